This is an optimization exercise on Yosys and OpenROAD, whose aim is small area, a short achievable clock period and few clock cycles per item, not a production implementation. RTL that was checked went through simulation tests only; none was proved equivalent to the original. Order is by start time. A run may have started before the one above it ended, and the first run may already hold edits. The series may have gaps, and a smaller design here may also do less where the tests do not look. For run 2, only the layout was checked, not whether the RTL still works. Power and IR drop assume default switching activity.

## design.v

```verilog
`default_nettype none
package sacf_pkg;
   localparam int PosWidth = 24;
   localparam int SizeWidth = 20;
   localparam int VelWidth = 21;
   localparam int EdgeWidth = PosWidth + 1;
   localparam int DiffWidth = PosWidth + 2;
   localparam int MagWidth = VelWidth;
   localparam int QuoWidth = 16;
   localparam int TimeWidth = QuoWidth + 1;
   localparam int BitsPerStage = 2;
   localparam int DivStages = QuoWidth / BitsPerStage;
   localparam int NumStages = DivStages + 3;
   localparam logic [TimeWidth-1:0] ONE_FRAME = TimeWidth'(65536);
   localparam logic AXIS_X = 1'b0;
   localparam logic AXIS_Y = 1'b1;
   localparam int SetupBits = 2 * (3 + MagWidth + 2 * DiffWidth) - 1;
   localparam int PipeBits = 2 * (1 + MagWidth + 2 * (2 + MagWidth + QuoWidth)) + 1;
   typedef struct packed {
      logic                        still;
      logic                        fail;
      logic [MagWidth-1:0]         mag;
      logic signed [DiffWidth-1:0] en;
      logic signed [DiffWidth-1:0] ex;
   } setup_axis_type;
   typedef struct packed {
      setup_axis_type x;
      setup_axis_type y;
      logic           blocked;
   } setup_type;
   typedef struct packed {
      logic                zero;
      logic                sat;
      logic [MagWidth-1:0] rem;
      logic [QuoWidth-1:0] quo;
   } lane_type;
   typedef struct packed {
      logic                still;
      logic [MagWidth-1:0] mag;
      lane_type            en;
      lane_type            ex;
   } div_axis_type;
   typedef struct packed {
      div_axis_type x;
      div_axis_type y;
      logic         fail;
   } pipe_type;
   function automatic setup_axis_type axis_setup(
      input logic signed [VelWidth-1:0] v,
      input logic signed [PosWidth-1:0] pos_a,
      input logic [SizeWidth-1:0]       size_a,
      input logic signed [PosWidth-1:0] pos_b,
      input logic [SizeWidth-1:0]       size_b
   );
      setup_axis_type r;
      logic signed [DiffWidth-1:0] amin;
      logic signed [DiffWidth-1:0] amax;
      logic signed [DiffWidth-1:0] bmin;
      logic signed [DiffWidth-1:0] bmax;
      logic [VelWidth:0] nv;
      amin = DiffWidth'(pos_a);
      bmin = DiffWidth'(pos_b);
      amax = amin + $signed({{(DiffWidth-SizeWidth){1'b0}}, size_a});
      bmax = bmin + $signed({{(DiffWidth-SizeWidth){1'b0}}, size_b});
      nv = -{v[VelWidth-1], v};
      r.still = (v == '0);
      if (v == '0) begin
         r.fail = !((bmin <= amax) && (amin <= bmax));
         r.mag = '0;
         r.en = '0;
         r.ex = '0;
      end else if (v[VelWidth-1]) begin
         r.fail = (amax < bmin);
         r.mag = nv[MagWidth-1:0];
         r.en = amin - bmax;
         r.ex = amax - bmin;
      end else begin
         r.fail = (amin > bmax);
         r.mag = v[MagWidth-1:0];
         r.en = bmin - amax;
         r.ex = bmax - amin;
      end
      axis_setup = r;
   endfunction
   function automatic lane_type lane_init(
      input logic signed [DiffWidth-1:0] n,
      input logic [MagWidth-1:0]         mag,
      input logic                        still
   );
      lane_type r;
      r.zero = still || n[DiffWidth-1] || (n == '0);
      r.sat = !r.zero && (n[DiffWidth-2:0] >= {{(DiffWidth-1-MagWidth){1'b0}}, mag});
      r.rem = n[MagWidth-1:0];
      r.quo = '0;
      lane_init = r;
   endfunction
   function automatic lane_type lane_step(
      input lane_type            l,
      input logic [MagWidth-1:0] mag
   );
      lane_type r;
      logic [MagWidth:0] t;
      r = l;
      for (int i = 0; i < BitsPerStage; i++) begin
         t = {r.rem, 1'b0};
         if (t >= {1'b0, mag}) begin
            t = t - {1'b0, mag};
            r.quo = {r.quo[QuoWidth-2:0], 1'b1};
         end else begin
            r.quo = {r.quo[QuoWidth-2:0], 1'b0};
         end
         r.rem = t[MagWidth-1:0];
      end
      lane_step = r;
   endfunction
   function automatic logic [TimeWidth-1:0] lane_time(input lane_type l);
      if (l.zero) begin
         lane_time = '0;
      end else if (l.sat) begin
         lane_time = ONE_FRAME;
      end else begin
         lane_time = {1'b0, l.quo};
      end
   endfunction
endpackage
`default_nettype wire
`default_nettype none
module sacf_setup (
   input  wire logic                                  clock,
   input  wire logic                                  load,
   input  wire logic signed [sacf_pkg::PosWidth-1:0]  a_x,
   input  wire logic signed [sacf_pkg::PosWidth-1:0]  a_y,
   input  wire logic [sacf_pkg::SizeWidth-1:0]        a_width,
   input  wire logic [sacf_pkg::SizeWidth-1:0]        a_height,
   input  wire logic signed [sacf_pkg::PosWidth-1:0]  b_x,
   input  wire logic signed [sacf_pkg::PosWidth-1:0]  b_y,
   input  wire logic [sacf_pkg::SizeWidth-1:0]        b_width,
   input  wire logic [sacf_pkg::SizeWidth-1:0]        b_height,
   input  wire logic signed [sacf_pkg::VelWidth-1:0]  rel_vel_x,
   input  wire logic signed [sacf_pkg::VelWidth-1:0]  rel_vel_y,
   input  wire logic                                  pair_blocked,
   output logic [sacf_pkg::SetupBits-1:0]             setup_out
);
   sacf_pkg::setup_type setup_ff;
   sacf_pkg::setup_type setup_in;
   always_comb begin
      setup_in.x = sacf_pkg::axis_setup(rel_vel_x, a_x, a_width, b_x, b_width);
      setup_in.y = sacf_pkg::axis_setup(rel_vel_y, a_y, a_height, b_y, b_height);
      setup_in.blocked = pair_blocked;
   end
   always_ff @(posedge clock) begin
      if (load) begin
         setup_ff <= setup_in;
      end
   end
   assign setup_out = setup_ff;
endmodule
`default_nettype wire
`default_nettype none
module sacf_prep (
   input  wire logic                clock,
   input  wire logic                load,
   input  wire logic [sacf_pkg::SetupBits-1:0] setup_vec,
   output logic [sacf_pkg::PipeBits-1:0]       pipe_out
);
   sacf_pkg::setup_type setup_in;
   assign setup_in = setup_vec;
   sacf_pkg::pipe_type pipe_ff;
   sacf_pkg::pipe_type pipe_in;
   always_comb begin
      pipe_in.x.still = setup_in.x.still;
      pipe_in.x.mag = setup_in.x.mag;
      pipe_in.x.en = sacf_pkg::lane_init(setup_in.x.en, setup_in.x.mag, setup_in.x.still);
      pipe_in.x.ex = sacf_pkg::lane_init(setup_in.x.ex, setup_in.x.mag, setup_in.x.still);
      pipe_in.y.still = setup_in.y.still;
      pipe_in.y.mag = setup_in.y.mag;
      pipe_in.y.en = sacf_pkg::lane_init(setup_in.y.en, setup_in.y.mag, setup_in.y.still);
      pipe_in.y.ex = sacf_pkg::lane_init(setup_in.y.ex, setup_in.y.mag, setup_in.y.still);
      pipe_in.fail = setup_in.blocked || setup_in.x.fail || setup_in.y.fail;
   end
   always_ff @(posedge clock) begin
      if (load) begin
         pipe_ff <= pipe_in;
      end
   end
   assign pipe_out = pipe_ff;
endmodule
`default_nettype wire
`default_nettype none
module sacf_div_step (
   input  wire logic           clock,
   input  wire logic           load,
   input  wire logic [sacf_pkg::PipeBits-1:0] pipe_vec,
   output logic [sacf_pkg::PipeBits-1:0] pipe_out
);
   sacf_pkg::pipe_type pipe_in;
   assign pipe_in = pipe_vec;
   sacf_pkg::pipe_type pipe_ff;
   sacf_pkg::pipe_type step_in;
   always_comb begin
      step_in = pipe_in;
      step_in.x.en = sacf_pkg::lane_step(pipe_in.x.en, pipe_in.x.mag);
      step_in.x.ex = sacf_pkg::lane_step(pipe_in.x.ex, pipe_in.x.mag);
      step_in.y.en = sacf_pkg::lane_step(pipe_in.y.en, pipe_in.y.mag);
      step_in.y.ex = sacf_pkg::lane_step(pipe_in.y.ex, pipe_in.y.mag);
   end
   always_ff @(posedge clock) begin
      if (load) begin
         pipe_ff <= step_in;
      end
   end
   assign pipe_out = pipe_ff;
endmodule
`default_nettype wire
`default_nettype none
module sacf_resolve (
   input  wire logic                             clock,
   input  wire logic                             load,
   input  wire logic [sacf_pkg::PipeBits-1:0] pipe_vec,
   output logic                                  hit,
   output logic [sacf_pkg::TimeWidth-1:0]        hit_time,
   output logic                                  hit_axis
);
   sacf_pkg::pipe_type pipe_in;
   assign pipe_in = pipe_vec;
   logic                 hit_ff;
   logic [sacf_pkg::TimeWidth-1:0] time_ff;
   logic                 axis_ff;
   logic                 hit_in;
   logic [sacf_pkg::TimeWidth-1:0] time_in;
   logic                 axis_in;
   logic [sacf_pkg::TimeWidth-1:0] start;
   logic [sacf_pkg::TimeWidth-1:0] stop;
   logic [sacf_pkg::TimeWidth-1:0] te_y;
   logic [sacf_pkg::TimeWidth-1:0] tx_y;
   logic                 axis;
   always_comb begin
      start = sacf_pkg::lane_time(pipe_in.x.en);
      stop = pipe_in.x.still ? sacf_pkg::ONE_FRAME : sacf_pkg::lane_time(pipe_in.x.ex);
      axis = sacf_pkg::AXIS_X;
      te_y = sacf_pkg::lane_time(pipe_in.y.en);
      tx_y = sacf_pkg::lane_time(pipe_in.y.ex);
      if (!pipe_in.y.still) begin
         if (te_y > start) begin
            start = te_y;
            axis = sacf_pkg::AXIS_Y;
         end
         if (tx_y < stop) begin
            stop = tx_y;
         end
      end
      hit_in = !pipe_in.fail && (start < stop);
      time_in = hit_in ? start : '0;
      axis_in = hit_in ? axis : sacf_pkg::AXIS_X;
   end
   always_ff @(posedge clock) begin
      if (load) begin
         hit_ff <= hit_in;
         time_ff <= time_in;
         axis_ff <= axis_in;
      end
   end
   assign hit = hit_ff;
   assign hit_time = time_ff;
   assign hit_axis = axis_ff;
endmodule
`default_nettype wire
`default_nettype none
module swept_aabb_first_contact_top (
   input  wire logic                                 clock,
   input  wire logic                                 reset,
   input  wire logic                                 req_valid,
   output logic                                      req_stall,
   input  wire logic signed [sacf_pkg::PosWidth-1:0] req_a_x,
   input  wire logic signed [sacf_pkg::PosWidth-1:0] req_a_y,
   input  wire logic [sacf_pkg::SizeWidth-1:0]       req_a_width,
   input  wire logic [sacf_pkg::SizeWidth-1:0]       req_a_height,
   input  wire logic signed [sacf_pkg::PosWidth-1:0] req_b_x,
   input  wire logic signed [sacf_pkg::PosWidth-1:0] req_b_y,
   input  wire logic [sacf_pkg::SizeWidth-1:0]       req_b_width,
   input  wire logic [sacf_pkg::SizeWidth-1:0]       req_b_height,
   input  wire logic signed [sacf_pkg::VelWidth-1:0] req_rel_vel_x,
   input  wire logic signed [sacf_pkg::VelWidth-1:0] req_rel_vel_y,
   input  wire logic                                 req_pair_blocked,
   output logic                                      rsp_valid,
   input  wire logic                                 rsp_stall,
   output logic                                      rsp_hit,
   output logic [sacf_pkg::TimeWidth-1:0]            rsp_hit_time,
   output logic                                      rsp_hit_axis
);
   logic [sacf_pkg::NumStages-1:0] valid_ff;
   logic [sacf_pkg::NumStages-1:0] valid_in;
   logic [sacf_pkg::NumStages-1:0] ready;
   logic [sacf_pkg::SetupBits-1:0] setup;
   logic [(sacf_pkg::DivStages+1)*sacf_pkg::PipeBits-1:0] pipe;
   always_comb begin
      ready[sacf_pkg::NumStages-1] = !valid_ff[sacf_pkg::NumStages-1] || !rsp_stall;
      for (int k = sacf_pkg::NumStages - 2; k >= 0; k--) begin
         ready[k] = !valid_ff[k] || ready[k+1];
      end
      valid_in[0] = req_valid;
      for (int k = 1; k < sacf_pkg::NumStages; k++) begin
         valid_in[k] = valid_ff[k-1];
      end
   end
   always_ff @(posedge clock) begin
      if (reset) begin
         valid_ff <= '0;
      end else begin
         for (int k = 0; k < sacf_pkg::NumStages; k++) begin
            if (ready[k]) begin
               valid_ff[k] <= valid_in[k];
            end
         end
      end
   end
   assign req_stall = !ready[0];
   assign rsp_valid = valid_ff[sacf_pkg::NumStages-1];
   sacf_setup u_setup (
      .clock        (clock),
      .load         (ready[0]),
      .a_x          (req_a_x),
      .a_y          (req_a_y),
      .a_width      (req_a_width),
      .a_height     (req_a_height),
      .b_x          (req_b_x),
      .b_y          (req_b_y),
      .b_width      (req_b_width),
      .b_height     (req_b_height),
      .rel_vel_x    (req_rel_vel_x),
      .rel_vel_y    (req_rel_vel_y),
      .pair_blocked (req_pair_blocked),
      .setup_out    (setup)
   );
   sacf_prep u_prep (
      .clock    (clock),
      .load     (ready[1]),
      .setup_vec (setup),
      .pipe_out (pipe[0 +: sacf_pkg::PipeBits])
   );
   for (genvar s = 0; s < sacf_pkg::DivStages; s++) begin : g_div
      sacf_div_step u_step (
         .clock    (clock),
         .load     (ready[s+2]),
         .pipe_vec (pipe[s*sacf_pkg::PipeBits +: sacf_pkg::PipeBits]),
         .pipe_out (pipe[(s+1)*sacf_pkg::PipeBits +: sacf_pkg::PipeBits])
      );
   end
   sacf_resolve u_resolve (
      .clock    (clock),
      .load     (ready[sacf_pkg::NumStages-1]),
      .pipe_vec (pipe[sacf_pkg::DivStages*sacf_pkg::PipeBits +: sacf_pkg::PipeBits]),
      .hit      (rsp_hit),
      .hit_time (rsp_hit_time),
      .hit_axis (rsp_hit_axis)
   );
endmodule
`default_nettype wire
```

## run.sh

```bash
#!/bin/bash
# synth_recipe.tcl (not shown) runs the flow's synth.tcl, then flattens the netlist and writes it again
# the make line also repeats each setting of config.mk as NAME=value (left out here)
make -C /OpenROAD-flow-scripts/flow DESIGN_CONFIG=/design/flow/config.mk WORK_HOME=/design/flow/orfs CLKGATE_MAP_FILE= SYNTH_SCRIPT=/design/flow/synth_recipe.tcl finish
```

## config.mk

```make
export PLATFORM = sky130hd
export DESIGN_NAME = swept_aabb_first_contact_top
export DESIGN_NICKNAME = swept_aabb_first_contact_top
export VERILOG_FILES = /design/flow/design.v
export SDC_FILE = /design/flow/constraint.sdc
export NUM_CORES = 4
export LEC_CHECK = 0
export CAP_MARGIN = 20
export CORE_MARGIN = 2
export CORE_UTILIZATION = 40
export SLEW_MARGIN = 20
```

## constraint.sdc

```tcl
create_clock -name core_clock -period 7.0 [get_ports {clock}]
set_input_delay 1.4000 -clock core_clock [delete_from_list [all_inputs] [get_ports {clock}]]
set_output_delay 1.4000 -clock core_clock [all_outputs]
set_load 0.01 [all_outputs]
```

==> summary.md, run 1 <==
| Metric | Value |
|---|---|
| FF+latch count, synth | 1576 |
| Placement-stage cell area | 149300 sq um |
| Cell type group with the largest total delay on the critical path | compound AO/OA/AOI/OAI gates |
| Ranking of synthesized cells by area | sky130_fd_sc_hd__edfxtp_1 34%, sky130_fd_sc_hd__ha_1 16%, sky130_fd_sc_hd__xnor2_1 5.7% |
| Library cells used by synthesis | 112 |
| Starting DRT DRC Count | 6310 |
| Clock tree from TritonCTS | done |
| Number of hold violations in the final report | 0 |
| HP Class | flip-flop to flip-flop |
| Site row count | 216 |
| Initial Util | 0.4015 |
| H-tree lvl count | 4 |
| Grt ovf | 0 |
| Final Slew Violations | 0 |
| Nets@finish | 17100 |
| Cell breakdown of the critical path | inv_1 > ha_1 > a21o_1 > a31o_2 > a2111oi_2 > nor4_1 > o21ai_0 > a31oi_1 > a2bb2oi_2 > mux2_2 > ha_1 > or3_1 > or3_1 > o221ai_1 > a211oi_1 > a311o_1 > a21o_1 > a21oi_2 > o21ai_2 > buf_4 > mux2_2 |
| Fmax | between 150 and 200 MHz |
| Post-detail-place hpwl | 304300 um |
| Last element of the critical path | g_div[1].u_step.pipe_ff[18]$_DFFE_PP_ |
| Count of input and output buffers | between 200 and 250 |
| Worst relative slew slack | 0.2973 |
| Area delta synth->final | 11.92% |
| Latest clock arrival within the worst-skew pair | 0.88 ns |
| Endpoint of the lowest-slack register-to-register path | g_div[1].u_step.pipe_ff[18]$_DFFE_PP_ |
| Cell at the root of the clock tree | sky130_fd_sc_hd__clkbuf_16 |
| Max stage delay cell, worst path | sky130_fd_sc_hd__a2bb2oi_2 |
| Share of cells above drive strength 1 | 0.1074 |
| Global-route wire length before repair | 583300 um |
| Net count after synthesis | 16560 |
| Fin Clk Skew | between 0.09 and 0.1 ns |
| Number of placed I/O pins | 244 |
| DR pass1 iterations | 7 |
| Max-cap viol count | 0 |
| Critical Path RT | 7.62 ns |
| Chip Height | about 600 um |
| Number of buffer and inverter instances along the worst setup path | 2 |
| Maximum fanout along the worst path | 22 |
| Final routed wire length divided by cell count | 18.86 um |
| Post-synth top area cell | sky130_fd_sc_hd__edfxtp_1 |
| Via count of the first global-routing pass | 106500 |
| Proportion of synthesized chip area in sequential cells | 0.3402 |
| Most used flip-flop cell after synthesis | sky130_fd_sc_hd__edfxtp_1 |
| Number of enable flip-flop cells after synthesis | 1565 |
| Antenna violations before repair | 6 |
| Number of vias in the routed layout | 108700 |
| Full die area | between 300000 and 400000 sq um |
| Number of endpoints failing setup at the final stage | 0 |
| Total wire length after detailed routing | 374000 um |
| Clock transition at the register clock pins on the worst setup and hold paths after CTS | 0.06 ns |
| Post-route clock period utilization | 0.9509 |
| Area of the core | 345700 sq um |
| Num Clock Sinks | 1576 |
| Endpoint arrival time on the critical path | 7.28 ns |
| Delay of the slowest cell on the worst path | between 0.5 and 0.6 ns |
| Synthesis Warnings | 5 |
| Endpoint class of the critical path | flip-flop |
| Origin of the worst setup path | g_div[0].u_step.pipe_ff[81]$_DFFE_PP_ |
| GR Util All Layers | 0.2072 |
| RePlAce Congestion | 0.9344 |
| Util after Layout | 0.4493 |
| Cell types with the highest counts after synthesis | 1729 x sky130_fd_sc_hd__ha_1, 1565 x sky130_fd_sc_hd__edfxtp_1, 1224 x sky130_fd_sc_hd__a21oi_1 |
| Run status | finished clean |
| Synthesized instance count | 14560 |
| Instance count on the critical path | 21 |
| Flop2flop setup slack | 0.34 ns |
| Final period demand of the worst path | 6.656 ns |
| Post-DR vias/cell | 5.482 |
| Largest net degree at the start of global routing | 150 |
| Number of hold buffers added after cts | 0 |
| Post-synthesis async set-or-reset flop share | 0 |
| Tightest Pin Transition | 1.028 ns |
| Total CTS buffers | 184 |
| Worst flop-to-flop path startpoint | g_div[0].u_step.pipe_ff[81]$_DFFE_PP_ |
| Startpoint type of the worst setup path | flip-flop |
| WS Path Type | flip-flop to flip-flop |
| Cell count after placement | 19500 |
| Leading cell type by number of instances after synthesis | sky130_fd_sc_hd__ha_1 |
| Final routed DRC violation total | 0 |
| Cell Area, Synth | 138800 sq um |
| Overall die width | 593 um |
| Area share of the leading cell type in the synthesized netlist | 0.3387 |
| Path depth of the worst reg2reg path | 21 |
| Final design instance area without fill | 155300 sq um |
| Number of nets with antenna violations after detailed routing | 0 |
| Non-filler instance count after layout | 19830 |
| Mean area per synthesized cell | 9.529 sq um |
| Deepest clock path buffer count | 4 |
| Unrepaired setup endpoints after global routing | no |
registers in the layout, indices dropped and copies added, names as in the netlist:
name / cells
g_div.u_step.pipe_ff: 1258
u_prep.pipe_ff: 137
u_resolve.axis_ff: 1
u_resolve.hit_ff: 1
u_resolve.time_ff: 17
u_setup.setup_ff: 151
valid_ff: 11
through the flow:
stage | hold slack (ns) | worst slack (ns) | TNS [ns]
2_1_floorplan | 0.4003 | -8.162 | -3645.13
3_3_place_gp | 0.4013 | 0.03318 | 0
3_5_place_dp | 0.4045 | 0.1272 | 0
4_1_cts | 0.3287 | 0.3872 | 0
5_1_grt | 0.3387 | 0.05682 | 0
6_report | 0.3385 | 0.3437 | 0
cell families after synthesis:
group,synth area share
buffers and inverters,0.03598
adders and majority gates,0.1622
DFF,0.3402
AOI/OAI and AO/OA,0.1953
xor gates and xnor gates,0.08022
muxes,0.05703
and+or+nand+nor,0.1289
worst register-to-register path, cell delays in order, from the launching register on:
cell and delay [ns]:
sky130_fd_sc_hd__edfxtp_1 0.40, sky130_fd_sc_hd__inv_1 0.14, sky130_fd_sc_hd__ha_1 0.48, sky130_fd_sc_hd__a21o_1 0.21
sky130_fd_sc_hd__a31o_2 0.22, sky130_fd_sc_hd__a2111oi_2 0.11, sky130_fd_sc_hd__nor4_1 0.36, sky130_fd_sc_hd__o21ai_0 0.17
sky130_fd_sc_hd__a31oi_1 0.33, sky130_fd_sc_hd__a2bb2oi_2 0.57, sky130_fd_sc_hd__mux2_2 0.44, sky130_fd_sc_hd__ha_1 0.23
sky130_fd_sc_hd__or3_1 0.40, sky130_fd_sc_hd__or3_1 0.32, sky130_fd_sc_hd__o221ai_1 0.36, sky130_fd_sc_hd__a211oi_1 0.22
sky130_fd_sc_hd__a311o_1 0.43, sky130_fd_sc_hd__a21o_1 0.20, sky130_fd_sc_hd__a21oi_2 0.19, sky130_fd_sc_hd__o21ai_2 0.06
sky130_fd_sc_hd__buf_4 0.24, sky130_fd_sc_hd__mux2_2 0.33
cells in the final DEF, fill, tap and decap left out, types with 33 or more instances in the layout:
master	n
sky130_fd_sc_hd__ha_1	1729
sky130_fd_sc_hd__edfxtp_1	1565
sky130_fd_sc_hd__a21oi_1	1220
sky130_fd_sc_hd__nor2_1	1076
sky130_fd_sc_hd__nand2_1	1006
sky130_fd_sc_hd__inv_1	935
sky130_fd_sc_hd__xnor2_1	896
sky130_fd_sc_hd__o21ai_0	883
sky130_fd_sc_hd__mux2_2	661
sky130_fd_sc_hd__a21o_1	517
sky130_fd_sc_hd__buf_4	401
sky130_fd_sc_hd__xor2_1	375
sky130_fd_sc_hd__nor3_1	298
sky130_fd_sc_hd__nand3_1	242
sky130_fd_sc_hd__clkdlybuf4s50_1	241
sky130_fd_sc_hd__o21a_1	235
sky130_fd_sc_hd__nor2b_1	209
sky130_fd_sc_hd__o21bai_1	187
sky130_fd_sc_hd__clkbuf_16	187
sky130_fd_sc_hd__nand2b_1	181
sky130_fd_sc_hd__nand4_1	166
sky130_fd_sc_hd__o31ai_1	153
sky130_fd_sc_hd__a31oi_1	136
sky130_fd_sc_hd__a211oi_1	122
sky130_fd_sc_hd__or3_1	105
sky130_fd_sc_hd__and2_1	102
sky130_fd_sc_hd__or2_2	90
sky130_fd_sc_hd__o211ai_1	90
sky130_fd_sc_hd__and3_1	85
sky130_fd_sc_hd__nor4_1	64
sky130_fd_sc_hd__a21boi_0	53
sky130_fd_sc_hd__a31o_2	51
sky130_fd_sc_hd__a211o_1	51
sky130_fd_sc_hd__o31a_1	47
sky130_fd_sc_hd__fa_1	44
sky130_fd_sc_hd__o22ai_1	39
sky130_fd_sc_hd__o41ai_1	37
sky130_fd_sc_hd__buf_12	33
routing by layer:
layer | wire length, um | GRT usage
met1 | 169300 | 0.2657
met2 | 177600 | 0.3609
met3 | 12900 | 0.01994
met4 | 14200 | 0.07552
met5 | 13 | 0
how the worst min path moves through the flow:
stage | to | cells after the start | start
after CTS | g_div[3].u_step.pipe_ff[144]$_DFFE_PP_ | 0 | g_div[2].u_step.pipe_ff[142]$_DFFE_PP_
after floorplan | g_div[0].u_step.pipe_ff[0]$_DFFE_PP_ | 0 | u_prep.pipe_ff[0]$_DFFE_PP_
after global routing | g_div[3].u_step.pipe_ff[144]$_DFFE_PP_ | 0 | g_div[2].u_step.pipe_ff[142]$_DFFE_PP_
after global placement | g_div[7].u_step.pipe_ff[51]$_DFFE_PP_ | 0 | g_div[6].u_step.pipe_ff[49]$_DFFE_PP_
final | g_div[3].u_step.pipe_ff[144]$_DFFE_PP_ | 0 | g_div[2].u_step.pipe_ff[142]$_DFFE_PP_
after detailed placement | g_div[2].u_step.pipe_ff[0]$_DFFE_PP_ | 0 | g_div[1].u_step.pipe_ff[0]$_DFFE_PP_
area by class of cell:
cell class / instances / area [sq um]
timing repair buffer: 677 / 6093
multi-input combinational: 11720 / 86730
clock inverter: 110 / 1155
fill: 32990 / 190400
antenna: 2 / 5.005
tap: 4578 / 5728
clock buffer: 219 / 4800
sequential: 1576 / 47220
inverter: 950 / 3580
timing repair:
item	4_1_cts	5_1_grt
setup buffers	0	0
setup endpoints to repair	0	1
resized for setup	0	1
Testbench counts, summed over its fixed seeds: cycles 12,088, items 12,000.
Power of run 1 is left out: the tool's default activity adds up to more than one toggle a clock period on the data nets, which glitch-free logic cannot reach.
==> run 2: changes to the inputs <==
==> design.v (replaced) <==
`default_nettype none
package sacf_pkg;
   localparam int PosWidth = 24;
   localparam int SizeWidth = 20;
   localparam int VelWidth = 21;
   localparam int DiffWidth = PosWidth + 2;
   localparam int MagWidth = VelWidth;
   localparam int RemWidth = MagWidth - 1;
   localparam int QuoWidth = 16;
   localparam int TimeWidth = QuoWidth + 1;
endpackage
`default_nettype wire
`default_nettype none
module sacf_setup (
   input  wire logic signed [sacf_pkg::VelWidth-1:0]  v,
   input  wire logic signed [sacf_pkg::PosWidth-1:0]  pos_a,
   input  wire logic [sacf_pkg::SizeWidth-1:0]        size_a,
   input  wire logic signed [sacf_pkg::PosWidth-1:0]  pos_b,
   input  wire logic [sacf_pkg::SizeWidth-1:0]        size_b,
   output logic signed [sacf_pkg::PosWidth:0]         e,
   output logic [sacf_pkg::SizeWidth-1:0]             w1,
   output logic [sacf_pkg::SizeWidth-1:0]             w2,
   output logic [sacf_pkg::MagWidth-1:0]              mag,
   output logic                                       still
);
   localparam int PW = sacf_pkg::PosWidth;
   logic                 neg;
   logic signed [PW:0]   x;
   logic signed [PW:0]   y;
   always_comb begin
      neg = v[sacf_pkg::VelWidth-1];
      still = (v == '0);
      x = (PW+1)'(neg ? pos_a : pos_b);
      y = (PW+1)'(neg ? pos_b : pos_a);
      e = x - y;
      w1 = neg ? size_b : size_a;
      w2 = neg ? size_a : size_b;
      mag = neg ? (~v + 1'b1) : v;
      if (still) mag[sacf_pkg::MagWidth-1] = 1'b1;
   end
endmodule
module sacf_setup_dist (
   input  wire logic signed [sacf_pkg::PosWidth:0]    e,
   input  wire logic [sacf_pkg::SizeWidth-1:0]        w1,
   input  wire logic [sacf_pkg::SizeWidth-1:0]        w2,
   input  wire logic                                  still,
   output logic signed [sacf_pkg::DiffWidth-1:0]      d_in,
   output logic signed [sacf_pkg::DiffWidth-1:0]      d_out,
   output logic                                       fail
);
   localparam int DW = sacf_pkg::DiffWidth;
   always_comb begin
      d_in = DW'(e) - $signed({{(DW-sacf_pkg::SizeWidth){1'b0}}, w1});
      d_out = DW'(e) + $signed({{(DW-sacf_pkg::SizeWidth){1'b0}}, w2});
      fail = d_out[DW-1] || (still && !d_in[DW-1] && (d_in != '0));
   end
endmodule
`default_nettype wire
`default_nettype none
module sacf_prep (
   input  wire logic signed [sacf_pkg::DiffWidth-1:0] d,
   input  wire logic [sacf_pkg::MagWidth-1:0]         mag,
   input  wire logic                                  force_zero,
   input  wire logic                                  force_sat,
   output logic [sacf_pkg::RemWidth-1:0]              rem,
   output logic                                       sat
);
   localparam int DW = sacf_pkg::DiffWidth;
   logic zero;
   logic big;
   always_comb begin
      zero = !force_sat && (force_zero || d[DW-1] || (d == '0));
      big = (d[DW-2:0] >= {{(DW-1-sacf_pkg::MagWidth){1'b0}}, mag});
      sat = force_sat || (!zero && big);
      rem = (zero || sat) ? '0 : d[sacf_pkg::RemWidth-1:0];
   end
endmodule
`default_nettype wire
`default_nettype none
module sacf_div_step (
   input  wire logic [sacf_pkg::RemWidth-1:0] rem_in,
   input  wire logic [sacf_pkg::MagWidth-1:0] mag,
   output logic                               q,
   output logic [sacf_pkg::RemWidth-1:0]      rem_out
);
   logic [sacf_pkg::MagWidth:0] t;
   always_comb begin
      t = {1'b0, rem_in, 1'b0} - {1'b0, mag};
      q = !t[sacf_pkg::MagWidth];
      rem_out = q ? t[sacf_pkg::RemWidth-1:0] : {rem_in[sacf_pkg::RemWidth-2:0], 1'b0};
   end
endmodule
`default_nettype wire
`default_nettype none
module sacf_resolve (
   input  wire logic [5:0] st_in,
   input  wire logic [3:0] qb,
   output logic [5:0]      st_out,
   output logic            tin_bit
);
   logic gx, gy, lt1, gt1, lt2, gt2;
   always_comb begin
      {gx, gy, lt1, gt1, lt2, gt2} = st_in;
      tin_bit = gx ? qb[0] : (gy ? qb[2] : (qb[0] | qb[2]));
      st_out[5] = gx || (!gy && qb[0] && !qb[2]);
      st_out[4] = gy || (!gx && qb[2] && !qb[0]);
      st_out[3] = lt1 || (!gt1 && !tin_bit && qb[1]);
      st_out[2] = gt1 || (!lt1 && tin_bit && !qb[1]);
      st_out[1] = lt2 || (!gt2 && !tin_bit && qb[3]);
      st_out[0] = gt2 || (!lt2 && tin_bit && !qb[3]);
   end
endmodule
`default_nettype wire
`default_nettype none
module swept_aabb_first_contact_top (
   input  wire logic                                 clock,
   input  wire logic                                 reset,
   input  wire logic                                 req_valid,
   output logic                                      req_stall,
   input  wire logic signed [sacf_pkg::PosWidth-1:0] req_a_x,
   input  wire logic signed [sacf_pkg::PosWidth-1:0] req_a_y,
   input  wire logic [sacf_pkg::SizeWidth-1:0]       req_a_width,
   input  wire logic [sacf_pkg::SizeWidth-1:0]       req_a_height,
   input  wire logic signed [sacf_pkg::PosWidth-1:0] req_b_x,
   input  wire logic signed [sacf_pkg::PosWidth-1:0] req_b_y,
   input  wire logic [sacf_pkg::SizeWidth-1:0]       req_b_width,
   input  wire logic [sacf_pkg::SizeWidth-1:0]       req_b_height,
   input  wire logic signed [sacf_pkg::VelWidth-1:0] req_rel_vel_x,
   input  wire logic signed [sacf_pkg::VelWidth-1:0] req_rel_vel_y,
   input  wire logic                                 req_pair_blocked,
   output logic                                      rsp_valid,
   input  wire logic                                 rsp_stall,
   output logic                                      rsp_hit,
   output logic [sacf_pkg::TimeWidth-1:0]            rsp_hit_time,
   output logic                                      rsp_hit_axis
);
   localparam int PW = sacf_pkg::PosWidth;
   localparam int SW = sacf_pkg::SizeWidth;
   localparam int VW = sacf_pkg::VelWidth;
   localparam int DW = sacf_pkg::DiffWidth;
   localparam int MW = sacf_pkg::MagWidth;
   localparam int RW = sacf_pkg::RemWidth;
   localparam int QW = sacf_pkg::QuoWidth;
   localparam int StepsPerStage = 1;
   localparam int DivStages = QW / StepsPerStage;
   localparam int Latency = DivStages + 3;
   localparam int FifoDepth = Latency + 1;
   localparam int FifoAw = $clog2(FifoDepth);
   localparam int CntW = $clog2(FifoDepth + 2) + 1;
   localparam int ResW = QW + 2;    
   logic                accept;
   logic [Latency-1:0]  vld;
   logic [CntW-1:0]     credit_used;
   logic                out_valid;
   logic [ResW-1:0]     out_res;
   logic                deliver;
   logic                res_valid;
   logic [ResW-1:0]     res;
   assign req_stall = (credit_used >= CntW'(FifoDepth + 1));
   assign accept = req_valid && !req_stall && !reset;
   assign deliver = out_valid && !rsp_stall;
   always_ff @(posedge clock) begin
      if (reset) begin
         vld <= '0;
         credit_used <= '0;
      end else begin
         vld <= {vld[Latency-2:0], accept};
         credit_used <= credit_used + CntW'(accept) - CntW'(deliver);
      end
   end
   assign res_valid = vld[Latency-1];
   logic signed [PW-1:0] in_ax, in_ay, in_bx, in_by;
   logic [SW-1:0]        in_aw, in_ah, in_bw, in_bh;
   logic signed [VW-1:0] in_vx, in_vy;
   logic                 in_blk;
   always_ff @(posedge clock) begin
      in_ax <= req_a_x;
      in_ay <= req_a_y;
      in_bx <= req_b_x;
      in_by <= req_b_y;
      in_aw <= req_a_width;
      in_ah <= req_a_height;
      in_bw <= req_b_width;
      in_bh <= req_b_height;
      in_vx <= req_rel_vel_x;
      in_vy <= req_rel_vel_y;
      in_blk <= req_pair_blocked;
   end
   logic signed [PW:0]   su_e_x, su_e_y;
   logic [SW-1:0]        su_w1_x, su_w2_x, su_w1_y, su_w2_y;
   logic [MW-1:0]        su_mag_x, su_mag_y;
   logic                 su_still_x, su_still_y;
   sacf_setup u_setup_x (
      .v(in_vx), .pos_a(in_ax), .size_a(in_aw), .pos_b(in_bx), .size_b(in_bw),
      .e(su_e_x), .w1(su_w1_x), .w2(su_w2_x), .mag(su_mag_x), .still(su_still_x)
   );
   sacf_setup u_setup_y (
      .v(in_vy), .pos_a(in_ay), .size_a(in_ah), .pos_b(in_by), .size_b(in_bh),
      .e(su_e_y), .w1(su_w1_y), .w2(su_w2_y), .mag(su_mag_y), .still(su_still_y)
   );
   logic signed [PW:0]   s0_e_x, s0_e_y;
   logic [SW-1:0]        s0_w1_x, s0_w2_x, s0_w1_y, s0_w2_y;
   logic [MW-1:0]        s0_mag_x, s0_mag_y;
   logic                 s0_still_x, s0_still_y, s0_blk;
   always_ff @(posedge clock) begin
      s0_e_x <= su_e_x;
      s0_e_y <= su_e_y;
      s0_w1_x <= su_w1_x;
      s0_w2_x <= su_w2_x;
      s0_w1_y <= su_w1_y;
      s0_w2_y <= su_w2_y;
      s0_mag_x <= su_mag_x;
      s0_mag_y <= su_mag_y;
      s0_still_x <= su_still_x;
      s0_still_y <= su_still_y;
      s0_blk <= in_blk;
   end
   logic signed [DW-1:0] su_din_x, su_dout_x, su_din_y, su_dout_y;
   logic                 su_fail_x, su_fail_y;
   sacf_setup_dist u_dist_x (
      .e(s0_e_x), .w1(s0_w1_x), .w2(s0_w2_x), .still(s0_still_x),
      .d_in(su_din_x), .d_out(su_dout_x), .fail(su_fail_x)
   );
   sacf_setup_dist u_dist_y (
      .e(s0_e_y), .w1(s0_w1_y), .w2(s0_w2_y), .still(s0_still_y),
      .d_in(su_din_y), .d_out(su_dout_y), .fail(su_fail_y)
   );
   logic signed [DW-1:0] s1_din_x, s1_dout_x, s1_din_y, s1_dout_y;
   logic [MW-1:0]        s1_mag_x, s1_mag_y;
   logic                 s1_still_x, s1_still_y, s1_fail;
   always_ff @(posedge clock) begin
      s1_din_x <= su_din_x;
      s1_dout_x <= su_dout_x;
      s1_din_y <= su_din_y;
      s1_dout_y <= su_dout_y;
      s1_mag_x <= s0_mag_x;
      s1_mag_y <= s0_mag_y;
      s1_still_x <= s0_still_x;
      s1_still_y <= s0_still_y;
      s1_fail <= s0_blk || su_fail_x || su_fail_y;
   end
   logic [4*RW-1:0] pr_rem;
   logic [3:0]      pr_sat;
   logic [5:0]      pr_st;
   logic            pr_tin;
   sacf_prep u_prep_0 (.d(s1_din_x), .mag(s1_mag_x), .force_zero(s1_still_x), .force_sat(1'b0),
                       .rem(pr_rem[0*RW +: RW]), .sat(pr_sat[0]));
   sacf_prep u_prep_1 (.d(s1_dout_x), .mag(s1_mag_x), .force_zero(1'b0), .force_sat(s1_still_x),
                       .rem(pr_rem[1*RW +: RW]), .sat(pr_sat[1]));
   sacf_prep u_prep_2 (.d(s1_din_y), .mag(s1_mag_y), .force_zero(s1_still_y), .force_sat(1'b0),
                       .rem(pr_rem[2*RW +: RW]), .sat(pr_sat[2]));
   sacf_prep u_prep_3 (.d(s1_dout_y), .mag(s1_mag_y), .force_zero(1'b0), .force_sat(s1_still_y),
                       .rem(pr_rem[3*RW +: RW]), .sat(pr_sat[3]));
   sacf_resolve u_res_top (.st_in(6'b0), .qb(pr_sat), .st_out(pr_st), .tin_bit(pr_tin));
   logic [DivStages*4*RW-1:0] p_rem;
   logic [DivStages*2*MW-1:0] p_mag;
   logic [DivStages*6-1:0]    p_st;
   logic [DivStages*QW-1:0]   p_tin;
   logic [DivStages-1:0]      p_fail;
   always_ff @(posedge clock) begin
      p_rem[0 +: 4*RW] <= pr_rem;
      p_mag[0 +: 2*MW] <= {s1_mag_y, s1_mag_x};
      p_st[0 +: 6] <= pr_st;
      p_fail[0] <= s1_fail;
   end
   assign p_tin[0 +: QW] = '0;
   logic [5:0]    fin_st;
   logic [QW-1:0] fin_tin;
   logic          fin_fail;
   for (genvar k = 0; k < DivStages; k++) begin : g_div
      logic [RW-1:0] rem [0:StepsPerStage][0:3];
      logic [5:0]    st [0:StepsPerStage];
      logic [QW-1:0] tin [0:StepsPerStage];
      logic [3:0]    qb [0:StepsPerStage-1];
      for (genvar l = 0; l < 4; l++) begin : g_lane_in
         assign rem[0][l] = p_rem[(k*4+l)*RW +: RW];
      end
      assign st[0] = p_st[k*6 +: 6];
      assign tin[0] = p_tin[k*QW +: QW];
      for (genvar j = 0; j < StepsPerStage; j++) begin : g_step
         for (genvar l = 0; l < 4; l++) begin : g_lane
            sacf_div_step u_step (
               .rem_in(rem[j][l]),
               .mag(p_mag[(k*2+l/2)*MW +: MW]),
               .q(qb[j][l]),
               .rem_out(rem[j+1][l])
            );
         end
         logic tb;
         sacf_resolve u_res (.st_in(st[j]), .qb(qb[j]), .st_out(st[j+1]), .tin_bit(tb));
         assign tin[j+1] = {tin[j][QW-2:0], tb};
      end
      if (k < DivStages - 1) begin : g_reg
         always_ff @(posedge clock) begin
            for (int l = 0; l < 4; l++) begin
               p_rem[((k+1)*4+l)*RW +: RW] <= rem[StepsPerStage][l];
            end
            p_mag[(k+1)*2*MW +: 2*MW] <= p_mag[k*2*MW +: 2*MW];
            p_st[(k+1)*6 +: 6] <= st[StepsPerStage];
            p_tin[(k+1)*QW +: QW] <= tin[StepsPerStage];
            p_fail[k+1] <= p_fail[k];
         end
      end else begin : g_last
         assign fin_st = st[StepsPerStage];
         assign fin_tin = tin[StepsPerStage];
         assign fin_fail = p_fail[k];
      end
   end
   logic fin_hit;
   assign fin_hit = !fin_fail && fin_st[3] && fin_st[1];
   assign res = {fin_hit, fin_hit ? fin_tin : QW'(0), fin_hit && fin_st[4]};
   logic [ResW-1:0]   fifo_mem [0:FifoDepth-1];
   logic [FifoAw-1:0] wr_ptr, rd_ptr;
   logic [FifoAw:0]   fifo_cnt;
   logic              out_load;
   logic              fifo_empty;
   logic              fifo_push;
   logic              fifo_pop;
   assign fifo_empty = (fifo_cnt == '0);
   assign out_load = !out_valid || deliver;
   assign fifo_pop = out_load && !fifo_empty;
   assign fifo_push = res_valid && !(out_load && fifo_empty);
   always_ff @(posedge clock) begin
      if (reset) begin
         out_valid <= 1'b0;
         wr_ptr <= '0;
         rd_ptr <= '0;
         fifo_cnt <= '0;
      end else begin
         if (out_load) begin
            out_valid <= !fifo_empty || res_valid;
         end
         if (fifo_push) begin
            wr_ptr <= (wr_ptr == FifoAw'(FifoDepth - 1)) ? '0 : wr_ptr + 1'b1;
         end
         if (fifo_pop) begin
            rd_ptr <= (rd_ptr == FifoAw'(FifoDepth - 1)) ? '0 : rd_ptr + 1'b1;
         end
         fifo_cnt <= fifo_cnt + (FifoAw+1)'(fifo_push) - (FifoAw+1)'(fifo_pop);
      end
   end
   always_ff @(posedge clock) begin
      if (out_load) begin
         out_res <= fifo_empty ? res : fifo_mem[rd_ptr];
      end
      if (fifo_push) begin
         fifo_mem[wr_ptr] <= res;
      end
   end
   assign rsp_valid = out_valid;
   assign rsp_hit = out_res[ResW-1];
   assign rsp_hit_time = {1'b0, out_res[1 +: QW]};
   assign rsp_hit_axis = out_res[0];
endmodule
`default_nettype wire
==> run 2 against run 1 <==
Compared with the run above: still clean on timing, DRC and antenna; synthesized cell count rose by 5.9%; first-iteration DRC count fell by 20%; via count fell by 1.6%; register-to-register slack improved by 2.2 ns; area after synthesis rose by 9.3%; cell area rose by 10%; worst setup slack improved by 2.2 ns; flip-flop and latch count rose by 1576; sequential share of layout area rose by 8.6 points; core utilization rose by 0.35 points; hold slack got worse by 0.042 ns; highest routed layer is now met4.
==> summary.md, run 2 <==
| Metric | Value |
|---|---|
| Run status | finished clean |
| Synthesis Warnings | between 100 and 150 |
| Most used flip-flop cell after synthesis | sky130_fd_sc_hd__dfxtp_1 |
| Starting DRT DRC Count | 5056 |
| Worst vdd ir | 0.2295 mV |
| Number of vias in the routed layout | 106900 |
| Final Slew Violations | 0 |
| Number of endpoints failing setup at the final stage | 0 |
| Nets@finish | 17580 |
| Post-DR vias/cell | between 5 and 6 |
| HP Class | flip-flop to flip-flop |
| Post-route clock period utilization | 0.6374 |
| Final period demand of the worst path | 4.462 ns |
| Global-route wire length before repair | 558900 um |
| Post CTS Setup Buffer Count | 0 |
| Largest net degree at the start of global routing | between 60 and 70 |
| Cell Area, Synth | 151700 sq um |
| Library cells used by synthesis | 98 |
| Fraction of synthesized cell area in xor and xnor cells | 0.06328 |
| Grt ovf | 0 |
| Site row count | 226 |
| Area of the core | 378300 sq um |
| Cell type group with the largest total delay on the critical path | compound AO/OA/AOI/OAI gates |
| Mux cell area share after synthesis | 0.05279 |
| Post-synth top area cell | sky130_fd_sc_hd__dfxtp_1 |
| Cell types with the highest counts after synthesis | 2774 x sky130_fd_sc_hd__dfxtp_1, 1514 x sky130_fd_sc_hd__ha_1, 1273 x sky130_fd_sc_hd__a21oi_1 |
| Full die area | 384200 sq um |
| Fmax | between 200 and 250 MHz |
| Final routed wire length divided by cell count | 16.49 um |
| Endpoint arrival time on the critical path | about 5.3 ns |
| Fin Clk Skew | 0.05211 ns |
| Unrepaired setup endpoints after global routing | no |
| Count of input and output buffers | around 240 |
| Post-synthesis async set-or-reset flop share | 0 |
| Post-detail-place hpwl | 272100 um |
| Largest register by flop count | p_rem |
| FF+latch count, synth | 3152 |
| Number of buffer and inverter instances along the worst setup path | 1 |
| Synthesized instance count | roughly 15000 |
| Critical Path RT | 7.85 ns |
| Tightest Pin Transition | 1.071 ns |
| Via count of the first global-routing pass | 108800 |
| Share of cells above drive strength 1 | 0.08711 |
| Number of enable flip-flop cells after synthesis | between 300 and 400 |
| Area share of the leading cell type in the synthesized netlist | 0.3661 |
| WS Path Type | flip-flop to flip-flop |
| Latest clock arrival within the worst-skew pair | 0.92 ns |
| Ranking of synthesized cells by area | sky130_fd_sc_hd__dfxtp_1 37%, sky130_fd_sc_hd__ha_1 12%, sky130_fd_sc_hd__edfxtp_1 7.5% |
| Net count after synthesis | 17230 |
| Overall die width | slightly above 600 um |
| Proportion of synthesized chip area in sequential cells | 0.4409 |
| Num Clock Sinks | approximately 3200 |
| Startpoint type of the worst setup path | flip-flop |
| Area delta synth->final | 12.93% |
| Most frequent cells in the layout | 2769 x sky130_fd_sc_hd__dfxtp_1, 1514 x sky130_fd_sc_hd__ha_1, 1258 x sky130_fd_sc_hd__a21oi_1, 1202 x sky130_fd_sc_hd__nor2_1, 1091 x sky130_fd_sc_hd__inv_1 |
| Static Leak | 74.93 nW |
| Number of nets with antenna violations after detailed routing | 0 |
| Accumulated negative setup slack | 0 ns |
| Number of hold buffers added after cts | 0 |
| Cell at the root of the clock tree | sky130_fd_sc_hd__clkbuf_16 |
| Total wire length after detailed routing | 347300 um |
| Delay of the slowest cell on the worst path | approximately 0.70 ns |
| Max-cap viol count | 0 |
| Clock transition at the register clock pins on the worst setup and hold paths after CTS | 0.06 ns |
| Adder-cell share of the synthesized area | 0.1338 |
| Number of hold violations in the final report | 0 |
| H-tree lvl count | 5 |
| Clock tree from TritonCTS | done |
| Most frequent standard cell in the layout excluding fill and tap cells | sky130_fd_sc_hd__dfxtp_1 |
| Number of placed I/O pins | 244 |
| Initial Util | 0.4010 |
| Antenna violations before repair | 6 |
| Cell breakdown of the critical path | buf_4 > mux2i_1 > ha_1 > nor2b_1 > o21ai_0 > a21boi_0 > o41ai_1 > o21ai_0 > o21ai_0 > o211ai_1 > o211ai_1 > or4b_2 > o211ai_1 |
| Max FFs per register | 1280 |
| Worst relative slew slack | 0.2764 |
| Endpoint class of the critical path | flip-flop |
| GR Util All Layers | 0.1777 |
| Compound-Gate Fraction of Synth Area | 0.1536 |
| Post-CTS Resized | 0 |
| Leading cell type by number of instances after synthesis | sky130_fd_sc_hd__dfxtp_1 |
| DR pass1 iterations | 5 |
| Worst-case hold slack | 0.2963 ns |
| Fraction of the mapped netlist area in simple logic gates | 0.1201 |
| Chip Height | between 600 and 700 um |
| Final routed DRC violation total | 0 |
| RePlAce Congestion | about 0.91 |
| Maximum fanout along the worst path | 43 |
| Mean area per synthesized cell | 9.837 sq um |
| Deepest clock path buffer count | 4 |
| Overall Power | approximately 81 mW |
| Power per cell area | roughly 470 nW/um^2 |
| Main combinational cell family by area after synthesis | compound AO/OA/AOI/OAI gates |
| Total CTS buffers | between 300 and 400 |
| Max stage delay cell, worst path | sky130_fd_sc_hd__dfxtp_4 |
## run 2: cell types whose count changed after synthesis, moves of 149 or more
cell                       change
sky130_fd_sc_hd__nor2_1      +149
sky130_fd_sc_hd__edfxtp_1   -1187
sky130_fd_sc_hd__xnor2_1     -251
sky130_fd_sc_hd__a21o_1      -153
sky130_fd_sc_hd__inv_1       +153
sky130_fd_sc_hd__mux2_2      -245
sky130_fd_sc_hd__dfxtp_1    +2763
sky130_fd_sc_hd__ha_1        -215
## run 2: final cells by class
type | count | area [sq um]
clock buffer | 471 | 9562
tap | 5016 | 6276
sequential | 3152 | 66900
antenna | 6 | 15.01
fill | 35790 | 207000
clock inverter | 123 | 1551
timing repair buffer | 332 | 3098
multi-input combinational | 10870 | 79820
inverter | 1091 | 4095
## run 2: power breakdown
group	leakage (nW)	total (mW)	switching [mW]	internal, mW
Combinational	42.2	36.3	20.0	16.3
Clock	5.43	17.7	7.24	10.5
Sequential	27.3	26.8	3.29	23.5
## run 2: per-layer routing
| layer | vias up | wire length (um) | global-route usage | share of wire |
|---|---|---|---|---|
| met5 | - | 0 | 0 | 0 |
| met4 | 0 | 15910 | 0.07857 | 0.046 |
| met3 | 713 | 10220 | 0.01937 | 0.029 |
| met2 | 1681 | 174500 | 0.3342 | 0.50 |
| met1 | 49400 | 146600 | 0.2006 | 0.42 |
| li1 | 55140 | - | - | - |
## run 2: final timing paths
check | cells past startpoint | end | from | slack, ns
setup reg to reg | 13 | s0_e_x[23]$_DFF_P_ | in_vx[20]$_DFF_P_ | 2.54
hold reg to reg | 0 | g_div[8].tin[0][1]$_DFF_P_ | g_div[7].tin[0][0]$_DFF_P_ | 0.30
setup / recovery | 13 | s0_e_x[23]$_DFF_P_ | in_vx[20]$_DFF_P_ | 2.54
hold / removal | 0 | g_div[8].tin[0][1]$_DFF_P_ | g_div[7].tin[0][0]$_DFF_P_ | 0.30
## run 2: metrics by stage
| stage | cells | worst slack [ns] | instance area (sq um) | util |
|---|---|---|---|---|
| after global placement | 20460 | 2.291 | 160200 | 0.4234 |
| after global routing | 21060 | 2.089 | 171300 | 0.4528 |
| after detailed placement | 20460 | 2.415 | 160200 | 0.4234 |
| after floorplan | 15420 | 3.030 | 151700 | - |
| final | 21060 | 2.538 | 171300 | 0.4528 |
| after CTS | 21050 | 2.485 | 171300 | 0.4528 |
## run 2: kinds of logic (layout without fill, tap and decap cells)
group | count (synthesis) | after routing
simple gates | 3839 | 3839
compound gates | 3740 | 3740
flops | 3152 | 3152
fa+ha+maj | 1582 | 1582
buf+inv | 1402 | 2017
xor+xnor | 1096 | 1096
mux | 610 | 610
other cells | 1 | 7
## run 2: worst register-to-register path, cell delays in order, from the launching register on
cell and delay [ns]:
sky130_fd_sc_hd__dfxtp_4 0.70, sky130_fd_sc_hd__buf_4 0.48, sky130_fd_sc_hd__mux2i_1 0.23, sky130_fd_sc_hd__ha_1 0.22, sky130_fd_sc_hd__nor2b_1 0.06, sky130_fd_sc_hd__o21ai_0 0.20
sky130_fd_sc_hd__a21boi_0 0.21, sky130_fd_sc_hd__o41ai_1 0.51, sky130_fd_sc_hd__o21ai_0 0.34, sky130_fd_sc_hd__o21ai_0 0.39, sky130_fd_sc_hd__o211ai_1 0.18, sky130_fd_sc_hd__o211ai_1 0.19
sky130_fd_sc_hd__or4b_2 0.61, sky130_fd_sc_hd__o211ai_1 0.11
==> run 3: changes to the inputs <==
==> design.v (replaced) <==
`default_nettype none
package sacf_pkg;
   localparam int PosWidth = 24;
   localparam int SizeWidth = 20;
   localparam int VelWidth = 21;
   localparam int DiffWidth = PosWidth + 2;
   localparam int MagWidth = VelWidth;
   localparam int RemWidth = MagWidth - 1;
   localparam int QuoWidth = 16;
   localparam int TimeWidth = QuoWidth + 1;
endpackage
`default_nettype wire
`default_nettype none
module sacf_setup_sel (
   input  wire logic                                  neg,
   input  wire logic signed [sacf_pkg::PosWidth-1:0]  pos_a,
   input  wire logic [sacf_pkg::SizeWidth-1:0]        size_a,
   input  wire logic signed [sacf_pkg::PosWidth-1:0]  pos_b,
   input  wire logic [sacf_pkg::SizeWidth-1:0]        size_b,
   output logic signed [sacf_pkg::PosWidth-1:0]       x,
   output logic signed [sacf_pkg::PosWidth-1:0]       y,
   output logic [sacf_pkg::SizeWidth-1:0]             w1,
   output logic [sacf_pkg::SizeWidth-1:0]             w2
);
   assign x = neg ? pos_a : pos_b;
   assign y = neg ? pos_b : pos_a;
   assign w1 = neg ? size_b : size_a;
   assign w2 = neg ? size_a : size_b;
endmodule
module sacf_setup (
   input  wire logic signed [sacf_pkg::VelWidth-1:0]  v,
   input  wire logic signed [sacf_pkg::PosWidth-1:0]  x,
   input  wire logic signed [sacf_pkg::PosWidth-1:0]  y,
   input  wire logic [sacf_pkg::SizeWidth-1:0]        w1,
   input  wire logic [sacf_pkg::SizeWidth-1:0]        w2,
   output logic signed [sacf_pkg::DiffWidth-1:0]      d_in,
   output logic signed [sacf_pkg::DiffWidth-1:0]      d_out,
   output logic [sacf_pkg::MagWidth-1:0]              nmag,
   output logic                                       still,
   output logic                                       fail
);
   localparam int DW = sacf_pkg::DiffWidth;
   localparam int SW = sacf_pkg::SizeWidth;
   logic [DW-1:0] xe, ny, nw1, pw2;
   logic [DW-1:0] si, ci, so, co;
   always_comb begin
      xe = {{(DW-sacf_pkg::PosWidth){x[sacf_pkg::PosWidth-1]}}, x};
      ny = ~{{(DW-sacf_pkg::PosWidth){y[sacf_pkg::PosWidth-1]}}, y};
      nw1 = ~{{(DW-SW){1'b0}}, w1};
      pw2 = {{(DW-SW){1'b0}}, w2};
      si = xe ^ ny ^ nw1;
      ci = (xe & ny) | (xe & nw1) | (ny & nw1);
      d_in = $signed(si - {~ci[DW-2:0], 1'b0});    
      so = xe ^ ny ^ pw2;
      co = (xe & ny) | (xe & pw2) | (ny & pw2);
      d_out = $signed(so + {co[DW-2:0], 1'b1});
      still = (v == '0);
      nmag = v[sacf_pkg::VelWidth-1] ? (v - 1'b1) : ~v;
      if (still) nmag[sacf_pkg::MagWidth-1] = 1'b0;
      fail = d_out[DW-1];
   end
endmodule
`default_nettype wire
`default_nettype none
module sacf_prep (
   input  wire logic signed [sacf_pkg::DiffWidth-1:0] d,
   input  wire logic [sacf_pkg::MagWidth-1:0]         nmag,
   input  wire logic                                  force_zero,
   input  wire logic                                  force_sat,
   output logic [sacf_pkg::RemWidth-1:0]              rem,
   output logic                                       sat,
   output logic                                       pos
);
   localparam int DW = sacf_pkg::DiffWidth;
   logic zero;
   logic big;
   always_comb begin
      pos = !d[DW-1] && (d != '0);
      zero = !force_sat && (force_zero || !pos);
      big = (d[DW-2:0] >= {{(DW-1-sacf_pkg::MagWidth){1'b0}}, ~nmag});
      sat = force_sat || (!zero && big);
      rem = (zero || sat) ? '0 : d[sacf_pkg::RemWidth-1:0];
   end
endmodule
`default_nettype wire
`default_nettype none
module sacf_div_step (
   input  wire logic [sacf_pkg::RemWidth-1:0] rem_in,
   input  wire logic [sacf_pkg::MagWidth-1:0] nmag,
   output logic                               q,
   output logic [sacf_pkg::RemWidth-1:0]      rem_out
);
   logic [sacf_pkg::MagWidth:0] t;
   always_comb begin
      t = {1'b0, rem_in, 1'b0} + {1'b1, nmag} + 1'b1;    
      q = !t[sacf_pkg::MagWidth];
      rem_out = q ? t[sacf_pkg::RemWidth-1:0] : {rem_in[sacf_pkg::RemWidth-2:0], 1'b0};
   end
endmodule
`default_nettype wire
`default_nettype none
module sacf_resolve (
   input  wire logic [5:0] st_in,
   input  wire logic [3:0] qb,
   output logic [5:0]      st_out,
   output logic            tin_bit
);
   logic gx, gy, lt1, gt1, lt2, gt2;
   always_comb begin
      {gx, gy, lt1, gt1, lt2, gt2} = st_in;
      tin_bit = gx ? qb[0] : (gy ? qb[2] : (qb[0] | qb[2]));
      st_out[5] = gx || (!gy && qb[0] && !qb[2]);
      st_out[4] = gy || (!gx && qb[2] && !qb[0]);
      st_out[3] = lt1 || (!gt1 && !tin_bit && qb[1]);
      st_out[2] = gt1 || (!lt1 && tin_bit && !qb[1]);
      st_out[1] = lt2 || (!gt2 && !tin_bit && qb[3]);
      st_out[0] = gt2 || (!lt2 && tin_bit && !qb[3]);
   end
endmodule
`default_nettype wire
`default_nettype none
module swept_aabb_first_contact_top (
   input  wire logic                                 clock,
   input  wire logic                                 reset,
   input  wire logic                                 req_valid,
   output logic                                      req_stall,
   input  wire logic signed [sacf_pkg::PosWidth-1:0] req_a_x,
   input  wire logic signed [sacf_pkg::PosWidth-1:0] req_a_y,
   input  wire logic [sacf_pkg::SizeWidth-1:0]       req_a_width,
   input  wire logic [sacf_pkg::SizeWidth-1:0]       req_a_height,
   input  wire logic signed [sacf_pkg::PosWidth-1:0] req_b_x,
   input  wire logic signed [sacf_pkg::PosWidth-1:0] req_b_y,
   input  wire logic [sacf_pkg::SizeWidth-1:0]       req_b_width,
   input  wire logic [sacf_pkg::SizeWidth-1:0]       req_b_height,
   input  wire logic signed [sacf_pkg::VelWidth-1:0] req_rel_vel_x,
   input  wire logic signed [sacf_pkg::VelWidth-1:0] req_rel_vel_y,
   input  wire logic                                 req_pair_blocked,
   output logic                                      rsp_valid,
   input  wire logic                                 rsp_stall,
   output logic                                      rsp_hit,
   output logic [sacf_pkg::TimeWidth-1:0]            rsp_hit_time,
   output logic                                      rsp_hit_axis
);
   localparam int PW = sacf_pkg::PosWidth;
   localparam int SW = sacf_pkg::SizeWidth;
   localparam int VW = sacf_pkg::VelWidth;
   localparam int DW = sacf_pkg::DiffWidth;
   localparam int MW = sacf_pkg::MagWidth;
   localparam int RW = sacf_pkg::RemWidth;
   localparam int QW = sacf_pkg::QuoWidth;
   localparam int StepsPerStage = 1;
   localparam int DivStages = QW / StepsPerStage;
   localparam int Latency = DivStages + 2;
   localparam int TmrW = 5;      
   localparam int ResW = QW + 2;    
   logic                accept;
   logic [Latency-1:0]  vld;        
   logic [Latency-1:0]  tok;        
   logic                res_valid;
   logic                res_tok;
   logic [ResW-1:0]     res;
   logic                out_valid;
   logic [ResW-1:0]     out_res;
   logic                skid_valid;
   logic [ResW-1:0]     skid_res;
   logic [TmrW-1:0]     tmr;        
   logic                stall_ff;
   logic                recirc;
   logic                enq;
   logic                out_load;
   logic                skid_valid_next;
   logic [TmrW-1:0]     tmr_next;
   logic                recirc_next;
   assign res_valid = vld[Latency-1];
   assign res_tok = tok[Latency-1];
   assign recirc = res_valid && (skid_valid || (tmr != '0));
   assign enq = res_valid && !recirc;
   assign out_load = !out_valid || !rsp_stall;
   assign accept = req_valid && !stall_ff;
   assign req_stall = stall_ff;
   always_comb begin
      if (out_load) begin
         skid_valid_next = 1'b0;
      end else begin
         skid_valid_next = skid_valid || enq;
      end
      if (tmr != '0) begin
         tmr_next = tmr - 1'b1;
      end else if (recirc) begin
         tmr_next = TmrW'(Latency - 1);
      end else begin
         tmr_next = '0;
      end
      recirc_next = vld[Latency-2] && (skid_valid_next || (tmr_next != '0));
   end
   always_ff @(posedge clock) begin
      if (reset) begin
         vld <= '0;
         tok <= '0;
         out_valid <= 1'b0;
         skid_valid <= 1'b0;
         tmr <= '0;
         stall_ff <= 1'b0;
      end else begin
         vld <= {vld[Latency-2:0], recirc || accept};
         tok <= {tok[Latency-2:0], recirc};
         if (out_load) begin
            out_valid <= skid_valid || enq;
         end
         skid_valid <= skid_valid_next;
         tmr <= tmr_next;
         stall_ff <= recirc || (|tok[Latency-3:0]) || recirc_next;
      end
   end
   always_ff @(posedge clock) begin
      if (out_load) begin
         out_res <= skid_valid ? skid_res : res;
      end
      if (!skid_valid) begin
         skid_res <= res;
      end
   end
   logic signed [PW-1:0] sel_x_x, sel_y_x, sel_x_y, sel_y_y;
   logic [SW-1:0]        sel_w1_x, sel_w2_x, sel_w1_y, sel_w2_y;
   sacf_setup_sel u_sel_x (
      .neg(req_rel_vel_x[VW-1]), .pos_a(req_a_x), .size_a(req_a_width), .pos_b(req_b_x),
      .size_b(req_b_width), .x(sel_x_x), .y(sel_y_x), .w1(sel_w1_x), .w2(sel_w2_x)
   );
   sacf_setup_sel u_sel_y (
      .neg(req_rel_vel_y[VW-1]), .pos_a(req_a_y), .size_a(req_a_height), .pos_b(req_b_y),
      .size_b(req_b_height), .x(sel_x_y), .y(sel_y_y), .w1(sel_w1_y), .w2(sel_w2_y)
   );
   logic signed [PW-1:0] in_xx, in_yx, in_xy, in_yy;
   logic [SW-1:0]        in_w1x, in_w2x, in_w1y, in_w2y;
   logic signed [VW-1:0] in_vx, in_vy;
   logic                 in_blk;
   always_ff @(posedge clock) begin
      in_xx <= sel_x_x;
      in_yx <= sel_y_x;
      in_xy <= sel_x_y;
      in_yy <= sel_y_y;
      in_w1x <= sel_w1_x;
      in_w2x <= sel_w2_x;
      in_w1y <= sel_w1_y;
      in_w2y <= sel_w2_y;
      in_vx <= recirc ? VW'(res) : req_rel_vel_x;
      in_vy <= req_rel_vel_y;
      in_blk <= req_pair_blocked;
   end
   logic signed [DW-1:0] su_din_x, su_dout_x, su_din_y, su_dout_y;
   logic [MW-1:0]        su_mag_x, su_mag_y;
   logic                 su_still_x, su_still_y, su_fail_x, su_fail_y;
   sacf_setup u_setup_x (
      .v(in_vx), .x(in_xx), .y(in_yx), .w1(in_w1x), .w2(in_w2x),
      .d_in(su_din_x), .d_out(su_dout_x), .nmag(su_mag_x), .still(su_still_x), .fail(su_fail_x)
   );
   sacf_setup u_setup_y (
      .v(in_vy), .x(in_xy), .y(in_yy), .w1(in_w1y), .w2(in_w2y),
      .d_in(su_din_y), .d_out(su_dout_y), .nmag(su_mag_y), .still(su_still_y), .fail(su_fail_y)
   );
   logic signed [DW-1:0] s1_din_x, s1_dout_x, s1_din_y, s1_dout_y;
   logic [MW-1:0]        s1_mag_x, s1_mag_y;
   logic                 s1_still_x, s1_still_y, s1_fail;
   always_ff @(posedge clock) begin
      s1_din_x <= su_din_x;
      s1_dout_x <= su_dout_x;
      s1_din_y <= su_din_y;
      s1_dout_y <= su_dout_y;
      s1_mag_x <= su_mag_x;
      s1_mag_y <= su_mag_y;
      s1_still_x <= su_still_x;
      s1_still_y <= su_still_y;
      s1_fail <= in_blk || su_fail_x || su_fail_y;
   end
   logic [4*RW-1:0] pr_rem;
   logic [3:0]      pr_sat;
   logic [3:0]      pr_pos;
   logic [5:0]      pr_st;
   logic            pr_tin;
   sacf_prep u_prep_0 (.d(s1_din_x), .nmag(s1_mag_x), .force_zero(s1_still_x), .force_sat(1'b0),
                       .rem(pr_rem[0*RW +: RW]), .sat(pr_sat[0]), .pos(pr_pos[0]));
   sacf_prep u_prep_1 (.d(s1_dout_x), .nmag(s1_mag_x), .force_zero(1'b0), .force_sat(s1_still_x),
                       .rem(pr_rem[1*RW +: RW]), .sat(pr_sat[1]), .pos(pr_pos[1]));
   sacf_prep u_prep_2 (.d(s1_din_y), .nmag(s1_mag_y), .force_zero(s1_still_y), .force_sat(1'b0),
                       .rem(pr_rem[2*RW +: RW]), .sat(pr_sat[2]), .pos(pr_pos[2]));
   sacf_prep u_prep_3 (.d(s1_dout_y), .nmag(s1_mag_y), .force_zero(1'b0), .force_sat(s1_still_y),
                       .rem(pr_rem[3*RW +: RW]), .sat(pr_sat[3]), .pos(pr_pos[3]));
   sacf_resolve u_res_top (.st_in(6'b0), .qb(pr_sat), .st_out(pr_st), .tin_bit(pr_tin));
   logic [DivStages*4*RW-1:0] p_rem;
   logic [DivStages*2*MW-1:0] p_mag;
   logic [DivStages*6-1:0]    p_st;
   logic [DivStages*QW-1:0]   p_tin;
   logic [DivStages-1:0]      p_fail;
   always_ff @(posedge clock) begin
      p_rem[0 +: 4*RW] <= pr_rem;
      p_mag[0 +: 2*MW] <= {s1_mag_y, s1_mag_x};
      p_st[0 +: 6] <= pr_st;
      p_fail[0] <= s1_fail || (s1_still_x && pr_pos[0]) || (s1_still_y && pr_pos[2]);
   end
   assign p_tin[0 +: QW] = '0;
   logic [5:0]    fin_st;
   logic [QW-1:0] fin_tin;
   logic          fin_fail;
   for (genvar k = 0; k < DivStages; k++) begin : g_div
      logic [RW-1:0] rem [0:StepsPerStage][0:3];
      logic [5:0]    st [0:StepsPerStage];
      logic [QW-1:0] tin [0:StepsPerStage];
      logic [3:0]    qb [0:StepsPerStage-1];
      for (genvar l = 0; l < 4; l++) begin : g_lane_in
         assign rem[0][l] = p_rem[(k*4+l)*RW +: RW];
      end
      assign st[0] = p_st[k*6 +: 6];
      assign tin[0] = p_tin[k*QW +: QW];
      for (genvar j = 0; j < StepsPerStage; j++) begin : g_step
         for (genvar l = 0; l < 4; l++) begin : g_lane
            sacf_div_step u_step (
               .rem_in(rem[j][l]),
               .nmag(p_mag[(k*2+l/2)*MW +: MW]),
               .q(qb[j][l]),
               .rem_out(rem[j+1][l])
            );
         end
         logic tb;
         sacf_resolve u_res (.st_in(st[j]), .qb(qb[j]), .st_out(st[j+1]), .tin_bit(tb));
         assign tin[j+1] = {tin[j][QW-2:0], tb};
      end
      if (k < DivStages - 1) begin : g_reg
         always_ff @(posedge clock) begin
            for (int l = 0; l < 4; l++) begin
               p_rem[((k+1)*4+l)*RW +: RW] <= rem[StepsPerStage][l];
            end
            p_mag[(k+1)*2*MW +: 2*MW] <= p_mag[k*2*MW +: 2*MW];
            p_st[(k+1)*6 +: 6] <= st[StepsPerStage];
            p_tin[(k+1)*QW +: QW] <= tin[StepsPerStage];
            p_fail[k+1] <= p_fail[k];
         end
      end else begin : g_last
         assign fin_st = st[StepsPerStage];
         assign fin_tin = tin[StepsPerStage];
         assign fin_fail = p_fail[k];
      end
   end
   logic fin_hit;
   assign fin_hit = !fin_fail && fin_st[3] && fin_st[1];
   assign res = res_tok ? ~p_mag[(DivStages-1)*2*MW +: ResW]
                        : {fin_hit, fin_hit ? fin_tin : QW'(0), fin_hit && fin_st[4]};
   assign rsp_valid = out_valid;
   assign rsp_hit = out_res[ResW-1];
   assign rsp_hit_time = {1'b0, out_res[1 +: QW]};
   assign rsp_hit_axis = out_res[0];
endmodule
`default_nettype wire
--- a/config.mk
+++ b/config.mk
@@ -9,3 +9,4 @@
 export CORE_MARGIN = 2
-export CORE_UTILIZATION = 40
+export CORE_UTILIZATION = 55
+export SETUP_SLACK_MARGIN = 3.5
 export SLEW_MARGIN = 20
==> run 3 against run 2 <==
Compared with the run above: sequential share of layout area shrank 4.2 points; sequential power shrank 14%; cell area shrank 11%; synthesized cell count shrank 7.8%; combinational power shrank 4%; non-clock buffer count grew 94; via count shrank 2.9%; critical path depth shrank 1.
==> summary.md, run 3 <==
| Metric | Value |
|---|---|
| Run status | finished clean |
| Total CTS buffers | 305 |
| Unrepaired setup endpoints after global routing | yes |
| Power share of the combinational group | 0.473 |
| FF+latch count, synth | 2632 |
| Chip Height | 494.5 um |
| Post-synthesis async set-or-reset flop share | 0 |
| Power per cell area | 483.0 nW/um^2 |
| Grt ovf | 0 |
| Overall die width | 494.5 um |
| Number of hold violations in the final report | 0 |
| DR pass1 iterations | 9 |
| Max-cap viol count | 0 |
| Post-detail-place hpwl | 272800 um |
| Number of placed I/O pins | 244 |
| Antenna violations before repair | 18 |
| Final Slew Violations | 0 |
| Synthesis Warnings | around 120 |
| Num Clock Sinks | 2632 |
| Cell at the root of the clock tree | sky130_fd_sc_hd__clkbuf_16 |
| Register share of total power | 0.314 |
| Accumulated negative setup slack | 0 ns |
| Number of nets with antenna violations after detailed routing | 0 |
| Proportion of synthesized chip area in sequential cells | 0.3995 |
| Cell count after placement | 17440 |
| Most frequent cells in the layout | 2566 x sky130_fd_sc_hd__dfxtp_1, 1444 x sky130_fd_sc_hd__ha_1, 1275 x sky130_fd_sc_hd__nand2_1, 1099 x sky130_fd_sc_hd__o21ai_0, 1063 x sky130_fd_sc_hd__a21oi_1 |
| Worst vdd ir | 0.2206 mV |
| Deepest clock path buffer count | 4 |
| Largest register by flop count | p_rem |
| Cell types with the highest counts after synthesis | 2614 x sky130_fd_sc_hd__dfxtp_1, 1477 x sky130_fd_sc_hd__ha_1, 1276 x sky130_fd_sc_hd__nand2_1 |
| Cell Area, Synth | 132300 sq um |
| Final routed DRC violation total | 0 |
| Starting DRT DRC Count | 5992 |
| Startpoint type of the worst setup path | flip-flop |
| Largest net degree at the start of global routing | 90 |
| Max FFs per register | 1280 |
| WS Path Type | flip-flop to flip-flop |
| H-tree lvl count | 5 |
| Static Leak | 67.03 nW |
| Tightest Pin Transition | 1.055 ns |
| Clock transition at the register clock pins on the worst setup and hold paths after CTS | 0.06 ns |
| Final routed wire length divided by cell count | ~20 um |
| Most frequent standard cell in the layout excluding fill and tap cells | sky130_fd_sc_hd__dfxtp_1 |
| Latest clock arrival within the worst-skew pair | between 0.9 and 1 ns |
| Number of enable flip-flop cells after synthesis | 18 |
| Post-synth top area cell | sky130_fd_sc_hd__dfxtp_1 |
| Non-filler instance count after layout | 18100 |
| Nets@finish | approximately 17000 |
| GR Util All Layers | 0.2805 |
| Net switching power of the design | between 20 and 30 mW |
| Fin Clk Skew | 0.05985 ns |
| Full die area | 244500 sq um |
| Filler cell count | a little under 20000 |
| Fmax | 286.4 MHz |
| Global-route wire length before repair | around 550000 um |
| Overall Power | between 70 and 80 mW |
| Library cells used by synthesis | 90 |
| RePlAce Congestion | 0.9438 |
| Cell Int Power | around 44 mW |
| Synthesized instance count | ~14000 |
| Ranking of synthesized cells by area | sky130_fd_sc_hd__dfxtp_1 40%, sky130_fd_sc_hd__ha_1 14%, sky130_fd_sc_hd__o21ai_0 4.3% |
| Via count of the first global-routing pass | 105200 |
| Clock tree from TritonCTS | done |
| Site row count | 180 |
| Count of input and output buffers | 242 |
| Clock group share of total power | 0.213 |
| Number of endpoints failing setup at the final stage | 0 |
| Total wire length after detailed routing | 354500 um |
| Share of cells above drive strength 1 | 0.1006 |
| Most used flip-flop cell after synthesis | sky130_fd_sc_hd__dfxtp_1 |
| Leading cell type by number of instances after synthesis | sky130_fd_sc_hd__dfxtp_1 |
| HP Class | flip-flop to flip-flop |
| Final period demand of the worst path | 3.492 ns |
| Endpoint arrival time on the critical path | 4.33 ns |
| Area of the core | 239900 sq um |
| Worst relative slew slack | 0.2904 |
| Post-route clock period utilization | 0.4989 |
| Number of vias in the routed layout | 103900 |
| Endpoint class of the critical path | flip-flop |
| Post-DR vias/cell | around 5.7 |
| Critical Path RT | 7.84 ns |
| Fraction of power spent switching nets | 0.3993 |
| Mean area per synthesized cell | about 9.3 sq um |
| Area share of the leading cell type in the synthesized netlist | 0.3954 |
| Net count after synthesis | between 15000 and 20000 |
| Maximum fanout along the worst path | 5 |
| Area delta synth->final | 14.83% |
| Initial Util | 0.5517 |
==> run 3: cell types whose count changed in the layout (fill, tap and decap cells not counted), sizes merged, moves of 88 or more <==
cell,previous run,this run
buf,90,178
xnor2,645,495
mux4,108,0
o21ai,889,1166
nand2,940,1276
a21oi,1278,1142
nor2,1226,984
edfxtp,378,18
dfxtp,2774,2614
inv,1103,724
==> run 3: per-stage QoR <==
stage	util	setup WS [ns]	hold WS [ns]	instance area, sq um
after floorplan	-	3.513	0.3096	132300
after global placement	0.5776	2.606	0.3099	138500
after detailed placement	0.5777	2.832	0.3121	138600
after CTS	0.6258	3.366	0.3140	150100
after global routing	0.6335	3.404	0.3203	152000
final	0.6335	3.508	0.3083	152000
==> run 3: power groups by stage <==
stage	Clock [mW]	Combinational (mW)	Sequential, mW
global route	16.6	38.5	23.4
floorplan	0	24.7	21.5
detailed placement	0	32.0	23.2
finish	15.6	34.7	23.1
CTS	15.9	33.3	23.0
global placement	0	31.1	23.2
==> run 3: cells by family (layout without fill, tap and decap cells) <==
group | after synthesis | after routing | synth area share
other | 1 | 14 | 0.00002834
multiplexers | 405 | 405 | 0.03440
AO/OA/AOI/OAI | 3901 | 3917 | 0.1817
buffers and inverters | 985 | 1658 | 0.02873
adder cells (fa/ha/maj) | 1621 | 1621 | 0.1614
AND/OR/NAND/NOR | 3679 | 3680 | 0.1286
flip-flops | 2632 | 2632 | 0.3995
XOR/XNOR | 990 | 990 | 0.06552
==> run 3: final cells by class <==
type / count / area (sq um) / area share
antenna: 13 / 32.53 / 0.0002141
clock buffer: 421 / 8622 / 0.05674
clock inverter: 94 / 1176 / 0.007740
inverter: 717 / 2691 / 0.01771
multi-input combinational: 10610 / 78070 / 0.5138
sequential: 2632 / 52940 / 0.3484
tap: 3185 / 3985 / 0.02623
timing repair buffer: 426 / 4443 / 0.02924
==> run 3: what timing repair did <==
action                                  CTS  global route
setup buffers                            49            58
pin swaps                                65            91
cloned                                   17             8
endpoints found under the setup margin  631           626
gates resized for setup                 244           297
hold endpoints to repair                  0             0
hold buffers                              0             0
==> run 3: critical path, stage by stage, from the launching register on <==
cell                        delay (ns)
sky130_fd_sc_hd__dfxtp_4          0.37
sky130_fd_sc_hd__ha_4             0.26
sky130_fd_sc_hd__a21o_1           0.22
sky130_fd_sc_hd__a21oi_4          0.20
sky130_fd_sc_hd__o22ai_4          0.12
sky130_fd_sc_hd__o31a_1           0.29
sky130_fd_sc_hd__a41oi_2          0.26
sky130_fd_sc_hd__o31ai_4          0.13
sky130_fd_sc_hd__o41a_1           0.37
sky130_fd_sc_hd__a21o_1           0.22
sky130_fd_sc_hd__a21oi_4          0.24
sky130_fd_sc_hd__bufbuf_16        0.33
sky130_fd_sc_hd__mux2_2           0.36
==> run 3: final timing paths <==
path                                                   from                          end  slack (ns)  depth (start not counted)
worst max-delay path                      p_mag[67]$_DFF_P_           p_rem[239]$_DFF_P_        3.51                         12
worst min-delay path            g_div[13].tin[0][3]$_DFF_P_  g_div[14].tin[0][4]$_DFF_P_        0.31                          0
worst max register to register            p_mag[67]$_DFF_P_           p_rem[239]$_DFF_P_        3.51                         12
worst min register to register  g_div[13].tin[0][3]$_DFF_P_  g_div[14].tin[0][4]$_DFF_P_        0.31                          0
==> run 3: metal layers <==
layer / vias up / global-route usage / wire length, um
met2: 2501 / 0.5079 / 176600
met1: 49140 / 0.3207 / 143900
met4: 8 / 0.1467 / 19280
li1: 51390 / - / -
met3: 843 / 0.03571 / 14630
met5: - / 0 / 52
Testbench counts for the RTL of run 3, summed over its fixed seeds: cycles 12,152, items 12,000.
==> run 4: changes to the inputs <==
--- a/design.v
+++ b/design.v
@@ -152,3 +152,3 @@
    localparam int DivStages = QW / StepsPerStage;
-   localparam int Latency = DivStages + 2;
+   localparam int Latency = DivStages + 3;
    localparam int TmrW = 5;      
@@ -344,4 +344,6 @@
    assign fin_hit = !fin_fail && fin_st[3] && fin_st[1];
-   assign res = res_tok ? ~p_mag[(DivStages-1)*2*MW +: ResW]
-                        : {fin_hit, fin_hit ? fin_tin : QW'(0), fin_hit && fin_st[4]};
+   always_ff @(posedge clock) begin
+      res <= tok[Latency-2] ? ~p_mag[(DivStages-1)*2*MW +: ResW]
+                            : {fin_hit, fin_hit ? fin_tin : QW'(0), fin_hit && fin_st[4]};
+   end
    assign rsp_valid = out_valid;
--- a/config.mk
+++ b/config.mk
@@ -10,3 +10,3 @@
 export CORE_UTILIZATION = 55
-export SETUP_SLACK_MARGIN = 3.5
+export SETUP_SLACK_MARGIN = 4.0
 export SLEW_MARGIN = 20
==> run 4 against run 3 <==
Compared with the run above: still clean on timing, DRC and antenna; first-iteration DRC count is 2.3% lower; highest routed layer is now met4; non-clock buffer count is 321 higher; via count is 2.5% higher.
==> summary.md, run 4 <==
| Metric | Value |
|---|---|
| Final Slew Violations | 0 |
| Compound-Gate Fraction of Synth Area | 0.1825 |
| Mux cell area share after synthesis | 0.04763 |
| WS Path Type | flip-flop to flip-flop |
| Share of cells above drive strength 1 | 0.1860 |
| Via count of the first global-routing pass | 107200 |
| Proportion of synthesized chip area in sequential cells | 0.3986 |
| Final worst-path setup slack | between 3 and 4 ns |
| Endpoint class of the critical path | flip-flop |
| Final period demand of the worst path | 3.202 ns |
| Fraction of synthesized cell area in xor and xnor cells | 0.06851 |
| Accumulated negative setup slack | 0 ns |
| Total CTS buffers | about 300 |
| Cell at the root of the clock tree | sky130_fd_sc_hd__clkbuf_16 |
| DR pass1 iterations | 5 |
| Worst-case hold slack | 0.3066 ns |
| WHS Path Cells | 0 |
| Cell types with the highest counts after synthesis | 2633 x sky130_fd_sc_hd__dfxtp_1, 1477 x sky130_fd_sc_hd__ha_1, 1286 x sky130_fd_sc_hd__a21oi_1 |
| Site row count | 180 |
| Most frequent cells in the layout | 2451 x sky130_fd_sc_hd__dfxtp_1, 1331 x sky130_fd_sc_hd__ha_1, 1170 x sky130_fd_sc_hd__a21oi_1, 997 x sky130_fd_sc_hd__nor2_1, 873 x sky130_fd_sc_hd__nand2_1 |
| Full die area | about 250000 sq um |
| Largest register by flop count | p_rem |
| Critical Path RT | between 7 and 8 ns |
| Startpoint type of the worst setup path | flip-flop |
| Post-synthesis async set-or-reset flop share | 0 |
| Latest clock arrival within the worst-skew pair | 0.94 ns |
| H-tree lvl count | 5 |
| Adder-cell share of the synthesized area | 0.1599 |
| Maximum fanout along the worst path | 4 |
| Cell breakdown of the critical path | inv_2 > fa_2 > inv_2 > fa_2 > nor2b_4 > o21ai_2 > a21oi_2 > o41ai_4 > or4b_4 > a21oi_4 > a211oi_4 > a21oi_2 > xnor2_1 |
| Initial Util | 0.5544 |
| Delay of the slowest cell on the worst path | 0.56 ns |
| GR Util All Layers | 0.2887 |
| Most frequent standard cell in the layout excluding fill and tap cells | sky130_fd_sc_hd__dfxtp_1 |
| HP Class | flip-flop to flip-flop |
| Num Clock Sinks | 2651 |
| Fraction of the mapped netlist area in simple logic gates | 0.1167 |
| Run status | finished clean |
| Flop2flop setup slack | 3.80 ns |
| Max-cap viol count | 0 |
| Worst setup slack before clock tree synthesis | between 2 and 3 ns |
| Static Leak | 70.05 nW |
| Synthesized instance count | 13990 |
| Nets@finish | ~17000 |
| Number of vias in the routed layout | 106500 |
| Ranking of synthesized cells by area | sky130_fd_sc_hd__dfxtp_1 39%, sky130_fd_sc_hd__ha_1 14%, sky130_fd_sc_hd__a21oi_1 4.8% |
| Mean area per synthesized cell | 9.547 sq um |
| Endpoint of the lowest-slack register-to-register path | s1_dout_x[24]$_DFF_P_ |
| Total wire length after detailed routing | 382000 um |
| Antenna violations before repair | 12 |
| Final routed DRC violation total | 0 |
| Main combinational cell family by area after synthesis | compound AO/OA/AOI/OAI gates |
| Min-delay src | g_div[14].tin[0][11]$_DFF_P_ |
| Max stage delay cell, worst path | sky130_fd_sc_hd__fa_2 |
| Count of input and output buffers | 242 |
| FF+latch count, synth | around 2700 |
| Area of the core | 241000 sq um |
| Overall die width | 496.9 um |
| Leading cell type by number of instances after synthesis | sky130_fd_sc_hd__dfxtp_1 |
| Cell Area, Synth | 133600 sq um |
| Fin Clk Skew | 0.05699 ns |
| Unrepaired setup endpoints after global routing | yes |
| Area delta synth->final | 21.41% |
| Filler cell count | 18610 |
| Number of enable flip-flop cells after synthesis | 18 |
| Fmax | 312.3 MHz |
| Path depth of the worst reg2reg path | 13 |
| Net count after synthesis | 15840 |
| Worst flop-to-flop path startpoint | in_yx[0]$_DFF_P_ |
| Largest net degree at the start of global routing | 90 |
| Number of buffer and inverter instances along the worst setup path | 2 |
| Final routed wire length divided by cell count | 20.97 um |
| Clock tree from TritonCTS | done |
| Clock transition at the register clock pins on the worst setup and hold paths after CTS | 0.06 ns |
| Tightest Pin Transition | 1.237 ns |
| Post-route clock period utilization | 0.4575 |
| Max FFs per register | 1280 |
| Worst relative slew slack | 0.1750 |
| Chip Height | between 400 and 500 um |
| Post-DR vias/cell | 5.847 |
| Global-route wire length before repair | just under 600000 um |
| Number of endpoints failing setup at the final stage | 0 |
| Number of hold violations in the final report | 0 |
| Power per cell area | 516.0 nW/um^2 |
| Post-detail-place hpwl | 278400 um |
| Number of nets with antenna violations after detailed routing | 0 |
| Starting DRT DRC Count | approximately 6000 |
| Endpoint arrival time on the critical path | 4.04 ns |
| Number of hold buffers added after cts | 0 |
| Cell type group with the largest total delay on the critical path | compound AO/OA/AOI/OAI gates |
| Number of placed I/O pins | 244 |
| RePlAce Congestion | 0.9344 |
| Synthesis Warnings | 117 |
| Grt ovf | 0 |
| Most used flip-flop cell after synthesis | sky130_fd_sc_hd__dfxtp_1 |
| Overall Power | 83.70 mW |
| Area share of the leading cell type in the synthesized netlist | 0.3946 |
| Util after Layout | 0.6731 |
| Deepest clock path buffer count | 4 |
| Post-synth top area cell | sky130_fd_sc_hd__dfxtp_1 |
| Worst Hold End | g_div[15].tin[0][12]$_DFF_P_ |
| Worst vdd ir | 0.2756 mV |
| Library cells used by synthesis | between 90 and 100 |
-- run 4: changes by cell type after synthesis, sizes merged, moves of 47 or more --
cell,before,now
nor2,984,1035
nand2,1276,883
o21ai,1166,937
clkbuf,195,148
a21oi,1129,1287
inv,716,638
mux2,398,549
o31ai,169,115
-- run 4: stage by stage --
stage / cell area (sq um) / cells
global route: 162200 / 18220
floorplan: 133700 / 13990
CTS: 156700 / 17980
finish: 162200 / 18220
detailed placement: 139700 / 17230
global placement: 139700 / 17230
-- run 4: metal layers --
metal	part of all wire	global-route usage	vias to the layer above
met3	0.039	0.03172	960
met4	0.060	0.1546	0
met2	0.50	0.5222	2529
li1	-	-	51730
met5	0	0	-
met1	0.40	0.3329	51320
-- run 4: kinds of logic (layout without fill, tap and decap cells) --
logic type,count (synthesis),in the layout
compound gates,3902,3918
xor+xnor,1045,1045
fa+ha+maj,1621,1621
buf+inv,892,1902
flops,2651,2651
mux,566,566
other cells,1,17
simple gates,3315,3315
-- run 4: cell type report --
class / count / area (sq um) / share of cell area
Multi-Input combinational cell: 10470 / 84080 / 0.5184
Clock inverter: 116 / 1396 / 0.008609
Clock buffer: 400 / 8646 / 0.05330
Timing Repair Buffer: 747 / 8060 / 0.04969
Sequential cell: 2651 / 53580 / 0.3303
Inverter: 639 / 2414 / 0.01488
Antenna cell: 16 / 40.04 / 0.0002468
Tap cell: 3185 / 3985 / 0.02457
-- run 4: repair_timing --
item | 4_1_cts | 5_1_grt
cloned | 37 | 33
pin swaps | 289 | 374
setup endpoints to repair | 1389 | 988
endpoints found under the hold margin | 0 | 0
gates resized for setup | 1116 | 771
setup buffers | 191 | 195
-- run 4: report_power, final --
part           switching [mW]  leakage, nW  internal (mW)  total (mW)
sequential               3.73         22.2           20.0        23.8
clock                    6.28         4.97           9.69        16.0
combinational            23.5         42.8           20.5        44.0
total                    33.5         70.1           50.2        83.7
-- run 4: how the worst max path moves through the flow --
stage	startpoint	end	cells after the start
2_1_floorplan	in_yx[0]$_DFF_P_	s1_dout_x[24]$_DFF_P_	13
3_3_place_gp	p_mag[641]$_DFF_P_	res[17]$_DFF_P_	11
3_5_place_dp	p_mag[640]$_DFF_P_	res[14]$_DFF_P_	11
4_1_cts	in_yy[2]$_DFF_P_	s1_din_y[18]$_DFF_P_	12
5_1_grt	in_xy[13]$_DFF_P_	s1_dout_y[24]$_DFF_P_	12
6_report	in_yx[0]$_DFF_P_	s1_dout_x[24]$_DFF_P_	13
-- run 4: worst register-to-register path, cell delays in order, from the launching register on --
cell and delay [ns]:
sky130_fd_sc_hd__dfxtp_2 0.33, sky130_fd_sc_hd__inv_2 0.04, sky130_fd_sc_hd__fa_2 0.56, sky130_fd_sc_hd__inv_2 0.05
sky130_fd_sc_hd__fa_2 0.36, sky130_fd_sc_hd__nor2b_4 0.12, sky130_fd_sc_hd__o21ai_2 0.09, sky130_fd_sc_hd__a21oi_2 0.23
sky130_fd_sc_hd__o41ai_4 0.12, sky130_fd_sc_hd__or4b_4 0.53, sky130_fd_sc_hd__a21oi_4 0.24, sky130_fd_sc_hd__a211oi_4 0.11
sky130_fd_sc_hd__a21oi_2 0.18, sky130_fd_sc_hd__xnor2_1 0.15
Testbench counts for the RTL of run 4, summed over its fixed seeds: cycles 12,160, items 12,000.
==> run 5: changes to the inputs <==
--- a/config.mk
+++ b/config.mk
@@ -7,2 +7,3 @@
 export LEC_CHECK = 0
+export ABC_AREA = 1
 export CAP_MARGIN = 20
==> run 5 against run 4 <==
Compared with the run above: sequential share of layout area decreased by 0.46 points; flip-flop and latch count is the same; first-iteration DRC count rose by 66%; highest routed layer is now met5.
==> summary.md, run 5 <==
| Metric | Value |
|---|---|
| Max stage delay cell, worst path | sky130_fd_sc_hd__edfxtp_1 |
| Cell types with the highest counts after synthesis | 4186 x sky130_fd_sc_hd__nand2_1, 2633 x sky130_fd_sc_hd__dfxtp_1, 1883 x sky130_fd_sc_hd__inv_1 |
| Maximum fanout along the worst path | 1 |
| WHS Path Cells | 0 |
| Count of input and output buffers | 242 |
| Worst vdd ir | 0.2501 mV |
| Most frequent standard cell in the layout excluding fill and tap cells | sky130_fd_sc_hd__nand2_1 |
| Most used flip-flop cell after synthesis | sky130_fd_sc_hd__dfxtp_1 |
| Delay of the slowest cell on the worst path | 0.37 ns |
| GR Util All Layers | 0.3229 |
| Worst flop-to-flop path startpoint | p_mag[501]$_DFF_P_ |
| Post-DR vias/cell | 5.526 |
| Cell breakdown of the critical path | clkdlybuf4s15_2 |
| Library cells used by synthesis | 59 |
| Overall die width | 522.7 um |
| Post-synth top area cell | sky130_fd_sc_hd__dfxtp_1 |
| Max-cap viol count | 0 |
| Final routed DRC violation total | 0 |
| Synthesized instance count | 19360 |
| Accumulated negative setup slack | 0 ns |
| Initial Util | 0.5528 |
| Startpoint type of the worst setup path | flip-flop |
| Ranking of synthesized cells by area | sky130_fd_sc_hd__dfxtp_1 36%, sky130_fd_sc_hd__ha_1 12%, sky130_fd_sc_hd__nand2_1 11% |
| RePlAce Congestion | between 0.9 and 1 |
| Latest clock arrival within the worst-skew pair | 0.92 ns |
| Mean area per synthesized cell | 7.646 sq um |
| Critical Path RT | 5.60 ns |
| Site row count | between 150 and 200 |
| Number of enable flip-flop cells after synthesis | 18 |
| Overall Power | 80.94 mW |
| Power per cell area | 495.1 nW/um^2 |
| Endpoint class of the critical path | output pin |
| Post-route clock period utilization | 0.4190 |
| Nets@finish | 21470 |
| Number of endpoints failing setup at the final stage | 0 |
| Full die area | 273200 sq um |
| Filler cell count | 24870 |
| Area delta synth->final | 10.47% |
| Share of cells above drive strength 1 | 0.04658 |
| Area share of the leading cell type in the synthesized netlist | 0.3562 |
| Proportion of synthesized chip area in sequential cells | 0.3598 |
| Largest net degree at the start of global routing | ~120 |
| Tightest Pin Transition | 0.9336 ns |
| Number of buffer and inverter instances along the worst setup path | 1 |
| WS Path Type | flip-flop to output pin |
| Worst Hold End | p_fail[14]$_DFF_P_ |
| Post-synthesis async set-or-reset flop share | 0 |
| Number of nets with antenna violations after detailed routing | 0 |
| Area of the core | 267700 sq um |
| Final period demand of the worst path | just under 3 ns |
| Num Clock Sinks | 2651 |
| Path depth of the worst reg2reg path | 8 |
| Static Leak | 77.63 nW |
| Grt ovf | 0 |
| Number of vias in the routed layout | 129400 |
| Antenna violations before repair | 9 |
| Cell at the root of the clock tree | sky130_fd_sc_hd__clkbuf_16 |
| Worst relative slew slack | 0.3776 |
| Max FFs per register | ~1300 |
| Via count of the first global-routing pass | 121600 |
| Deepest clock path buffer count | 4 |
| Flop2flop setup slack | 4.07 ns |
| Total CTS buffers | 289 |
| Largest register by flop count | p_rem |
| HP Class | flip-flop to flip-flop |
| Endpoint of the lowest-slack register-to-register path | p_rem[1006]$_DFF_P_ |
| Global-route wire length before repair | 693400 um |
| Final Slew Violations | 0 |
| Leading cell type by number of instances after synthesis | sky130_fd_sc_hd__nand2_1 |
| Number of hold violations in the final report | 0 |
| Synthesis Warnings | 117 |
| Clock tree from TritonCTS | done |
| Fmax | 340.9 MHz |
| Min-delay src | p_fail[13]$_DFF_P_ |
| Fin Clk Skew | 0.04492 ns |
| Unrepaired setup endpoints after global routing | yes |
| Run status | finished clean |
| FF+latch count, synth | 2651 |
| Total wire length after detailed routing | 456600 um |
| Post-detail-place hpwl | 370600 um |
| Net count after synthesis | 21200 |
| Final routed wire length divided by cell count | 19.50 um |
| Most frequent cells in the layout | 4183 x sky130_fd_sc_hd__nand2_1, 2629 x sky130_fd_sc_hd__dfxtp_1, 1875 x sky130_fd_sc_hd__inv_1, 1734 x sky130_fd_sc_hd__nor2_1, 1677 x sky130_fd_sc_hd__a21oi_1 |
| DR pass1 iterations | 6 |
| H-tree lvl count | 5 |
| Chip Height | 522.7 um |
| Starting DRT DRC Count | 9706 |
| Cell Area, Synth | ~150000 sq um |
| Util after Layout | 0.6107 |
| Number of placed I/O pins | 244 |
| Clock transition at the register clock pins on the worst setup and hold paths after CTS | about 0.06 ns |
| Cell type group with the largest total delay on the critical path | flip-flops |
| Endpoint arrival time on the critical path | approximately 1.5 ns |
| Number of hold buffers added after cts | 0 |
-- run 5: cell count changes after synthesis, moves of 121 or more --
cell | previous run | this run
sky130_fd_sc_hd__o21ai_0 | 907 | 1028
sky130_fd_sc_hd__nand2_1 | 883 | 4186
sky130_fd_sc_hd__nand4_1 | 64 | 358
sky130_fd_sc_hd__mux2_2 | 546 | 0
sky130_fd_sc_hd__o21ai_1 | 25 | 431
sky130_fd_sc_hd__a31oi_1 | 94 | 217
sky130_fd_sc_hd__xor2_1 | 511 | 372
sky130_fd_sc_hd__inv_1 | 638 | 1883
sky130_fd_sc_hd__o21a_1 | 230 | 57
sky130_fd_sc_hd__nor2_1 | 1035 | 1739
sky130_fd_sc_hd__nor2b_1 | 215 | 0
sky130_fd_sc_hd__nand3_1 | 180 | 800
sky130_fd_sc_hd__a21oi_1 | 1286 | 1681
sky130_fd_sc_hd__nand2b_1 | 189 | 2
-- run 5: how the worst max path moves through the flow --
stage	start	to	slack, ns	depth (start not counted)
after floorplan	in_yx[1]$_DFF_P_	s1_din_x[17]$_DFF_P_	4.53	10
after global placement	req_rel_vel_x[20]	in_xx[21]$_DFF_P_	3.72	6
after detailed placement	req_rel_vel_x[20]	in_w1x[18]$_DFF_P_	3.69	6
after CTS	p_mag[422]$_DFF_P_	p_rem[883]$_DFF_P_	3.92	9
after global routing	p_mag[32]$_DFF_P_	p_rem[127]$_DFF_P_	3.95	9
final	out_res[14]$_DFFE_PP_	rsp_hit_time[13]	4.07	1
-- run 5: power breakdown --
part / internal, mW / switching, mW / leakage (nW)
Combinational: 14.5 / 26.2 / 50.5
Clock: 9.62 / 6.56 / 4.95
Sequential: 20.0 / 4.02 / 22.2
Total: 44.1 / 36.8 / 77.6
-- run 5: kinds of logic after synthesis --
group | count (synthesis) | share of synthesized area
AOI/OAI and AO/OA | 4187 | 0.1594
xor gates and xnor gates | 934 | 0.05528
buffers and inverters | 2224 | 0.06178
DFF | 2651 | 0.3598
adders and majority gates | 1621 | 0.1444
other | 1 | 0.00002534
and+or+nand+nor | 7737 | 0.2193
-- run 5: layout make-up --
cell class,count,area (sq um),share of cell area
clock buffer,358,7989,0.04887
tap,3552,4444,0.02719
multi-input combinational,14480,85700,0.5242
timing repair inverter,7,52.55,0.0003214
sequential,2651,53260,0.3258
clock inverter,164,2166,0.01325
timing repair buffer,261,2531,0.01548
antenna,4,10.01,0.00006123
inverter,1939,7337,0.04488
-- run 5: repair_timing --
action	4_1_cts	5_1_grt
setup endpoints to repair	104	232
gates cloned	5	2
endpoints found under the hold margin	0	0
setup buffers	0	1
pin swaps	0	3
gates resized for setup	73	54
-- run 5: per-stage QoR --
| stage | setup slack, ns | cells | cell area (sq um) | hold slack (ns) |
|---|---|---|---|---|
| 3_3_place_gp | 3.720 | 22880 | 153100 | 0.3101 |
| 2_1_floorplan | 4.525 | 19360 | 148000 | 0.3096 |
| 3_5_place_dp | 3.689 | 22880 | 153100 | 0.3121 |
| 6_report | 4.067 | 23420 | 163500 | 0.3187 |
| 4_1_cts | 3.919 | 23410 | 163300 | 0.3218 |
| 5_1_grt | 3.945 | 23410 | 163500 | 0.3253 |
-- run 5: per-layer routing --
layer	up-vias	wire, um	global-route usage
met3	704	25750	0.03698
met2	3690	205900	0.5270
met1	59300	210700	0.4473
met4	4	14260	0.09660
met5	-	25	0
li1	65690	-	-
==> run 6: changes to the inputs <==
--- a/design.v
+++ b/design.v
@@ -92,8 +92,146 @@
 );
-   logic [sacf_pkg::MagWidth:0] t;
-   always_comb begin
-      t = {1'b0, rem_in, 1'b0} + {1'b1, nmag} + 1'b1;    
-      q = !t[sacf_pkg::MagWidth];
-      rem_out = q ? t[sacf_pkg::RemWidth-1:0] : {rem_in[sacf_pkg::RemWidth-2:0], 1'b0};
-   end
+   logic [20:0] a;
+   logic [20:0] pb;    
+   logic [20:0] t;
+   assign a = {rem_in, 1'b0};
+   assign pb = a ^ nmag;
+   wire g0_0 = 1'b1;
+   wire p0_0 = 1'b0;
+   wire g1_0 = a[0] & nmag[0];
+   wire p1_0 = pb[0];
+   wire g2_0 = a[1] & nmag[1];
+   wire p2_0 = pb[1];
+   wire g3_0 = a[2] & nmag[2];
+   wire p3_0 = pb[2];
+   wire g4_0 = a[3] & nmag[3];
+   wire p4_0 = pb[3];
+   wire g5_0 = a[4] & nmag[4];
+   wire p5_0 = pb[4];
+   wire g6_0 = a[5] & nmag[5];
+   wire p6_0 = pb[5];
+   wire g7_0 = a[6] & nmag[6];
+   wire p7_0 = pb[6];
+   wire g8_0 = a[7] & nmag[7];
+   wire p8_0 = pb[7];
+   wire g9_0 = a[8] & nmag[8];
+   wire p9_0 = pb[8];
+   wire g10_0 = a[9] & nmag[9];
+   wire p10_0 = pb[9];
+   wire g11_0 = a[10] & nmag[10];
+   wire p11_0 = pb[10];
+   wire g12_0 = a[11] & nmag[11];
+   wire p12_0 = pb[11];
+   wire g13_0 = a[12] & nmag[12];
+   wire p13_0 = pb[12];
+   wire g14_0 = a[13] & nmag[13];
+   wire p14_0 = pb[13];
+   wire g15_0 = a[14] & nmag[14];
+   wire p15_0 = pb[14];
+   wire g16_0 = a[15] & nmag[15];
+   wire p16_0 = pb[15];
+   wire g17_0 = a[16] & nmag[16];
+   wire p17_0 = pb[16];
+   wire g18_0 = a[17] & nmag[17];
+   wire p18_0 = pb[17];
+   wire g19_0 = a[18] & nmag[18];
+   wire p19_0 = pb[18];
+   wire g20_0 = a[19] & nmag[19];
+   wire p20_0 = pb[19];
+   wire g21_0 = a[20] & nmag[20];
+   wire p21_0 = pb[20];
+   wire g1_1 = g1_0 | (p1_0 & g0_0);
+   wire p1_1 = p1_0 & p0_0;
+   wire g3_1 = g3_0 | (p3_0 & g2_0);
+   wire p3_1 = p3_0 & p2_0;
+   wire g5_1 = g5_0 | (p5_0 & g4_0);
+   wire p5_1 = p5_0 & p4_0;
+   wire g7_1 = g7_0 | (p7_0 & g6_0);
+   wire p7_1 = p7_0 & p6_0;
+   wire g9_1 = g9_0 | (p9_0 & g8_0);
+   wire p9_1 = p9_0 & p8_0;
+   wire g11_1 = g11_0 | (p11_0 & g10_0);
+   wire p11_1 = p11_0 & p10_0;
+   wire g13_1 = g13_0 | (p13_0 & g12_0);
+   wire p13_1 = p13_0 & p12_0;
+   wire g15_1 = g15_0 | (p15_0 & g14_0);
+   wire p15_1 = p15_0 & p14_0;
+   wire g17_1 = g17_0 | (p17_0 & g16_0);
+   wire p17_1 = p17_0 & p16_0;
+   wire g19_1 = g19_0 | (p19_0 & g18_0);
+   wire p19_1 = p19_0 & p18_0;
+   wire g21_1 = g21_0 | (p21_0 & g20_0);
+   wire p21_1 = p21_0 & p20_0;
+   wire g3_2 = g3_1 | (p3_1 & g1_1);
+   wire p3_2 = p3_1 & p1_1;
+   wire g7_2 = g7_1 | (p7_1 & g5_1);
+   wire p7_2 = p7_1 & p5_1;
+   wire g11_2 = g11_1 | (p11_1 & g9_1);
+   wire p11_2 = p11_1 & p9_1;
+   wire g15_2 = g15_1 | (p15_1 & g13_1);
+   wire p15_2 = p15_1 & p13_1;
+   wire g19_2 = g19_1 | (p19_1 & g17_1);
+   wire p19_2 = p19_1 & p17_1;
+   wire g7_3 = g7_2 | (p7_2 & g3_2);
+   wire p7_3 = p7_2 & p3_2;
+   wire g15_3 = g15_2 | (p15_2 & g11_2);
+   wire p15_3 = p15_2 & p11_2;
+   wire g15_4 = g15_3 | (p15_3 & g7_3);
+   wire p15_4 = p15_3 & p7_3;
+   wire g11_3 = g11_2 | (p11_2 & g7_3);
+   wire p11_3 = p11_2 & p7_3;
+   wire g19_3 = g19_2 | (p19_2 & g15_4);
+   wire p19_3 = p19_2 & p15_4;
+   wire g5_2 = g5_1 | (p5_1 & g3_2);
+   wire p5_2 = p5_1 & p3_2;
+   wire g9_2 = g9_1 | (p9_1 & g7_3);
+   wire p9_2 = p9_1 & p7_3;
+   wire g13_2 = g13_1 | (p13_1 & g11_3);
+   wire p13_2 = p13_1 & p11_3;
+   wire g17_2 = g17_1 | (p17_1 & g15_4);
+   wire p17_2 = p17_1 & p15_4;
+   wire g21_2 = g21_1 | (p21_1 & g19_3);
+   wire p21_2 = p21_1 & p19_3;
+   wire g2_1 = g2_0 | (p2_0 & g1_1);
+   wire p2_1 = p2_0 & p1_1;
+   wire g4_1 = g4_0 | (p4_0 & g3_2);
+   wire p4_1 = p4_0 & p3_2;
+   wire g6_1 = g6_0 | (p6_0 & g5_2);
+   wire p6_1 = p6_0 & p5_2;
+   wire g8_1 = g8_0 | (p8_0 & g7_3);
+   wire p8_1 = p8_0 & p7_3;
+   wire g10_1 = g10_0 | (p10_0 & g9_2);
+   wire p10_1 = p10_0 & p9_2;
+   wire g12_1 = g12_0 | (p12_0 & g11_3);
+   wire p12_1 = p12_0 & p11_3;
+   wire g14_1 = g14_0 | (p14_0 & g13_2);
+   wire p14_1 = p14_0 & p13_2;
+   wire g16_1 = g16_0 | (p16_0 & g15_4);
+   wire p16_1 = p16_0 & p15_4;
+   wire g18_1 = g18_0 | (p18_0 & g17_2);
+   wire p18_1 = p18_0 & p17_2;
+   wire g20_1 = g20_0 | (p20_0 & g19_3);
+   wire p20_1 = p20_0 & p19_3;
+   assign t[0] = pb[0] ^ g0_0;
+   assign t[1] = pb[1] ^ g1_1;
+   assign t[2] = pb[2] ^ g2_1;
+   assign t[3] = pb[3] ^ g3_2;
+   assign t[4] = pb[4] ^ g4_1;
+   assign t[5] = pb[5] ^ g5_2;
+   assign t[6] = pb[6] ^ g6_1;
+   assign t[7] = pb[7] ^ g7_3;
+   assign t[8] = pb[8] ^ g8_1;
+   assign t[9] = pb[9] ^ g9_2;
+   assign t[10] = pb[10] ^ g10_1;
+   assign t[11] = pb[11] ^ g11_3;
+   assign t[12] = pb[12] ^ g12_1;
+   assign t[13] = pb[13] ^ g13_2;
+   assign t[14] = pb[14] ^ g14_1;
+   assign t[15] = pb[15] ^ g15_4;
+   assign t[16] = pb[16] ^ g16_1;
+   assign t[17] = pb[17] ^ g17_2;
+   assign t[18] = pb[18] ^ g18_1;
+   assign t[19] = pb[19] ^ g19_3;
+   assign t[20] = pb[20] ^ g20_1;
+   assign q = g21_2;
+   assign rem_out = q ? t[sacf_pkg::RemWidth-1:0] : a[sacf_pkg::RemWidth-1:0];
 endmodule
--- a/config.mk
+++ b/config.mk
@@ -11,2 +11,4 @@
 export CORE_UTILIZATION = 55
+export CTS_CLUSTER_DIAMETER = 80
+export CTS_CLUSTER_SIZE = 25
 export SETUP_SLACK_MARGIN = 4.0
==> run 6 against run 5 <==
Compared with the run above: largest cell class unchanged; clock power fell by 36%; count of clock-buffer cells in the layout fell by 197; sequential power fell by 3%; critical endpoint is now rsp_hit_time[4]; cell count fell by 25%; fmax rose by 0.55%; die area fell by 11%; critical path type unchanged; non-clock buffer count fell by 9; total power fell by 22%; via count fell by 30%; flip-flop and latch count did not move.
==> summary.md, run 6 <==
| Metric | Value |
|---|---|
| Run status | finished clean |
| Area of the multi-input gates | about 72000 sq um |
| Post-synth top area cell | sky130_fd_sc_hd__dfxtp_1 |
| Endpoint class of the critical path | output pin |
| Number of hold buffers added after cts | 0 |
| Register share of total power | 0.370 |
| Site row count | 179 |
| Deepest clock path buffer count | 3 |
| Largest net degree at the start of global routing | 98 |
| Cell Int Power | 36.19 mW |
| Number of endpoints failing setup at the final stage | 0 |
| Count of input and output buffers | 242 |
| Final period demand of the worst path | 2.917 ns |
| Post-synthesis async set-or-reset flop share | 0 |
| Via count of the first global-routing pass | slightly above 90000 |
| Leading cell type by number of instances after synthesis | sky130_fd_sc_hd__nand2_1 |
| Util after Layout | 0.5942 |
| Post-route clock period utilization | 0.4167 |
| Number of enable flip-flop cells after synthesis | 18 |
| Fmax | 342.8 MHz |
| Cell count after placement | 17230 |
| Ranking of synthesized cells by area | sky130_fd_sc_hd__dfxtp_1 40%, sky130_fd_sc_hd__ha_1 14%, sky130_fd_sc_hd__nand2_1 9.9% |
| Num Clock Sinks | 2651 |
| Number of vias in the routed layout | around 90000 |
| RePlAce Congestion | 0.9009 |
| Most used flip-flop cell after synthesis | sky130_fd_sc_hd__dfxtp_1 |
| Worst setup slack before clock tree synthesis | about 3.8 ns |
| DR pass1 iterations | 7 |
| Path depth of the worst reg2reg path | 16 |
| Starting DRT DRC Count | 3983 |
| Area delta synth->final | 7.354% |
| Origin of the worst setup path | out_res[5]$_DFFE_PP_ |
| Mean area per synthesized cell | 9.368 sq um |
| Filler cell count | 20640 |
| Delay of the slowest cell on the worst path | 0.39 ns |
| Non-filler instance count after layout | 17500 |
| Unrepaired setup endpoints after global routing | yes |
| Max-cap viol count | 0 |
| Cell breakdown of the critical path | dlygate4sd2_1 |
| WHS Path Cells | 0 |
| WS Path Type | flip-flop to output pin |
| Max FFs per register | 1280 |
| Area of all sequential standard cells | ~53000 sq um |
| Share of cells above drive strength 1 | 0.08020 |
| Largest register by flop count | p_rem |
| Number of placed I/O pins | 244 |
| Final routed DRC violation total | 0 |
| GR Util All Layers | 0.2402 |
| Latest clock arrival within the worst-skew pair | roughly 0.83 ns |
| Synthesis Warnings | roughly 120 |
| Critical Path RT | approximately 5.6 ns |
| Maximum fanout along the worst path | 1 |
| Endpoint of the lowest-slack register-to-register path | s1_dout_y[21]$_DFF_P_ |
| Total wire length after detailed routing | 290200 um |
| FF+latch count, synth | about 2700 |
| Synthesized instance count | 14070 |
| Worst relative slew slack | 0.3453 |
| Proportion of synthesized chip area in sequential cells | 0.4041 |
| Library cells used by synthesis | 59 |
| Initial Util | 0.5535 |
| Tightest Pin Transition | about 0.98 ns |
| Flop2flop setup slack | 4.16 ns |
| Cell Area, Synth | 131800 sq um |
| Number of hold violations in the final report | 0 |
| Grt ovf | 0 |
| Worst flop-to-flop path startpoint | in_xy[2]$_DFF_P_ |
| Final worst-path setup slack | 4.083 ns |
| Total CTS buffers | 148 |
| Worst-case hold slack | approximately 0.30 ns |
| Cell types with the highest counts after synthesis | 3463 x sky130_fd_sc_hd__nand2_1, 2633 x sky130_fd_sc_hd__dfxtp_1, 1477 x sky130_fd_sc_hd__ha_1 |
| Number of nets with antenna violations after detailed routing | 0 |
| Instance count on the critical path | 1 |
| Global-route wire length before repair | 478800 um |
| Post-detail-place hpwl | 238100 um |
| Clock transition at the register clock pins on the worst setup and hold paths after CTS | 0.09 ns |
| Clock group share of total power | 0.164 |
| Net count after synthesis | between 15000 and 20000 |
| Accumulated negative setup slack | 0 ns |
| Cell at the root of the clock tree | sky130_fd_sc_hd__clkbuf_16 |
| Most frequent standard cell in the layout excluding fill and tap cells | sky130_fd_sc_hd__nand2_1 |
| Last element of the critical path | rsp_hit_time[4] |
| Clock tree from TritonCTS | done |
| Worst vdd ir | 0.2376 mV |
| Overall die width | 493.5 um |
| Cell type group with the largest total delay on the critical path | flip-flops |
| Static Leak | 66.89 nW |
| Nets@finish | 16540 |
| Area of the core | approximately 240000 sq um |
| Fin Clk Skew | 0.03955 ns |
| Final Slew Violations | 0 |
| Chip Height | around 500 um |
| HP Class | flip-flop to flip-flop |
| Endpoint arrival time on the critical path | 1.52 ns |
| Net switching power of the design | 26.65 mW |
| Area share of the leading cell type in the synthesized netlist | 0.4000 |
| Fraction of power spent switching nets | 0.4241 |
| Most frequent cells in the layout | 3456 x sky130_fd_sc_hd__nand2_1, 2628 x sky130_fd_sc_hd__dfxtp_1, 1474 x sky130_fd_sc_hd__ha_1, 1232 x sky130_fd_sc_hd__inv_1, 772 x sky130_fd_sc_hd__a21oi_1 |
| Max stage delay cell, worst path | sky130_fd_sc_hd__edfxtp_1 |
| Final routed wire length divided by cell count | 16.59 um |
| Power share of the combinational group | 0.466 |
| H-tree lvl count | 4 |
| Startpoint type of the worst setup path | flip-flop |
| Full die area | 243500 sq um |
| Number of buffer and inverter instances along the worst setup path | 1 |
| Power per cell area | between 400 and 500 nW/um^2 |
| Post-DR vias/cell | a little over 5 |
| Antenna violations before repair | 7 |
[run 6: changes by cell type in the layout (fill, tap and decap cells not counted), sizes merged, moves of 197 or more]
cell and delta:
nor2 -1273, o21ai -498, clkbuf -197, a21oi -907, a31oi -209, inv -612, nand4 -205, nand3 -362
fa +480, nand2 -576, nor3 -226
[run 6: through the flow]
stage | instance area [sq um] | total power, mW
6_report | 141500 | 62.83
5_1_grt | 141500 | 68.48
4_1_cts | 141200 | 63.44
3_5_place_dp | 136000 | 53.03
3_3_place_gp | 136000 | 51.87
2_1_floorplan | 131800 | 46.01
[run 6: how the worst min path moves through the flow]
stage                                start                            to  slack (ns)
2_1_floorplan   g_div[9].tin[0][0]$_DFF_P_   g_div[10].tin[0][1]$_DFF_P_        0.31
4_1_cts         g_div[2].tin[0][1]$_DFF_P_    g_div[3].tin[0][2]$_DFF_P_        0.31
6_report        g_div[2].tin[0][1]$_DFF_P_    g_div[3].tin[0][2]$_DFF_P_        0.30
5_1_grt         g_div[2].tin[0][1]$_DFF_P_    g_div[3].tin[0][2]$_DFF_P_        0.31
3_3_place_gp   g_div[12].tin[0][7]$_DFF_P_   g_div[13].tin[0][8]$_DFF_P_        0.31
3_5_place_dp   g_div[11].tin[0][9]$_DFF_P_  g_div[12].tin[0][10]$_DFF_P_        0.31
[run 6: kinds of logic after synthesis]
kind of cell | share of synthesized area
XOR/XNOR | 0.04839
buffers and inverters | 0.05434
adder cells (fa/ha/maj) | 0.2351
AO/OA/AOI/OAI | 0.1014
flip-flops | 0.4041
AND/OR/NAND/NOR | 0.1567
other | 0.00002846
[run 6: layout make-up]
cell class	count	share of cell area
repair buffers	252	0.01755
multi-input cells	9867	0.5056
clock inverters	96	0.009570
flip-flops and latches	2651	0.3765
well taps	3167	0.02801
clock buffers	161	0.02725
inverters	1299	0.03548
diodes	3	0.00005307
[run 6: layer usage]
metal  global-route usage  wire length, um
met2               0.4415           148100
met1               0.3011           128000
met5                    0               23
met3              0.02253             7436
met4              0.05837             6740
[run 6: power by group through the flow]
stage / clock [mW] / combinational, mW / sequential, mW
global placement: 0 / 28.3 / 23.6
CTS: 10.6 / 29.5 / 23.3
global route: 11.1 / 33.5 / 23.8
floorplan: 0 / 23.8 / 22.2
finish: 10.3 / 29.3 / 23.2
detailed placement: 0 / 29.4 / 23.7
[run 6: timing repair]
action	in CTS	in global routing
resized for setup	28	92
pin swaps	0	5
endpoints found under the hold margin	0	0
setup buffers	0	5
endpoints found under the setup margin	31	275
Testbench counts for the RTL of run 6, summed over its fixed seeds: cycles 12,160, items 12,000.
==> run 7: changes to the inputs <==
--- a/config.mk
+++ b/config.mk
@@ -13,3 +13,3 @@
 export CTS_CLUSTER_SIZE = 25
-export SETUP_SLACK_MARGIN = 4.0
+export SETUP_SLACK_MARGIN = 4.3
 export SLEW_MARGIN = 20
==> run 7 against run 6 <==
Compared with the run above: still clean; flip-flop and latch count did not move; combinational power rose by 5%; via count rose by 0.78%; register-to-register slack improved by 0.15 ns; worst setup slack improved by 0.13 ns; clock skew fell by 0.00055 ns; first-iteration DRC count rose by 4.9%; count of clock-buffer cells in the layout did not move; hold slack improved by 0.00052 ns; highest routed layer unchanged.
==> summary.md, run 7 <==
| Metric | Value |
|---|---|
| Run status | finished clean |
| FF+latch count, synth | about 2700 |
| Area of the multi-input gates | between 70000 and 80000 sq um |
| Overall die width | ~490 um |
| Max FFs per register | 1280 |
| Grt ovf | 0 |
| Final routed DRC violation total | 0 |
| Power per cell area | approximately 450 nW/um^2 |
| Cell breakdown of the critical path | buf_2 |
| WS Path Type | flip-flop to output pin |
| Static Leak | 67.61 nW |
| Worst relative slew slack | 0.4464 |
| Cell types with the highest counts after synthesis | 3463 x sky130_fd_sc_hd__nand2_1, 2633 x sky130_fd_sc_hd__dfxtp_1, 1477 x sky130_fd_sc_hd__ha_1 |
| Site row count | 179 |
| Fraction of power spent switching nets | 0.4249 |
| DR pass1 iterations | 8 |
| Critical Path RT | ~5.6 ns |
| Cell type group with the largest total delay on the critical path | flip-flops |
| Count of input and output buffers | around 240 |
| Chip Height | 493.5 um |
| Post-synthesis async set-or-reset flop share | 0 |
| Most used flip-flop cell after synthesis | sky130_fd_sc_hd__dfxtp_1 |
| Met2 Wirelength | 151200 um |
| Total wire length after detailed routing | slightly below 300000 um |
| Number of endpoints failing setup at the final stage | 0 |
| Delay of the slowest cell on the worst path | 0.40 ns |
| Final Slew Violations | 0 |
| Area share of the leading cell type in the synthesized netlist | 0.4000 |
| Largest register by flop count | p_rem |
| Maximum fanout along the worst path | 1 |
| Number of enable flip-flop cells after synthesis | 18 |
| Cell at the root of the clock tree | sky130_fd_sc_hd__clkbuf_16 |
| Final design instance area without fill | 144300 sq um |
| Highest Signal Layer | met5 |
| Deepest clock path buffer count | 3 |
| Cell Area, Synth | ~130000 sq um |
| Num Clock Sinks | 2651 |
| Initial Util | 0.5535 |
| Accumulated negative setup slack | 0 ns |
| Non-filler instance count after layout | around 18000 |
| Latest clock arrival within the worst-skew pair | 0.83 ns |
| RePlAce Congestion | 0.9009 |
| Clock transition at the register clock pins on the worst setup and hold paths after CTS | 0.09 ns |
| Detailed-route wire length on metal 1 | approximately 130000 um |
| Ranking of synthesized cells by area | sky130_fd_sc_hd__dfxtp_1 40%, sky130_fd_sc_hd__ha_1 14%, sky130_fd_sc_hd__nand2_1 9.9% |
| Final period demand of the worst path | 2.788 ns |
| Register share of total power | 0.362 |
| Area delta synth->final | 9.535% |
| Share of cells above drive strength 1 | 0.1104 |
| Endpoint arrival time on the critical path | 1.39 ns |
| Cell count after placement | 17230 |
| Number of vias in the routed layout | 91050 |
| Full die area | roughly 240000 sq um |
| Filler cell count | 20330 |
| Synthesis Warnings | 116 |
| Endpoint class of the critical path | output pin |
| Startpoint type of the worst setup path | flip-flop |
| Area of the core | 238100 sq um |
| H-tree lvl count | 4 |
| Most frequent standard cell in the layout excluding fill and tap cells | sky130_fd_sc_hd__nand2_1 |
| Fin Clk Skew | a little under 0.04 ns |
| Amount of wire on met3 after detailed routing | roughly 7800 um |
| Antenna violations before repair | 6 |
| Post-route clock period utilization | 0.3983 |
| Post-DR vias/cell | 5.179 |
| Final routed wire length divided by cell count | ~17 um |
| Total CTS buffers | between 100 and 150 |
| Number of hold violations in the final report | 0 |
| Power share of the combinational group | 0.478 |
| HP Class | flip-flop to flip-flop |
| Unrepaired setup endpoints after global routing | yes |
| Number of buffer and inverter instances along the worst setup path | 1 |
| Largest net degree at the start of global routing | 98 |
| Number of nets with antenna violations after detailed routing | 0 |
| Number of placed I/O pins | between 200 and 250 |
| Overall Power | between 60 and 70 mW |
| Clock tree from TritonCTS | done |
| Worst vdd ir | 0.2385 mV |
| Post-synth top area cell | sky130_fd_sc_hd__dfxtp_1 |
| Post-detail-place hpwl | between 200000 and 250000 um |
| Net switching power of the design | 27.37 mW |
| Area of all sequential standard cells | 53360 sq um |
| GR Util All Layers | 0.2417 |
| Max stage delay cell, worst path | sky130_fd_sc_hd__edfxtp_1 |
| Leading cell type by number of instances after synthesis | sky130_fd_sc_hd__nand2_1 |
| Tightest Pin Transition | 0.8304 ns |
| Nets@finish | between 15000 and 20000 |
| Cell Int Power | approximately 37 mW |
| Via count of the first global-routing pass | around 93000 |
| Global-route wire length before repair | approximately 480000 um |
| Max-cap viol count | 0 |
| Library cells used by synthesis | 59 |
| Placement-stage cell area | 136000 sq um |
| Synthesized instance count | 14070 |
| Net count after synthesis | 16390 |
| Most frequent cells in the layout | 3395 x sky130_fd_sc_hd__nand2_1, 2559 x sky130_fd_sc_hd__dfxtp_1, 1391 x sky130_fd_sc_hd__ha_1, 1220 x sky130_fd_sc_hd__inv_1, 739 x sky130_fd_sc_hd__a21oi_1 |
| Starting DRT DRC Count | about 4200 |
| Clock group share of total power | 0.160 |
| Fmax | between 300 and 400 MHz |
| Util after Layout | 0.6062 |
| Mean area per synthesized cell | 9.368 sq um |
| Proportion of synthesized chip area in sequential cells | 0.4041 |
==> run 7: what timing repair did <==
action                     4_1_cts  5_1_grt
pin swaps                       29       80
gates cloned                     4        4
setup buffers                   19       61
setup endpoints to repair      656     1092
resized for setup              253      439
hold buffers                     0        0
==> run 7: area by class of cell <==
class / instances / area share
tap: 3167 / 0.02745
timing repair inverter: 5 / 0.0003814
clock buffer: 161 / 0.02671
sequential: 2651 / 0.3697
antenna: 5 / 0.00008669
clock inverter: 96 / 0.009380
timing repair buffer: 327 / 0.02092
inverter: 1299 / 0.03690
multi-input combinational: 9870 / 0.5085
==> run 7: path summary, 6_finish.rpt <==
path                                   start                    endpoint  slack [ns]  cells past startpoint
setup reg to reg           in_w2y[2]$_DFF_P_       s1_dout_y[21]$_DFF_P_        4.31                     15
hold / removal    g_div[2].tin[0][1]$_DFF_P_  g_div[3].tin[0][2]$_DFF_P_        0.30                      0
hold reg to reg   g_div[2].tin[0][1]$_DFF_P_  g_div[3].tin[0][2]$_DFF_P_        0.30                      0
setup / recovery       out_res[12]$_DFFE_PP_            rsp_hit_time[11]        4.21                      1
==> run 7: per-layer routing <==
layer | up-vias | global-route usage
met1 | 43140 | 0.3027
met4 | 4 | 0.06082
met2 | 1150 | 0.4436
met5 | - | 0
li1 | 46390 | -
met3 | 376 | 0.02248
==> run 7: kinds of logic (layout without fill, tap and decap cells) <==
logic type,Yosys count,in the layout,share of synthesized area
AO/OA/AOI/OAI,2140,2140,0.1014
AND/OR/NAND/NOR,4897,4900,0.1567
XOR/XNOR,728,728,0.04839
buffers and inverters,1547,1888,0.05434
other,1,6,0.00002846
flip-flops,2651,2651,0.4041
adder cells (fa/ha/maj),2101,2101,0.2351
==> run 7: metrics by stage <==
stage               worst slack, ns  hold slack, ns
detailed placement            3.815          0.3121
finish                        4.212          0.2976
global route                  4.125          0.3070
CTS                           4.126          0.3080
floorplan                     4.322          0.3096
global placement              3.852          0.3103
==> run 7: power groups by stage <==
stage	clock, mW	sequential, mW	combinational (mW)
after detailed placement	0	23.7	29.4
final	10.3	23.3	30.8
after global placement	0	23.6	28.3
after floorplan	0	22.2	23.8
after global routing	11.1	23.8	35.1
after CTS	10.6	23.3	30.0
==> run 8: changes to the inputs <==
--- a/design.v
+++ b/design.v
@@ -301,2 +301,3 @@
    logic [ResW-1:0]     out_res;
+   logic [ResW-1:0]     out_hold;
    logic                skid_valid;
@@ -353,4 +354,5 @@
    always_ff @(posedge clock) begin
-      if (out_load) begin
-         out_res <= skid_valid ? skid_res : res;
+      out_res <= out_load ? (skid_valid ? skid_res : res) : out_hold;
+      if (out_load && (skid_valid || res_valid)) begin
+         out_hold <= skid_valid ? skid_res : res;
       end
--- a/config.mk
+++ b/config.mk
@@ -13,3 +13,3 @@
 export CTS_CLUSTER_SIZE = 25
-export SETUP_SLACK_MARGIN = 4.3
+export SETUP_SLACK_MARGIN = 4.4
 export SLEW_MARGIN = 20
==> run 8 against run 7 <==
Compared with the run above: cell area is 2.2% higher; core utilization is 0.83 points higher; largest cell class unchanged; cell count is 1.2% higher; flip-flop and latch count is 18 higher; count of clock-buffer cells in the layout is 9 higher.
==> summary.md, run 8 <==
| Metric | Value |
|---|---|
| Number of nets with antenna violations after detailed routing | 0 |
| Unrepaired setup endpoints after global routing | yes |
| Worst relative slew slack | 0.3521 |
| Starting DRT DRC Count | 3847 |
| Delay of the slowest cell on the worst path | between 0.3 and 0.4 ns |
| Latest clock arrival within the worst-skew pair | 0.82 ns |
| Critical Path RT | 5.60 ns |
| Proportion of synthesized chip area in sequential cells | 0.4049 |
| Clock transition at the register clock pins on the worst setup and hold paths after CTS | 0.09 ns |
| Maximum fanout along the worst path | 2 |
| Net count after synthesis | 16490 |
| Endpoint class of the critical path | output pin |
| Cell breakdown of the critical path | buf_6 |
| H-tree lvl count | 4 |
| Fin Clk Skew | 0.02580 ns |
| Startpoint type of the worst setup path | flip-flop |
| Count of input and output buffers | 242 |
| Endpoint arrival time on the critical path | 1.27 ns |
| Full die area | 244700 sq um |
| Final routed DRC violation total | 0 |
| Global-route wire length before repair | 477400 um |
| Area delta synth->final | 11.43% |
| GR Util All Layers | 0.2388 |
| DR pass1 iterations | 6 |
| Number of hold buffers added after cts | 0 |
| Clock tree from TritonCTS | done |
| Ranking of synthesized cells by area | sky130_fd_sc_hd__dfxtp_1 40%, sky130_fd_sc_hd__ha_1 14%, sky130_fd_sc_hd__nand2_1 10% |
| Total CTS buffers | 148 |
| Largest net degree at the start of global routing | 121 |
| Initial Util | 0.5515 |
| Via count of the first global-routing pass | 92590 |
| Final routed wire length divided by cell count | 16.93 um |
| Max stage delay cell, worst path | sky130_fd_sc_hd__dfxtp_2 |
| Antenna violations before repair | 14 |
| Final period demand of the worst path | around 2.7 ns |
| Total wire length after detailed routing | ~300000 um |
| Final Slew Violations | 0 |
| Grt ovf | 0 |
| Most used flip-flop cell after synthesis | sky130_fd_sc_hd__dfxtp_1 |
| Most frequent standard cell in the layout excluding fill and tap cells | sky130_fd_sc_hd__nand2_1 |
| Largest register by flop count | p_rem |
| Overall die width | 494.7 um |
| Run status | finished clean |
| Max FFs per register | 1280 |
| Number of endpoints failing setup at the final stage | 0 |
| Post-route clock period utilization | 0.3816 |
| Synthesized instance count | around 14000 |
| Placement-stage cell area | between 100000 and 150000 sq um |
| Cell types with the highest counts after synthesis | 3528 x sky130_fd_sc_hd__nand2_1, 2651 x sky130_fd_sc_hd__dfxtp_1, 1477 x sky130_fd_sc_hd__ha_1 |
| Nets@finish | ~17000 |
| Mean area per synthesized cell | around 9.3 sq um |
| Final design instance area without fill | 147500 sq um |
| Cell at the root of the clock tree | sky130_fd_sc_hd__clkbuf_16 |
| WS Path Type | flip-flop to output pin |
| Chip Height | 494.7 um |
| Deepest clock path buffer count | 3 |
| Site row count | 180 |
| Number of buffer and inverter instances along the worst setup path | 1 |
| Max-cap viol count | 0 |
| Number of vias in the routed layout | about 92000 |
| Number of enable flip-flop cells after synthesis | 18 |
| Leading cell type by number of instances after synthesis | sky130_fd_sc_hd__nand2_1 |
| Post-synth top area cell | sky130_fd_sc_hd__dfxtp_1 |
| Number of placed I/O pins | around 240 |
| Area of the core | around 240000 sq um |
| Tightest Pin Transition | 0.9718 ns |
| Post-DR vias/cell | 5.185 |
| Cell type group with the largest total delay on the critical path | flip-flops |
| HP Class | flip-flop to flip-flop |
| Fmax | approximately 370 MHz |
| Area share of the leading cell type in the synthesized netlist | 0.4008 |
| Num Clock Sinks | 2669 |
| Library cells used by synthesis | 59 |
| Post-synthesis async set-or-reset flop share | 0 |
| Accumulated negative setup slack | 0 ns |
| Most frequent cells in the layout | 3374 x sky130_fd_sc_hd__nand2_1, 2519 x sky130_fd_sc_hd__dfxtp_1, 1371 x sky130_fd_sc_hd__ha_1, 1159 x sky130_fd_sc_hd__inv_1, 713 x sky130_fd_sc_hd__a21oi_1 |
| Synthesis Warnings | between 100 and 150 |
| Number of hold violations in the final report | 0 |
| Post-detail-place hpwl | 239100 um |
| RePlAce Congestion | 0.8934 |
| Share of cells above drive strength 1 | 0.1394 |
| FF+latch count, synth | 2669 |
| Cell Area, Synth | 132400 sq um |
-- run 8: cell types whose count changed after synthesis, moves of 27 or more --
cell,previous run,this run
sky130_fd_sc_hd__a31o_2,35,8
sky130_fd_sc_hd__o21bai_1,48,17
sky130_fd_sc_hd__nor2_1,466,535
sky130_fd_sc_hd__a211oi_1,46,80
sky130_fd_sc_hd__inv_1,1232,1197
sky130_fd_sc_hd__a21o_1,67,18
sky130_fd_sc_hd__nand2_1,3463,3528
-- run 8: final cells by class --
type,count,area [sq um]
Tap cell,3185,3985
Clock inverter,85,955.9
Inverter,1265,5348
Timing Repair inverter,19,190.2
Multi-Input combinational cell,9988,75520
Sequential cell,2669,53820
Timing Repair Buffer,394,3759
Fill cell,20450,92530
Antenna cell,9,22.52
Clock buffer,170,3940
-- run 8: routing by layer --
layer / up-vias / global-route usage / share of wire
met5: - / 0 / 0.00014
met1: 43550 / 0.2948 / 0.43
met4: 6 / 0.06411 / 0.031
met3: 466 / 0.02520 / 0.028
li1: 46930 / - / -
met2: 1245 / 0.4395 / 0.51
-- run 8: worst paths after layout --
check / startpoint / endpoint / slack, ns / cells past startpoint
min reg2reg: g_div[14].tin[0][13]$_DFF_P_ / g_div[15].tin[0][14]$_DFF_P_ / 0.32 / 0
max reg2reg: in_yx[14]$_DFF_P_ / s1_din_x[25]$_DFF_P_ / 4.38 / 11
min: g_div[14].tin[0][13]$_DFF_P_ / g_div[15].tin[0][14]$_DFF_P_ / 0.32 / 0
max: stall_ff$_SDFF_PP0_ / req_stall / 4.33 / 1
-- run 8: cells by family after synthesis --
family          count (synthesis)  share of synthesized area
simple gates                 5027                     0.1599
fa+ha+maj                    2101                     0.2339
other cells                     1                 0.00002832
compound gates               2127                     0.1003
buf+inv                      1516                    0.05297
xor+xnor                      726                    0.04802
flops                        2669                     0.4049
-- run 8: what timing repair did --
item,4_1_cts,5_1_grt
pin swaps,70,187
gates cloned,3,22
resized for setup,448,755
setup endpoints to repair,1197,1325
setup buffers,32,115
-- run 8: stage by stage --
stage	cells	util	setup slack (ns)	hold slack [ns]
finish	17780	0.6146	4.329	0.3232
global placement	17350	0.5692	3.222	0.3096
CTS	17640	0.5965	4.232	0.3293
detailed placement	17350	0.5692	3.181	0.3121
floorplan	14170	-	4.402	0.3096
global route	17780	0.6145	4.242	0.3277
Testbench counts for the RTL of run 8, summed over its fixed seeds: cycles 12,160, items 12,000.
Power of run 8 is not shown: the default activity estimate is doubtful for this run.
==> run 9: changes to the inputs <==
--- a/config.mk
+++ b/config.mk
@@ -10,6 +10,6 @@
 export CORE_MARGIN = 2
-export CORE_UTILIZATION = 55
+export CORE_UTILIZATION = 60
 export CTS_CLUSTER_DIAMETER = 80
 export CTS_CLUSTER_SIZE = 25
-export SETUP_SLACK_MARGIN = 4.4
+export SETUP_SLACK_MARGIN = 4.6
 export SLEW_MARGIN = 20
==> run 9 against run 8 <==
Compared with the run above: wire length grew 8.4%; area after synthesis is the same; synthesized cell count is the same; hold slack gained 0.0027 ns; die area shrank 8.3%; core utilization grew 10 points; critical path depth grew 13; cell count grew 0.91%; count of clock-buffer cells in the layout shrank 7; largest cell class unchanged; highest routed layer unchanged.
==> summary.md, run 9 <==
| Metric | Value |
|---|---|
| Grt ovf | 0 |
| Area share of the leading cell type in the synthesized netlist | 0.4008 |
| Cell types with the highest counts after synthesis | 3528 x sky130_fd_sc_hd__nand2_1, 2651 x sky130_fd_sc_hd__dfxtp_1, 1477 x sky130_fd_sc_hd__ha_1 |
| Final period demand of the worst path | 2.694 ns |
| Area delta synth->final | 19.06% |
| Number of vias in the routed layout | ~97000 |
| Clock tree from TritonCTS | done |
| Most frequent cells in the layout | 3098 x sky130_fd_sc_hd__nand2_1, 2350 x sky130_fd_sc_hd__dfxtp_1, 1252 x sky130_fd_sc_hd__ha_1, 1109 x sky130_fd_sc_hd__inv_1, 577 x sky130_fd_sc_hd__a21oi_1 |
| FF+latch count, synth | 2669 |
| Area of all sequential standard cells | 54150 sq um |
| Site row count | 172 |
| GR Util All Layers | 0.2752 |
| Total CTS buffers | 144 |
| Placement-stage cell area | 136600 sq um |
| Max-cap viol count | 0 |
| Library cells used by synthesis | between 50 and 60 |
| Total wire length after detailed routing | 326300 um |
| Most frequent standard cell in the layout excluding fill and tap cells | sky130_fd_sc_hd__nand2_1 |
| Endpoint class of the critical path | flip-flop |
| Number of buffer and inverter instances along the worst setup path | 3 |
| H-tree lvl count | 4 |
| Final Slew Violations | 0 |
| Delay of the slowest cell on the worst path | 0.58 ns |
| Post-synth top area cell | sky130_fd_sc_hd__dfxtp_1 |
| Critical Path RT | a little under 8 ns |
| Number of placed I/O pins | 244 |
| Maximum fanout along the worst path | 4 |
| Overall die width | 473.8 um |
| WS Path Type | flip-flop to flip-flop |
| Fin Clk Skew | 0.02880 ns |
| Filler cell count | 16120 |
| Util after Layout | 0.7182 |
| Cell breakdown of the critical path | inv_2 > fa_1 > inv_2 > ha_4 > nand2_4 > nor2_4 > nand4_1 > o21ai_2 > a21oi_2 > o21ai_2 > xor2_1 > inv_2 > nor2_4 > nand2_1 |
| Antenna violations before repair | 11 |
| Deepest clock path buffer count | 3 |
| Post-synthesis async set-or-reset flop share | 0 |
| HP Class | flip-flop to flip-flop |
| Post-route clock period utilization | 0.3848 |
| Synthesized instance count | 14170 |
| Cell at the root of the clock tree | sky130_fd_sc_hd__clkbuf_16 |
| Worst setup slack before clock tree synthesis | 3.537 ns |
| Latest clock arrival within the worst-skew pair | 0.84 ns |
| Count of input and output buffers | 242 |
| Number of enable flip-flop cells after synthesis | 18 |
| Tightest Pin Transition | 1.261 ns |
| Cell type group with the largest total delay on the critical path | adder cells |
| Final design instance area without fill | 157700 sq um |
| Mean area per synthesized cell | 9.347 sq um |
| Number of hold buffers added after cts | 0 |
| Max FFs per register | 1280 |
| Clock transition at the register clock pins on the worst setup and hold paths after CTS | 0.09 ns |
| Worst relative slew slack | 0.1590 |
| Full die area | 224500 sq um |
| Post-DR vias/cell | 5.390 |
| Initial Util | 0.6032 |
| Fmax | 371.3 MHz |
| Nets@finish | 17290 |
| Cell repeated most along the worst path | sky130_fd_sc_hd__inv_2 |
| Via count of the first global-routing pass | 97080 |
| Chip Height | roughly 470 um |
| Startpoint type of the worst setup path | flip-flop |
| Accumulated negative setup slack | 0 ns |
| Proportion of synthesized chip area in sequential cells | 0.4049 |
| Final routed DRC violation total | 0 |
| Synthesis Warnings | 116 |
| Unrepaired setup endpoints after global routing | yes |
| Area of the core | 219500 sq um |
| Run status | finished clean |
| Leading cell type by number of instances after synthesis | sky130_fd_sc_hd__nand2_1 |
| Num Clock Sinks | 2669 |
| Most used flip-flop cell after synthesis | sky130_fd_sc_hd__dfxtp_1 |
| Max stage delay cell, worst path | sky130_fd_sc_hd__fa_1 |
| RePlAce Congestion | 0.9338 |
| DR pass1 iterations | 6 |
| Final worst-path setup slack | 4.306 ns |
| Number of hold violations in the final report | 0 |
| Post-detail-place hpwl | 235200 um |
| Net count after synthesis | approximately 16000 |
| Final routed wire length divided by cell count | approximately 18 um |
| Ranking of synthesized cells by area | sky130_fd_sc_hd__dfxtp_1 40%, sky130_fd_sc_hd__ha_1 14%, sky130_fd_sc_hd__nand2_1 10% |
| Share of cells above drive strength 1 | 0.2383 |
| Cell Area, Synth | ~130000 sq um |
| Number of nets with antenna violations after detailed routing | 0 |
| Number of endpoints failing setup at the final stage | 0 |
| Largest net degree at the start of global routing | just over 100 |
| Endpoint arrival time on the critical path | approximately 3.4 ns |
| Starting DRT DRC Count | 5089 |
| Global-route wire length before repair | 502100 um |
| Area of the multi-input gates | 81050 sq um |
| Largest register by flop count | p_rem |
-- run 9: cell counts after synthesis --
No cell type changed its count.
-- run 9: path summary, 6_finish.rpt --
kind,start,slack [ns],cells past startpoint,end
worst max-delay path,in_w2x[9]$_DFF_P_,4.31,14,s1_fail$_DFF_P_
worst min-delay path,g_div[14].tin[0][6]$_DFF_P_,0.33,0,g_div[15].tin[0][7]$_DFF_P_
worst max register to register,in_w2x[9]$_DFF_P_,4.31,14,s1_fail$_DFF_P_
worst min register to register,g_div[14].tin[0][6]$_DFF_P_,0.33,0,g_div[15].tin[0][7]$_DFF_P_
-- run 9: cells by family (layout without fill, tap and decap cells) --
group | Yosys count | count (layout) | synth area share
AND/OR/NAND/NOR | 5027 | 5041 | 0.1599
flip-flops | 2669 | 2669 | 0.4049
AO/OA/AOI/OAI | 2127 | 2127 | 0.1003
adder cells (fa/ha/maj) | 2101 | 2101 | 0.2339
buffers and inverters | 1516 | 2402 | 0.05297
XOR/XNOR | 726 | 726 | 0.04802
other | 1 | 9 | 0.00002832
-- run 9: through the flow --
stage | hold WS [ns] | instances
3_5_place_dp | 0.3121 | 17040
3_3_place_gp | 0.3105 | 17040
6_report | 0.3259 | 17950
2_1_floorplan | 0.3096 | 14170
4_1_cts | 0.3306 | 17590
5_1_grt | 0.3336 | 17940
-- run 9: worst register-to-register path: stages, from the launching register on --
cell and delay [ns]:
sky130_fd_sc_hd__dfxtp_1 0.34, sky130_fd_sc_hd__inv_2 0.05, sky130_fd_sc_hd__fa_1 0.58, sky130_fd_sc_hd__inv_2 0.06, sky130_fd_sc_hd__ha_4 0.28, sky130_fd_sc_hd__nand2_4 0.07
sky130_fd_sc_hd__nor2_4 0.12, sky130_fd_sc_hd__nand4_1 0.10, sky130_fd_sc_hd__o21ai_2 0.22, sky130_fd_sc_hd__a21oi_2 0.11, sky130_fd_sc_hd__o21ai_2 0.15, sky130_fd_sc_hd__xor2_1 0.20
sky130_fd_sc_hd__inv_2 0.11, sky130_fd_sc_hd__nor2_4 0.15, sky130_fd_sc_hd__nand2_1 0.06
-- run 9: repair_timing --
item                       4_1_cts  5_1_grt
cloned                          47       27
setup endpoints to repair     1484     1372
gates resized for setup       1322     1415
setup buffers                  265      317
pin swaps                      359      600
-- run 9: layer usage --
metal,wire length [um],vias up,track usage
li1,-,47940,-
met1,133500,46280,0.3345
met2,166700,1800,0.4984
met3,10780,701,0.02724
met4,15210,8,0.1090
met5,52,-,0
-- run 9: layout make-up --
type                       count  share of cell area
clock buffer                 163             0.02376
inverter                    1265             0.03546
tap                         2871             0.02279
timing repair buffer         833             0.04913
clock inverter                84            0.006286
multi-input combinational   9996              0.5141
sequential                  2669              0.3435
timing repair inverter        57            0.004865
antenna                        8           0.0001270
Power of run 9 is not shown: the default activity estimate is doubtful for this run.
==> run 10: changes to the inputs <==
--- a/design.v
+++ b/design.v
@@ -240,17 +240,16 @@
 module sacf_resolve (
-   input  wire logic [5:0] st_in,
+   input  wire logic [4:0] st_in,
    input  wire logic [3:0] qb,
-   output logic [5:0]      st_out,
+   output logic [4:0]      st_out,
    output logic            tin_bit
 );
-   logic gx, gy, lt1, gt1, lt2, gt2;
+   logic gx, gy, lt1, lt2, miss;
    always_comb begin
-      {gx, gy, lt1, gt1, lt2, gt2} = st_in;
+      {gx, gy, lt1, lt2, miss} = st_in;
       tin_bit = gx ? qb[0] : (gy ? qb[2] : (qb[0] | qb[2]));
-      st_out[5] = gx || (!gy && qb[0] && !qb[2]);
-      st_out[4] = gy || (!gx && qb[2] && !qb[0]);
-      st_out[3] = lt1 || (!gt1 && !tin_bit && qb[1]);
-      st_out[2] = gt1 || (!lt1 && tin_bit && !qb[1]);
-      st_out[1] = lt2 || (!gt2 && !tin_bit && qb[3]);
-      st_out[0] = gt2 || (!lt2 && tin_bit && !qb[3]);
+      st_out[4] = gx || (!gy && qb[0] && !qb[2]);
+      st_out[3] = gy || (!gx && qb[2] && !qb[0]);
+      st_out[2] = lt1 || (!miss && !tin_bit && qb[1]);
+      st_out[1] = lt2 || (!miss && !tin_bit && qb[3]);
+      st_out[0] = miss || (!lt1 && tin_bit && !qb[1]) || (!lt2 && tin_bit && !qb[3]);
    end
@@ -417,3 +416,4 @@
    logic [3:0]      pr_pos;
-   logic [5:0]      pr_st;
+   logic [4:0]      pr_st;
+   logic            pr_fail;
    logic            pr_tin;
@@ -427,8 +427,8 @@
                        .rem(pr_rem[3*RW +: RW]), .sat(pr_sat[3]), .pos(pr_pos[3]));
-   sacf_resolve u_res_top (.st_in(6'b0), .qb(pr_sat), .st_out(pr_st), .tin_bit(pr_tin));
+   assign pr_fail = s1_fail || (s1_still_x && pr_pos[0]) || (s1_still_y && pr_pos[2]);
+   sacf_resolve u_res_top (.st_in({4'b0, pr_fail}), .qb(pr_sat), .st_out(pr_st), .tin_bit(pr_tin));
    logic [DivStages*4*RW-1:0] p_rem;
    logic [DivStages*2*MW-1:0] p_mag;
-   logic [DivStages*6-1:0]    p_st;
+   logic [DivStages*5-1:0]    p_st;
    logic [DivStages*QW-1:0]   p_tin;
-   logic [DivStages-1:0]      p_fail;
    always_ff @(posedge clock) begin
@@ -436,12 +436,10 @@
       p_mag[0 +: 2*MW] <= {s1_mag_y, s1_mag_x};
-      p_st[0 +: 6] <= pr_st;
-      p_fail[0] <= s1_fail || (s1_still_x && pr_pos[0]) || (s1_still_y && pr_pos[2]);
+      p_st[0 +: 5] <= pr_st;
    end
    assign p_tin[0 +: QW] = '0;
-   logic [5:0]    fin_st;
+   logic [4:0]    fin_st;
    logic [QW-1:0] fin_tin;
-   logic          fin_fail;
    for (genvar k = 0; k < DivStages; k++) begin : g_div
       logic [RW-1:0] rem [0:StepsPerStage][0:3];
-      logic [5:0]    st [0:StepsPerStage];
+      logic [4:0]    st [0:StepsPerStage];
       logic [QW-1:0] tin [0:StepsPerStage];
@@ -451,3 +449,3 @@
       end
-      assign st[0] = p_st[k*6 +: 6];
+      assign st[0] = p_st[k*5 +: 5];
       assign tin[0] = p_tin[k*QW +: QW];
@@ -472,5 +470,4 @@
             p_mag[(k+1)*2*MW +: 2*MW] <= p_mag[k*2*MW +: 2*MW];
-            p_st[(k+1)*6 +: 6] <= st[StepsPerStage];
+            p_st[(k+1)*5 +: 5] <= st[StepsPerStage];
             p_tin[(k+1)*QW +: QW] <= tin[StepsPerStage];
-            p_fail[k+1] <= p_fail[k];
          end
@@ -479,3 +476,2 @@
          assign fin_tin = tin[StepsPerStage];
-         assign fin_fail = p_fail[k];
       end
@@ -483,6 +479,6 @@
    logic fin_hit;
-   assign fin_hit = !fin_fail && fin_st[3] && fin_st[1];
+   assign fin_hit = !fin_st[0] && fin_st[2] && fin_st[1];
    always_ff @(posedge clock) begin
       res <= tok[Latency-2] ? ~p_mag[(DivStages-1)*2*MW +: ResW]
-                            : {fin_hit, fin_hit ? fin_tin : QW'(0), fin_hit && fin_st[4]};
+                            : {fin_hit, fin_hit ? fin_tin : QW'(0), fin_hit && fin_st[3]};
    end
--- a/config.mk
+++ b/config.mk
@@ -10,6 +10,6 @@
 export CORE_MARGIN = 2
-export CORE_UTILIZATION = 60
+export CORE_UTILIZATION = 55
 export CTS_CLUSTER_DIAMETER = 80
 export CTS_CLUSTER_SIZE = 25
-export SETUP_SLACK_MARGIN = 4.6
+export SETUP_SLACK_MARGIN = 4.4
 export SLEW_MARGIN = 20
==> run 10 against run 9 <==
Compared with the run above: count of clock-buffer cells in the layout is 3 higher; flip-flop and latch count is 32 lower; sequential share of layout area is 2.2 points higher; register-to-register slack hardly changed; critical endpoint is now rsp_hit_axis; cell count is 1.0% lower; hold slack hardly changed; fmax is 4.7% lower; cell area is 7.6% lower; still clean; via count is 4.5% lower; die area is 8.3% higher; global-route usage is 3.4 points lower.
==> summary.md, run 10 <==
| Metric | Value |
|---|---|
| Run status | finished clean |
| Area share of the leading cell type in the synthesized netlist | 0.3984 |
| Number of vias in the routed layout | 92370 |
| Final routed DRC violation total | 0 |
| Starting DRT DRC Count | 4052 |
| Initial Util | 0.5533 |
| Endpoint class of the critical path | output pin |
| Nets@finish | 16820 |
| Static Leak | 68.54 nW |
| Max stage delay cell, worst path | sky130_fd_sc_hd__dfxtp_4 |
| Largest net degree at the start of global routing | about 120 |
| HP Class | flip-flop to flip-flop |
| Mean area per synthesized cell | approximately 9.3 sq um |
| Overall Power | 65.46 mW |
| WS Path Type | flip-flop to output pin |
| Share of cells above drive strength 1 | 0.1151 |
| Worst-case hold slack | 0.3256 ns |
| Count of input and output buffers | 242 |
| Most used flip-flop cell after synthesis | sky130_fd_sc_hd__dfxtp_1 |
| Number of enable flip-flop cells after synthesis | 18 |
| Met2 layer usage reported by global route | 0.4612 |
| Max-cap viol count | 0 |
| DR pass1 iterations | 17 |
| Latest clock arrival within the worst-skew pair | 0.83 ns |
| Clock tree from TritonCTS | done |
| Leading cell type by number of instances after synthesis | sky130_fd_sc_hd__nand2_1 |
| Post-route clock period utilization | 0.4037 |
| H-tree lvl count | 4 |
| Post-synthesis async set-or-reset flop share | 0 |
| Total CTS buffers | 145 |
| Number of buffer and inverter instances along the worst setup path | 1 |
| Clock transition at the register clock pins on the worst setup and hold paths after CTS | 0.10 ns |
| Proportion of synthesized chip area in sequential cells | 0.4025 |
| Endpoint arrival time on the critical path | 1.43 ns |
| Cell count after placement | about 17000 |
| GR Util All Layers | 0.2417 |
| Final worst-path setup slack | 4.174 ns |
| Power per cell area | 449.2 nW/um^2 |
| Post-synth top area cell | sky130_fd_sc_hd__dfxtp_1 |
| Library cells used by synthesis | 60 |
| Number of endpoints failing setup at the final stage | 0 |
| Most frequent standard cell in the layout excluding fill and tap cells | sky130_fd_sc_hd__nand2_1 |
| Number of nets with antenna violations after detailed routing | 0 |
| Deepest clock path buffer count | 3 |
| Unrepaired setup endpoints after global routing | yes |
| Final Slew Violations | 0 |
| Largest register by flop count | p_rem |
| Accumulated negative setup slack | 0 ns |
| Fin Clk Skew | approximately 0.030 ns |
| Delay of the slowest cell on the worst path | about 0.45 ns |
| Synthesized instance count | approximately 14000 |
| Cell types with the highest counts after synthesis | 3470 x sky130_fd_sc_hd__nand2_1, 2619 x sky130_fd_sc_hd__dfxtp_1, 1477 x sky130_fd_sc_hd__ha_1 |
| Cell type group with the largest total delay on the critical path | flip-flops |
| Via count of the first global-routing pass | 94650 |
| Site row count | between 150 and 200 |
| Met3 track demand over resource | 0.02287 |
| Worst relative slew slack | 0.3701 |
| Post-DR vias/cell | ~5.2 |
| Fmax | 353.8 MHz |
| Max FFs per register | 1280 |
| Final routed wire length divided by cell count | approximately 17 um |
| Cell breakdown of the critical path | buf_6 |
| Worst setup slack before clock tree synthesis | around 3.5 ns |
| Number of placed I/O pins | about 240 |
| Antenna violations before repair | 8 |
| Worst vdd ir | 0.2462 mV |
| Maximum fanout along the worst path | 1 |
| Tightest Pin Transition | 0.9448 ns |
| Global-route wire length before repair | 481400 um |
| Synthesis Warnings | 116 |
| Startpoint type of the worst setup path | flip-flop |
| Placement-stage cell area | between 100000 and 150000 sq um |
| Full die area | 243200 sq um |
| Critical Path RT | around 5.6 ns |
| Overall die width | between 400 and 500 um |
| Area of the core | 237900 sq um |
| Total wire length after detailed routing | 299000 um |
| Util after Layout | 0.6128 |
| Ranking of synthesized cells by area | sky130_fd_sc_hd__dfxtp_1 40%, sky130_fd_sc_hd__ha_1 14%, sky130_fd_sc_hd__nand2_1 9.9% |
| Number of hold violations in the final report | 0 |
| Final period demand of the worst path | about 2.8 ns |
| FF+latch count, synth | 2637 |
| Cell Area, Synth | between 100000 and 150000 sq um |
| Cell at the root of the clock tree | sky130_fd_sc_hd__clkbuf_16 |
| Chip Height | 493.2 um |
| Non-filler instance count after layout | 17760 |
| Grt ovf | 0 |
| RePlAce Congestion | 0.9304 |
| GR met1 Demand/Resource | 0.2805 |
| Post-detail-place hpwl | 239000 um |
| Net count after synthesis | 16510 |
| Area delta synth->final | 10.75% |
| Num Clock Sinks | 2637 |
| Final design instance area without fill | 145700 sq um |
| Most frequent cells in the layout | 3389 x sky130_fd_sc_hd__nand2_1, 2451 x sky130_fd_sc_hd__dfxtp_1, 1350 x sky130_fd_sc_hd__ha_1, 1248 x sky130_fd_sc_hd__inv_1, 611 x sky130_fd_sc_hd__fa_1 |
| GR peak layer | met2 |
[run 10: cell types whose count changed after synthesis, moves of 39 or more]
cell                       before   now
sky130_fd_sc_hd__a21o_1        18   166
sky130_fd_sc_hd__a21boi_1       1    41
sky130_fd_sc_hd__nand4_1      160   199
sky130_fd_sc_hd__nand2_1     3528  3470
sky130_fd_sc_hd__buf_6        159   108
sky130_fd_sc_hd__o21ai_0      400   456
sky130_fd_sc_hd__o21bai_1      17    59
sky130_fd_sc_hd__inv_1       1197  1283
sky130_fd_sc_hd__a31o_2         8   144
sky130_fd_sc_hd__a21oi_1      777   648
sky130_fd_sc_hd__o21ai_1      208   361
sky130_fd_sc_hd__o21ai_2      507   196
[run 10: layout make-up]
| type | count | area (sq um) |
|---|---|---|
| Fill cell | 20330 | 92110 |
| Multi-Input combinational cell | 9956 | 74540 |
| Sequential cell | 2637 | 53200 |
| Inverter | 1347 | 5454 |
| Tap cell | 3167 | 3963 |
| Clock buffer | 166 | 3839 |
| Timing Repair Buffer | 403 | 3705 |
| Clock inverter | 76 | 997.2 |
| Timing Repair inverter | 3 | 26.28 |
| Antenna cell | 7 | 17.52 |
[run 10: cell families after synthesis]
kind of cell	after synthesis	share of synthesized area
and+or+nand+nor	4924	0.1581
DFF	2637	0.4025
AOI/OAI and AO/OA	2193	0.1008
adders and majority gates	2101	0.2354
buffers and inverters	1599	0.05469
xor gates and xnor gates	728	0.04845
other	1	0.00002850
[run 10: final timing paths]
check	start	to	slack, ns	cells after the start
setup / recovery	out_res[0]$_DFF_P_	rsp_hit_axis	4.17	1
hold / removal	g_div[9].tin[0][7]$_DFF_P_	g_div[10].tin[0][8]$_DFF_P_	0.33	0
setup reg to reg	in_xy[0]$_DFF_P_	s1_dout_y[12]$_DFF_P_	4.32	11
hold reg to reg	g_div[9].tin[0][7]$_DFF_P_	g_div[10].tin[0][8]$_DFF_P_	0.33	0
[run 10: where the power goes]
part	total (mW)	leakage (nW)	switching (mW)	internal, mW
Combinational	32.2	44.2	18.9	13.3
Clock	9.80	2.35	5.29	4.51
Sequential	23.4	22.0	3.71	19.7
[run 10: timing repair]
item,in CTS,in global routing
cloned,5,7
hold buffers,0,0
setup buffers,51,103
pin swaps,82,188
gates resized for setup,375,577
setup endpoints to repair,633,962
[run 10: layer usage]
metal	vias to the layer above	part of all wire	wire (um)
met5	-	0.000060	18
met4	2	0.034	10220
met3	448	0.022	6432
met2	1026	0.53	157800
met1	43800	0.42	124500
li1	47090	-	-
Testbench counts for the RTL of run 10, summed over its fixed seeds: cycles 12,160, items 12,000.
==> run 11: changes to the inputs <==
--- a/config.mk
+++ b/config.mk
@@ -13,3 +13,3 @@
 export CTS_CLUSTER_SIZE = 25
-export SETUP_SLACK_MARGIN = 4.4
+export SETUP_SLACK_MARGIN = 4.33
 export SLEW_MARGIN = 20
==> run 11 against run 10 <==
Compared with the run above: largest cell class unchanged; hold slack got worse by 0.0067 ns; clock power about the same; register-to-register slack worse by 0.03 ns; flip-flop and latch count is the same; fmax fell by 0.48%; clock skew grew 0.0047 ns; still clean on timing, DRC and antenna; combinational power shrank 2%; highest routed layer is now met4; cell count down 0.35%; sequential power barely moved; via count fell by 0.56%; synthesized cell count unchanged.
==> summary.md, run 11 <==
| Metric | Value |
|---|---|
| Fmax | 352.1 MHz |
| Synthesized instance count | 14180 |
| GR Util All Layers | 0.2409 |
| Final routed wire length divided by cell count | 16.67 um |
| Static Leak | 68.14 nW |
| Fin Clk Skew | 0.03495 ns |
| Most frequent cells in the layout | 3421 x sky130_fd_sc_hd__nand2_1, 2545 x sky130_fd_sc_hd__dfxtp_1, 1395 x sky130_fd_sc_hd__ha_1, 1267 x sky130_fd_sc_hd__inv_1, 618 x sky130_fd_sc_hd__fa_1 |
| Fraction of power spent switching nets | 0.4270 |
| Number of enable flip-flop cells after synthesis | 18 |
| Power share of the combinational group | 0.489 |
| Grt ovf | 0 |
| Net switching power of the design | 27.64 mW |
| Num Clock Sinks | 2637 |
| FF+latch count, synth | 2637 |
| Clock tree from TritonCTS | done |
| Most used flip-flop cell after synthesis | sky130_fd_sc_hd__dfxtp_1 |
| Count of input and output buffers | 242 |
| Largest net degree at the start of global routing | 121 |
| Tightest Pin Transition | between 0.9 and 1 ns |
| Max-cap viol count | 0 |
| Full die area | approximately 240000 sq um |
| Run status | finished clean |
| Deepest clock path buffer count | 3 |
| Nets@finish | 16750 |
| Number of placed I/O pins | 244 |
| Endpoint arrival time on the critical path | approximately 1.4 ns |
| Area delta synth->final | 9.475% |
| Ranking of synthesized cells by area | sky130_fd_sc_hd__dfxtp_1 40%, sky130_fd_sc_hd__ha_1 14%, sky130_fd_sc_hd__nand2_1 9.9% |
| WS Path Type | flip-flop to output pin |
| Most frequent standard cell in the layout excluding fill and tap cells | sky130_fd_sc_hd__nand2_1 |
| RePlAce Congestion | 0.8879 |
| Site row count | 179 |
| Filler cell count | 20570 |
| Power per cell area | 449.3 nW/um^2 |
| Final period demand of the worst path | between 2 and 3 ns |
| Library cells used by synthesis | 60 |
| Total wire length after detailed routing | 295000 um |
| Cell types with the highest counts after synthesis | 3470 x sky130_fd_sc_hd__nand2_1, 2619 x sky130_fd_sc_hd__dfxtp_1, 1477 x sky130_fd_sc_hd__ha_1 |
| Max stage delay cell, worst path | sky130_fd_sc_hd__dfxtp_4 |
| Cell breakdown of the critical path | buf_6 |
| Accumulated negative setup slack | 0 ns |
| Cell type group with the largest total delay on the critical path | flip-flops |
| Overall die width | 493.2 um |
| Register share of total power | 0.360 |
| Maximum fanout along the worst path | 1 |
| Critical Path RT | 5.60 ns |
| Cell Int Power | 37.09 mW |
| Post-DR vias/cell | 5.190 |
| Max FFs per register | 1280 |
| Leading cell type by number of instances after synthesis | sky130_fd_sc_hd__nand2_1 |
| Area of the core | 237900 sq um |
| Area share of the leading cell type in the synthesized netlist | 0.3984 |
| Synthesis Warnings | 116 |
| Chip Height | 493.2 um |
| Post-synth top area cell | sky130_fd_sc_hd__dfxtp_1 |
| Largest register by flop count | p_rem |
| Proportion of synthesized chip area in sequential cells | 0.4025 |
| Post-detail-place hpwl | 238900 um |
| Global-route wire length before repair | roughly 480000 um |
| Number of hold violations in the final report | 0 |
| Starting DRT DRC Count | 3797 |
| H-tree lvl count | 4 |
| Latest clock arrival within the worst-skew pair | 0.83 ns |
| Number of endpoints failing setup at the final stage | 0 |
| Final routed DRC violation total | 0 |
| Final Slew Violations | 0 |
| Antenna violations before repair | 8 |
| Initial Util | 0.5533 |
| Worst relative slew slack | 0.3639 |
| Unrepaired setup endpoints after global routing | yes |
| Number of buffer and inverter instances along the worst setup path | 1 |
| Cell at the root of the clock tree | sky130_fd_sc_hd__clkbuf_16 |
| Cell Area, Synth | 131600 sq um |
| Worst vdd ir | 0.2147 mV |
| Clock group share of total power | 0.151 |
| Mean area per synthesized cell | between 9 and 10 sq um |
| Share of cells above drive strength 1 | 0.09526 |
| Delay of the slowest cell on the worst path | 0.48 ns |
| Post-synthesis async set-or-reset flop share | 0 |
| Number of hold buffers added after cts | 0 |
| Number of nets with antenna violations after detailed routing | 0 |
| Endpoint class of the critical path | output pin |
| Util after Layout | 0.6057 |
| Number of vias in the routed layout | 91860 |
| Post-route clock period utilization | 0.4057 |
| HP Class | flip-flop to flip-flop |
| DR pass1 iterations | 23 |
| Via count of the first global-routing pass | 94450 |
| Startpoint type of the worst setup path | flip-flop |
| Total CTS buffers | 146 |
| Net count after synthesis | 16510 |
| Clock transition at the register clock pins on the worst setup and hold paths after CTS | 0.09 ns |
run 11: worst paths after layout:
check,from,endpoint,slack [ns],cells after the start
setup reg to reg,in_yx[1]$_DFF_P_,s1_din_x[21]$_DFF_P_,4.29,15
hold reg to reg,g_div[10].tin[0][9]$_DFF_P_,g_div[11].tin[0][10]$_DFF_P_,0.32,0
hold / removal,g_div[10].tin[0][9]$_DFF_P_,g_div[11].tin[0][10]$_DFF_P_,0.32,0
setup / recovery,out_res[2]$_DFF_P_,rsp_hit_time[1],4.16,1
run 11: power by group through the flow:
stage	Combinational, mW	Sequential, mW	Clock [mW]
2_1_floorplan	24.4	22.3	0
3_3_place_gp	29.3	23.6	0
3_5_place_dp	30.4	23.7	0
4_1_cts	30.9	23.3	10.1
5_1_grt	36.2	23.9	10.6
6_report	31.6	23.3	9.79
run 11: area by class of cell:
cell class                      instances  area [sq um]  area share
Multi-Input combinational cell       9954         73550      0.5105
Sequential cell                      2637         53070      0.3684
Antenna cell                            4         10.01  0.00006948
Tap cell                             3167          3963     0.02750
Timing Repair Buffer                  340          3212     0.02229
Clock buffer                          171          3901     0.02708
Clock inverter                         78         989.7    0.006870
Timing Repair inverter                  2         17.52   0.0001216
Inverter                             1347          5356     0.03718
run 11: timing repair:
| action | in CTS | in global routing |
|---|---|---|
| setup buffers | 19 | 75 |
| gates resized for setup | 274 | 395 |
| pin swaps | 39 | 123 |
| cloned | 5 | 4 |
| setup endpoints to repair | 403 | 859 |
run 11: logic make-up (layout without fill, tap and decap cells):
family / Yosys count / in the layout / share of synthesized area
and+or+nand+nor: 4924 / 4929 / 0.1581
DFF: 2637 / 2637 / 0.4025
AOI/OAI and AO/OA: 2193 / 2195 / 0.1008
adders and majority gates: 2101 / 2101 / 0.2354
buffers and inverters: 1599 / 1938 / 0.05469
xor gates and xnor gates: 728 / 728 / 0.04845
other: 1 / 5 / 0.00002850
run 11: metrics by stage:
| stage | hold slack (ns) | area [sq um] | instances | total power, mW | setup slack, ns |
|---|---|---|---|---|---|
| 2_1_floorplan | 0.3096 | 131600 | 14180 | 46.71 | 4.341 |
| 3_3_place_gp | 0.3097 | 135900 | 17340 | 52.87 | 3.469 |
| 3_5_place_dp | 0.3121 | 135900 | 17340 | 54.07 | 3.489 |
| 4_1_cts | 0.3271 | 141700 | 17620 | 64.34 | 4.058 |
| 5_1_grt | 0.3281 | 144100 | 17700 | 70.69 | 4.098 |
| 6_report | 0.3189 | 144100 | 17700 | 64.73 | 4.160 |
run 11: per-layer routing:
| metal | vias to the layer above | GRT usage | share of wire |
|---|---|---|---|
| li1 | 46940 | - | - |
| met1 | 43310 | 0.2784 | 0.41 |
| met2 | 1107 | 0.4609 | 0.53 |
| met3 | 496 | 0.02171 | 0.022 |
| met4 | 0 | 0.08186 | 0.036 |
| met5 | - | 0 | 0 |
==> run 12: changes to the inputs <==
--- a/design.v
+++ b/design.v
@@ -163,52 +163,70 @@
    wire p21_1 = p21_0 & p20_0;
+   wire g2_1 = g2_0 | (p2_0 & g1_1);
+   wire p2_1 = p2_0 & p1_1;
    wire g3_2 = g3_1 | (p3_1 & g1_1);
    wire p3_2 = p3_1 & p1_1;
+   wire g6_1 = g6_0 | (p6_0 & g5_1);
+   wire p6_1 = p6_0 & p5_1;
    wire g7_2 = g7_1 | (p7_1 & g5_1);
    wire p7_2 = p7_1 & p5_1;
+   wire g10_1 = g10_0 | (p10_0 & g9_1);
+   wire p10_1 = p10_0 & p9_1;
    wire g11_2 = g11_1 | (p11_1 & g9_1);
    wire p11_2 = p11_1 & p9_1;
+   wire g14_1 = g14_0 | (p14_0 & g13_1);
+   wire p14_1 = p14_0 & p13_1;
    wire g15_2 = g15_1 | (p15_1 & g13_1);
    wire p15_2 = p15_1 & p13_1;
+   wire g18_1 = g18_0 | (p18_0 & g17_1);
+   wire p18_1 = p18_0 & p17_1;
    wire g19_2 = g19_1 | (p19_1 & g17_1);
    wire p19_2 = p19_1 & p17_1;
+   wire g4_1 = g4_0 | (p4_0 & g3_2);
+   wire p4_1 = p4_0 & p3_2;
+   wire g5_2 = g5_1 | (p5_1 & g3_2);
+   wire p5_2 = p5_1 & p3_2;
+   wire g6_2 = g6_1 | (p6_1 & g3_2);
+   wire p6_2 = p6_1 & p3_2;
    wire g7_3 = g7_2 | (p7_2 & g3_2);
    wire p7_3 = p7_2 & p3_2;
+   wire g12_1 = g12_0 | (p12_0 & g11_2);
+   wire p12_1 = p12_0 & p11_2;
+   wire g13_2 = g13_1 | (p13_1 & g11_2);
+   wire p13_2 = p13_1 & p11_2;
+   wire g14_2 = g14_1 | (p14_1 & g11_2);
+   wire p14_2 = p14_1 & p11_2;
    wire g15_3 = g15_2 | (p15_2 & g11_2);
    wire p15_3 = p15_2 & p11_2;
-   wire g15_4 = g15_3 | (p15_3 & g7_3);
-   wire p15_4 = p15_3 & p7_3;
-   wire g11_3 = g11_2 | (p11_2 & g7_3);
-   wire p11_3 = p11_2 & p7_3;
-   wire g19_3 = g19_2 | (p19_2 & g15_4);
-   wire p19_3 = p19_2 & p15_4;
-   wire g5_2 = g5_1 | (p5_1 & g3_2);
-   wire p5_2 = p5_1 & p3_2;
-   wire g9_2 = g9_1 | (p9_1 & g7_3);
-   wire p9_2 = p9_1 & p7_3;
-   wire g13_2 = g13_1 | (p13_1 & g11_3);
-   wire p13_2 = p13_1 & p11_3;
-   wire g17_2 = g17_1 | (p17_1 & g15_4);
-   wire p17_2 = p17_1 & p15_4;
-   wire g21_2 = g21_1 | (p21_1 & g19_3);
-   wire p21_2 = p21_1 & p19_3;
-   wire g2_1 = g2_0 | (p2_0 & g1_1);
-   wire p2_1 = p2_0 & p1_1;
-   wire g4_1 = g4_0 | (p4_0 & g3_2);
-   wire p4_1 = p4_0 & p3_2;
-   wire g6_1 = g6_0 | (p6_0 & g5_2);
-   wire p6_1 = p6_0 & p5_2;
+   wire g20_1 = g20_0 | (p20_0 & g19_2);
+   wire p20_1 = p20_0 & p19_2;
+   wire g21_2 = g21_1 | (p21_1 & g19_2);
+   wire p21_2 = p21_1 & p19_2;
    wire g8_1 = g8_0 | (p8_0 & g7_3);
    wire p8_1 = p8_0 & p7_3;
-   wire g10_1 = g10_0 | (p10_0 & g9_2);
-   wire p10_1 = p10_0 & p9_2;
-   wire g12_1 = g12_0 | (p12_0 & g11_3);
-   wire p12_1 = p12_0 & p11_3;
-   wire g14_1 = g14_0 | (p14_0 & g13_2);
-   wire p14_1 = p14_0 & p13_2;
+   wire g9_2 = g9_1 | (p9_1 & g7_3);
+   wire p9_2 = p9_1 & p7_3;
+   wire g10_2 = g10_1 | (p10_1 & g7_3);
+   wire p10_2 = p10_1 & p7_3;
+   wire g11_3 = g11_2 | (p11_2 & g7_3);
+   wire p11_3 = p11_2 & p7_3;
+   wire g12_2 = g12_1 | (p12_1 & g7_3);
+   wire p12_2 = p12_1 & p7_3;
+   wire g13_3 = g13_2 | (p13_2 & g7_3);
+   wire p13_3 = p13_2 & p7_3;
+   wire g14_3 = g14_2 | (p14_2 & g7_3);
+   wire p14_3 = p14_2 & p7_3;
+   wire g15_4 = g15_3 | (p15_3 & g7_3);
+   wire p15_4 = p15_3 & p7_3;
    wire g16_1 = g16_0 | (p16_0 & g15_4);
    wire p16_1 = p16_0 & p15_4;
-   wire g18_1 = g18_0 | (p18_0 & g17_2);
-   wire p18_1 = p18_0 & p17_2;
-   wire g20_1 = g20_0 | (p20_0 & g19_3);
-   wire p20_1 = p20_0 & p19_3;
+   wire g17_2 = g17_1 | (p17_1 & g15_4);
+   wire p17_2 = p17_1 & p15_4;
+   wire g18_2 = g18_1 | (p18_1 & g15_4);
+   wire p18_2 = p18_1 & p15_4;
+   wire g19_3 = g19_2 | (p19_2 & g15_4);
+   wire p19_3 = p19_2 & p15_4;
+   wire g20_2 = g20_1 | (p20_1 & g15_4);
+   wire p20_2 = p20_1 & p15_4;
+   wire g21_3 = g21_2 | (p21_2 & g15_4);
+   wire p21_3 = p21_2 & p15_4;
    assign t[0] = pb[0] ^ g0_0;
@@ -219,3 +237,3 @@
    assign t[5] = pb[5] ^ g5_2;
-   assign t[6] = pb[6] ^ g6_1;
+   assign t[6] = pb[6] ^ g6_2;
    assign t[7] = pb[7] ^ g7_3;
@@ -223,7 +241,7 @@
    assign t[9] = pb[9] ^ g9_2;
-   assign t[10] = pb[10] ^ g10_1;
+   assign t[10] = pb[10] ^ g10_2;
    assign t[11] = pb[11] ^ g11_3;
-   assign t[12] = pb[12] ^ g12_1;
-   assign t[13] = pb[13] ^ g13_2;
-   assign t[14] = pb[14] ^ g14_1;
+   assign t[12] = pb[12] ^ g12_2;
+   assign t[13] = pb[13] ^ g13_3;
+   assign t[14] = pb[14] ^ g14_3;
    assign t[15] = pb[15] ^ g15_4;
@@ -231,6 +249,6 @@
    assign t[17] = pb[17] ^ g17_2;
-   assign t[18] = pb[18] ^ g18_1;
+   assign t[18] = pb[18] ^ g18_2;
    assign t[19] = pb[19] ^ g19_3;
-   assign t[20] = pb[20] ^ g20_1;
-   assign q = g21_2;
+   assign t[20] = pb[20] ^ g20_2;
+   assign q = g21_3;
    assign rem_out = q ? t[sacf_pkg::RemWidth-1:0] : a[sacf_pkg::RemWidth-1:0];
==> run 12 against run 11 <==
Compared with the run above: worst setup slack better by 0.10 ns; clock power up 1%; synthesized cell count up 11%; sequential power about the same; via count up 11%; area after synthesis up 0.90%; non-clock buffer count down 50; sequential share of layout area down 0.21 points; global-route usage up 1.0 points; clock skew down 0.010 ns; critical endpoint is now p_st[1]$_DFF_P_; largest cell class unchanged; largest power group unchanged.
==> summary.md, run 12 <==
| Metric | Value |
|---|---|
| Run status | finished clean |
| Post-synthesis async set-or-reset flop share | 0 |
| Cell at the root of the clock tree | sky130_fd_sc_hd__clkbuf_16 |
| Starting DRT DRC Count | 5490 |
| Max FFs per register | 1280 |
| Post-DR vias/cell | 5.283 |
| Antenna violations before repair | 2 |
| Num Clock Sinks | 2637 |
| Area of all sequential standard cells | ~53000 sq um |
| Accumulated negative setup slack | 0 ns |
| Largest net degree at the start of global routing | 130 |
| Number of placed I/O pins | 244 |
| Nets@finish | 17960 |
| Mean area per synthesized cell | 8.439 sq um |
| Number of nets with antenna violations after detailed routing | 0 |
| Clock transition at the register clock pins on the worst setup and hold paths after CTS | 0.09 ns |
| Area of the multi-input gates | about 73000 sq um |
| Max-cap viol count | 0 |
| Unrepaired setup endpoints after global routing | yes |
| Final period demand of the worst path | 2.735 ns |
| Total wire length after detailed routing | 314000 um |
| Cell Area, Synth | 132800 sq um |
| Number of endpoints failing setup at the final stage | 0 |
| Cell type group with the largest total delay on the critical path | simple AND/OR/NAND/NOR gates |
| Post-synth top area cell | sky130_fd_sc_hd__dfxtp_1 |
| Final Slew Violations | 0 |
| Initial Util | 0.5526 |
| Number of enable flip-flop cells after synthesis | 18 |
| Overall die width | 495.4 um |
| Delay of the slowest cell on the worst path | 0.82 ns |
| Site row count | 180 |
| Chip Height | a little under 500 um |
| Total CTS buffers | 148 |
| Tightest Pin Transition | roughly 1.1 ns |
| Largest register by flop count | p_rem |
| Fin Clk Skew | around 0.025 ns |
| Deepest clock path buffer count | 3 |
| Filler cell count | 21010 |
| Count of input and output buffers | 242 |
| Proportion of synthesized chip area in sequential cells | 0.3989 |
| Final worst-path setup slack | 4.265 ns |
| Cell repeated most along the worst path | sky130_fd_sc_hd__nor2_1 |
| Max stage delay cell, worst path | sky130_fd_sc_hd__nor3_1 |
| Synthesized instance count | 15740 |
| Final routed DRC violation total | 0 |
| Global-route wire length before repair | 507900 um |
| Cell breakdown of the critical path | nor2_1 > nand4_1 > nor3_1 > nand2_1 > nand2_1 > nor2_1 > nor3_1 > nand3_1 > nor2_1 |
| Leading cell type by number of instances after synthesis | sky130_fd_sc_hd__nand2_1 |
| Most frequent standard cell in the layout excluding fill and tap cells | sky130_fd_sc_hd__nand2_1 |
| Clock tree from TritonCTS | done |
| Cell types with the highest counts after synthesis | 3684 x sky130_fd_sc_hd__nand2_1, 2619 x sky130_fd_sc_hd__dfxtp_1, 1639 x sky130_fd_sc_hd__inv_1 |
| Full die area | around 250000 sq um |
| Worst vdd ir | roughly 0.24 mV |
| Number of hold violations in the final report | 0 |
| HP Class | flip-flop to flip-flop |
| Post-route clock period utilization | 0.3907 |
| Area delta synth->final | 9.027% |
| Post-detail-place hpwl | roughly 250000 um |
| Net count after synthesis | 17760 |
| H-tree lvl count | 4 |
| Static Leak | 68.96 nW |
| Maximum fanout along the worst path | 3 |
| WS Path Type | flip-flop to flip-flop |
| Critical Path RT | 7.75 ns |
| Startpoint type of the worst setup path | flip-flop |
| Most frequent cells in the layout | 3640 x sky130_fd_sc_hd__nand2_1, 2579 x sky130_fd_sc_hd__dfxtp_1, 1634 x sky130_fd_sc_hd__inv_1, 1424 x sky130_fd_sc_hd__ha_1, 914 x sky130_fd_sc_hd__a21oi_1 |
| Endpoint class of the critical path | flip-flop |
| Latest clock arrival within the worst-skew pair | 0.82 ns |
| RePlAce Congestion | 0.8937 |
| Via count of the first global-routing pass | between 100k and 150k |
| Share of cells above drive strength 1 | 0.06474 |
| Area share of the leading cell type in the synthesized netlist | 0.3949 |
| FF+latch count, synth | around 2600 |
| Ranking of synthesized cells by area | sky130_fd_sc_hd__dfxtp_1 39%, sky130_fd_sc_hd__ha_1 14%, sky130_fd_sc_hd__nand2_1 10% |
| Worst setup slack before clock tree synthesis | a little under 3 ns |
| Final routed wire length divided by cell count | roughly 16 um |
| Most used flip-flop cell after synthesis | sky130_fd_sc_hd__dfxtp_1 |
| Number of vias in the routed layout | between 100k and 150k |
| Synthesis Warnings | 116 |
| Fmax | around 370 MHz |
| Power per cell area | 477.2 nW/um^2 |
| Library cells used by synthesis | 57 |
| GR Util All Layers | 0.2511 |
| Grt ovf | 0 |
| Area of the core | 240300 sq um |
| Number of hold buffers added after cts | 0 |
| Worst relative slew slack | 0.2580 |
| Number of buffer and inverter instances along the worst setup path | 0 |
| Endpoint arrival time on the critical path | 3.49 ns |
| DR pass1 iterations | 7 |
run 12: cell count changes after synthesis, moves of 236 or more:
cell | previous run | this run
sky130_fd_sc_hd__o21ai_0 | 456 | 692
sky130_fd_sc_hd__a21oi_1 | 648 | 954
sky130_fd_sc_hd__fa_1 | 624 | 324
sky130_fd_sc_hd__nor2_1 | 497 | 839
sky130_fd_sc_hd__xor2_1 | 206 | 509
sky130_fd_sc_hd__inv_1 | 1283 | 1639
sky130_fd_sc_hd__nand3_1 | 410 | 795
run 12: cells by family after synthesis:
logic type | after synthesis | synth area share
simple gates | 5855 | 0.1866
xor+xnor | 809 | 0.05336
other cells | 1 | 0.00002824
fa+ha+maj | 1801 | 0.1880
buf+inv | 1959 | 0.05967
compound gates | 2673 | 0.1134
flops | 2637 | 0.3989
run 12: cell type report:
class | instances | area share
inverters | 1709 | 0.04525
flip-flops and latches | 2637 | 0.3662
clock inverters | 92 | 0.007502
diodes | 2 | 0.00003457
repair buffers | 290 | 0.02023
clock buffers | 167 | 0.02721
multi-input cells | 11150 | 0.5060
well taps | 3185 | 0.02753
run 12: routing by layer:
metal	part of all wire	vias to the layer above	GRT usage
li1	-	51910	-
met1	0.43	47370	0.3057
met2	0.49	1740	0.4542
met3	0.029	584	0.02374
met4	0.041	0	0.09848
met5	0	-	0
run 12: worst paths after layout:
kind	cells past startpoint	end	start	slack, ns
setup reg to reg	9	p_st[1]$_DFF_P_	s1_din_y[1]$_DFF_P_	4.26
setup / recovery	9	p_st[1]$_DFF_P_	s1_din_y[1]$_DFF_P_	4.26
hold / removal	0	g_div[15].tin[0][9]$_DFF_P_	g_div[14].tin[0][8]$_DFF_P_	0.33
hold reg to reg	0	g_div[15].tin[0][9]$_DFF_P_	g_div[14].tin[0][8]$_DFF_P_	0.33
run 12: where the power goes:
part / leakage, nW / internal (mW) / total, mW / switching [mW]
logic: 44.4 / 13.6 / 35.7 / 22.2
registers: 22.1 / 20.0 / 23.4 / 3.38
clock network: 2.45 / 4.55 / 9.93 / 5.38
run 12: worst reg2reg max path, stage by stage (launching register included):
cell and delay, ns:
sky130_fd_sc_hd__dfxtp_1 0.38, sky130_fd_sc_hd__nor2_1 0.12, sky130_fd_sc_hd__nand4_1 0.15, sky130_fd_sc_hd__nor3_1 0.42
sky130_fd_sc_hd__nand2_1 0.18, sky130_fd_sc_hd__nand2_1 0.13, sky130_fd_sc_hd__nor2_1 0.16, sky130_fd_sc_hd__nor3_1 0.82
sky130_fd_sc_hd__nand3_1 0.20, sky130_fd_sc_hd__nor2_1 0.13
run 12: through the flow:
stage	hold WS, ns	power, mW	utilization	cell area [sq um]	cells
after detailed placement	0.3121	58.16	0.5734	137800	18920
after global routing	0.3334	75.26	0.6024	144800	19230
after floorplan	0.3096	49.52	-	132800	15740
final	0.3282	69.08	0.6024	144800	19240
after global placement	0.3107	56.68	0.5734	137800	18920
after CTS	0.3302	68.71	0.5971	143500	19210
run 12: what timing repair did:
| item | in CTS | in global routing |
|---|---|---|
| pin swaps | 23 | 37 |
| endpoints found under the setup margin | 281 | 635 |
| resized for setup | 210 | 269 |
| cloned | 12 | 2 |
| setup buffers | 15 | 24 |
Testbench counts for the RTL of run 12, summed over its fixed seeds: cycles 12,160, items 12,000.
==> run 13: changes to the inputs <==
--- a/design.v
+++ b/design.v
@@ -19,11 +19,27 @@
    input  wire logic [sacf_pkg::SizeWidth-1:0]        size_b,
-   output logic signed [sacf_pkg::PosWidth-1:0]       x,
-   output logic signed [sacf_pkg::PosWidth-1:0]       y,
-   output logic [sacf_pkg::SizeWidth-1:0]             w1,
-   output logic [sacf_pkg::SizeWidth-1:0]             w2
+   output logic [sacf_pkg::DiffWidth-2:0]             si,
+   output logic [sacf_pkg::DiffWidth-2:0]             ci,
+   output logic [sacf_pkg::DiffWidth-2:0]             so,
+   output logic [sacf_pkg::DiffWidth-2:0]             co
 );
-   assign x = neg ? pos_a : pos_b;
-   assign y = neg ? pos_b : pos_a;
-   assign w1 = neg ? size_b : size_a;
-   assign w2 = neg ? size_a : size_b;
+   localparam int CW = sacf_pkg::DiffWidth - 1;
+   localparam int PW = sacf_pkg::PosWidth;
+   localparam int SW = sacf_pkg::SizeWidth;
+   logic [PW-1:0] x, y;
+   logic [SW-1:0] w1, w2;
+   logic [CW-1:0] xe, ny, nw1, pw2;
+   always_comb begin
+      x = neg ? pos_a : pos_b;
+      y = neg ? pos_b : pos_a;
+      w1 = neg ? size_b : size_a;
+      w2 = neg ? size_a : size_b;
+      xe = {{(CW-PW){x[PW-1]}}, x};
+      ny = ~{{(CW-PW){y[PW-1]}}, y};
+      nw1 = ~{{(CW-SW){1'b0}}, w1};
+      pw2 = {{(CW-SW){1'b0}}, w2};
+      si = xe ^ ny ^ nw1;
+      ci = (xe & ny) | (xe & nw1) | (ny & nw1);
+      so = xe ^ ny ^ pw2;
+      co = (xe & ny) | (xe & pw2) | (ny & pw2);
+   end
 endmodule
@@ -31,6 +47,6 @@
    input  wire logic signed [sacf_pkg::VelWidth-1:0]  v,
-   input  wire logic signed [sacf_pkg::PosWidth-1:0]  x,
-   input  wire logic signed [sacf_pkg::PosWidth-1:0]  y,
-   input  wire logic [sacf_pkg::SizeWidth-1:0]        w1,
-   input  wire logic [sacf_pkg::SizeWidth-1:0]        w2,
+   input  wire logic [sacf_pkg::DiffWidth-2:0]        si,
+   input  wire logic [sacf_pkg::DiffWidth-2:0]        ci,
+   input  wire logic [sacf_pkg::DiffWidth-2:0]        so,
+   input  wire logic [sacf_pkg::DiffWidth-2:0]        co,
    output logic signed [sacf_pkg::DiffWidth-1:0]      d_in,
@@ -42,16 +58,5 @@
    localparam int DW = sacf_pkg::DiffWidth;
-   localparam int SW = sacf_pkg::SizeWidth;
-   logic [DW-1:0] xe, ny, nw1, pw2;
-   logic [DW-1:0] si, ci, so, co;
    always_comb begin
-      xe = {{(DW-sacf_pkg::PosWidth){x[sacf_pkg::PosWidth-1]}}, x};
-      ny = ~{{(DW-sacf_pkg::PosWidth){y[sacf_pkg::PosWidth-1]}}, y};
-      nw1 = ~{{(DW-SW){1'b0}}, w1};
-      pw2 = {{(DW-SW){1'b0}}, w2};
-      si = xe ^ ny ^ nw1;
-      ci = (xe & ny) | (xe & nw1) | (ny & nw1);
-      d_in = $signed(si - {~ci[DW-2:0], 1'b0});    
-      so = xe ^ ny ^ pw2;
-      co = (xe & ny) | (xe & pw2) | (ny & pw2);
-      d_out = $signed(so + {co[DW-2:0], 1'b1});
+      d_in = $signed({si[DW-2], si} - {~ci, 1'b0});     
+      d_out = $signed({so[DW-2], so} + {co, 1'b1});
       still = (v == '0);
@@ -163,70 +168,52 @@
    wire p21_1 = p21_0 & p20_0;
-   wire g2_1 = g2_0 | (p2_0 & g1_1);
-   wire p2_1 = p2_0 & p1_1;
    wire g3_2 = g3_1 | (p3_1 & g1_1);
    wire p3_2 = p3_1 & p1_1;
-   wire g6_1 = g6_0 | (p6_0 & g5_1);
-   wire p6_1 = p6_0 & p5_1;
    wire g7_2 = g7_1 | (p7_1 & g5_1);
    wire p7_2 = p7_1 & p5_1;
-   wire g10_1 = g10_0 | (p10_0 & g9_1);
-   wire p10_1 = p10_0 & p9_1;
    wire g11_2 = g11_1 | (p11_1 & g9_1);
    wire p11_2 = p11_1 & p9_1;
-   wire g14_1 = g14_0 | (p14_0 & g13_1);
-   wire p14_1 = p14_0 & p13_1;
    wire g15_2 = g15_1 | (p15_1 & g13_1);
    wire p15_2 = p15_1 & p13_1;
-   wire g18_1 = g18_0 | (p18_0 & g17_1);
-   wire p18_1 = p18_0 & p17_1;
    wire g19_2 = g19_1 | (p19_1 & g17_1);
    wire p19_2 = p19_1 & p17_1;
-   wire g4_1 = g4_0 | (p4_0 & g3_2);
-   wire p4_1 = p4_0 & p3_2;
-   wire g5_2 = g5_1 | (p5_1 & g3_2);
-   wire p5_2 = p5_1 & p3_2;
-   wire g6_2 = g6_1 | (p6_1 & g3_2);
-   wire p6_2 = p6_1 & p3_2;
    wire g7_3 = g7_2 | (p7_2 & g3_2);
    wire p7_3 = p7_2 & p3_2;
-   wire g12_1 = g12_0 | (p12_0 & g11_2);
-   wire p12_1 = p12_0 & p11_2;
-   wire g13_2 = g13_1 | (p13_1 & g11_2);
-   wire p13_2 = p13_1 & p11_2;
-   wire g14_2 = g14_1 | (p14_1 & g11_2);
-   wire p14_2 = p14_1 & p11_2;
    wire g15_3 = g15_2 | (p15_2 & g11_2);
    wire p15_3 = p15_2 & p11_2;
-   wire g20_1 = g20_0 | (p20_0 & g19_2);
-   wire p20_1 = p20_0 & p19_2;
-   wire g21_2 = g21_1 | (p21_1 & g19_2);
-   wire p21_2 = p21_1 & p19_2;
-   wire g8_1 = g8_0 | (p8_0 & g7_3);
-   wire p8_1 = p8_0 & p7_3;
-   wire g9_2 = g9_1 | (p9_1 & g7_3);
-   wire p9_2 = p9_1 & p7_3;
-   wire g10_2 = g10_1 | (p10_1 & g7_3);
-   wire p10_2 = p10_1 & p7_3;
-   wire g11_3 = g11_2 | (p11_2 & g7_3);
-   wire p11_3 = p11_2 & p7_3;
-   wire g12_2 = g12_1 | (p12_1 & g7_3);
-   wire p12_2 = p12_1 & p7_3;
-   wire g13_3 = g13_2 | (p13_2 & g7_3);
-   wire p13_3 = p13_2 & p7_3;
-   wire g14_3 = g14_2 | (p14_2 & g7_3);
-   wire p14_3 = p14_2 & p7_3;
    wire g15_4 = g15_3 | (p15_3 & g7_3);
    wire p15_4 = p15_3 & p7_3;
-   wire g16_1 = g16_0 | (p16_0 & g15_4);
-   wire p16_1 = p16_0 & p15_4;
-   wire g17_2 = g17_1 | (p17_1 & g15_4);
-   wire p17_2 = p17_1 & p15_4;
-   wire g18_2 = g18_1 | (p18_1 & g15_4);
-   wire p18_2 = p18_1 & p15_4;
+   wire g11_3 = g11_2 | (p11_2 & g7_3);
+   wire p11_3 = p11_2 & p7_3;
    wire g19_3 = g19_2 | (p19_2 & g15_4);
    wire p19_3 = p19_2 & p15_4;
-   wire g20_2 = g20_1 | (p20_1 & g15_4);
-   wire p20_2 = p20_1 & p15_4;
-   wire g21_3 = g21_2 | (p21_2 & g15_4);
-   wire p21_3 = p21_2 & p15_4;
+   wire g5_2 = g5_1 | (p5_1 & g3_2);
+   wire p5_2 = p5_1 & p3_2;
+   wire g9_2 = g9_1 | (p9_1 & g7_3);
+   wire p9_2 = p9_1 & p7_3;
+   wire g13_2 = g13_1 | (p13_1 & g11_3);
+   wire p13_2 = p13_1 & p11_3;
+   wire g17_2 = g17_1 | (p17_1 & g15_4);
+   wire p17_2 = p17_1 & p15_4;
+   wire g21_2 = g21_1 | (p21_1 & g19_3);
+   wire p21_2 = p21_1 & p19_3;
+   wire g2_1 = g2_0 | (p2_0 & g1_1);
+   wire p2_1 = p2_0 & p1_1;
+   wire g4_1 = g4_0 | (p4_0 & g3_2);
+   wire p4_1 = p4_0 & p3_2;
+   wire g6_1 = g6_0 | (p6_0 & g5_2);
+   wire p6_1 = p6_0 & p5_2;
+   wire g8_1 = g8_0 | (p8_0 & g7_3);
+   wire p8_1 = p8_0 & p7_3;
+   wire g10_1 = g10_0 | (p10_0 & g9_2);
+   wire p10_1 = p10_0 & p9_2;
+   wire g12_1 = g12_0 | (p12_0 & g11_3);
+   wire p12_1 = p12_0 & p11_3;
+   wire g14_1 = g14_0 | (p14_0 & g13_2);
+   wire p14_1 = p14_0 & p13_2;
+   wire g16_1 = g16_0 | (p16_0 & g15_4);
+   wire p16_1 = p16_0 & p15_4;
+   wire g18_1 = g18_0 | (p18_0 & g17_2);
+   wire p18_1 = p18_0 & p17_2;
+   wire g20_1 = g20_0 | (p20_0 & g19_3);
+   wire p20_1 = p20_0 & p19_3;
    assign t[0] = pb[0] ^ g0_0;
@@ -237,3 +224,3 @@
    assign t[5] = pb[5] ^ g5_2;
-   assign t[6] = pb[6] ^ g6_2;
+   assign t[6] = pb[6] ^ g6_1;
    assign t[7] = pb[7] ^ g7_3;
@@ -241,7 +228,7 @@
    assign t[9] = pb[9] ^ g9_2;
-   assign t[10] = pb[10] ^ g10_2;
+   assign t[10] = pb[10] ^ g10_1;
    assign t[11] = pb[11] ^ g11_3;
-   assign t[12] = pb[12] ^ g12_2;
-   assign t[13] = pb[13] ^ g13_3;
-   assign t[14] = pb[14] ^ g14_3;
+   assign t[12] = pb[12] ^ g12_1;
+   assign t[13] = pb[13] ^ g13_2;
+   assign t[14] = pb[14] ^ g14_1;
    assign t[15] = pb[15] ^ g15_4;
@@ -249,6 +236,6 @@
    assign t[17] = pb[17] ^ g17_2;
-   assign t[18] = pb[18] ^ g18_2;
+   assign t[18] = pb[18] ^ g18_1;
    assign t[19] = pb[19] ^ g19_3;
-   assign t[20] = pb[20] ^ g20_2;
-   assign q = g21_3;
+   assign t[20] = pb[20] ^ g20_1;
+   assign q = g21_2;
    assign rem_out = q ? t[sacf_pkg::RemWidth-1:0] : a[sacf_pkg::RemWidth-1:0];
@@ -379,7 +366,8 @@
    end
-   logic signed [PW-1:0] sel_x_x, sel_y_x, sel_x_y, sel_y_y;
-   logic [SW-1:0]        sel_w1_x, sel_w2_x, sel_w1_y, sel_w2_y;
+   localparam int CW = DW - 1;
+   logic [CW-1:0] sel_si_x, sel_ci_x, sel_so_x, sel_co_x;
+   logic [CW-1:0] sel_si_y, sel_ci_y, sel_so_y, sel_co_y;
    sacf_setup_sel u_sel_x (
       .neg(req_rel_vel_x[VW-1]), .pos_a(req_a_x), .size_a(req_a_width), .pos_b(req_b_x),
-      .size_b(req_b_width), .x(sel_x_x), .y(sel_y_x), .w1(sel_w1_x), .w2(sel_w2_x)
+      .size_b(req_b_width), .si(sel_si_x), .ci(sel_ci_x), .so(sel_so_x), .co(sel_co_x)
    );
@@ -387,6 +375,6 @@
       .neg(req_rel_vel_y[VW-1]), .pos_a(req_a_y), .size_a(req_a_height), .pos_b(req_b_y),
-      .size_b(req_b_height), .x(sel_x_y), .y(sel_y_y), .w1(sel_w1_y), .w2(sel_w2_y)
+      .size_b(req_b_height), .si(sel_si_y), .ci(sel_ci_y), .so(sel_so_y), .co(sel_co_y)
    );
-   logic signed [PW-1:0] in_xx, in_yx, in_xy, in_yy;
-   logic [SW-1:0]        in_w1x, in_w2x, in_w1y, in_w2y;
+   logic [CW-1:0]        in_si_x, in_ci_x, in_so_x, in_co_x;
+   logic [CW-1:0]        in_si_y, in_ci_y, in_so_y, in_co_y;
    logic signed [VW-1:0] in_vx, in_vy;
@@ -394,10 +382,10 @@
    always_ff @(posedge clock) begin
-      in_xx <= sel_x_x;
-      in_yx <= sel_y_x;
-      in_xy <= sel_x_y;
-      in_yy <= sel_y_y;
-      in_w1x <= sel_w1_x;
-      in_w2x <= sel_w2_x;
-      in_w1y <= sel_w1_y;
-      in_w2y <= sel_w2_y;
+      in_si_x <= sel_si_x;
+      in_ci_x <= sel_ci_x;
+      in_so_x <= sel_so_x;
+      in_co_x <= sel_co_x;
+      in_si_y <= sel_si_y;
+      in_ci_y <= sel_ci_y;
+      in_so_y <= sel_so_y;
+      in_co_y <= sel_co_y;
       in_vx <= recirc ? VW'(res) : req_rel_vel_x;
@@ -410,3 +398,3 @@
    sacf_setup u_setup_x (
-      .v(in_vx), .x(in_xx), .y(in_yx), .w1(in_w1x), .w2(in_w2x),
+      .v(in_vx), .si(in_si_x), .ci(in_ci_x), .so(in_so_x), .co(in_co_x),
       .d_in(su_din_x), .d_out(su_dout_x), .nmag(su_mag_x), .still(su_still_x), .fail(su_fail_x)
@@ -414,3 +402,3 @@
    sacf_setup u_setup_y (
-      .v(in_vy), .x(in_xy), .y(in_yy), .w1(in_w1y), .w2(in_w2y),
+      .v(in_vy), .si(in_si_y), .ci(in_ci_y), .so(in_so_y), .co(in_co_y),
       .d_in(su_din_y), .d_out(su_dout_y), .nmag(su_mag_y), .still(su_still_y), .fail(su_fail_y)
==> run 13 against run 12 <==
Compared with the run above: worst setup slack worse by 0.066 ns; sequential share of layout area is 0.41 points higher; critical path depth is 8 lower; largest power group unchanged; sequential power hardly changed; wire length is 3.7% lower.
==> summary.md, run 13 <==
| Metric | Value |
|---|---|
| Run status | finished clean |
| Fraction of power spent switching nets | 0.4276 |
| Cell at the root of the clock tree | sky130_fd_sc_hd__clkbuf_16 |
| RePlAce Congestion | 0.8993 |
| Largest net degree at the start of global routing | 138 |
| Register share of total power | 0.361 |
| Num Clock Sinks | 2653 |
| Most frequent cells in the layout | 3561 x sky130_fd_sc_hd__nand2_1, 2585 x sky130_fd_sc_hd__dfxtp_1, 1458 x sky130_fd_sc_hd__ha_1, 1330 x sky130_fd_sc_hd__inv_1, 624 x sky130_fd_sc_hd__fa_1 |
| Endpoint class of the critical path | output pin |
| Number of hold buffers added after cts | 0 |
| Max FFs per register | approximately 1300 |
| Number of endpoints failing setup at the final stage | 0 |
| Endpoint of the lowest-slack register-to-register path | p_st[64]$_DFF_P_ |
| Startpoint type of the worst setup path | flip-flop |
| Final routed DRC violation total | 0 |
| Deepest clock path buffer count | 3 |
| Power share of the combinational group | 0.486 |
| Fmax | 357.0 MHz |
| Power per cell area | 453.5 nW/um^2 |
| Number of enable flip-flop cells after synthesis | 18 |
| Number of hold violations in the final report | 0 |
| Worst Hold End | g_div[6].tin[0][3]$_DFF_P_ |
| Path depth of the worst reg2reg path | 13 |
| Endpoint arrival time on the critical path | 1.40 ns |
| Post-detail-place hpwl | ~250000 um |
| Total CTS buffers | 148 |
| Max-cap viol count | 0 |
| Worst-case hold slack | 0.3234 ns |
| Fin Clk Skew | between 0.02 and 0.03 ns |
| Critical Path RT | 5.60 ns |
| DR pass1 iterations | 8 |
| Worst flop-to-flop path startpoint | p_rem[881]$_DFF_P_ |
| Net switching power of the design | 27.95 mW |
| Starting DRT DRC Count | 3906 |
| GR Util All Layers | 0.2478 |
| Number of nets with antenna violations after detailed routing | 0 |
| Overall die width | 496.0 um |
| Mean area per synthesized cell | 9.244 sq um |
| Initial Util | 0.5531 |
| Share of cells above drive strength 1 | 0.08173 |
| Cell type group with the largest total delay on the critical path | flip-flops |
| Unrepaired setup endpoints after global routing | yes |
| Number of placed I/O pins | between 200 and 250 |
| Site row count | 180 |
| Chip Height | 496.0 um |
| Area of the core | between 200000 and 250000 sq um |
| Maximum fanout along the worst path | 1 |
| Latest clock arrival within the worst-skew pair | 0.84 ns |
| Synthesis Warnings | 117 |
| Number of buffer and inverter instances along the worst setup path | 1 |
| Worst relative slew slack | 0.3687 |
| Tightest Pin Transition | 0.9469 ns |
| Post-synthesis async set-or-reset flop share | 0 |
| WS Path Type | flip-flop to output pin |
| Global-route wire length before repair | 493200 um |
| Max stage delay cell, worst path | sky130_fd_sc_hd__dfxtp_4 |
| Proportion of synthesized chip area in sequential cells | 0.4002 |
| WHS Path Cells | 0 |
| Leading cell type by number of instances after synthesis | sky130_fd_sc_hd__nand2_1 |
| Library cells used by synthesis | between 50 and 60 |
| Area share of the leading cell type in the synthesized netlist | 0.3962 |
| Via count of the first global-routing pass | approximately 95000 |
| Cell Area, Synth | 133200 sq um |
| Delay of the slowest cell on the worst path | ~0.43 ns |
| Post-DR vias/cell | roughly 5.2 |
| Accumulated negative setup slack | 0 ns |
| Clock transition at the register clock pins on the worst setup and hold paths after CTS | 0.10 ns |
| Ranking of synthesized cells by area | sky130_fd_sc_hd__dfxtp_1 40%, sky130_fd_sc_hd__ha_1 14%, sky130_fd_sc_hd__nand2_1 10% |
| Grt ovf | 0 |
| Nets@finish | 16940 |
| Final Slew Violations | 0 |
| Flop2flop setup slack | 4.45 ns |
| Clock tree from TritonCTS | done |
| Count of input and output buffers | 242 |
| Net count after synthesis | 16730 |
| Area delta synth->final | 8.249% |
| Cell count after placement | 17590 |
| Full die area | 246100 sq um |
| Filler cell count | 20890 |
| Post-route clock period utilization | 0.4001 |
| Min-delay src | g_div[5].tin[0][2]$_DFF_P_ |
| Static Leak | 68.98 nW |
| FF+latch count, synth | 2653 |
| Clock group share of total power | 0.153 |
| Cell breakdown of the critical path | buf_6 |
| Post-synth top area cell | sky130_fd_sc_hd__dfxtp_1 |
| Final period demand of the worst path | 2.801 ns |
| Total wire length after detailed routing | between 300000 and 400000 um |
| Final routed wire length divided by cell count | 16.89 um |
| Number of vias in the routed layout | 92250 |
| Cell Int Power | 37.42 mW |
| Non-filler instance count after layout | 17910 |
| H-tree lvl count | 4 |
| HP Class | flip-flop to flip-flop |
| Most frequent standard cell in the layout excluding fill and tap cells | sky130_fd_sc_hd__nand2_1 |
| Most used flip-flop cell after synthesis | sky130_fd_sc_hd__dfxtp_1 |
| Worst vdd ir | 0.2984 mV |
| Cell types with the highest counts after synthesis | 3577 x sky130_fd_sc_hd__nand2_1, 2635 x sky130_fd_sc_hd__dfxtp_1, 1475 x sky130_fd_sc_hd__ha_1 |
| Synthesized instance count | 14410 |
| Largest register by flop count | p_rem |
| Antenna violations before repair | 25 |
[run 13: cell count changes in the layout (fill, tap and decap cells not counted), moves of 201 or more]
| cell | change |
|---|---|
| sky130_fd_sc_hd__o21ai_1 | -239 |
| sky130_fd_sc_hd__nand3_1 | -373 |
| sky130_fd_sc_hd__nor2_1 | -354 |
| sky130_fd_sc_hd__fa_1 | +305 |
| sky130_fd_sc_hd__inv_1 | -304 |
| sky130_fd_sc_hd__xnor2_1 | +201 |
| sky130_fd_sc_hd__xor2_1 | -289 |
| sky130_fd_sc_hd__a21oi_1 | -331 |
[run 13: logic make-up after synthesis]
| kind of cell | share of synthesized area |
|---|---|
| XOR/XNOR | 0.04802 |
| AND/OR/NAND/NOR | 0.1610 |
| flip-flops | 0.4002 |
| AO/OA/AOI/OAI | 0.1028 |
| other | 0.00002816 |
| buffers and inverters | 0.05556 |
| adder cells (fa/ha/maj) | 0.2324 |
[run 13: final cells by class]
type | count | area [sq um] | area share
multi-input cells | 10120 | 73260 | 0.5083
flip-flops and latches | 2653 | 53380 | 0.3704
inverters | 1393 | 5424 | 0.03763
clock buffers | 173 | 4069 | 0.02823
well taps | 3185 | 3985 | 0.02765
repair buffers | 300 | 3009 | 0.02088
clock inverters | 81 | 977.2 | 0.006779
diodes | 6 | 15.01 | 0.0001042
repair inverters | 2 | 13.76 | 0.00009548
[run 13: worst register-to-register path, stage by stage (launching register included)]
cell and delay (ns):
sky130_fd_sc_hd__dfxtp_2 0.39, sky130_fd_sc_hd__ha_1 0.35, sky130_fd_sc_hd__inv_1 0.06, sky130_fd_sc_hd__o211ai_2 0.21
sky130_fd_sc_hd__nand2_1 0.11, sky130_fd_sc_hd__nand2_2 0.16, sky130_fd_sc_hd__nand2_1 0.09, sky130_fd_sc_hd__nand2_2 0.13
sky130_fd_sc_hd__nand2_1 0.09, sky130_fd_sc_hd__nand2_2 0.11, sky130_fd_sc_hd__nand2_1 0.11, sky130_fd_sc_hd__nand2_4 0.21
sky130_fd_sc_hd__clkinv_8 0.18, sky130_fd_sc_hd__o31ai_4 0.28
[run 13: timing repair]
action                     CTS  global route
hold endpoints to repair     0             0
cloned                      12             2
setup endpoints to repair  599           687
pin swaps                   16            26
setup buffers               25            22
gates resized for setup    210           158
[run 13: worst max path at each step]
stage	start	endpoint	slack (ns)	cells past startpoint
6_report	out_res[2]$_DFF_P_	rsp_hit_time[1]	4.20	1
5_1_grt	out_res[0]$_DFF_P_	rsp_hit_axis	4.15	1
4_1_cts	out_res[0]$_DFF_P_	rsp_hit_axis	4.08	1
3_5_place_dp	rsp_stall	out_hold[6]$_DFFE_PP_	2.76	4
3_3_place_gp	rsp_stall	out_hold[8]$_DFFE_PP_	2.83	4
2_1_floorplan	req_rel_vel_x[20]	in_si_x[11]$_DFF_P_	4.25	8
[run 13: per-layer routing]
layer	share of wire	wire length, um	GRT usage	vias to the layer above
met5	0.00049	149	0	-
met4	0.034	10300	0.08419	24
met3	0.029	8730	0.02789	472
met2	0.53	159600	0.4717	1180
met1	0.41	123700	0.2847	43190
li1	-	-	-	47380
[run 13: per-stage QoR]
stage	setup slack, ns	cell area (sq um)	total power [mW]	utilization
after global routing	4.150	144100	71.49	0.5987
final	4.199	144100	65.37	0.5987
after CTS	4.081	143300	65.69	0.5952
after detailed placement	2.756	137600	55.07	0.5716
after floorplan	4.252	133400	47.62	-
after global placement	2.835	137600	53.92	0.5716
[run 13: power by group through the flow]
| stage | Sequential [mW] | Combinational, mW | Clock [mW] |
|---|---|---|---|
| global placement | 23.8 | 30.1 | 0 |
| CTS | 23.6 | 31.8 | 10.3 |
| detailed placement | 24.0 | 31.1 | 0 |
| floorplan | 22.6 | 25.0 | 0 |
| global route | 24.2 | 36.5 | 10.8 |
| finish | 23.6 | 31.8 | 10.0 |
Testbench counts for the RTL of run 13, summed over its fixed seeds: cycles 12,160, items 12,000.
==> run 14: changes to the inputs <==
==> design.v: back to that of run 12 <==
--- a/config.mk
+++ b/config.mk
@@ -13,3 +13,3 @@
 export CTS_CLUSTER_SIZE = 25
-export SETUP_SLACK_MARGIN = 4.33
+export SETUP_SLACK_MARGIN = 4.4
 export SLEW_MARGIN = 20
==> run 14 against run 13 <==
Compared with the run above: cell area grew 1.0%; synthesized cell count grew 9.2%; cell count grew 7.6%; sequential share of layout area shrank 0.61 points; critical endpoint is now rsp_hit_time[14]; largest cell class unchanged.
==> summary.md, run 14 <==
| Metric | Value |
|---|---|
| Run status | finished clean |
| Fin Clk Skew | 0.03725 ns |
| Clock tree from TritonCTS | done |
| RePlAce Congestion | between 0.9 and 1 |
| Critical Path RT | 5.60 ns |
| Area of the core | 240300 sq um |
| Max FFs per register | ~1300 |
| Total wire length after detailed routing | 322100 um |
| Largest net degree at the start of global routing | 137 |
| Worst relative slew slack | 0.2417 |
| Nets@finish | 17990 |
| Final routed wire length divided by cell count | 16.72 um |
| Final period demand of the worst path | 2.681 ns |
| Overall die width | 495.4 um |
| Cell breakdown of the critical path | buf_6 |
| Largest register by flop count | p_rem |
| Most frequent cells in the layout | 3625 x sky130_fd_sc_hd__nand2_1, 2567 x sky130_fd_sc_hd__dfxtp_1, 1632 x sky130_fd_sc_hd__inv_1, 1419 x sky130_fd_sc_hd__ha_1, 898 x sky130_fd_sc_hd__a21oi_1 |
| Fmax | 373.0 MHz |
| Leading cell type by number of instances after synthesis | sky130_fd_sc_hd__nand2_1 |
| Endpoint class of the critical path | output pin |
| Final Slew Violations | 0 |
| Area delta synth->final | 9.665% |
| Ranking of synthesized cells by area | sky130_fd_sc_hd__dfxtp_1 39%, sky130_fd_sc_hd__ha_1 14%, sky130_fd_sc_hd__nand2_1 10% |
| Site row count | 180 |
| Cell at the root of the clock tree | sky130_fd_sc_hd__clkbuf_16 |
| Final design instance area without fill | between 100000 and 150000 sq um |
| Mean area per synthesized cell | 8.439 sq um |
| Cell types with the highest counts after synthesis | 3684 x sky130_fd_sc_hd__nand2_1, 2619 x sky130_fd_sc_hd__dfxtp_1, 1639 x sky130_fd_sc_hd__inv_1 |
| Latest clock arrival within the worst-skew pair | 0.83 ns |
| Area share of the leading cell type in the synthesized netlist | 0.3949 |
| Number of vias in the routed layout | 101900 |
| Final routed DRC violation total | 0 |
| FF+latch count, synth | between 2000 and 3000 |
| Share of cells above drive strength 1 | 0.07133 |
| Number of placed I/O pins | 244 |
| Max stage delay cell, worst path | sky130_fd_sc_hd__dfxtp_2 |
| Post-synth top area cell | sky130_fd_sc_hd__dfxtp_1 |
| Delay of the slowest cell on the worst path | 0.34 ns |
| Startpoint type of the worst setup path | flip-flop |
| Number of endpoints failing setup at the final stage | 0 |
| Post-DR vias/cell | 5.290 |
| Post-synthesis async set-or-reset flop share | 0 |
| WS Path Type | flip-flop to output pin |
| Antenna violations before repair | 3 |
| Number of enable flip-flop cells after synthesis | 18 |
| Placement-stage cell area | 137800 sq um |
| Global-route wire length before repair | 517100 um |
| Initial Util | 0.5526 |
| Post-detail-place hpwl | approximately 260000 um |
| Number of hold buffers added after cts | 0 |
| Deepest clock path buffer count | 3 |
| HP Class | flip-flop to flip-flop |
| Full die area | 245400 sq um |
| H-tree lvl count | 4 |
| Area of all sequential standard cells | about 53000 sq um |
| Proportion of synthesized chip area in sequential cells | 0.3989 |
| Accumulated negative setup slack | 0 ns |
| Maximum fanout along the worst path | 1 |
| Number of buffer and inverter instances along the worst setup path | 1 |
| Max-cap viol count | 0 |
| Most frequent standard cell in the layout excluding fill and tap cells | sky130_fd_sc_hd__nand2_1 |
| Grt ovf | 0 |
| Cell Area, Synth | 132800 sq um |
| Unrepaired setup endpoints after global routing | yes |
| Cell count after placement | 18920 |
| Number of hold violations in the final report | 0 |
| Filler cell count | 20770 |
| Library cells used by synthesis | 57 |
| Most used flip-flop cell after synthesis | sky130_fd_sc_hd__dfxtp_1 |
| Via count of the first global-routing pass | 102000 |
| Total CTS buffers | 147 |
| DR pass1 iterations | 6 |
| Chip Height | 495.4 um |
| Number of nets with antenna violations after detailed routing | 0 |
| Num Clock Sinks | ~2600 |
| Non-filler instance count after layout | around 19000 |
| Net count after synthesis | 17760 |
| Synthesis Warnings | 116 |
| Post-route clock period utilization | 0.3830 |
| Clock transition at the register clock pins on the worst setup and hold paths after CTS | 0.09 ns |
| GR Util All Layers | 0.2581 |
| Synthesized instance count | 15740 |
| Starting DRT DRC Count | 5505 |
| Endpoint arrival time on the critical path | 1.28 ns |
| Area of the multi-input gates | ~74000 sq um |
| Tightest Pin Transition | 1.129 ns |
| Cell type group with the largest total delay on the critical path | flip-flops |
| Count of input and output buffers | 242 |
run 14: cell count changes after synthesis, moves of 141 or more:
cell / delta
sky130_fd_sc_hd__nand3_1: +379
sky130_fd_sc_hd__xnor2_1: -211
sky130_fd_sc_hd__xor2_1: +290
sky130_fd_sc_hd__o21ai_0: +141
sky130_fd_sc_hd__o21ai_1: +256
sky130_fd_sc_hd__inv_1: +307
sky130_fd_sc_hd__nor2_1: +362
sky130_fd_sc_hd__fa_1: -300
sky130_fd_sc_hd__a21oi_1: +362
run 14: worst paths after layout:
path | startpoint | end | slack, ns | cells after the start
worst max-delay path | out_res[15]$_DFF_P_ | rsp_hit_time[14] | 4.32 | 1
worst min-delay path | g_div[13].tin[0][9]$_DFF_P_ | g_div[14].tin[0][10]$_DFF_P_ | 0.32 | 0
worst min register to register | g_div[13].tin[0][9]$_DFF_P_ | g_div[14].tin[0][10]$_DFF_P_ | 0.32 | 0
worst max register to register | s1_din_y[5]$_DFF_P_ | p_st[2]$_DFF_P_ | 4.44 | 9
run 14: through the flow:
step,utilization,setup slack [ns],hold WS [ns]
floorplan,-,4.403,0.3096
global placement,0.5734,2.933,0.3100
detailed placement,0.5734,2.902,0.3121
CTS,0.5987,4.140,0.3302
global route,0.6060,4.246,0.3372
finish,0.6060,4.319,0.3244
run 14: cell families (layout without fill, tap and decap cells):
logic type / Yosys count / in the layout / share of synthesized area
DFF: 2637 / 2637 / 0.3989
other: 1 / 3 / 0.00002824
and+or+nand+nor: 5855 / 5856 / 0.1866
AOI/OAI and AO/OA: 2673 / 2687 / 0.1134
buffers and inverters: 1959 / 2289 / 0.05967
adders and majority gates: 1801 / 1801 / 0.1880
xor gates and xnor gates: 809 / 809 / 0.05336
run 14: final cells by class:
class                           count  area share
Multi-Input combinational cell  11150      0.5073
Sequential cell                  2637      0.3642
Inverter                         1709     0.04547
Tap cell                         3185     0.02737
Clock buffer                      172     0.02689
Timing Repair Buffer              321     0.02213
Clock inverter                     87    0.006590
Antenna cell                        2  0.00003437
run 14: per-layer routing:
| metal | vias up | GRT usage | part of all wire | wire length (um) |
|---|---|---|---|---|
| li1 | 51990 | - | - | - |
| met1 | 47680 | 0.3097 | 0.43 | 137300 |
| met2 | 1731 | 0.4757 | 0.50 | 162600 |
| met3 | 516 | 0.02374 | 0.031 | 10020 |
| met4 | 0 | 0.09429 | 0.038 | 12190 |
| met5 | - | 0 | 0 | 0 |
run 14: repair_timing:
action                                  4_1_cts  5_1_grt
gates resized for setup                     309      329
setup buffers                                22       49
pin swaps                                    38       82
endpoints found under the setup margin      596      760
gates cloned                                 15        0
Testbench counts for the RTL of run 14, summed over its fixed seeds: cycles 12,160, items 12,000.
Power of run 14 is not shown: the default activity estimate is doubtful for this run.
==> run 15: changes to the inputs <==
--- a/design.v
+++ b/design.v
@@ -19,11 +19,27 @@
    input  wire logic [sacf_pkg::SizeWidth-1:0]        size_b,
-   output logic signed [sacf_pkg::PosWidth-1:0]       x,
-   output logic signed [sacf_pkg::PosWidth-1:0]       y,
-   output logic [sacf_pkg::SizeWidth-1:0]             w1,
-   output logic [sacf_pkg::SizeWidth-1:0]             w2
+   output logic [sacf_pkg::DiffWidth-2:0]             si,
+   output logic [sacf_pkg::DiffWidth-2:0]             ci,
+   output logic [sacf_pkg::DiffWidth-2:0]             so,
+   output logic [sacf_pkg::DiffWidth-2:0]             co
 );
-   assign x = neg ? pos_a : pos_b;
-   assign y = neg ? pos_b : pos_a;
-   assign w1 = neg ? size_b : size_a;
-   assign w2 = neg ? size_a : size_b;
+   localparam int CW = sacf_pkg::DiffWidth - 1;
+   localparam int PW = sacf_pkg::PosWidth;
+   localparam int SW = sacf_pkg::SizeWidth;
+   logic [PW-1:0] x, y;
+   logic [SW-1:0] w1, w2;
+   logic [CW-1:0] xe, ny, nw1, pw2;
+   always_comb begin
+      x = neg ? pos_a : pos_b;
+      y = neg ? pos_b : pos_a;
+      w1 = neg ? size_b : size_a;
+      w2 = neg ? size_a : size_b;
+      xe = {{(CW-PW){x[PW-1]}}, x};
+      ny = ~{{(CW-PW){y[PW-1]}}, y};
+      nw1 = ~{{(CW-SW){1'b0}}, w1};
+      pw2 = {{(CW-SW){1'b0}}, w2};
+      si = xe ^ ny ^ nw1;
+      ci = (xe & ny) | (xe & nw1) | (ny & nw1);
+      so = xe ^ ny ^ pw2;
+      co = (xe & ny) | (xe & pw2) | (ny & pw2);
+   end
 endmodule
@@ -31,6 +47,6 @@
    input  wire logic signed [sacf_pkg::VelWidth-1:0]  v,
-   input  wire logic signed [sacf_pkg::PosWidth-1:0]  x,
-   input  wire logic signed [sacf_pkg::PosWidth-1:0]  y,
-   input  wire logic [sacf_pkg::SizeWidth-1:0]        w1,
-   input  wire logic [sacf_pkg::SizeWidth-1:0]        w2,
+   input  wire logic [sacf_pkg::DiffWidth-2:0]        si,
+   input  wire logic [sacf_pkg::DiffWidth-2:0]        ci,
+   input  wire logic [sacf_pkg::DiffWidth-2:0]        so,
+   input  wire logic [sacf_pkg::DiffWidth-2:0]        co,
    output logic signed [sacf_pkg::DiffWidth-1:0]      d_in,
@@ -42,16 +58,5 @@
    localparam int DW = sacf_pkg::DiffWidth;
-   localparam int SW = sacf_pkg::SizeWidth;
-   logic [DW-1:0] xe, ny, nw1, pw2;
-   logic [DW-1:0] si, ci, so, co;
    always_comb begin
-      xe = {{(DW-sacf_pkg::PosWidth){x[sacf_pkg::PosWidth-1]}}, x};
-      ny = ~{{(DW-sacf_pkg::PosWidth){y[sacf_pkg::PosWidth-1]}}, y};
-      nw1 = ~{{(DW-SW){1'b0}}, w1};
-      pw2 = {{(DW-SW){1'b0}}, w2};
-      si = xe ^ ny ^ nw1;
-      ci = (xe & ny) | (xe & nw1) | (ny & nw1);
-      d_in = $signed(si - {~ci[DW-2:0], 1'b0});    
-      so = xe ^ ny ^ pw2;
-      co = (xe & ny) | (xe & pw2) | (ny & pw2);
-      d_out = $signed(so + {co[DW-2:0], 1'b1});
+      d_in = $signed({si[DW-2], si} - {~ci, 1'b0});     
+      d_out = $signed({so[DW-2], so} + {co, 1'b1});
       still = (v == '0);
@@ -379,7 +384,8 @@
    end
-   logic signed [PW-1:0] sel_x_x, sel_y_x, sel_x_y, sel_y_y;
-   logic [SW-1:0]        sel_w1_x, sel_w2_x, sel_w1_y, sel_w2_y;
+   localparam int CW = DW - 1;
+   logic [CW-1:0] sel_si_x, sel_ci_x, sel_so_x, sel_co_x;
+   logic [CW-1:0] sel_si_y, sel_ci_y, sel_so_y, sel_co_y;
    sacf_setup_sel u_sel_x (
       .neg(req_rel_vel_x[VW-1]), .pos_a(req_a_x), .size_a(req_a_width), .pos_b(req_b_x),
-      .size_b(req_b_width), .x(sel_x_x), .y(sel_y_x), .w1(sel_w1_x), .w2(sel_w2_x)
+      .size_b(req_b_width), .si(sel_si_x), .ci(sel_ci_x), .so(sel_so_x), .co(sel_co_x)
    );
@@ -387,6 +393,6 @@
       .neg(req_rel_vel_y[VW-1]), .pos_a(req_a_y), .size_a(req_a_height), .pos_b(req_b_y),
-      .size_b(req_b_height), .x(sel_x_y), .y(sel_y_y), .w1(sel_w1_y), .w2(sel_w2_y)
+      .size_b(req_b_height), .si(sel_si_y), .ci(sel_ci_y), .so(sel_so_y), .co(sel_co_y)
    );
-   logic signed [PW-1:0] in_xx, in_yx, in_xy, in_yy;
-   logic [SW-1:0]        in_w1x, in_w2x, in_w1y, in_w2y;
+   logic [CW-1:0]        in_si_x, in_ci_x, in_so_x, in_co_x;
+   logic [CW-1:0]        in_si_y, in_ci_y, in_so_y, in_co_y;
    logic signed [VW-1:0] in_vx, in_vy;
@@ -394,10 +400,10 @@
    always_ff @(posedge clock) begin
-      in_xx <= sel_x_x;
-      in_yx <= sel_y_x;
-      in_xy <= sel_x_y;
-      in_yy <= sel_y_y;
-      in_w1x <= sel_w1_x;
-      in_w2x <= sel_w2_x;
-      in_w1y <= sel_w1_y;
-      in_w2y <= sel_w2_y;
+      in_si_x <= sel_si_x;
+      in_ci_x <= sel_ci_x;
+      in_so_x <= sel_so_x;
+      in_co_x <= sel_co_x;
+      in_si_y <= sel_si_y;
+      in_ci_y <= sel_ci_y;
+      in_so_y <= sel_so_y;
+      in_co_y <= sel_co_y;
       in_vx <= recirc ? VW'(res) : req_rel_vel_x;
@@ -410,3 +416,3 @@
    sacf_setup u_setup_x (
-      .v(in_vx), .x(in_xx), .y(in_yx), .w1(in_w1x), .w2(in_w2x),
+      .v(in_vx), .si(in_si_x), .ci(in_ci_x), .so(in_so_x), .co(in_co_x),
       .d_in(su_din_x), .d_out(su_dout_x), .nmag(su_mag_x), .still(su_still_x), .fail(su_fail_x)
@@ -414,3 +420,3 @@
    sacf_setup u_setup_y (
-      .v(in_vy), .x(in_xy), .y(in_yy), .w1(in_w1y), .w2(in_w2y),
+      .v(in_vy), .si(in_si_y), .ci(in_ci_y), .so(in_so_y), .co(in_co_y),
       .d_in(su_din_y), .d_out(su_dout_y), .nmag(su_mag_y), .still(su_still_y), .fail(su_fail_y)
--- a/config.mk
+++ b/config.mk
@@ -13,3 +13,3 @@
 export CTS_CLUSTER_SIZE = 25
-export SETUP_SLACK_MARGIN = 4.4
+export SETUP_SLACK_MARGIN = 4.33
 export SLEW_MARGIN = 20
==> run 15 against run 14 <==
Compared with the run above: cell area fell by 1.3%; critical path depth is the same; critical endpoint is now req_stall; cell count decreased by 0.47%; fmax is 1.4% lower; wire length is 2.1% lower; core utilization shrank 0.82 points; via count down 0.93%.
==> summary.md, run 15 <==
| Metric | Value |
|---|---|
| Run status | finished clean |
| Largest net degree at the start of global routing | 97 |
| Cell breakdown of the critical path | buf_6 |
| Worst flop-to-flop path startpoint | in_ci_y[0]$_DFF_P_ |
| Non-filler instance count after layout | 19180 |
| Final design instance area without fill | 143800 sq um |
| Clock tree from TritonCTS | done |
| Most used flip-flop cell after synthesis | sky130_fd_sc_hd__dfxtp_1 |
| Number of endpoints failing setup at the final stage | 0 |
| Number of hold violations in the final report | 0 |
| Number of vias in the routed layout | about 100k |
| Starting DRT DRC Count | ~5300 |
| Overall Power | about 68 mW |
| Library cells used by synthesis | 54 |
| Nets@finish | 17910 |
| Number of nets with antenna violations after detailed routing | 0 |
| Leading cell type by number of instances after synthesis | sky130_fd_sc_hd__nand2_1 |
| Largest register by flop count | p_rem |
| Cell at the root of the clock tree | sky130_fd_sc_hd__clkbuf_16 |
| Final period demand of the worst path | between 2 and 3 ns |
| Number of hold buffers added after cts | 0 |
| Cell type group with the largest total delay on the critical path | flip-flops |
| Number of placed I/O pins | 244 |
| Static Leak | 68.71 nW |
| Max stage delay cell, worst path | sky130_fd_sc_hd__dfxtp_2 |
| Via count of the first global-routing pass | 100900 |
| Placement-stage cell area | 138200 sq um |
| Net count after synthesis | 17740 |
| HP Class | flip-flop to flip-flop |
| Post-detail-place hpwl | between 200000 and 300000 um |
| Num Clock Sinks | 2653 |
| Area delta synth->final | 8.041% |
| Total wire length after detailed routing | approximately 320000 um |
| Initial Util | 0.5533 |
| Worst vdd ir | 0.2462 mV |
| Min-delay src | g_div[8].tin[0][3]$_DFF_P_ |
| Max FFs per register | 1280 |
| Grt ovf | 0 |
| H-tree lvl count | 4 |
| Chip Height | 495.9 um |
| Overall die width | 495.9 um |
| Cell Area, Synth | around 130000 sq um |
| Final routed DRC violation total | 0 |
| Post-route clock period utilization | 0.3886 |
| RePlAce Congestion | 0.9178 |
| Most frequent cells in the layout | 3650 x sky130_fd_sc_hd__nand2_1, 2617 x sky130_fd_sc_hd__dfxtp_1, 1581 x sky130_fd_sc_hd__inv_1, 1475 x sky130_fd_sc_hd__ha_1, 925 x sky130_fd_sc_hd__a21oi_1 |
| Total CTS buffers | around 150 |
| DR pass1 iterations | 7 |
| GR Util All Layers | 0.2535 |
| Tightest Pin Transition | between 1 and 1.5 ns |
| Origin of the worst setup path | stall_ff$_SDFF_PP0_ |
| Cell types with the highest counts after synthesis | 3676 x sky130_fd_sc_hd__nand2_1, 2635 x sky130_fd_sc_hd__dfxtp_1, 1583 x sky130_fd_sc_hd__inv_1 |
| Maximum fanout along the worst path | 2 |
| Fmax | about 370 MHz |
| Site row count | 180 |
| Clock transition at the register clock pins on the worst setup and hold paths after CTS | roughly 0.10 ns |
| Endpoint arrival time on the critical path | 1.32 ns |
| Unrepaired setup endpoints after global routing | yes |
| Area of the core | 240500 sq um |
| FF+latch count, synth | 2653 |
| Post-DR vias/cell | 5.265 |
| Mean area per synthesized cell | 8.470 sq um |
| Number of buffer and inverter instances along the worst setup path | 1 |
| Share of cells above drive strength 1 | 0.05572 |
| WS Path Type | flip-flop to output pin |
| Post-synthesis async set-or-reset flop share | 0 |
| Deepest clock path buffer count | 3 |
| Max-cap viol count | 0 |
| Most frequent standard cell in the layout excluding fill and tap cells | sky130_fd_sc_hd__nand2_1 |
| Util after Layout | 0.5978 |
| Global-route wire length before repair | 510800 um |
| Proportion of synthesized chip area in sequential cells | 0.4004 |
| Power per cell area | 476.2 nW/um^2 |
| Final Slew Violations | 0 |
| Antenna violations before repair | 3 |
| Synthesized instance count | around 16000 |
| Area share of the leading cell type in the synthesized netlist | 0.3964 |
| Worst relative slew slack | 0.2498 |
| Ranking of synthesized cells by area | sky130_fd_sc_hd__dfxtp_1 40%, sky130_fd_sc_hd__ha_1 14%, sky130_fd_sc_hd__nand2_1 10% |
| Worst setup slack before clock tree synthesis | 3.187 ns |
| Full die area | 245900 sq um |
| Worst-case hold slack | around 0.33 ns |
| Latest clock arrival within the worst-skew pair | 0.86 ns |
| Final worst-path setup slack | 4.280 ns |
| Cell count after placement | 18900 |
| Fin Clk Skew | between 0.03 and 0.04 ns |
| Post-synth top area cell | sky130_fd_sc_hd__dfxtp_1 |
| Final routed wire length divided by cell count | 16.45 um |
| Endpoint class of the critical path | output pin |
| Number of enable flip-flop cells after synthesis | 18 |
| Delay of the slowest cell on the worst path | 0.38 ns |
| Startpoint type of the worst setup path | flip-flop |
| Accumulated negative setup slack | 0 ns |
| Count of input and output buffers | roughly 240 |
| Critical Path RT | 5.60 ns |
| Synthesis Warnings | 117 |
[run 15: layout make-up]
class | count | area (sq um)
repair buffers | 272 | 2766
well taps | 3185 | 3985
clock inverters | 80 | 1006
flip-flops and latches | 2653 | 53310
inverters | 1657 | 6369
clock buffers | 168 | 3859
diodes | 2 | 5.005
fillers | 21240 | 96750
multi-input cells | 11160 | 72470
repair inverters | 1 | 5.005
[run 15: kinds of logic (layout without fill, tap and decap cells)]
family	after synthesis	count (layout)	share of synthesized area
buffers and inverters	1908	2178	0.05851
and+or+nand+nor	5867	5869	0.1874
xor gates and xnor gates	806	806	0.05304
DFF	2653	2653	0.4004
AOI/OAI and AO/OA	2679	2684	0.1131
adders and majority gates	1799	1799	0.1874
other	1	3	0.00002818
[run 15: final timing paths]
kind | end | slack (ns) | depth (start not counted)
max | req_stall | 4.28 | 1
max reg2reg | s1_din_y[15]$_DFF_P_ | 4.34 | 11
min reg2reg | g_div[9].tin[0][4]$_DFF_P_ | 0.33 | 0
min | g_div[9].tin[0][4]$_DFF_P_ | 0.33 | 0
[run 15: timing repair]
item | 4_1_cts | 5_1_grt
gates cloned | 7 | 1
pin swaps | 7 | 8
gates resized for setup | 144 | 109
endpoints found under the setup margin | 369 | 618
setup buffers | 1 | 15
[run 15: routing by layer]
metal | vias to the layer above | track usage | wire length (um) | part of all wire
met1 | 47050 | 0.3103 | 137000 | 0.43
li1 | 51800 | - | - | -
met3 | 464 | 0.02579 | 9740 | 0.031
met2 | 1658 | 0.4603 | 157500 | 0.50
met4 | 0 | 0.08919 | 11220 | 0.036
met5 | - | 0 | 0 | 0
[run 15: report_power, final]
group	total (mW)	internal [mW]	switching (mW)
Combinational	35.1	13.2	21.9
Sequential	23.6	20.2	3.36
Clock	9.83	4.47	5.35
Testbench counts for the RTL of run 15, summed over its fixed seeds: cycles 12,160, items 12,000.

separate check: timing with driven ports:
How much do the figures lean on ideal ports? The routed layouts below were timed once more, with nothing changed but the port constraints.
Step 1 (the two cells are an assumption about what drives the block):
set clk [get_ports {clock}]
set_driving_cell -lib_cell sky130_fd_sc_hd__clkbuf_16 $clk
set_driving_cell -lib_cell sky130_fd_sc_hd__buf_2 [delete_from_list [all_inputs] $clk]
Step 2 times the ports against the registers' clock, not the clock port: input delays grow and output delays shrink by t, the midpoint of the rising clock arrivals with the driver on.
a / b / c = ideal / step 1 / step 2; a / b = the first two.
run	t, ns	setup slack, ns	worst register clock-pin slew, ns	worst data-port slew with drivers (ns)
run 1	0.948	0.344 / 0.344 / 0.048	0.07 / 0.07	0.11
run 2	1.019	2.538 / 2.538 / 2.447	0.07 / 0.07	0.06
run 3	1.029	3.508 / 3.462 / 3.389	0.07 / 0.07	0.09
run 4	1.005	3.798 / 3.798 / 3.798	0.07 / 0.07	0.18
run 5	1.002	4.067 / 3.961 / 3.699	0.07 / 0.07	0.11
run 6	0.909	4.083 / 3.988 / 3.810	0.10 / 0.10	0.07
run 7	0.907	4.212 / 4.117 / 3.829	0.10 / 0.10	0.07
run 8	0.907	4.329 / 4.231 / 3.725	0.10 / 0.10	0.09
run 9	0.919	4.306 / 4.221 / 3.801	0.10 / 0.10	0.08
run 10	0.911	4.174 / 4.078 / 3.716	0.10 / 0.10	0.07
run 11	0.910	4.160 / 4.062 / 3.665	0.10 / 0.10	0.11
run 12	0.905	4.265 / 4.213 / 3.607	0.10 / 0.10	0.06
run 13	0.932	4.199 / 4.095 / 3.658	0.10 / 0.10	0.19
run 14	0.913	4.319 / 4.221 / 3.767	0.10 / 0.10	0.06
run 15	0.942	4.280 / 4.179 / 3.636	0.10 / 0.10	0.07
After both steps setup and hold are still met in every run listed. For run 12, which loses most, drivers alone change the setup slack by -0.052 ns; drivers and shift together by -0.658 ns.
